From an optimization exercise on the open Yosys and OpenROAD flow, aimed at small area, a short achievable clock period and few clock cycles per item; shortcuts taken in it are not production practice.
RTL that was checked went through simulation tests only; none was proved equivalent to the original.
Order is by start time. A run may have started before the one above it ended, and the first run may already hold edits.
Not every run is shown, and edits may drop behaviour that the tests do not exercise.
Function not checked in runs 2 to 4: the RTL went through the layout flow alone.
No activity file was given, so power comes from the tool's default toggle rates.

===== config.mk =====
export PLATFORM = sky130hd
export DESIGN_NAME = sparse_matrix_mult
export DESIGN_NICKNAME = sparse_matrix_mult
export VERILOG_FILES = /design/flow/design.v
export SDC_FILE = /design/flow/constraint.sdc
export NUM_CORES = 4
export LEC_CHECK = 0
export CAP_MARGIN = 20
export CORE_MARGIN = 2
export CORE_UTILIZATION = 25
export PLACE_DENSITY = 0.35
export SLEW_MARGIN = 20

===== constraint.sdc =====
create_clock -name core_clock -period 60.0 [get_ports {clk}]
set_input_delay 12.0000 -clock core_clock [delete_from_list [all_inputs] [get_ports {clk}]]
set_output_delay 12.0000 -clock core_clock [all_outputs]
set_load 0.01 [all_outputs]

===== design.v =====
package smm_pkg;
  localparam int unsigned MAX_NNZ = 8;
  localparam int unsigned IDX_W   = 5;
  localparam int unsigned VAL_W   = 4;
  localparam int unsigned OUT_W   = 9;
  localparam int unsigned KEY_W   = 2 * IDX_W;
  localparam int unsigned PROD_W  = 2 * VAL_W;
  localparam int unsigned ENTRY_W = 2 * IDX_W + VAL_W;
  localparam int unsigned LIST_N  = 64;
  localparam int unsigned CNT_W   = 7;
  localparam int unsigned RD_W    = 6;
  localparam int unsigned NNZ_W   = 4;
  localparam int unsigned PTR_W   = 3;
  typedef struct packed {
    logic [IDX_W-1:0] row;
    logic [IDX_W-1:0] col;
    logic [VAL_W-1:0] val;
  } entry_t;
  typedef enum logic [2:0] {IDLE, IN_A, IN_B, COMPUTE, OUTPUT} state_e;
endpackage
import smm_pkg::*;
module smm_result_list
(
  input  logic             clk_i,
  input  logic             rst_i,
  input  logic             clr_i,
  input  logic             ins_valid_i,
  input  logic [KEY_W-1:0] ins_key_i,
  input  logic [OUT_W-1:0] ins_val_i,
  input  logic [RD_W-1:0]  rd_idx_i,
  output logic [KEY_W-1:0] rd_key_c_o,
  output logic [OUT_W-1:0] rd_val_c_o,
  output logic [CNT_W-1:0] count_o
);
  logic [KEY_W-1:0] key_q [LIST_N];
  logic [OUT_W-1:0] val_q [LIST_N];
  logic [CNT_W-1:0] count_q;
  logic [CNT_W-1:0] pos_c;
  logic             hit_c;
  logic [RD_W-1:0]  hit_idx_c;
  always_comb begin
    pos_c     = '0;
    hit_c     = 1'b0;
    hit_idx_c = '0;
    for (int s = 0; s < LIST_N; s++) begin
      if (CNT_W'(s) < count_q) begin
        if (key_q[s] < ins_key_i) pos_c = pos_c + CNT_W'(1);
        if (key_q[s] == ins_key_i) begin
          hit_c     = 1'b1;
          hit_idx_c = RD_W'(s);
        end
      end
    end
  end
  always_ff @(posedge clk_i or posedge rst_i) begin
    if (rst_i) begin
      count_q <= '0;
      for (int s = 0; s < LIST_N; s++) begin
        key_q[s] <= '0;
        val_q[s] <= '0;
      end
    end else if (clr_i) begin
      count_q <= '0;
    end else if (ins_valid_i) begin
      if (hit_c) begin
        val_q[hit_idx_c] <= val_q[hit_idx_c] + ins_val_i;
      end else if (count_q < CNT_W'(LIST_N)) begin
        for (int s = 1; s < LIST_N; s++) begin
          if (CNT_W'(s) > pos_c) begin
            key_q[s] <= key_q[s-1];
            val_q[s] <= val_q[s-1];
          end
        end
        key_q[pos_c[RD_W-1:0]] <= ins_key_i;
        val_q[pos_c[RD_W-1:0]] <= ins_val_i;
        count_q <= count_q + CNT_W'(1);
      end
    end
  end
  assign rd_key_c_o = key_q[rd_idx_i];
  assign rd_val_c_o = val_q[rd_idx_i];
  assign count_o    = count_q;
endmodule
import smm_pkg::*;
module sparse_matrix_mult
(
  input  logic             clk,
  input  logic             rst_n,
  input  logic             in_valid_size,
  input  logic             in_size,
  input  logic             in_valid_a,
  input  logic [IDX_W-1:0] in_row_a,
  input  logic [IDX_W-1:0] in_col_a,
  input  logic [VAL_W-1:0] in_val_a,
  input  logic             in_valid_b,
  input  logic [IDX_W-1:0] in_row_b,
  input  logic [IDX_W-1:0] in_col_b,
  input  logic [VAL_W-1:0] in_val_b,
  output logic             out_valid,
  output logic [IDX_W-1:0] out_row,
  output logic [IDX_W-1:0] out_col,
  output logic [OUT_W-1:0] out_val
);
  smm_pkg::state_e  state_q, state_d;
  logic             size_q, size_d;
  logic [NNZ_W-1:0] na_q, na_d, nb_q, nb_d;
  logic [PTR_W-1:0] i_q, i_d, j_q, j_d;
  logic [RD_W-1:0]  rd_q, rd_d;
  logic             out_valid_q, out_valid_d;
  logic [IDX_W-1:0] out_row_q, out_row_d, out_col_q, out_col_d;
  logic [OUT_W-1:0] out_val_q, out_val_d;
  logic [ENTRY_W-1:0] a_q [MAX_NNZ];
  logic [ENTRY_W-1:0] b_q [MAX_NNZ];
  logic             a_we_c, b_we_c, clr_c, ins_valid_c, last_i_c, last_j_c;
  logic [IDX_W-1:0] mask_c;
  logic [ENTRY_W-1:0] in_a_c, in_b_c, pa_c, pb_c;
  logic [PROD_W-1:0] prod_c;
  logic [KEY_W-1:0] rd_key_c;
  logic [OUT_W-1:0] rd_val_c;
  logic [CNT_W-1:0] count;
  assign mask_c   = {size_q, {(IDX_W-1){1'b1}}};
  assign in_a_c   = {in_row_a & mask_c, in_col_a & mask_c, in_val_a};
  assign in_b_c   = {in_row_b & mask_c, in_col_b & mask_c, in_val_b};
  assign pa_c     = a_q[i_q];
  assign pb_c     = b_q[j_q];
  assign prod_c   = PROD_W'(pa_c[VAL_W-1:0]) * PROD_W'(pb_c[VAL_W-1:0]);
  assign last_i_c = {1'b0, i_q} == na_q - NNZ_W'(1);
  assign last_j_c = {1'b0, j_q} == nb_q - NNZ_W'(1);
  smm_result_list u_list (
    .clk_i       (clk),
    .rst_i       (rst_n),
    .clr_i       (clr_c),
    .ins_valid_i (ins_valid_c),
    .ins_key_i   ({pa_c[VAL_W+IDX_W+:IDX_W], pb_c[VAL_W+:IDX_W]}),
    .ins_val_i   (OUT_W'(prod_c)),
    .rd_idx_i    (rd_q),
    .rd_key_c_o  (rd_key_c),
    .rd_val_c_o  (rd_val_c),
    .count_o     (count)
  );
  always_comb begin
    state_d     = state_q;
    size_d      = size_q;
    na_d        = na_q;
    nb_d        = nb_q;
    i_d         = i_q;
    j_d         = j_q;
    rd_d        = rd_q;
    out_valid_d = 1'b0;
    out_row_d   = '0;
    out_col_d   = '0;
    out_val_d   = '0;
    a_we_c      = 1'b0;
    b_we_c      = 1'b0;
    clr_c       = 1'b0;
    ins_valid_c = 1'b0;
    unique case (state_q)
      IDLE: if (in_valid_size) begin
        state_d = IN_A;
        size_d  = in_size;
        na_d    = '0;
        nb_d    = '0;
        clr_c   = 1'b1;
      end
      IN_A: begin
        if (in_valid_b) begin
          state_d = IN_B;
          b_we_c  = nb_q < NNZ_W'(MAX_NNZ);
        end else if (in_valid_a) begin
          a_we_c  = na_q < NNZ_W'(MAX_NNZ);
        end
      end
      IN_B: begin
        if (in_valid_b) begin
          b_we_c = nb_q < NNZ_W'(MAX_NNZ);
        end else begin
          state_d = (na_q == '0 || nb_q == '0) ? OUTPUT : COMPUTE;
          i_d     = '0;
          j_d     = '0;
          rd_d    = '0;
        end
      end
      COMPUTE: begin
        ins_valid_c = pa_c[VAL_W+:IDX_W] == pb_c[VAL_W+IDX_W+:IDX_W];
        if (last_i_c && last_j_c) begin
          state_d = OUTPUT;
        end else if (last_j_c) begin
          j_d = '0;
          i_d = i_q + PTR_W'(1);
        end else begin
          j_d = j_q + PTR_W'(1);
        end
      end
      OUTPUT: begin
        out_valid_d = 1'b1;
        if (count == '0) begin
          state_d = IDLE;
        end else begin
          out_row_d = rd_key_c[KEY_W-1 -: IDX_W];
          out_col_d = rd_key_c[IDX_W-1:0];
          out_val_d = rd_val_c;
          if (CNT_W'(rd_q) == count - CNT_W'(1)) state_d = IDLE;
          else rd_d = rd_q + RD_W'(1);
        end
      end
      default: state_d = IDLE;
    endcase
    if (a_we_c) na_d = na_q + NNZ_W'(1);
    if (b_we_c) nb_d = nb_q + NNZ_W'(1);
  end
  always_ff @(posedge clk or posedge rst_n) begin
    if (rst_n) begin
      state_q     <= IDLE;
      size_q      <= 1'b0;
      na_q        <= '0;
      nb_q        <= '0;
      i_q         <= '0;
      j_q         <= '0;
      rd_q        <= '0;
      out_valid_q <= 1'b0;
      out_row_q   <= '0;
      out_col_q   <= '0;
      out_val_q   <= '0;
      for (int k = 0; k < MAX_NNZ; k++) begin
        a_q[k] <= '0;
        b_q[k] <= '0;
      end
    end else begin
      state_q     <= state_d;
      size_q      <= size_d;
      na_q        <= na_d;
      nb_q        <= nb_d;
      i_q         <= i_d;
      j_q         <= j_d;
      rd_q        <= rd_d;
      out_valid_q <= out_valid_d;
      out_row_q   <= out_row_d;
      out_col_q   <= out_col_d;
      out_val_q   <= out_val_d;
      if (a_we_c) a_q[na_q[PTR_W-1:0]] <= in_a_c;
      if (b_we_c) b_q[nb_q[PTR_W-1:0]] <= in_b_c;
    end
  end
  assign out_valid = out_valid_q;
  assign out_row   = out_row_q;
  assign out_col   = out_col_q;
  assign out_val   = out_val_q;
endmodule

===== run.sh =====
#!/bin/bash
# synth_recipe.tcl (not shown) runs the flow's synth.tcl, then flattens the netlist and writes it again
# the make line also repeats each setting of config.mk as NAME=value (left out here)
make -C /OpenROAD-flow-scripts/flow DESIGN_CONFIG=/design/flow/config.mk WORK_HOME=/design/flow/orfs CLKGATE_MAP_FILE= SYNTH_SCRIPT=/design/flow/synth_recipe.tcl finish

==> impl_metrics.py, run 1 <==
metrics = {
    "outcome": {
        "outcome": "no timing/DRC/antenna violations",
    },
    "critical_path": {
        "crit_path_end_kind": "register",
        "cpMaxStageDelayCell": "dfrtp_1",
        "r2r_cells": 241,
        "critPathLaunchType": "register",
        "r2r-end": "u_list.val_q[16][7]$_DFFE_PP0P_",
        "critical_path.most_common_cell": "ha_1",
        "r2r_slack_ns": 9.05,
        "r2r_start": "j_q[2]$_DFFE_PP0P_",
        "crit_type": "reg -> reg",
        "critPathMaxFanout": 35,
        "critPathRequiredTime_ns": 60.92,
        "slowest_delay_ns": 0.94,
        "worstPathArrival_ns": 51.88,
    },
    "yosys": {
        "synth_edf_count": 0,
        "yosys-top-cells-area": "dfrtp_1, ha_1, mux2_2",
        "synth-main-ff-cell": "dfrtp_1",
        "ys_ff_latch": 1491,
        "syn_nets": 13600,
        "yosys_warnings": 6,
        "synth.avg_cell_area_um2": 8.74,
        "yosysTopAreaCell": "dfrtp_1",
        "synth_common_cells": "dfrtp_1, nand2_1, nor2_1",
        "post-synth-top-count-cell": "dfrtp_1",
        "yosysSeqAreaShare": 0.331,
        "synthArstFlopShare": 1.00,
        "synth_top_area_share": 0.331,
        "synth_cells": 12900,
        "netlist_area_um2": 113000,
        "synth_cell_type_count": 140,
    },
    "die": {
        "pin_count": 54,
        "die-area_um2": 456000,
        "die_w_um": 675,
        "die_y_um": 675,
        "coreArea_um2": 449000,
        "initial_utilization": 0.251,
        "row_count": 246,
    },
    "timing": {
        "maxSlewHeadroom": 0.0409,
        "fin_crit_ns": 50.95,
        "fin_tns_setup_ns": 0,
        "fmax_mhz": 19.6,
        "worst-slew-pin-transition_ns": 1.44,
        "setup_violations": 0,
        "finalMaxSlewViolations": 0,
        "rsz0062_at_grt": "no",
        "fin_skew_ns": 0.133,
        "hold_viol": 0,
        "fin_hold_ws_ns": 0.473,
        "post-route-period-util": 0.849,
    },
    "global_route": {
        "grt_usage": 0.444,
        "grt_overflow_total": 0,
        "grt_pass1_vias": 115000,
        "grt_max_degree": 133,
        "antenna_found_initial": 232,
        "grt_first_pass_wirelength_um": 1320000,
    },
    "detailed_routing": {
        "wl_per_cell_um": 54.2,
        "avgViaCountPerCell": 6.54,
        "routed_wirelength_um": 1040000,
        "drt_iter0_drc": 18100,
        "vias": 126000,
        "drc": 0,
        "drtPass1Iterations": 6,
        "ant_nets": 0,
    },
    "clock_network": {
        "postCtsHoldBufs": 0,
        "clk_pin_slew_worst_paths_ns": 0.07,
        "cts-root-buf": "clkbuf_16",
        "cts_tree": "done",
        "postCtsSetupRepairBufs": 0,
        "clk_latency_ns": 1.07,
        "htree_levels": 4,
        "cts_sinks": 1491,
        "cts_resized": 0,
        "numCtsBuffers": 211,
        "clockBufferDepth": 4,
    },
    "pwr": {
        "power_leakage_nw": 57.2,
        "power_density_nw_per_um2": 59.9,
        "max-vdd-ir-drop_v": 0.000181,
    },
    "place": {
        "portBuffers": 53,
        "dp_hpwl_um": 809000,
        "gp_congestion": 1.08,
    },
    "finish": {
        "drive_above_1_share": 0.165,
        "fill_cells": 47500,
        "fin_nets": 13700,
        "area_growth_pct": 17.2,
    },
    "hold_path": {
        "min_from": "a_q[2][8]$_DFFE_PP0P_",
        "hold_class": "reg -> reg",
        "hold_path_end": "a_q[2][8]$_DFFE_PP0P_",
        "min_path_cells": 2,
    },
    "job": {
        "cap_violations": 0,
    },
}
flip-flops by register name, indices dropped and copies added, names as in the netlist, 4 cells and up:
signal / flops
a_q: 112
b_q: 112
na_q: 4
nb_q: 4
out_col_q: 5
out_row_q: 5
out_val_q: 9
rd_q: 6
u_list.count_q: 7
u_list.key_q: 640
u_list.val_q: 576
through the flow:
stage | utilization | instance area [um^2] | power [mW] | worst slack [ns] | instances
floorplan | - | 113000 | 3.67 | 5.94 | 12900
global placement | 0.277 | 124000 | 6.31 | 9.10 | 18700
detailed placement | 0.277 | 124000 | 6.34 | 9.49 | 18700
CTS | 0.293 | 132000 | 7.71 | 9.24 | 19100
global route | 0.293 | 132000 | 7.99 | 5.41 | 19200
finish | 0.294 | 132000 | 7.90 | 9.05 | 19300
layer usage:
layer / global-route usage / vias to the layer above / wire (um) / share of wire
met5: 0.000213 / - / 536 / 0.00051
met3: 0.123 / 2683 / 93900 / 0.090
met2: 0.647 / 8962 / 438000 / 0.42
met1: 0.534 / 65500 / 404000 / 0.39
met4: 0.396 / 74 / 108000 / 0.10
li1: - / 48800 / - / -
area by class of cell:
type / count / area [um^2] / share of cell area
Antenna cell: 141 / 353 / 0.00267
Clock inverter: 73 / 891 / 0.00675
Clock buffer: 309 / 6240 / 0.0473
Sequential cell: 1491 / 37300 / 0.283
Multi-Input combinational cell: 10200 / 72200 / 0.547
Timing Repair Buffer: 781 / 6270 / 0.0475
Tap cell: 5952 / 7450 / 0.0564
Inverter: 323 / 1260 / 0.00957
worst max-delay path: cells and delay by family, from the launching register on:
family	cells	cell delay [ns]
XOR/XNOR	1	0.19
AO/OA/AOI/OAI	62	13.00
AND/OR/NAND/NOR	69	9.87
adder cells (fa/ha/maj)	65	18.85
buffers and inverters	27	3.21
multiplexers	17	4.68
flip-flops	1	0.94
logic make-up (layout without fill, tap and decap cells):
group	after synthesis	in the layout	share of synthesized area
AND/OR/NAND/NOR	3810	3810	0.156
XOR/XNOR	468	468	0.0470
flip-flops	1491	1491	0.331
other	0	141	0
multiplexers	923	923	0.0911
adder cells (fa/ha/maj)	751	751	0.0826
AO/OA/AOI/OAI	4254	4254	0.251
buffers and inverters	1189	1486	0.0413
worst max-delay path by stage:
stage / endpoint / cells after the start / from
final: u_list.val_q[16][7]$_DFFE_PP0P_ / 241 / j_q[2]$_DFFE_PP0P_
after global routing: u_list.key_q[42][7]$_DFFE_PP0P_ / 243 / j_q[2]$_DFFE_PP0P_
after CTS: u_list.val_q[52][4]$_DFFE_PP0P_ / 240 / j_q[2]$_DFFE_PP0P_
after detailed placement: u_list.val_q[52][1]$_DFFE_PP0P_ / 240 / j_q[2]$_DFFE_PP0P_
after global placement: u_list.key_q[41][7]$_DFFE_PP0P_ / 242 / j_q[2]$_DFFE_PP0P_
after floorplan: a_q[0][0]$_DFFE_PP0P_ / 1 / rst_n
placed cells by master (no fill, tap or decap), types with 69 or more instances in the layout:
| cell type | count |
|---|---|
| nand3_1 | 327 |
| o21ai_0 | 793 |
| clkbuf_16 | 211 |
| diode_2 | 141 |
| mux2_2 | 595 |
| buf_4 | 703 |
| o211ai_1 | 134 |
| nor4_1 | 69 |
| a21oi_1 | 1040 |
| dfrtp_1 | 1490 |
| o22ai_1 | 187 |
| xnor2_1 | 270 |
| nor2_1 | 1039 |
| nor2_4 | 70 |
| a21o_1 | 199 |
| a221oi_1 | 211 |
| a22oi_1 | 501 |
| a22o_1 | 152 |
| nor2b_1 | 99 |
| nor3_1 | 211 |
| a222oi_1 | 80 |
| a211oi_1 | 174 |
| o21ai_1 | 106 |
| nand4_1 | 255 |
| xor2_1 | 93 |
| inv_1 | 308 |
| ha_1 | 691 |
| mux2_1 | 173 |
| a31oi_1 | 132 |
| nand2_1 | 1175 |
| mux2i_1 | 145 |
| and2_1 | 69 |
where the power goes:
part | switching (mW) | internal (mW) | leakage, nW
Combinational | 3.66 | 1.15 | 33.2
Sequential | 0.536 | 1.19 | 20.5
Clock | 0.589 | 0.772 | 3.51
Total | 4.78 | 3.12 | 57.2
Testbench counts, summed over its fixed seeds: cycles 46,353, jobs 800.
==> run 2, diff against run 1 <==
==> design.v (replaced) <==
package smm_pkg;
  localparam int unsigned MAX_NNZ = 8;
  localparam int unsigned IDX_W   = 5;
  localparam int unsigned VAL_W   = 4;
  localparam int unsigned OUT_W   = 9;
  localparam int unsigned SUM_W   = 7;    
endpackage
import smm_pkg::*;
module smm_result_list
(
  input  logic                     start_i,    
  input  logic [MAX_NNZ-1:0]       va_i,
  input  logic [MAX_NNZ-1:0][IDX_W-1:0]         ar_i,
  input  logic [MAX_NNZ-1:0][IDX_W-1:0]         ac_i,
  input  logic [MAX_NNZ-1:0][SUM_W-1:0]         av_i,
  input  logic [MAX_NNZ-1:0]       vb_i,
  input  logic [MAX_NNZ-1:0][IDX_W-1:0]         br_i,
  input  logic [MAX_NNZ-1:0][IDX_W-1:0]         bc_i,
  input  logic [MAX_NNZ-1:0][VAL_W-1:0]         bv_i,
  input  logic [MAX_NNZ-1:0]       gm_i,
  input  logic [MAX_NNZ-1:0]       pm_i,
  output logic [IDX_W-1:0]         row_o,
  output logic [IDX_W-1:0]         col_o,
  output logic [OUT_W-1:0]         val_o,
  output logic [MAX_NNZ-1:0]       gm_o,
  output logic [MAX_NNZ-1:0]       pm_o,
  output logic                     last_o
);
  localparam int N = MAX_NNZ;
  logic [N-1:0][N-1:0] m;           
  logic [N-1:0] has;             
  logic [N-1:0] sr;              
  logic [N-1:0] sc;              
  logic [N-1:0] f0, g0, gm, pm, match, cand, fb, grp, pfb, pnext, pga, after, fn, gn;
  logic [N-1:0][SUM_W-1:0] t;
  logic [N*VAL_W-1:0] gbv;
  logic more, any_next;
  always_comb begin
    for (int i = 0; i < N; i++) begin
      for (int j = 0; j < N; j++) m[i][j] = vb_i[j] && (ac_i[i] == br_i[j]);
      has[i] = va_i[i] && (|m[i]);
    end
    sr[0] = 1'b0;
    sc[0] = 1'b0;
    for (int i = 1; i < N; i++) begin
      sr[i] = va_i[i] && (ar_i[i] == ar_i[i-1]);
      sc[i] = vb_i[i] && (bc_i[i] == bc_i[i-1]);
    end
    for (int i = 0; i < N; i++) begin
      f0[i] = has[i];
      for (int k = 0; k < i; k++) if (has[k]) f0[i] = 1'b0;
      if (i == 0) g0[i] = f0[i];
      else        g0[i] = f0[i] || (g0[i-1] && sr[i]);
    end
    gm = start_i ? g0 : gm_i;
    pm = start_i ? vb_i : pm_i;
    for (int j = 0; j < N; j++) begin
      match[j] = 1'b0;
      t[j]     = '0;
      for (int i = 0; i < N; i++) if (gm[i] && m[i][j]) begin
        match[j] = 1'b1;
        t[j]     = t[j] | av_i[i];
      end
      cand[j] = match[j] && pm[j];
    end
    for (int j = 0; j < N; j++) begin
      fb[j] = cand[j];
      for (int k = 0; k < j; k++) if (cand[k]) fb[j] = 1'b0;
      if (j == 0) begin
        grp[j] = fb[j];
        pfb[j] = fb[j];
      end else begin
        grp[j] = fb[j] || (grp[j-1] && sc[j]);
        pfb[j] = fb[j] || pfb[j-1];
      end
    end
    pnext = pfb & ~grp & vb_i;
    more  = |(cand & pnext);
    row_o = '0;
    for (int i = 0; i < N; i++) if (gm[i]) row_o = row_o | ar_i[i];
    col_o = '0;
    for (int j = 0; j < N; j++) if (grp[j]) begin
      col_o = col_o | bc_i[j];
    end
    for (int j = 0; j < N; j++) gbv[j*VAL_W +: VAL_W] = grp[j] ? bv_i[j] : '0;
    for (int i = 0; i < N; i++) begin
      if (i == 0) pga[i] = gm[i];
      else        pga[i] = gm[i] || pga[i-1];
    end
    after = pga & ~gm & has;
    any_next = |after;
    for (int i = 0; i < N; i++) begin
      fn[i] = after[i];
      for (int k = 0; k < i; k++) if (after[k]) fn[i] = 1'b0;
      if (i == 0) gn[i] = fn[i];
      else        gn[i] = fn[i] || (gn[i-1] && sr[i]);
    end
    gm_o   = more ? gm : gn;
    pm_o   = more ? pnext : vb_i;
    last_o = !more && !any_next;
  end
  smm_val_sum u_sum (
    .gb  (gbv),
    .t   (t),
    .val (val_o)
  );
endmodule
module smm_val_sum (
  input  logic [31:0] gb,
  input  logic [55:0] t,
  output logic [8:0] val
);
  logic s1, c2, s3, c4, s5, c6, s7, c8;
  logic s9, c10, s11, c12, s13, c14, s15, c16;
  logic s17, c18, s19, c20, s21, c22, s23, c24;
  logic s25, c26, s27, c28, s29, c30, s31, c32;
  logic s33, c34, s35, c36, s37, c38, s39, c40;
  logic s41, c42, s43, c44, s45, c46, s47, c48;
  logic s49, c50, s51, c52, s53, c54, s55, c56;
  logic s57, c58, s59, c60, s61, c62, s63, c64;
  logic s65, c66, s67, c68, s69, c70, s71, c72;
  logic s73, c74, s75, c76, s77, c78, s79, c80;
  logic s81, c82, s83, c84, s85, c86, s87, c88;
  logic s89, c90, s91, c92, s93, c94, s95, c96;
  logic s97, c98, s99, c100, s101, c102, s103, c104;
  logic s105, c106, s107, c108, s109, c110, s111, c112;
  logic s113, c114, s115, c116, s117, c118, s119, c120;
  logic s121, c122, s123, c124, s125, c126, s127, c128;
  logic s129, c130, s131, c132, s133, c134, s135, c136;
  logic s137, c138, s139, c140, s141, c142, s143, c144;
  logic s145, c146, s147, c148, s149, c150, s151, c152;
  logic s153, c154, s155, c156, s157, c158, s159, c160;
  logic s161, c162, s163, c164, s165, c166, s167, c168;
  logic s169, c170, s171, c172, s173, c174, s175, c176;
  logic s177, c178, s179, c180, s181, c182, s183, c184;
  logic s185, c186, s187, c188, s189, c190, s191, c192;
  logic s193, c194, s195, c196, s197, c198, s199, c200;
  logic s201, c202, s203, c204, s205, c206, s207, c208;
  logic s209, c210, s211, c212, s213, c214, s215, c216;
  logic s217, c218, s219, c220, s221, c222, s223, c224;
  logic s225, c226, s227, c228, s229, c230, s231, c232;
  logic s233, c234, s235, c236, s237, c238, s239, c240;
  logic s241, c242, s243, c244, s245, c246, s247, c248;
  logic s249, c250, s251, c252, s253, c254, s255, c256;
  logic s257, c258, s259, c260, s261, c262, s263, c264;
  logic s265, c266, s267, c268, s269, c270, s271, c272;
  logic s273, c274, s275, c276, s277, c278, s279, c280;
  logic s281, c282, s283, c284, s285, c286, s287, c288;
  logic s289, c290, s291, c292, s293, c294, s295, c296;
  logic s297, c298, s299, c300, s301, c302, s303, c304;
  logic s305, c306, s307, c308, s309, c310, s311, c312;
  logic s313, c314, s315, c316, s317, c318, s319, c320;
  logic s321, c322, s323, c324, s325, c326, s327, c328;
  logic s329, c330, s331, c332, s333, c334, s335, c336;
  logic s337, c338, s339, c340, s341, c342, s343, c344;
  logic s345, c346, s347, c348, s349, c350, s351, c352;
  logic s353, c354, s355, c356, s357, c358, s359, c360;
  logic s361, c362, s363, c364, s365, c366, s367, c368;
  logic s369, c370, s371, c372, s373, c374, s375, c376;
  logic s377, c378;
  logic [8:0] ra, rb;
  assign s1 = (gb[0] & t[3]) ^ (gb[1] & t[2]) ^ (gb[2] & t[1]);
  assign c2 = ((gb[0] & t[3]) & (gb[1] & t[2])) | ((gb[2] & t[1]) & ((gb[0] & t[3]) ^ (gb[1] & t[2])));
  assign s3 = (gb[3] & t[0]) ^ (gb[4] & t[10]) ^ (gb[5] & t[9]);
  assign c4 = ((gb[3] & t[0]) & (gb[4] & t[10])) | ((gb[5] & t[9]) & ((gb[3] & t[0]) ^ (gb[4] & t[10])));
  assign s5 = (gb[0] & t[4]) ^ (gb[1] & t[3]) ^ (gb[2] & t[2]);
  assign c6 = ((gb[0] & t[4]) & (gb[1] & t[3])) | ((gb[2] & t[2]) & ((gb[0] & t[4]) ^ (gb[1] & t[3])));
  assign s7 = (gb[3] & t[1]) ^ (gb[4] & t[11]) ^ (gb[5] & t[10]);
  assign c8 = ((gb[3] & t[1]) & (gb[4] & t[11])) | ((gb[5] & t[10]) & ((gb[3] & t[1]) ^ (gb[4] & t[11])));
  assign s9 = (gb[6] & t[9]) ^ (gb[7] & t[8]) ^ (gb[8] & t[18]);
  assign c10 = ((gb[6] & t[9]) & (gb[7] & t[8])) | ((gb[8] & t[18]) & ((gb[6] & t[9]) ^ (gb[7] & t[8])));
  assign s11 = (gb[0] & t[5]) ^ (gb[1] & t[4]) ^ (gb[2] & t[3]);
  assign c12 = ((gb[0] & t[5]) & (gb[1] & t[4])) | ((gb[2] & t[3]) & ((gb[0] & t[5]) ^ (gb[1] & t[4])));
  assign s13 = (gb[3] & t[2]) ^ (gb[4] & t[12]) ^ (gb[5] & t[11]);
  assign c14 = ((gb[3] & t[2]) & (gb[4] & t[12])) | ((gb[5] & t[11]) & ((gb[3] & t[2]) ^ (gb[4] & t[12])));
  assign s15 = (gb[6] & t[10]) ^ (gb[7] & t[9]) ^ (gb[8] & t[19]);
  assign c16 = ((gb[6] & t[10]) & (gb[7] & t[9])) | ((gb[8] & t[19]) & ((gb[6] & t[10]) ^ (gb[7] & t[9])));
  assign s17 = (gb[9] & t[18]) ^ (gb[10] & t[17]);
  assign c18 = (gb[9] & t[18]) & (gb[10] & t[17]);
  assign s19 = (gb[0] & t[6]) ^ (gb[1] & t[5]) ^ (gb[2] & t[4]);
  assign c20 = ((gb[0] & t[6]) & (gb[1] & t[5])) | ((gb[2] & t[4]) & ((gb[0] & t[6]) ^ (gb[1] & t[5])));
  assign s21 = (gb[3] & t[3]) ^ (gb[4] & t[13]) ^ (gb[5] & t[12]);
  assign c22 = ((gb[3] & t[3]) & (gb[4] & t[13])) | ((gb[5] & t[12]) & ((gb[3] & t[3]) ^ (gb[4] & t[13])));
  assign s23 = (gb[6] & t[11]) ^ (gb[7] & t[10]) ^ (gb[8] & t[20]);
  assign c24 = ((gb[6] & t[11]) & (gb[7] & t[10])) | ((gb[8] & t[20]) & ((gb[6] & t[11]) ^ (gb[7] & t[10])));
  assign s25 = (gb[9] & t[19]) ^ (gb[10] & t[18]) ^ (gb[11] & t[17]);
  assign c26 = ((gb[9] & t[19]) & (gb[10] & t[18])) | ((gb[11] & t[17]) & ((gb[9] & t[19]) ^ (gb[10] & t[18])));
  assign s27 = (gb[0] & t[2]) ^ (gb[1] & t[1]) ^ (gb[2] & t[0]);
  assign c28 = ((gb[0] & t[2]) & (gb[1] & t[1])) | ((gb[2] & t[0]) & ((gb[0] & t[2]) ^ (gb[1] & t[1])));
  assign s29 = (gb[4] & t[9]) ^ (gb[5] & t[8]) ^ (gb[6] & t[7]);
  assign c30 = ((gb[4] & t[9]) & (gb[5] & t[8])) | ((gb[6] & t[7]) & ((gb[4] & t[9]) ^ (gb[5] & t[8])));
  assign s31 = (gb[8] & t[16]) ^ (gb[9] & t[15]);
  assign c32 = (gb[8] & t[16]) & (gb[9] & t[15]);
  assign s33 = s1 ^ s3 ^ (gb[6] & t[8]);
  assign c34 = (s1 & s3) | ((gb[6] & t[8]) & (s1 ^ s3));
  assign s35 = (gb[7] & t[7]) ^ (gb[8] & t[17]) ^ (gb[9] & t[16]);
  assign c36 = ((gb[7] & t[7]) & (gb[8] & t[17])) | ((gb[9] & t[16]) & ((gb[7] & t[7]) ^ (gb[8] & t[17])));
  assign s37 = (gb[10] & t[15]) ^ (gb[11] & t[14]) ^ (gb[12] & t[24]);
  assign c38 = ((gb[10] & t[15]) & (gb[11] & t[14])) | ((gb[12] & t[24]) & ((gb[10] & t[15]) ^ (gb[11] & t[14])));
  assign s39 = (gb[13] & t[23]) ^ (gb[14] & t[22]) ^ (gb[15] & t[21]);
  assign c40 = ((gb[13] & t[23]) & (gb[14] & t[22])) | ((gb[15] & t[21]) & ((gb[13] & t[23]) ^ (gb[14] & t[22])));
  assign s41 = (gb[16] & t[31]) ^ (gb[17] & t[30]) ^ (gb[18] & t[29]);
  assign c42 = ((gb[16] & t[31]) & (gb[17] & t[30])) | ((gb[18] & t[29]) & ((gb[16] & t[31]) ^ (gb[17] & t[30])));
  assign s43 = (gb[19] & t[28]) ^ (gb[20] & t[38]) ^ (gb[21] & t[37]);
  assign c44 = ((gb[19] & t[28]) & (gb[20] & t[38])) | ((gb[21] & t[37]) & ((gb[19] & t[28]) ^ (gb[20] & t[38])));
  assign s45 = s5 ^ s7 ^ s9;
  assign c46 = (s5 & s7) | (s9 & (s5 ^ s7));
  assign s47 = (gb[9] & t[17]) ^ (gb[10] & t[16]) ^ (gb[11] & t[15]);
  assign c48 = ((gb[9] & t[17]) & (gb[10] & t[16])) | ((gb[11] & t[15]) & ((gb[9] & t[17]) ^ (gb[10] & t[16])));
  assign s49 = (gb[12] & t[25]) ^ (gb[13] & t[24]) ^ (gb[14] & t[23]);
  assign c50 = ((gb[12] & t[25]) & (gb[13] & t[24])) | ((gb[14] & t[23]) & ((gb[12] & t[25]) ^ (gb[13] & t[24])));
  assign s51 = (gb[15] & t[22]) ^ (gb[16] & t[32]) ^ (gb[17] & t[31]);
  assign c52 = ((gb[15] & t[22]) & (gb[16] & t[32])) | ((gb[17] & t[31]) & ((gb[15] & t[22]) ^ (gb[16] & t[32])));
  assign s53 = (gb[18] & t[30]) ^ (gb[19] & t[29]) ^ (gb[20] & t[39]);
  assign c54 = ((gb[18] & t[30]) & (gb[19] & t[29])) | ((gb[20] & t[39]) & ((gb[18] & t[30]) ^ (gb[19] & t[29])));
  assign s55 = (gb[21] & t[38]) ^ (gb[22] & t[37]) ^ (gb[23] & t[36]);
  assign c56 = ((gb[21] & t[38]) & (gb[22] & t[37])) | ((gb[23] & t[36]) & ((gb[21] & t[38]) ^ (gb[22] & t[37])));
  assign s57 = (gb[24] & t[46]) ^ (gb[25] & t[45]) ^ (gb[26] & t[44]);
  assign c58 = ((gb[24] & t[46]) & (gb[25] & t[45])) | ((gb[26] & t[44]) & ((gb[24] & t[46]) ^ (gb[25] & t[45])));
  assign s59 = (gb[27] & t[43]) ^ (gb[28] & t[53]);
  assign c60 = (gb[27] & t[43]) & (gb[28] & t[53]);
  assign s61 = s11 ^ s13 ^ s15;
  assign c62 = (s11 & s13) | (s15 & (s11 ^ s13));
  assign s63 = s17 ^ (gb[11] & t[16]) ^ (gb[12] & t[26]);
  assign c64 = (s17 & (gb[11] & t[16])) | ((gb[12] & t[26]) & (s17 ^ (gb[11] & t[16])));
  assign s65 = (gb[13] & t[25]) ^ (gb[14] & t[24]) ^ (gb[15] & t[23]);
  assign c66 = ((gb[13] & t[25]) & (gb[14] & t[24])) | ((gb[15] & t[23]) & ((gb[13] & t[25]) ^ (gb[14] & t[24])));
  assign s67 = (gb[16] & t[33]) ^ (gb[17] & t[32]) ^ (gb[18] & t[31]);
  assign c68 = ((gb[16] & t[33]) & (gb[17] & t[32])) | ((gb[18] & t[31]) & ((gb[16] & t[33]) ^ (gb[17] & t[32])));
  assign s69 = (gb[19] & t[30]) ^ (gb[20] & t[40]) ^ (gb[21] & t[39]);
  assign c70 = ((gb[19] & t[30]) & (gb[20] & t[40])) | ((gb[21] & t[39]) & ((gb[19] & t[30]) ^ (gb[20] & t[40])));
  assign s71 = (gb[22] & t[38]) ^ (gb[23] & t[37]) ^ (gb[24] & t[47]);
  assign c72 = ((gb[22] & t[38]) & (gb[23] & t[37])) | ((gb[24] & t[47]) & ((gb[22] & t[38]) ^ (gb[23] & t[37])));
  assign s73 = (gb[25] & t[46]) ^ (gb[26] & t[45]) ^ (gb[27] & t[44]);
  assign c74 = ((gb[25] & t[46]) & (gb[26] & t[45])) | ((gb[27] & t[44]) & ((gb[25] & t[46]) ^ (gb[26] & t[45])));
  assign s75 = (gb[28] & t[54]) ^ (gb[29] & t[53]) ^ (gb[30] & t[52]);
  assign c76 = ((gb[28] & t[54]) & (gb[29] & t[53])) | ((gb[30] & t[52]) & ((gb[28] & t[54]) ^ (gb[29] & t[53])));
  assign s77 = (gb[31] & t[51]) ^ c6;
  assign c78 = (gb[31] & t[51]) & c6;
  assign s79 = s19 ^ s21 ^ s23;
  assign c80 = (s19 & s21) | (s23 & (s19 ^ s21));
  assign s81 = s25 ^ (gb[12] & t[27]) ^ (gb[13] & t[26]);
  assign c82 = (s25 & (gb[12] & t[27])) | ((gb[13] & t[26]) & (s25 ^ (gb[12] & t[27])));
  assign s83 = (gb[14] & t[25]) ^ (gb[15] & t[24]) ^ (gb[16] & t[34]);
  assign c84 = ((gb[14] & t[25]) & (gb[15] & t[24])) | ((gb[16] & t[34]) & ((gb[14] & t[25]) ^ (gb[15] & t[24])));
  assign s85 = (gb[17] & t[33]) ^ (gb[18] & t[32]) ^ (gb[19] & t[31]);
  assign c86 = ((gb[17] & t[33]) & (gb[18] & t[32])) | ((gb[19] & t[31]) & ((gb[17] & t[33]) ^ (gb[18] & t[32])));
  assign s87 = (gb[20] & t[41]) ^ (gb[21] & t[40]) ^ (gb[22] & t[39]);
  assign c88 = ((gb[20] & t[41]) & (gb[21] & t[40])) | ((gb[22] & t[39]) & ((gb[20] & t[41]) ^ (gb[21] & t[40])));
  assign s89 = (gb[23] & t[38]) ^ (gb[24] & t[48]) ^ (gb[25] & t[47]);
  assign c90 = ((gb[23] & t[38]) & (gb[24] & t[48])) | ((gb[25] & t[47]) & ((gb[23] & t[38]) ^ (gb[24] & t[48])));
  assign s91 = (gb[26] & t[46]) ^ (gb[27] & t[45]) ^ (gb[28] & t[55]);
  assign c92 = ((gb[26] & t[46]) & (gb[27] & t[45])) | ((gb[28] & t[55]) & ((gb[26] & t[46]) ^ (gb[27] & t[45])));
  assign s93 = (gb[29] & t[54]) ^ (gb[30] & t[53]) ^ (gb[31] & t[52]);
  assign c94 = ((gb[29] & t[54]) & (gb[30] & t[53])) | ((gb[31] & t[52]) & ((gb[29] & t[54]) ^ (gb[30] & t[53])));
  assign s95 = c12 ^ c14 ^ c16;
  assign c96 = (c12 & c14) | (c16 & (c12 ^ c14));
  assign s97 = (gb[1] & t[6]) ^ (gb[2] & t[5]) ^ (gb[3] & t[4]);
  assign c98 = ((gb[1] & t[6]) & (gb[2] & t[5])) | ((gb[3] & t[4]) & ((gb[1] & t[6]) ^ (gb[2] & t[5])));
  assign s99 = (gb[5] & t[13]) ^ (gb[6] & t[12]) ^ (gb[7] & t[11]);
  assign c100 = ((gb[5] & t[13]) & (gb[6] & t[12])) | ((gb[7] & t[11]) & ((gb[5] & t[13]) ^ (gb[6] & t[12])));
  assign s101 = (gb[9] & t[20]) ^ (gb[10] & t[19]) ^ (gb[11] & t[18]);
  assign c102 = ((gb[9] & t[20]) & (gb[10] & t[19])) | ((gb[11] & t[18]) & ((gb[9] & t[20]) ^ (gb[10] & t[19])));
  assign s103 = (gb[13] & t[27]) ^ (gb[14] & t[26]) ^ (gb[15] & t[25]);
  assign c104 = ((gb[13] & t[27]) & (gb[14] & t[26])) | ((gb[15] & t[25]) & ((gb[13] & t[27]) ^ (gb[14] & t[26])));
  assign s105 = (gb[17] & t[34]) ^ (gb[18] & t[33]) ^ (gb[19] & t[32]);
  assign c106 = ((gb[17] & t[34]) & (gb[18] & t[33])) | ((gb[19] & t[32]) & ((gb[17] & t[34]) ^ (gb[18] & t[33])));
  assign s107 = (gb[21] & t[41]) ^ (gb[22] & t[40]) ^ (gb[23] & t[39]);
  assign c108 = ((gb[21] & t[41]) & (gb[22] & t[40])) | ((gb[23] & t[39]) & ((gb[21] & t[41]) ^ (gb[22] & t[40])));
  assign s109 = (gb[25] & t[48]) ^ (gb[26] & t[47]) ^ (gb[27] & t[46]);
  assign c110 = ((gb[25] & t[48]) & (gb[26] & t[47])) | ((gb[27] & t[46]) & ((gb[25] & t[48]) ^ (gb[26] & t[47])));
  assign s111 = (gb[29] & t[55]) ^ (gb[30] & t[54]) ^ (gb[31] & t[53]);
  assign c112 = ((gb[29] & t[55]) & (gb[30] & t[54])) | ((gb[31] & t[53]) & ((gb[29] & t[55]) ^ (gb[30] & t[54])));
  assign s113 = c20 ^ c22 ^ c24;
  assign c114 = (c20 & c22) | (c24 & (c20 ^ c22));
  assign s115 = (gb[2] & t[6]) ^ (gb[3] & t[5]) ^ (gb[6] & t[13]);
  assign c116 = ((gb[2] & t[6]) & (gb[3] & t[5])) | ((gb[6] & t[13]) & ((gb[2] & t[6]) ^ (gb[3] & t[5])));
  assign s117 = (gb[7] & t[12]) ^ (gb[10] & t[20]) ^ (gb[11] & t[19]);
  assign c118 = ((gb[7] & t[12]) & (gb[10] & t[20])) | ((gb[11] & t[19]) & ((gb[7] & t[12]) ^ (gb[10] & t[20])));
  assign s119 = (gb[14] & t[27]) ^ (gb[15] & t[26]) ^ (gb[18] & t[34]);
  assign c120 = ((gb[14] & t[27]) & (gb[15] & t[26])) | ((gb[18] & t[34]) & ((gb[14] & t[27]) ^ (gb[15] & t[26])));
  assign s121 = (gb[0] & t[1]) ^ (gb[1] & t[0]) ^ (gb[4] & t[8]);
  assign c122 = ((gb[0] & t[1]) & (gb[1] & t[0])) | ((gb[4] & t[8]) & ((gb[0] & t[1]) ^ (gb[1] & t[0])));
  assign s123 = (gb[5] & t[7]) ^ (gb[8] & t[15]);
  assign c124 = (gb[5] & t[7]) & (gb[8] & t[15]);
  assign s125 = s27 ^ s29 ^ s31;
  assign c126 = (s27 & s29) | (s31 & (s27 ^ s29));
  assign s127 = (gb[10] & t[14]) ^ (gb[12] & t[23]) ^ (gb[13] & t[22]);
  assign c128 = ((gb[10] & t[14]) & (gb[12] & t[23])) | ((gb[13] & t[22]) & ((gb[10] & t[14]) ^ (gb[12] & t[23])));
  assign s129 = (gb[14] & t[21]) ^ (gb[16] & t[30]) ^ (gb[17] & t[29]);
  assign c130 = ((gb[14] & t[21]) & (gb[16] & t[30])) | ((gb[17] & t[29]) & ((gb[14] & t[21]) ^ (gb[16] & t[30])));
  assign s131 = (gb[18] & t[28]) ^ (gb[20] & t[37]) ^ (gb[21] & t[36]);
  assign c132 = ((gb[18] & t[28]) & (gb[20] & t[37])) | ((gb[21] & t[36]) & ((gb[18] & t[28]) ^ (gb[20] & t[37])));
  assign s133 = s33 ^ s35 ^ s37;
  assign c134 = (s33 & s35) | (s37 & (s33 ^ s35));
  assign s135 = s39 ^ s41 ^ s43;
  assign c136 = (s39 & s41) | (s43 & (s39 ^ s41));
  assign s137 = (gb[22] & t[36]) ^ (gb[23] & t[35]) ^ (gb[24] & t[45]);
  assign c138 = ((gb[22] & t[36]) & (gb[23] & t[35])) | ((gb[24] & t[45]) & ((gb[22] & t[36]) ^ (gb[23] & t[35])));
  assign s139 = (gb[25] & t[44]) ^ (gb[26] & t[43]) ^ (gb[27] & t[42]);
  assign c140 = ((gb[25] & t[44]) & (gb[26] & t[43])) | ((gb[27] & t[42]) & ((gb[25] & t[44]) ^ (gb[26] & t[43])));
  assign s141 = (gb[28] & t[52]) ^ (gb[29] & t[51]) ^ (gb[30] & t[50]);
  assign c142 = ((gb[28] & t[52]) & (gb[29] & t[51])) | ((gb[30] & t[50]) & ((gb[28] & t[52]) ^ (gb[29] & t[51])));
  assign s143 = s45 ^ s47 ^ s49;
  assign c144 = (s45 & s47) | (s49 & (s45 ^ s47));
  assign s145 = s51 ^ s53 ^ s55;
  assign c146 = (s51 & s53) | (s55 & (s51 ^ s53));
  assign s147 = s57 ^ s59 ^ (gb[29] & t[52]);
  assign c148 = (s57 & s59) | ((gb[29] & t[52]) & (s57 ^ s59));
  assign s149 = (gb[30] & t[51]) ^ (gb[31] & t[50]) ^ c2;
  assign c150 = ((gb[30] & t[51]) & (gb[31] & t[50])) | (c2 & ((gb[30] & t[51]) ^ (gb[31] & t[50])));
  assign s151 = c4 ^ c34 ^ c36;
  assign c152 = (c4 & c34) | (c36 & (c4 ^ c34));
  assign s153 = c38 ^ c40;
  assign c154 = c38 & c40;
  assign s155 = s61 ^ s63 ^ s65;
  assign c156 = (s61 & s63) | (s65 & (s61 ^ s63));
  assign s157 = s67 ^ s69 ^ s71;
  assign c158 = (s67 & s69) | (s71 & (s67 ^ s69));
  assign s159 = s73 ^ s75 ^ s77;
  assign c160 = (s73 & s75) | (s77 & (s73 ^ s75));
  assign s161 = c8 ^ c10 ^ c46;
  assign c162 = (c8 & c10) | (c46 & (c8 ^ c10));
  assign s163 = c48 ^ c50 ^ c52;
  assign c164 = (c48 & c50) | (c52 & (c48 ^ c50));
  assign s165 = c54 ^ c56 ^ c58;
  assign c166 = (c54 & c56) | (c58 & (c54 ^ c56));
  assign s167 = s79 ^ s81 ^ s83;
  assign c168 = (s79 & s81) | (s83 & (s79 ^ s81));
  assign s169 = s85 ^ s87 ^ s89;
  assign c170 = (s85 & s87) | (s89 & (s85 ^ s87));
  assign s171 = s91 ^ s93 ^ s95;
  assign c172 = (s91 & s93) | (s95 & (s91 ^ s93));
  assign s173 = c18 ^ c62 ^ c64;
  assign c174 = (c18 & c62) | (c64 & (c18 ^ c62));
  assign s175 = c66 ^ c68 ^ c70;
  assign c176 = (c66 & c68) | (c70 & (c66 ^ c68));
  assign s177 = c72 ^ c74 ^ c76;
  assign c178 = (c72 & c74) | (c76 & (c72 ^ c74));
  assign s179 = s97 ^ s99 ^ s101;
  assign c180 = (s97 & s99) | (s101 & (s97 ^ s99));
  assign s181 = s103 ^ s105 ^ s107;
  assign c182 = (s103 & s105) | (s107 & (s103 ^ s105));
  assign s183 = s109 ^ s111 ^ s113;
  assign c184 = (s109 & s111) | (s113 & (s109 ^ s111));
  assign s185 = c26 ^ c80 ^ c82;
  assign c186 = (c26 & c80) | (c82 & (c26 ^ c80));
  assign s187 = c84 ^ c86 ^ c88;
  assign c188 = (c84 & c86) | (c88 & (c84 ^ c86));
  assign s189 = c90 ^ c92 ^ c94;
  assign c190 = (c90 & c92) | (c94 & (c90 ^ c92));
  assign s191 = s115 ^ s117 ^ s119;
  assign c192 = (s115 & s117) | (s119 & (s115 ^ s117));
  assign s193 = (gb[19] & t[33]) ^ (gb[22] & t[41]) ^ (gb[23] & t[40]);
  assign c194 = ((gb[19] & t[33]) & (gb[22] & t[41])) | ((gb[23] & t[40]) & ((gb[19] & t[33]) ^ (gb[22] & t[41])));
  assign s195 = (gb[26] & t[48]) ^ (gb[27] & t[47]) ^ (gb[30] & t[55]);
  assign c196 = ((gb[26] & t[48]) & (gb[27] & t[47])) | ((gb[30] & t[55]) & ((gb[26] & t[48]) ^ (gb[27] & t[47])));
  assign s197 = (gb[31] & t[54]) ^ c98 ^ c100;
  assign c198 = ((gb[31] & t[54]) & c98) | (c100 & ((gb[31] & t[54]) ^ c98));
  assign s199 = c102 ^ c104 ^ c106;
  assign c200 = (c102 & c104) | (c106 & (c102 ^ c104));
  assign s201 = c108 ^ c110 ^ c112;
  assign c202 = (c108 & c110) | (c112 & (c108 ^ c110));
  assign s203 = s121 ^ s123 ^ (gb[9] & t[14]);
  assign c204 = (s121 & s123) | ((gb[9] & t[14]) & (s121 ^ s123));
  assign s205 = (gb[12] & t[22]) ^ (gb[13] & t[21]) ^ (gb[16] & t[29]);
  assign c206 = ((gb[12] & t[22]) & (gb[13] & t[21])) | ((gb[16] & t[29]) & ((gb[12] & t[22]) ^ (gb[13] & t[21])));
  assign s207 = s125 ^ s127 ^ s129;
  assign c208 = (s125 & s127) | (s129 & (s125 ^ s127));
  assign s209 = s131 ^ (gb[22] & t[35]) ^ (gb[24] & t[44]);
  assign c210 = (s131 & (gb[22] & t[35])) | ((gb[24] & t[44]) & (s131 ^ (gb[22] & t[35])));
  assign s211 = (gb[25] & t[43]) ^ (gb[26] & t[42]) ^ (gb[28] & t[51]);
  assign c212 = ((gb[25] & t[43]) & (gb[26] & t[42])) | ((gb[28] & t[51]) & ((gb[25] & t[43]) ^ (gb[26] & t[42])));
  assign s213 = s133 ^ s135 ^ s137;
  assign c214 = (s133 & s135) | (s137 & (s133 ^ s135));
  assign s215 = s139 ^ s141 ^ (gb[31] & t[49]);
  assign c216 = (s139 & s141) | ((gb[31] & t[49]) & (s139 ^ s141));
  assign s217 = c28 ^ c30 ^ c32;
  assign c218 = (c28 & c30) | (c32 & (c28 ^ c30));
  assign s219 = c126 ^ c128;
  assign c220 = c126 & c128;
  assign s221 = s143 ^ s145 ^ s147;
  assign c222 = (s143 & s145) | (s147 & (s143 ^ s145));
  assign s223 = s149 ^ s151 ^ s153;
  assign c224 = (s149 & s151) | (s153 & (s149 ^ s151));
  assign s225 = c42 ^ c44 ^ c134;
  assign c226 = (c42 & c44) | (c134 & (c42 ^ c44));
  assign s227 = c136 ^ c138 ^ c140;
  assign c228 = (c136 & c138) | (c140 & (c136 ^ c138));
  assign s229 = s155 ^ s157 ^ s159;
  assign c230 = (s155 & s157) | (s159 & (s155 ^ s157));
  assign s231 = s161 ^ s163 ^ s165;
  assign c232 = (s161 & s163) | (s165 & (s161 ^ s163));
  assign s233 = c60 ^ c144 ^ c146;
  assign c234 = (c60 & c144) | (c146 & (c60 ^ c144));
  assign s235 = c148 ^ c150 ^ c152;
  assign c236 = (c148 & c150) | (c152 & (c148 ^ c150));
  assign s237 = s167 ^ s169 ^ s171;
  assign c238 = (s167 & s169) | (s171 & (s167 ^ s169));
  assign s239 = s173 ^ s175 ^ s177;
  assign c240 = (s173 & s175) | (s177 & (s173 ^ s175));
  assign s241 = c78 ^ c156 ^ c158;
  assign c242 = (c78 & c156) | (c158 & (c78 ^ c156));
  assign s243 = c160 ^ c162 ^ c164;
  assign c244 = (c160 & c162) | (c164 & (c160 ^ c162));
  assign s245 = s179 ^ s181 ^ s183;
  assign c246 = (s179 & s181) | (s183 & (s179 ^ s181));
  assign s247 = s185 ^ s187 ^ s189;
  assign c248 = (s185 & s187) | (s189 & (s185 ^ s187));
  assign s249 = c96 ^ c168 ^ c170;
  assign c250 = (c96 & c168) | (c170 & (c96 ^ c168));
  assign s251 = c172 ^ c174 ^ c176;
  assign c252 = (c172 & c174) | (c176 & (c172 ^ c174));
  assign s253 = s191 ^ s193 ^ s195;
  assign c254 = (s191 & s193) | (s195 & (s191 ^ s193));
  assign s255 = s197 ^ s199 ^ s201;
  assign c256 = (s197 & s199) | (s201 & (s197 ^ s199));
  assign s257 = c114 ^ c180 ^ c182;
  assign c258 = (c114 & c180) | (c182 & (c114 ^ c180));
  assign s259 = c184 ^ c186 ^ c188;
  assign c260 = (c184 & c186) | (c188 & (c184 ^ c186));
  assign s261 = (gb[0] & t[0]) ^ (gb[4] & t[7]) ^ (gb[8] & t[14]);
  assign c262 = ((gb[0] & t[0]) & (gb[4] & t[7])) | ((gb[8] & t[14]) & ((gb[0] & t[0]) ^ (gb[4] & t[7])));
  assign s263 = s203 ^ s205 ^ (gb[17] & t[28]);
  assign c264 = (s203 & s205) | ((gb[17] & t[28]) & (s203 ^ s205));
  assign s265 = (gb[20] & t[36]) ^ (gb[21] & t[35]) ^ (gb[24] & t[43]);
  assign c266 = ((gb[20] & t[36]) & (gb[21] & t[35])) | ((gb[24] & t[43]) & ((gb[20] & t[36]) ^ (gb[21] & t[35])));
  assign s267 = s207 ^ s209 ^ s211;
  assign c268 = (s207 & s209) | (s211 & (s207 ^ s209));
  assign s269 = (gb[29] & t[50]) ^ (gb[30] & t[49]) ^ c122;
  assign c270 = ((gb[29] & t[50]) & (gb[30] & t[49])) | (c122 & ((gb[29] & t[50]) ^ (gb[30] & t[49])));
  assign s271 = c124 ^ c204;
  assign c272 = c124 & c204;
  assign s273 = s213 ^ s215 ^ s217;
  assign c274 = (s213 & s215) | (s217 & (s213 ^ s215));
  assign s275 = s219 ^ c130 ^ c132;
  assign c276 = (s219 & c130) | (c132 & (s219 ^ c130));
  assign s277 = c208 ^ c210 ^ c212;
  assign c278 = (c208 & c210) | (c212 & (c208 ^ c210));
  assign s279 = s221 ^ s223 ^ s225;
  assign c280 = (s221 & s223) | (s225 & (s221 ^ s223));
  assign s281 = s227 ^ c142 ^ c214;
  assign c282 = (s227 & c142) | (c214 & (s227 ^ c142));
  assign s283 = c216 ^ c218 ^ c220;
  assign c284 = (c216 & c218) | (c220 & (c216 ^ c218));
  assign s285 = s229 ^ s231 ^ s233;
  assign c286 = (s229 & s231) | (s233 & (s229 ^ s231));
  assign s287 = s235 ^ c154 ^ c222;
  assign c288 = (s235 & c154) | (c222 & (s235 ^ c154));
  assign s289 = c224 ^ c226 ^ c228;
  assign c290 = (c224 & c226) | (c228 & (c224 ^ c226));
  assign s291 = s237 ^ s239 ^ s241;
  assign c292 = (s237 & s239) | (s241 & (s237 ^ s239));
  assign s293 = s243 ^ c166 ^ c230;
  assign c294 = (s243 & c166) | (c230 & (s243 ^ c166));
  assign s295 = c232 ^ c234 ^ c236;
  assign c296 = (c232 & c234) | (c236 & (c232 ^ c234));
  assign s297 = s245 ^ s247 ^ s249;
  assign c298 = (s245 & s247) | (s249 & (s245 ^ s247));
  assign s299 = s251 ^ c178 ^ c238;
  assign c300 = (s251 & c178) | (c238 & (s251 ^ c178));
  assign s301 = c240 ^ c242 ^ c244;
  assign c302 = (c240 & c242) | (c244 & (c240 ^ c242));
  assign s303 = s253 ^ s255 ^ s257;
  assign c304 = (s253 & s255) | (s257 & (s253 ^ s255));
  assign s305 = s259 ^ c190 ^ c246;
  assign c306 = (s259 & c190) | (c246 & (s259 ^ c190));
  assign s307 = c248 ^ c250 ^ c252;
  assign c308 = (c248 & c250) | (c252 & (c248 ^ c250));
  assign s309 = s261 ^ (gb[12] & t[21]) ^ (gb[16] & t[28]);
  assign c310 = (s261 & (gb[12] & t[21])) | ((gb[16] & t[28]) & (s261 ^ (gb[12] & t[21])));
  assign s311 = s263 ^ s265 ^ (gb[25] & t[42]);
  assign c312 = (s263 & s265) | ((gb[25] & t[42]) & (s263 ^ s265));
  assign s313 = (gb[28] & t[50]) ^ (gb[29] & t[49]);
  assign c314 = (gb[28] & t[50]) & (gb[29] & t[49]);
  assign s315 = s267 ^ s269 ^ s271;
  assign c316 = (s267 & s269) | (s271 & (s267 ^ s269));
  assign s317 = c206 ^ c264 ^ c266;
  assign c318 = (c206 & c264) | (c266 & (c206 ^ c264));
  assign s319 = s273 ^ s275 ^ s277;
  assign c320 = (s273 & s275) | (s277 & (s273 ^ s275));
  assign s321 = c268 ^ c270 ^ c272;
  assign c322 = (c268 & c270) | (c272 & (c268 ^ c270));
  assign s323 = s279 ^ s281 ^ s283;
  assign c324 = (s279 & s281) | (s283 & (s279 ^ s281));
  assign s325 = c274 ^ c276 ^ c278;
  assign c326 = (c274 & c276) | (c278 & (c274 ^ c276));
  assign s327 = s285 ^ s287 ^ s289;
  assign c328 = (s285 & s287) | (s289 & (s285 ^ s287));
  assign s329 = c280 ^ c282 ^ c284;
  assign c330 = (c280 & c282) | (c284 & (c280 ^ c282));
  assign s331 = s291 ^ s293 ^ s295;
  assign c332 = (s291 & s293) | (s295 & (s291 ^ s293));
  assign s333 = c286 ^ c288 ^ c290;
  assign c334 = (c286 & c288) | (c290 & (c286 ^ c288));
  assign s335 = s297 ^ s299 ^ s301;
  assign c336 = (s297 & s299) | (s301 & (s297 ^ s299));
  assign s337 = c292 ^ c294 ^ c296;
  assign c338 = (c292 & c294) | (c296 & (c292 ^ c294));
  assign s339 = s303 ^ s305 ^ s307;
  assign c340 = (s303 & s305) | (s307 & (s303 ^ s305));
  assign s341 = c298 ^ c300 ^ c302;
  assign c342 = (c298 & c300) | (c302 & (c298 ^ c300));
  assign s343 = s309 ^ (gb[20] & t[35]);
  assign c344 = s309 & (gb[20] & t[35]);
  assign s345 = s311 ^ s313 ^ c262;
  assign c346 = (s311 & s313) | (c262 & (s311 ^ s313));
  assign s347 = s315 ^ s317 ^ c312;
  assign c348 = (s315 & s317) | (c312 & (s315 ^ s317));
  assign s349 = s319 ^ s321 ^ c316;
  assign c350 = (s319 & s321) | (c316 & (s319 ^ s321));
  assign s351 = s323 ^ s325 ^ c320;
  assign c352 = (s323 & s325) | (c320 & (s323 ^ s325));
  assign s353 = s327 ^ s329 ^ c324;
  assign c354 = (s327 & s329) | (c324 & (s327 ^ s329));
  assign s355 = s331 ^ s333 ^ c328;
  assign c356 = (s331 & s333) | (c328 & (s331 ^ s333));
  assign s357 = s335 ^ s337 ^ c332;
  assign c358 = (s335 & s337) | (c332 & (s335 ^ s337));
  assign s359 = s339 ^ s341 ^ c336;
  assign c360 = (s339 & s341) | (c336 & (s339 ^ s341));
  assign s361 = s343 ^ (gb[24] & t[42]);
  assign c362 = s343 & (gb[24] & t[42]);
  assign s363 = s345 ^ c310 ^ c344;
  assign c364 = (s345 & c310) | (c344 & (s345 ^ c310));
  assign s365 = s347 ^ c314 ^ c346;
  assign c366 = (s347 & c314) | (c346 & (s347 ^ c314));
  assign s367 = s349 ^ c318 ^ c348;
  assign c368 = (s349 & c318) | (c348 & (s349 ^ c318));
  assign s369 = s351 ^ c322 ^ c350;
  assign c370 = (s351 & c322) | (c350 & (s351 ^ c322));
  assign s371 = s353 ^ c326 ^ c352;
  assign c372 = (s353 & c326) | (c352 & (s353 ^ c326));
  assign s373 = s355 ^ c330 ^ c354;
  assign c374 = (s355 & c330) | (c354 & (s355 ^ c330));
  assign s375 = s357 ^ c334 ^ c356;
  assign c376 = (s357 & c334) | (c356 & (s357 ^ c334));
  assign s377 = s359 ^ c338 ^ c358;
  assign c378 = (s359 & c338) | (c358 & (s359 ^ c338));
  assign ra = {s377, s375, s373, s371, s369, s367, s365, s363, s361};
  assign rb = {c376, c374, c372, c370, c368, c366, c364, c362, (gb[28] & t[49])};
  assign val = ra + rb;
endmodule
import smm_pkg::*;
module sparse_matrix_mult
(
  input  logic             clk,
  input  logic             rst_n,
  input  logic             in_valid_size,
  input  logic             in_size,
  input  logic             in_valid_a,
  input  logic [IDX_W-1:0] in_row_a,
  input  logic [IDX_W-1:0] in_col_a,
  input  logic [VAL_W-1:0] in_val_a,
  input  logic             in_valid_b,
  input  logic [IDX_W-1:0] in_row_b,
  input  logic [IDX_W-1:0] in_col_b,
  input  logic [VAL_W-1:0] in_val_b,
  output logic             out_valid,
  output logic [IDX_W-1:0] out_row,
  output logic [IDX_W-1:0] out_col,
  output logic [OUT_W-1:0] out_val
);
  localparam int N = MAX_NNZ;
  function automatic logic lt_key_f(input logic [2*IDX_W-1:0] a, input logic [2*IDX_W-1:0] b);
    logic r;
    r = 1'b0;
    for (int i = 0; i < 2*IDX_W; i++) r = (!a[i] && b[i]) || (!(a[i] ^ b[i]) && r);
    lt_key_f = r;
  endfunction
  function automatic logic lt_idx_f(input logic [IDX_W-1:0] a, input logic [IDX_W-1:0] b);
    logic r;
    r = 1'b0;
    for (int i = 0; i < IDX_W; i++) r = (!a[i] && b[i]) || (!(a[i] ^ b[i]) && r);
    lt_idx_f = r;
  endfunction
  function automatic logic [SUM_W-1:0] add_f(input logic [SUM_W-1:0] a, input logic [SUM_W-1:0] b);
    logic [SUM_W-1:0] s;
    logic c;
    c = 1'b0;
    for (int i = 0; i < SUM_W; i++) begin
      s[i] = a[i] ^ b[i] ^ c;
      c    = (a[i] && b[i]) || (c && (a[i] ^ b[i]));
    end
    add_f = s;
  endfunction
  localparam logic [1:0] S_IDLE = 2'd0, S_INA = 2'd1, S_INB = 2'd2, S_OUT = 2'd3;
  logic [1:0]       st_q;
  logic             size_q;
  logic [IDX_W-1:0] mask_c;
  logic             aq_v;
  logic [IDX_W-1:0] aq_r, aq_c;
  logic [VAL_W-1:0] aq_w;
  logic [N-1:0]     va_q;
  logic [N-1:0][IDX_W-1:0] ar_q;
  logic [N-1:0][IDX_W-1:0] ac_q;
  logic [N-1:0][SUM_W-1:0] av_q;
  logic [N-1:0]     vb_q;
  logic [N-1:0][IDX_W-1:0] br_q;
  logic [N-1:0][IDX_W-1:0] bc_q;
  logic [N-1:0][VAL_W-1:0] bv_q;
  logic [N-1:0]     gm_q, pm_q;
  logic             out_valid_q;
  logic [IDX_W-1:0] out_row_q, out_col_q;
  logic [OUT_W-1:0] out_val_q;
  logic             in_job_c, emit_c;
  logic [IDX_W-1:0] g_row, g_col;
  logic [OUT_W-1:0] g_val;
  logic [N-1:0]     g_gm, g_pm;
  logic             g_last;
  assign mask_c   = {size_q, {(IDX_W-1){1'b1}}};
  assign in_job_c = (st_q == S_INA) || (st_q == S_INB);
  assign emit_c   = ((st_q == S_INB) && !in_valid_b) || (st_q == S_OUT);
  smm_result_list u_gen (
    .start_i (st_q == S_INB),
    .va_i    (va_q),
    .ar_i    (ar_q),
    .ac_i    (ac_q),
    .av_i    (av_q),
    .vb_i    (vb_q),
    .br_i    (br_q),
    .bc_i    (bc_q),
    .bv_i    (bv_q),
    .gm_i    (gm_q),
    .pm_i    (pm_q),
    .row_o   (g_row),
    .col_o   (g_col),
    .val_o   (g_val),
    .gm_o    (g_gm),
    .pm_o    (g_pm),
    .last_o  (g_last)
  );
  always_ff @(posedge clk or posedge rst_n) begin
    if (rst_n) begin
      st_q        <= S_IDLE;
      out_valid_q <= 1'b0;
    end else begin
      out_valid_q <= emit_c;
      case (st_q)
        S_IDLE:  if (in_valid_size) st_q <= S_INA;
        S_INA:   if (in_valid_b) st_q <= S_INB;
        S_INB:   if (!in_valid_b) st_q <= g_last ? S_IDLE : S_OUT;
        default: if (g_last) st_q <= S_IDLE;
      endcase
    end
  end
  always_ff @(posedge clk) begin
    if ((st_q == S_IDLE) && in_valid_size) size_q <= in_size;
    aq_v <= in_valid_a;
    aq_r <= in_row_a;
    aq_c <= in_col_a;
    aq_w <= in_val_a;
    out_row_q <= g_row;
    out_col_q <= g_col;
    out_val_q <= g_val;
    if (emit_c) begin
      gm_q <= g_gm;
      pm_q <= g_pm;
    end
  end
  logic [2*IDX_W-1:0] a_key_c;
  logic [N-1:0]       a_lt_c, a_eq_c;
  logic [SUM_W-1:0]   a_hit_v_c, a_sum_c;
  always_comb begin
    a_key_c   = {aq_r & mask_c, aq_c & mask_c};
    a_hit_v_c = '0;
    for (int k = 0; k < N; k++) begin
      a_lt_c[k] = va_q[k] && lt_key_f({ar_q[k], ac_q[k]}, a_key_c);
      a_eq_c[k] = va_q[k] && ({ar_q[k], ac_q[k]} == a_key_c);
      if (a_eq_c[k]) a_hit_v_c = a_hit_v_c | av_q[k];
    end
    a_sum_c = add_f(a_hit_v_c, SUM_W'(aq_w));
  end
  always_ff @(posedge clk) begin
    if ((st_q == S_IDLE) && in_valid_size) begin
      va_q <= '0;
    end else if (in_job_c && aq_v) begin
      if (|a_eq_c) begin
        for (int k = 0; k < N; k++) if (a_eq_c[k]) av_q[k] <= a_sum_c;
      end else begin
        va_q <= {va_q[N-2:0], 1'b1};
        for (int k = 0; k < N; k++) begin
          if (!a_lt_c[k]) begin
            if (k == 0 || a_lt_c[(k+N-1)%N]) begin
              ar_q[k] <= aq_r & mask_c;
              ac_q[k] <= aq_c & mask_c;
              av_q[k] <= SUM_W'(aq_w);
            end else begin
              ar_q[k] <= ar_q[(k+N-1)%N];
              ac_q[k] <= ac_q[(k+N-1)%N];
              av_q[k] <= av_q[(k+N-1)%N];
            end
          end
        end
      end
    end
  end
  logic [IDX_W-1:0] b_col_c;
  logic [N-1:0]     b_le_c;
  always_comb begin
    b_col_c = in_col_b & mask_c;
    for (int k = 0; k < N; k++) b_le_c[k] = vb_q[k] && !lt_idx_f(b_col_c, bc_q[k]);
  end
  always_ff @(posedge clk) begin
    if ((st_q == S_IDLE) && in_valid_size) begin
      vb_q <= '0;
    end else if (in_job_c && in_valid_b) begin
      vb_q <= {vb_q[N-2:0], 1'b1};
      for (int k = 0; k < N; k++) begin
        if (!b_le_c[k]) begin
          if (k == 0 || b_le_c[(k+N-1)%N]) begin
            br_q[k] <= in_row_b & mask_c;
            bc_q[k] <= b_col_c;
            bv_q[k] <= in_val_b;
          end else begin
            br_q[k] <= br_q[(k+N-1)%N];
            bc_q[k] <= bc_q[(k+N-1)%N];
            bv_q[k] <= bv_q[(k+N-1)%N];
          end
        end
      end
    end
  end
  assign out_valid = out_valid_q;
  assign out_row   = out_row_q;
  assign out_col   = out_col_q;
  assign out_val   = out_val_q;
endmodule
==> run 2 against run 1 <==
Against the previous run:
- die area down 72%
- global-route usage down 23 points
- largest cell class unchanged
- maximum frequency rose to 3.4 times the previous value
- utilization down 1.2 points
- combinational power down 92%
- routed wire length down 87%
==> impl_metrics.py, run 2 <==
metrics = {
    "outcome": {
        "outcome": "no timing/DRC/antenna violations",
    },
    "finish": {
        "largest_reg_flops": 56,
        "final_cell_mix": "xor2_1, inv_1, edfxtp_1",
        "fin_nets": 3553,
        "fin_area_um2": 34800,
        "layout_commonest_cell": "xor2_1",
        "final_core_util": 0.282,
        "drive_above_1_share": 0.127,
        "regMostFlops": "av_q",
        "area_growth_pct": 11.9,
    },
    "timing": {
        "maxSlewHeadroom": 0.208,
        "fmax_mhz": 67.4,
        "fin_hold_ws_ns": 0.591,
        "fin_skew_ns": 0.0210,
        "hold_viol": 0,
        "fin_crit_ns": 14.83,
        "worst-slew-pin-transition_ns": 1.18,
        "finalMaxSlewViolations": 0,
        "rsz0062_at_grt": "no",
        "post-route-period-util": 0.247,
        "setup_violations": 0,
        "fin_tns_setup_ns": 0,
    },
    "critical_path": {
        "slowest_delay_ns": 0.63,
        "r2r-end": "out_val_q[8]$_DFF_P_",
        "r2r_cells": 40,
        "critical_path.cell_chain": "clkdlybuf4s50_1, inv_1, ha_1, a31o_2, a21oi_1, nor2b_1, o21ai_0, nand3b_1, nor2b_1, buf_4",
        "cp-startpoint": "in_col_b[1]",
        "crit_type": "in -> reg",
        "crit_buf_inv": 3,
        "r2r_start": "br_q[6]$_DFFE_PP_",
        "crit_family": "buffers and inverters",
        "endpoint": "bv_q[26]$_DFFE_PP_",
        "r2r_slack_ns": 46.25,
        "cpMaxStageDelayCell": "nand3b_1",
        "crit_path_end_kind": "register",
        "critPathMaxFanout": 21,
        "critPathLaunchType": "input port",
        "critPathRequiredTime_ns": 60.37,
        "critical_path.most_common_cell": "nor2b_1",
        "cp.depth": 10,
        "worstPathArrival_ns": 15.21,
    },
    "yosys": {
        "post-synth-top-count-cell": "xor2_1",
        "ys_ff_latch": 318,
        "netlist_area_um2": 31100,
        "synth_cells": 3284,
        "yosys_warnings": 2,
        "syn_nets": 3619,
        "synth-main-ff-cell": "edfxtp_1",
        "yosys-top-cells-area": "edfxtp_1, fa_1, xor2_1",
        "synthArstFlopShare": 0.00943,
        "synth_top_area_share": 0.256,
        "yosysTopAreaCell": "edfxtp_1",
        "synth_cell_type_count": 90,
        "synth.avg_cell_area_um2": 9.47,
        "synth_common_cells": "xor2_1, inv_1, edfxtp_1",
        "yosysSeqAreaShare": 0.291,
        "synth_edf_count": 265,
    },
    "place": {
        "dp_hpwl_um": 106000,
        "portBuffers": 53,
        "gp_congestion": 0.877,
        "placed_cell_area_um2": 33200,
    },
    "global_route": {
        "grt_first_pass_wirelength_um": 195000,
        "grt_usage": 0.212,
        "grt_use_met2": 0.346,
        "grt_overflow_total": 0,
        "grt-busiest-layer": "met2",
        "antenna_found_initial": 9,
        "globalRouteMet1Util": 0.301,
        "grt_pass1_vias": 25600,
        "grt_max_degree": 39,
        "grt.met3_usage": 0.0202,
    },
    "clock_network": {
        "htree_levels": 2,
        "clk_pin_slew_worst_paths_ns": 0.06,
        "cts_resized": 0,
        "postCtsHoldBufs": 0,
        "clockBufferDepth": 3,
        "clk_latency_ns": 0.63,
        "cts_sinks": 318,
        "cts_tree": "done",
        "postCtsSetupRepairBufs": 0,
        "numCtsBuffers": 45,
        "cts-root-buf": "clkbuf_16",
    },
    "pwr": {
        "power_density_nw_per_um2": 33.8,
        "max-vdd-ir-drop_v": 0.0000208,
        "power_leakage_nw": 13.6,
    },
    "detailed_routing": {
        "ant_nets": 0,
        "drt_iter0_drc": 2610,
        "drtPass1Iterations": 12,
        "avgViaCountPerCell": 5.18,
        "vias": 25400,
        "routed_wirelength_um": 136000,
        "drc": 0,
        "wl_per_cell_um": 27.8,
    },
    "die": {
        "initial_utilization": 0.252,
        "coreArea_um2": 123000,
        "die-area_um2": 127000,
        "die_w_um": 357,
        "die_y_um": 357,
        "row_count": 129,
        "pin_count": 54,
    },
    "hold_path": {
        "hold_class": "reg -> reg",
    },
    "job": {
        "cap_violations": 0,
    },
}
[run 2: cell count changes after synthesis, moves of 211 or more]
cell,previous run,this run
dfrtp_1,1491,3
ha_1,693,139
o21ai_0,801,107
a22oi_1,503,69
nand3_1,330,98
nand2_1,1215,237
nand4_1,255,40
nor2_1,1158,140
a21oi_1,1050,107
clkbuf_1,706,109
mux2_2,595,146
xor2_1,98,309
edfxtp_1,0,265
[run 2: worst min path at each step]
stage	endpoint	depth (start not counted)	slack (ns)	startpoint
after floorplan	va_q[2]$_SDFFE_PP0P_	2	0.50	va_q[2]$_SDFFE_PP0P_
after global placement	va_q[7]$_SDFFE_PP0P_	2	0.56	va_q[7]$_SDFFE_PP0P_
after detailed placement	va_q[7]$_SDFFE_PP0P_	2	0.57	va_q[7]$_SDFFE_PP0P_
after CTS	va_q[7]$_SDFFE_PP0P_	2	0.58	va_q[7]$_SDFFE_PP0P_
after global routing	va_q[4]$_SDFFE_PP0P_	2	0.62	va_q[4]$_SDFFE_PP0P_
final	va_q[7]$_SDFFE_PP0P_	2	0.59	va_q[7]$_SDFFE_PP0P_
[run 2: layout make-up]
cell class                 instances  area [um^2]
timing repair buffer             120         1030
clock inverter                    22          295
tap                             1637         2050
antenna                            4         10.0
multi-input combinational       2445        20000
clock buffer                      61         1260
fill                           13100        88700
inverter                         288         1080
sequential                       318         9030
[run 2: where the power goes]
part | switching (mW) | internal (mW) | total (mW)
Clock | 0.115 | 0.173 | 0.288
Sequential | 0.180 | 0.332 | 0.512
Combinational | 0.212 | 0.163 | 0.376
[run 2: cells by family (layout without fill, tap and decap cells)]
logic type,count (synthesis),after routing,share of synthesized area
simple gates,956,956,0.161
compound gates,576,576,0.135
buf+inv,521,491,0.0676
xor+xnor,437,437,0.124
flops,318,318,0.291
fa+ha+maj,301,301,0.160
mux,175,175,0.0625
other cells,0,4,0
[run 2: worst register-to-register path, delay by kind of cell, from the launching register on]
family / cells / cell delay, ns
AOI/OAI and AO/OA: 11 / 3.98
adders and majority gates: 8 / 3.88
xor gates and xnor gates: 8 / 1.68
muxes: 1 / 0.45
and+or+nand+nor: 8 / 2.60
buffers and inverters: 4 / 0.20
DFF: 1 / 0.89
[run 2: metrics by stage]
step,std cells,power (mW),setup slack [ns]
after floorplan,3284,0.707,45.64
after global placement,4808,0.889,44.51
after detailed placement,4808,0.889,44.50
after CTS,4891,1.18,45.19
after global routing,4891,1.24,44.93
final,4895,1.18,45.17
[run 2: routing by layer]
layer,vias up,wire (um)
li1,11500,-
met5,-,13
met3,154,6250
met4,2,3020
met1,13000,64100
met2,801,62700
==> run 3, diff against run 2 <==
--- a/design.v
+++ b/design.v
@@ -9,31 +9,37 @@
 module smm_result_list
 (
-  input  logic                     start_i,    
-  input  logic [MAX_NNZ-1:0]       va_i,
-  input  logic [MAX_NNZ-1:0][IDX_W-1:0]         ar_i,
-  input  logic [MAX_NNZ-1:0][IDX_W-1:0]         ac_i,
-  input  logic [MAX_NNZ-1:0][SUM_W-1:0]         av_i,
-  input  logic [MAX_NNZ-1:0]       vb_i,
-  input  logic [MAX_NNZ-1:0][IDX_W-1:0]         br_i,
-  input  logic [MAX_NNZ-1:0][IDX_W-1:0]         bc_i,
-  input  logic [MAX_NNZ-1:0][VAL_W-1:0]         bv_i,
-  input  logic [MAX_NNZ-1:0]       gm_i,
-  input  logic [MAX_NNZ-1:0]       pm_i,
-  output logic [IDX_W-1:0]         row_o,
-  output logic [IDX_W-1:0]         col_o,
-  output logic [OUT_W-1:0]         val_o,
-  output logic [MAX_NNZ-1:0]       gm_o,
-  output logic [MAX_NNZ-1:0]       pm_o,
-  output logic                     last_o
+  input  logic                            start_i,    
+  input  logic [MAX_NNZ-1:0]              va_i,
+  input  logic [MAX_NNZ-1:0][IDX_W-1:0]   ar_i,
+  input  logic [MAX_NNZ-1:0][IDX_W-1:0]   ac_i,
+  input  logic [MAX_NNZ-1:0][SUM_W-1:0]   av_i,
+  input  logic [MAX_NNZ-1:0]              vb_i,
+  input  logic [MAX_NNZ-1:0][IDX_W-1:0]   br_i,
+  input  logic [MAX_NNZ-1:0][IDX_W-1:0]   bc_i,
+  input  logic [MAX_NNZ-1:0][VAL_W-1:0]   bv_i,
+  input  logic [MAX_NNZ-1:0]              gm_i,
+  input  logic [MAX_NNZ-1:0]              pm_i,
+  output logic [IDX_W-1:0]                row_o,
+  output logic [IDX_W-1:0]                col_o,
+  output logic [OUT_W-1:0]                val_o,
+  output logic [MAX_NNZ-1:0]              gm_o,
+  output logic [MAX_NNZ-1:0]              pm_o,
+  output logic                            last_o
 );
   localparam int N = MAX_NNZ;
-  logic [N-1:0][N-1:0] m;           
+  logic [N-1:0][N-1:0] m;        
+  logic [N-1:0][N-1:0] le;       
   logic [N-1:0] has;             
   logic [N-1:0] sr;              
-  logic [N-1:0] sc;              
-  logic [N-1:0] f0, g0, gm, pm, match, cand, fb, grp, pfb, pnext, pga, after, fn, gn;
+  logic [N-1:0] f0, g0, gm, pm, match, cand, hm, pga, after, fn, gn;
   logic [N-1:0][SUM_W-1:0] t;
   logic [N*VAL_W-1:0] gbv;
   logic more, any_next;
+  function automatic logic le_f(input logic [IDX_W-1:0] a, input logic [IDX_W-1:0] b);
+    logic r;
+    r = 1'b1;
+    for (int i = 0; i < IDX_W; i++) r = (!a[i] && b[i]) || (!(a[i] ^ b[i]) && r);
+    le_f = r;
+  endfunction
   always_comb begin
     for (int i = 0; i < N; i++) begin
@@ -41,10 +47,13 @@
       has[i] = va_i[i] && (|m[i]);
     end
-    sr[0] = 1'b0;
-    sc[0] = 1'b0;
-    for (int i = 1; i < N; i++) begin
-      sr[i] = va_i[i] && (ar_i[i] == ar_i[i-1]);
-      sc[i] = vb_i[i] && (bc_i[i] == bc_i[i-1]);
+    for (int j = 0; j < N; j++) begin
+      le[j][j] = 1'b1;
+      for (int k = j + 1; k < N; k++) begin
+        le[j][k] = bc_i[j] <= bc_i[k];
+        le[k][j] = !(bc_i[j] < bc_i[k]);
+      end
     end
+    sr[0] = 1'b0;
+    for (int i = 1; i < N; i++) sr[i] = va_i[i] && (ar_i[i] == ar_i[i-1]);
     for (int i = 0; i < N; i++) begin
       f0[i] = has[i];
@@ -65,23 +74,13 @@
     end
     for (int j = 0; j < N; j++) begin
-      fb[j] = cand[j];
-      for (int k = 0; k < j; k++) if (cand[k]) fb[j] = 1'b0;
-      if (j == 0) begin
-        grp[j] = fb[j];
-        pfb[j] = fb[j];
-      end else begin
-        grp[j] = fb[j] || (grp[j-1] && sc[j]);
-        pfb[j] = fb[j] || pfb[j-1];
-      end
+      hm[j] = cand[j];
+      for (int k = 0; k < N; k++) if (k != j && cand[k] && !le[j][k]) hm[j] = 1'b0;
     end
-    pnext = pfb & ~grp & vb_i;
-    more  = |(cand & pnext);
+    more = |(cand & ~hm);
     row_o = '0;
     for (int i = 0; i < N; i++) if (gm[i]) row_o = row_o | ar_i[i];
     col_o = '0;
-    for (int j = 0; j < N; j++) if (grp[j]) begin
-      col_o = col_o | bc_i[j];
-    end
-    for (int j = 0; j < N; j++) gbv[j*VAL_W +: VAL_W] = grp[j] ? bv_i[j] : '0;
+    for (int j = 0; j < N; j++) if (hm[j]) col_o = col_o | bc_i[j];
+    for (int j = 0; j < N; j++) gbv[j*VAL_W +: VAL_W] = hm[j] ? bv_i[j] : '0;
     for (int i = 0; i < N; i++) begin
       if (i == 0) pga[i] = gm[i];
@@ -97,5 +96,5 @@
     end
     gm_o   = more ? gm : gn;
-    pm_o   = more ? pnext : vb_i;
+    pm_o   = more ? (pm & ~hm) : vb_i;
     last_o = !more && !any_next;
   end
@@ -563,16 +562,4 @@
 );
   localparam int N = MAX_NNZ;
-  function automatic logic lt_key_f(input logic [2*IDX_W-1:0] a, input logic [2*IDX_W-1:0] b);
-    logic r;
-    r = 1'b0;
-    for (int i = 0; i < 2*IDX_W; i++) r = (!a[i] && b[i]) || (!(a[i] ^ b[i]) && r);
-    lt_key_f = r;
-  endfunction
-  function automatic logic lt_idx_f(input logic [IDX_W-1:0] a, input logic [IDX_W-1:0] b);
-    logic r;
-    r = 1'b0;
-    for (int i = 0; i < IDX_W; i++) r = (!a[i] && b[i]) || (!(a[i] ^ b[i]) && r);
-    lt_idx_f = r;
-  endfunction
   function automatic logic [SUM_W-1:0] add_f(input logic [SUM_W-1:0] a, input logic [SUM_W-1:0] b);
     logic [SUM_W-1:0] s;
@@ -597,4 +584,5 @@
   logic [N-1:0][SUM_W-1:0] av_q;
   logic [N-1:0]     vb_q;
+  logic [N-1:0]     bnx_q;    
   logic [N-1:0][IDX_W-1:0] br_q;
   logic [N-1:0][IDX_W-1:0] bc_q;
@@ -654,8 +642,6 @@
     out_col_q <= g_col;
     out_val_q <= g_val;
-    if (emit_c) begin
-      gm_q <= g_gm;
-      pm_q <= g_pm;
-    end
+    gm_q <= g_gm;
+    pm_q <= g_pm;
   end
   logic [2*IDX_W-1:0] a_key_c;
@@ -666,5 +652,5 @@
     a_hit_v_c = '0;
     for (int k = 0; k < N; k++) begin
-      a_lt_c[k] = va_q[k] && lt_key_f({ar_q[k], ac_q[k]}, a_key_c);
+      a_lt_c[k] = va_q[k] && ({ar_q[k], ac_q[k]} < a_key_c);
       a_eq_c[k] = va_q[k] && ({ar_q[k], ac_q[k]} == a_key_c);
       if (a_eq_c[k]) a_hit_v_c = a_hit_v_c | av_q[k];
@@ -673,11 +659,12 @@
   end
   always_ff @(posedge clk) begin
-    if ((st_q == S_IDLE) && in_valid_size) begin
-      va_q <= '0;
-    end else if (in_job_c && aq_v) begin
+    if ((st_q == S_IDLE) && in_valid_size) va_q <= '0;
+    else if (in_job_c && aq_v && !(|a_eq_c)) va_q <= {va_q[N-2:0], 1'b1};
+  end
+  always_ff @(posedge clk) begin
+    if (in_job_c && aq_v) begin
       if (|a_eq_c) begin
         for (int k = 0; k < N; k++) if (a_eq_c[k]) av_q[k] <= a_sum_c;
       end else begin
-        va_q <= {va_q[N-2:0], 1'b1};
         for (int k = 0; k < N; k++) begin
           if (!a_lt_c[k]) begin
@@ -696,27 +683,17 @@
     end
   end
-  logic [IDX_W-1:0] b_col_c;
-  logic [N-1:0]     b_le_c;
-  always_comb begin
-    b_col_c = in_col_b & mask_c;
-    for (int k = 0; k < N; k++) b_le_c[k] = vb_q[k] && !lt_idx_f(b_col_c, bc_q[k]);
-  end
   always_ff @(posedge clk) begin
     if ((st_q == S_IDLE) && in_valid_size) begin
-      vb_q <= '0;
-    end else if (in_job_c && in_valid_b) begin
-      vb_q <= {vb_q[N-2:0], 1'b1};
-      for (int k = 0; k < N; k++) begin
-        if (!b_le_c[k]) begin
-          if (k == 0 || b_le_c[(k+N-1)%N]) begin
-            br_q[k] <= in_row_b & mask_c;
-            bc_q[k] <= b_col_c;
-            bv_q[k] <= in_val_b;
-          end else begin
-            br_q[k] <= br_q[(k+N-1)%N];
-            bc_q[k] <= bc_q[(k+N-1)%N];
-            bv_q[k] <= bv_q[(k+N-1)%N];
-          end
-        end
+      vb_q  <= '0;
+      bnx_q <= N'(1);
+    end else if (in_valid_b) begin
+      vb_q  <= {vb_q[N-2:0], 1'b1};
+      bnx_q <= {bnx_q[N-2:0], 1'b0};
+    end
+    for (int k = 0; k < N; k++) begin
+      if (in_valid_b && bnx_q[k]) begin
+        br_q[k] <= in_row_b & mask_c;
+        bc_q[k] <= in_col_b & mask_c;
+        bv_q[k] <= in_val_b;
       end
     end
==> run 3 against run 2 <==
Against the previous run:
- critical endpoint is now bv_q[12]$_DFFE_PP_
- register-to-register slack better by 0.31 ns
- count of clock-buffer cells in the layout rose by 2
- design area up 3.3%
- sequential cell count grew 8
- largest cell class unchanged
- hold slack worse by 0.14 ns
- maximum frequency up 7.1%
==> impl_metrics.py, run 3 <==
metrics = {
    "hold_path": {
        "min_from": "bnx_q[0]$_SDFFE_PP1P_",
        "hold_class": "reg -> reg",
    },
    "timing": {
        "fin_crit_ns": 13.84,
        "rsz0062_at_grt": "no",
        "fin_skew_ns": 0.0719,
        "setup_ws_ns": 46.16,
        "worst-slew-pin-transition_ns": 1.10,
        "finalMaxSlewViolations": 0,
        "fin_tns_setup_ns": 0,
        "post-route-period-util": 0.231,
        "setup_violations": 0,
        "fmax_mhz": 72.2,
        "maxSlewHeadroom": 0.257,
        "hold_viol": 0,
    },
    "yosys": {
        "synth_top_area_share": 0.231,
        "synth_cells": 3430,
        "synth.avg_cell_area_um2": 9.44,
        "synth_common_cells": "xor2_1, nand2_1, edfxtp_1",
        "yosysTopAreaCell": "edfxtp_1",
        "yosys_warnings": 2,
        "synthArstFlopShare": 0.00920,
        "syn_nets": 3872,
        "yosysSeqAreaShare": 0.279,
        "synth-main-ff-cell": "edfxtp_1",
        "synth_cell_type_count": 90,
        "ys_ff_latch": 326,
        "netlist_area_um2": 32400,
        "synth_edf_count": 249,
        "post-synth-top-count-cell": "xor2_1",
        "yosys-top-cells-area": "edfxtp_1, fa_1, ha_1",
    },
    "detailed_routing": {
        "avgViaCountPerCell": 5.32,
        "drc": 0,
        "ant_nets": 0,
        "routed_wirelength_um": 145000,
        "wl_per_cell_um": 28.4,
        "drtPass1Iterations": 10,
        "drt_iter0_drc": 2890,
        "vias": 27200,
    },
    "die": {
        "die_w_um": 364,
        "pin_count": 54,
        "initial_utilization": 0.251,
        "coreArea_um2": 129000,
        "die_y_um": 364,
        "row_count": 132,
        "die-area_um2": 132000,
    },
    "pwr": {
        "switching_power_uw": 554,
        "pwr-share-clk": 0.235,
        "swShare": 0.452,
        "power.internal_uw": 670,
        "max-vdd-ir-drop_v": 0.0000207,
        "p_comb_frac": 0.343,
        "seq_power_share": 0.422,
        "power_leakage_nw": 14.5,
        "power_density_nw_per_um2": 34.1,
    },
    "clock_network": {
        "htree_levels": 2,
        "postCtsHoldBufs": 0,
        "clk_pin_slew_worst_paths_ns": 0.06,
        "clk_latency_ns": 0.64,
        "clockBufferDepth": 3,
        "cts_resized": 0,
        "numCtsBuffers": 47,
        "postCtsSetupRepairBufs": 0,
        "cts-root-buf": "clkbuf_16",
        "cts_tree": "done",
        "cts_sinks": 326,
    },
    "critical_path": {
        "cpMaxStageDelayCell": "clkdlybuf4s50_1",
        "crit_buf_inv": 1,
        "r2r_cells": 39,
        "critPathRequiredTime_ns": 60.19,
        "critPathLaunchType": "input port",
        "critical_path.cell_chain": "clkdlybuf4s50_1, and2_1",
        "cp.depth": 2,
        "cp-startpoint": "in_valid_b",
        "crit_family": "buffers and inverters",
        "r2r-end": "out_val_q[8]$_DFF_P_",
        "r2r_start": "br_q[15]$_DFFE_PP_",
        "crit_path_end_kind": "register",
        "r2r_slack_ns": 46.56,
        "worstPathArrival_ns": 14.04,
        "endpoint": "bv_q[12]$_DFFE_PP_",
        "critPathMaxFanout": 19,
        "slowest_delay_ns": 1.04,
        "crit_type": "in -> reg",
    },
    "place": {
        "portBuffers": 53,
        "gp_congestion": 0.924,
        "place_ws_ns": 45.49,
        "dp_hpwl_um": 113000,
    },
    "global_route": {
        "grt_usage": 0.217,
        "grt_overflow_total": 0,
        "grt_pass1_vias": 27200,
        "antenna_found_initial": 3,
        "grt_first_pass_wirelength_um": 209000,
        "grt_max_degree": 32,
    },
    "finish": {
        "drive_above_1_share": 0.0682,
        "largest_reg_flops": 56,
        "layout_commonest_cell": "xor2_1",
        "area_growth_pct": 11.0,
        "final_cell_mix": "xor2_1, nand2_1, edfxtp_1",
        "regMostFlops": "av_q",
        "fin_nets": 3777,
    },
    "job": {
        "cap_violations": 0,
    },
    "outcome": {
        "outcome": "no timing/DRC/antenna violations",
    },
}
-- run 3: cell count changes after synthesis, moves of 43 or more --
| cell | delta |
|---|---|
| a22oi_1 | +44 |
| mux2_2 | -123 |
| o21a_1 | +43 |
| or2_2 | -78 |
| nand3_1 | +51 |
| inv_1 | -57 |
| ha_1 | +107 |
| and3_1 | +86 |
-- run 3: worst min-delay path by stage --
| stage | to | slack (ns) | cells after the start |
|---|---|---|---|
| 4_1_cts | bnx_q[0]$_SDFFE_PP1P_ | 0.45 | 1 |
| 3_5_place_dp | bnx_q[0]$_SDFFE_PP1P_ | 0.43 | 1 |
| 3_3_place_gp | bnx_q[0]$_SDFFE_PP1P_ | 0.43 | 1 |
| 6_report | bnx_q[0]$_SDFFE_PP1P_ | 0.45 | 1 |
| 2_1_floorplan | bnx_q[0]$_SDFFE_PP1P_ | 0.42 | 1 |
| 5_1_grt | ar_q[2]$_DFFE_PP_ | 0.47 | 0 |
-- run 3: per-layer routing --
metal | GRT usage | wire (um)
met1 | 0.307 | 67800
met2 | 0.361 | 68000
met3 | 0.0190 | 6950
met4 | 0.0421 | 2730
met5 | 0 | 0
-- run 3: kinds of logic (layout without fill, tap and decap cells) --
logic type               after synthesis  count (layout)  synth area share
adder cells (fa/ha/maj)              408             408             0.195
buffers and inverters                485             428            0.0641
AO/OA/AOI/OAI                        714             714             0.159
XOR/XNOR                             400             400             0.110
multiplexers                          53              53            0.0173
AND/OR/NAND/NOR                     1044            1044             0.176
flip-flops                           326             326             0.279
other                                  0               2                 0
-- run 3: per-stage QoR --
stage               power [mW]  cell area (um^2)  instances  utilization  hold WS, ns
CTS                       1.23             35900       5115        0.278        0.449
finish                    1.22             35900       5117        0.279        0.447
floorplan                0.729             32400       3430            -        0.423
global route              1.29             35900       5115        0.278        0.472
detailed placement       0.938             34300       5028        0.266        0.435
global placement         0.939             34300       5028        0.266        0.429
-- run 3: power groups by stage --
stage | registers, mW | clock network [mW] | logic (mW)
2_1_floorplan | 0.365 | 0 | 0.365
3_3_place_gp | 0.521 | 0 | 0.418
3_5_place_dp | 0.518 | 0 | 0.420
4_1_cts | 0.514 | 0.295 | 0.421
5_1_grt | 0.524 | 0.303 | 0.468
6_report | 0.517 | 0.287 | 0.420
-- run 3: area by class of cell --
| type | instances | area [um^2] |
|---|---|---|
| antenna | 2 | 5.00 |
| clock buffer | 63 | 1300 |
| clock inverter | 24 | 273 |
| fill | 13700 | 93100 |
| inverter | 232 | 871 |
| multi-input combinational | 2619 | 21300 |
| sequential | 326 | 9030 |
| tap | 1742 | 2180 |
| timing repair buffer | 109 | 951 |
==> run 4, diff against run 3 <==
--- a/design.v
+++ b/design.v
@@ -12,8 +12,8 @@
   input  logic [MAX_NNZ-1:0]              va_i,
   input  logic [MAX_NNZ-1:0][IDX_W-1:0]   ar_i,
-  input  logic [MAX_NNZ-1:0][IDX_W-1:0]   ac_i,
   input  logic [MAX_NNZ-1:0][SUM_W-1:0]   av_i,
   input  logic [MAX_NNZ-1:0]              vb_i,
-  input  logic [MAX_NNZ-1:0][IDX_W-1:0]   br_i,
+  input  logic [MAX_NNZ-1:0][MAX_NNZ-1:0] m_i,      
+  input  logic [MAX_NNZ-1:0]              has_i,    
   input  logic [MAX_NNZ-1:0][IDX_W-1:0]   bc_i,
   input  logic [MAX_NNZ-1:0][VAL_W-1:0]   bv_i,
@@ -28,7 +28,5 @@
 );
   localparam int N = MAX_NNZ;
-  logic [N-1:0][N-1:0] m;        
   logic [N-1:0][N-1:0] le;       
-  logic [N-1:0] has;             
   logic [N-1:0] sr;              
   logic [N-1:0] f0, g0, gm, pm, match, cand, hm, pga, after, fn, gn;
@@ -36,15 +34,5 @@
   logic [N*VAL_W-1:0] gbv;
   logic more, any_next;
-  function automatic logic le_f(input logic [IDX_W-1:0] a, input logic [IDX_W-1:0] b);
-    logic r;
-    r = 1'b1;
-    for (int i = 0; i < IDX_W; i++) r = (!a[i] && b[i]) || (!(a[i] ^ b[i]) && r);
-    le_f = r;
-  endfunction
   always_comb begin
-    for (int i = 0; i < N; i++) begin
-      for (int j = 0; j < N; j++) m[i][j] = vb_i[j] && (ac_i[i] == br_i[j]);
-      has[i] = va_i[i] && (|m[i]);
-    end
     for (int j = 0; j < N; j++) begin
       le[j][j] = 1'b1;
@@ -57,6 +45,6 @@
     for (int i = 1; i < N; i++) sr[i] = va_i[i] && (ar_i[i] == ar_i[i-1]);
     for (int i = 0; i < N; i++) begin
-      f0[i] = has[i];
-      for (int k = 0; k < i; k++) if (has[k]) f0[i] = 1'b0;
+      f0[i] = has_i[i];
+      for (int k = 0; k < i; k++) if (has_i[k]) f0[i] = 1'b0;
       if (i == 0) g0[i] = f0[i];
       else        g0[i] = f0[i] || (g0[i-1] && sr[i]);
@@ -67,5 +55,5 @@
       match[j] = 1'b0;
       t[j]     = '0;
-      for (int i = 0; i < N; i++) if (gm[i] && m[i][j]) begin
+      for (int i = 0; i < N; i++) if (gm[i] && m_i[i][j]) begin
         match[j] = 1'b1;
         t[j]     = t[j] | av_i[i];
@@ -87,5 +75,5 @@
       else        pga[i] = gm[i] || pga[i-1];
     end
-    after = pga & ~gm & has;
+    after = pga & ~gm & has_i;
     any_next = |after;
     for (int i = 0; i < N; i++) begin
@@ -583,7 +571,8 @@
   logic [N-1:0][IDX_W-1:0] ac_q;
   logic [N-1:0][SUM_W-1:0] av_q;
-  logic [N-1:0]     vb_q;
-  logic [N-1:0]     bnx_q;    
-  logic [N-1:0][IDX_W-1:0] br_q;
+  logic [N-1:0]     vb_c;     
+  logic [N:0]       bnx_q;    
+  logic [N-1:0][N-1:0] m_q;  
+  logic [N-1:0]     has_q;    
   logic [N-1:0][IDX_W-1:0] bc_q;
   logic [N-1:0][VAL_W-1:0] bv_q;
@@ -604,8 +593,8 @@
     .va_i    (va_q),
     .ar_i    (ar_q),
-    .ac_i    (ac_q),
     .av_i    (av_q),
-    .vb_i    (vb_q),
-    .br_i    (br_q),
+    .vb_i    (vb_c),
+    .m_i     (m_q),
+    .has_i   (has_q),
     .bc_i    (bc_q),
     .bv_i    (bv_q),
@@ -658,9 +647,23 @@
     a_sum_c = add_f(a_hit_v_c, SUM_W'(aq_w));
   end
+  logic [N-1:0] va_d_c;    
+  always_comb begin
+    va_d_c = va_q;
+    if (in_job_c && aq_v && !(|a_eq_c)) va_d_c = {va_q[N-2:0], 1'b1};
+  end
   always_ff @(posedge clk) begin
-    if ((st_q == S_IDLE) && in_valid_size) va_q <= '0;
-    else if (in_job_c && aq_v && !(|a_eq_c)) va_q <= {va_q[N-2:0], 1'b1};
+    if (st_q == S_IDLE) va_q <= '0;
+    else va_q <= va_d_c;
+  end
+  logic [N-1:0][IDX_W-1:0] ac_d;    
+  always_comb begin
+    for (int k = 0; k < N; k++) begin
+      ac_d[k] = ac_q[k];
+      if (in_job_c && aq_v && !(|a_eq_c) && !a_lt_c[k])
+        ac_d[k] = (k == 0 || a_lt_c[(k+N-1)%N]) ? (aq_c & mask_c) : ac_q[(k+N-1)%N];
+    end
   end
   always_ff @(posedge clk) begin
+    ac_q <= ac_d;
     if (in_job_c && aq_v) begin
       if (|a_eq_c) begin
@@ -671,9 +674,7 @@
             if (k == 0 || a_lt_c[(k+N-1)%N]) begin
               ar_q[k] <= aq_r & mask_c;
-              ac_q[k] <= aq_c & mask_c;
               av_q[k] <= SUM_W'(aq_w);
             end else begin
               ar_q[k] <= ar_q[(k+N-1)%N];
-              ac_q[k] <= ac_q[(k+N-1)%N];
               av_q[k] <= av_q[(k+N-1)%N];
             end
@@ -683,15 +684,13 @@
     end
   end
+  always_comb begin
+    vb_c[0] = !bnx_q[0];
+    for (int k = 1; k < N; k++) vb_c[k] = vb_c[k-1] && !bnx_q[k];
+  end
   always_ff @(posedge clk) begin
-    if ((st_q == S_IDLE) && in_valid_size) begin
-      vb_q  <= '0;
-      bnx_q <= N'(1);
-    end else if (in_valid_b) begin
-      vb_q  <= {vb_q[N-2:0], 1'b1};
-      bnx_q <= {bnx_q[N-2:0], 1'b0};
-    end
+    if (st_q == S_IDLE) bnx_q <= (N+1)'(1);
+    else if (in_valid_b) bnx_q <= {bnx_q[N-1:0], 1'b0};
     for (int k = 0; k < N; k++) begin
-      if (in_valid_b && bnx_q[k]) begin
-        br_q[k] <= in_row_b & mask_c;
+      if (bnx_q[k]) begin
         bc_q[k] <= in_col_b & mask_c;
         bv_q[k] <= in_val_b;
@@ -699,4 +698,15 @@
     end
   end
+  logic [N-1:0] b_hit_c;
+  always_comb begin
+    for (int i = 0; i < N; i++) b_hit_c[i] = ac_d[i] == (in_row_b & mask_c);
+  end
+  always_ff @(posedge clk) begin
+    if (st_q == S_IDLE) has_q <= '0;
+    else if (in_valid_b) has_q <= has_q | (b_hit_c & va_d_c);
+    for (int k = 0; k < N; k++)
+      if (bnx_q[k])
+        for (int i = 0; i < N; i++) m_q[i][k] <= b_hit_c[i];
+  end
   assign out_valid = out_valid_q;
   assign out_row   = out_row_q;
==> flow/run.sh (new file) <==
#!/bin/bash
# The standard layout (standard.sh: the standard flow's synthesis and ORFS flow, unchanged
# scripts), with two optimisation knobs passed to ORFS's make:
#  - port buffers use buf_2 instead of the resizer's default pick (a slow
#    delay buffer), so input and output paths are not held back by them;
#  - repair_timing aims for 46.5 ns of setup slack on the 60 ns clock, so it
#    upsizes/buffers the few paths that are slower than the I/O paths anyway.
# The clock period and the SDC are the design's; nothing else changes.
set -euo pipefail
bash standard.sh SETUP_SLACK_MARGIN=46.5 'BUFFER_PORTS_ARGS=-buffer_cell sky130_fd_sc_hd__buf_2' finish > layout.log 2>&1
==> standard.sh (new file) <==
#!/bin/bash
# synth_recipe.tcl (not shown) runs the flow's synth.tcl, then flattens the netlist and writes it again
# the make line also repeats each setting of config.mk as NAME=value (left out here)
make -C /OpenROAD-flow-scripts/flow DESIGN_CONFIG=/design/flow/config.mk WORK_HOME=/design/flow/orfs CLKGATE_MAP_FILE= SYNTH_SCRIPT=/design/flow/synth_recipe.tcl "${@:-finish}"
--- a/config.mk
+++ b/config.mk
@@ -6,7 +6,8 @@
 export NUM_CORES = 4
 export LEC_CHECK = 0
+export ABC_AREA = 1
 export CAP_MARGIN = 20
 export CORE_MARGIN = 2
-export CORE_UTILIZATION = 25
-export PLACE_DENSITY = 0.35
+export CORE_UTILIZATION = 45
+export PLACE_DENSITY = 0.6
 export SLEW_MARGIN = 20
removed: run.sh
==> run 4 against run 3 <==
Against the previous run:
- maximum frequency grew 3.5%
- still clean on timing, DRC and antenna
- design area shrank 11%
- die area shrank 49%
- register-to-register slack gained 2.2 ns
- count of clock-buffer cells in the layout shrank 15
- utilization grew 22 points
==> impl_metrics.py, run 4 <==
metrics = {
    "timing": {
        "finalMaxSlewViolations": 0,
        "rsz0062_at_grt": "yes",
        "fmax_mhz": 74.8,
        "fin_crit_ns": 13.37,
        "hold_viol": 0,
        "fin_skew_ns": 0.0293,
        "post-route-period-util": 0.223,
        "setup_violations": 0,
        "worst-slew-pin-transition_ns": 1.05,
        "fin_tns_setup_ns": 0,
        "maxSlewHeadroom": 0.282,
    },
    "global_route": {
        "globalRouteMet1Util": 0.430,
        "grt_pass1_vias": 25800,
        "grt-busiest-layer": "met2",
        "grt_max_degree": 24,
        "antenna_found_initial": 0,
        "grt_overflow_total": 0,
        "grt_first_pass_wirelength_um": 164000,
        "grt.met3_usage": 0.0497,
        "grt_usage": 0.330,
        "grt_use_met2": 0.541,
    },
    "detailed_routing": {
        "wl_per_cell_um": 24.6,
        "drtPass1Iterations": 6,
        "vias": 26700,
        "avgViaCountPerCell": 5.88,
        "routed_wirelength_um": 112000,
        "drc": 0,
        "drt_iter0_drc": 2757,
        "ant_nets": 0,
    },
    "clock_network": {
        "htree_levels": 2,
        "clk_pin_slew_worst_paths_ns": 0.06,
        "postCtsSetupRepairBufs": 0,
        "cts-root-buf": "clkbuf_16",
        "cts_tree": "done",
        "clk_latency_ns": 0.60,
        "numCtsBuffers": 41,
        "cts_sinks": 350,
        "clockBufferDepth": 3,
    },
    "place": {
        "dp_hpwl_um": 87100,
        "gp_congestion": 1.01,
        "portBuffers": 53,
    },
    "yosys": {
        "synthXorXnorAreaFrac": 0.0179,
        "yosys_warnings": 2,
        "synth_common_cells": "nand2_1, inv_1, nor2_1",
        "yosysTopAreaCell": "edfxtp_1",
        "synthArstFlopShare": 0.00857,
        "synth-main-ff-cell": "edfxtp_1",
        "synth_compound_area_frac": 0.152,
        "synthAdderAreaFrac": 0.216,
        "synth_edf_count": 233,
        "syn_nets": 4014,
        "synth.avg_cell_area_um2": 8.20,
        "netlist_area_um2": 29300,
        "ys_ff_latch": 350,
        "synth_comb_area_leader": "adder cells",
        "synth_cells": 3572,
        "post-synth-top-count-cell": "nand2_1",
        "yosysSeqAreaShare": 0.320,
        "synth_cell_type_count": 64,
        "synthSimpleGateAreaFrac": 0.206,
        "yosys-top-cells-area": "edfxtp_1, fa_1, ha_1",
        "synth_top_area_share": 0.239,
        "synth_mux_area_frac": 0,
    },
    "critical_path": {
        "crit_buf_inv": 1,
        "crit_type": "in -> reg",
        "critPathLaunchType": "input port",
        "r2r_slack_ns": 48.79,
        "critical_path.most_common_cell": "o21ai_0",
        "critical_path.cell_chain": "buf_2, nand2_1, o21ai_0, a2111oi_2, nand3_1, o21ai_0",
        "critPathMaxFanout": 10,
        "crit_family": "compound AO/OA/AOI/OAI gates",
        "crit_path_end_kind": "register",
        "slowest_delay_ns": 0.86,
        "critPathRequiredTime_ns": 60.52,
        "cpMaxStageDelayCell": "a2111oi_2",
        "worstPathArrival_ns": 13.89,
    },
    "outcome": {
        "outcome": "no timing/DRC/antenna violations",
    },
    "finish": {
        "fill_cells": 6302,
        "area_growth_pct": 9.83,
        "regMostFlops": "m_q",
        "top_regs": "m_q: 64 flops, av_q: 56 flops",
        "drive_above_1_share": 0.0722,
        "final_cell_mix": "nand2_1, inv_1, nor2_1",
        "fin_nets": 4092,
        "layout_commonest_cell": "nand2_1",
        "largest_reg_flops": 64,
    },
    "die": {
        "die-area_um2": 67100,
        "initial_utilization": 0.455,
        "pin_count": 54,
        "row_count": 93,
        "coreArea_um2": 64300,
        "die_w_um": 259,
        "die_y_um": 259,
    },
    "hold_path": {
        "hold_class": "reg -> reg",
    },
    "job": {
        "cap_violations": 0,
    },
}
run 4: layer usage:
metal,up-vias,routed length [um],share of wire
met2,1373,51100,0.46
met4,0,5510,0.049
met3,338,8900,0.080
met5,-,0,0
met1,12700,46000,0.41
li1,12300,-,-
run 4: what timing repair did:
action                                  in CTS  in global routing
endpoints found under the setup margin      35                  4
gates cloned                                 0                  0
endpoints found under the hold margin        0                  0
hold buffers                                 0                  0
gates resized for setup                      4                  1
run 4: through the flow:
stage	instances	instance area [um^2]	worst slack (ns)	hold slack, ns	utilization
after floorplan	3572	29300	46.36	0.408	-
after global placement	4462	30600	45.79	0.421	0.476
after detailed placement	4462	30600	45.74	0.413	0.476
after CTS	4538	32100	46.70	0.423	0.499
after global routing	4538	32200	46.50	0.442	0.500
final	4539	32200	46.63	0.422	0.500
run 4: worst paths after layout:
check                                     from               endpoint  depth (start not counted)
max                                in_row_b[4]  has_q[0]$_SDFFE_PP0P_                          6
min                            aq_r[3]$_DFF_P_      ar_q[3]$_DFFE_PP_                          0
max reg2reg                st_q[0]$_DFFE_PP0P_   out_val_q[8]$_DFF_P_                         53
min reg2reg                    aq_r[3]$_DFF_P_      ar_q[3]$_DFFE_PP_                          0
max in group asynchronous                rst_n    st_q[1]$_DFFE_PP0P_                          2
min in group asynchronous                rst_n  out_valid_q$_DFF_PP0_                          2
run 4: final cells by class:
cell class                      count  area [um^2]  share of cell area
Multi-Input combinational cell   2546        17400               0.542
Sequential cell                   350         9350               0.291
Inverter                          629         2370              0.0736
Clock buffer                       48         1130              0.0350
Tap cell                          855         1070              0.0333
Timing Repair Buffer               82          483              0.0150
Clock inverter                     28          337              0.0105
Antenna cell                        1         2.50           0.0000778
run 4: kinds of logic after synthesis:
logic type,count (synthesis)
compound gates,716
xor+xnor,60
fa+ha+maj,408
buf+inv,676
flops,350
simple gates,1362
Power of run 4 is not shown: the default activity estimate is doubtful for this run.
==> run 5, diff against run 4 <==
--- a/design.v
+++ b/design.v
@@ -571,6 +571,6 @@
   logic [N-1:0][IDX_W-1:0] ac_q;
   logic [N-1:0][SUM_W-1:0] av_q;
-  logic [N-1:0]     vb_c;     
-  logic [N:0]       bnx_q;    
+  logic [N-1:0]     vb_q;
+  logic [N-1:0]     bnx_q;    
   logic [N-1:0][N-1:0] m_q;  
   logic [N-1:0]     has_q;    
@@ -594,5 +594,5 @@
     .ar_i    (ar_q),
     .av_i    (av_q),
-    .vb_i    (vb_c),
+    .vb_i    (vb_q),
     .m_i     (m_q),
     .has_i   (has_q),
@@ -653,5 +653,5 @@
   end
   always_ff @(posedge clk) begin
-    if (st_q == S_IDLE) va_q <= '0;
+    if ((st_q == S_IDLE) && in_valid_size) va_q <= '0;
     else va_q <= va_d_c;
   end
@@ -684,13 +684,14 @@
     end
   end
-  always_comb begin
-    vb_c[0] = !bnx_q[0];
-    for (int k = 1; k < N; k++) vb_c[k] = vb_c[k-1] && !bnx_q[k];
-  end
   always_ff @(posedge clk) begin
-    if (st_q == S_IDLE) bnx_q <= (N+1)'(1);
-    else if (in_valid_b) bnx_q <= {bnx_q[N-1:0], 1'b0};
+    if ((st_q == S_IDLE) && in_valid_size) begin
+      vb_q  <= '0;
+      bnx_q <= N'(1);
+    end else if (in_valid_b) begin
+      vb_q  <= {vb_q[N-2:0], 1'b1};
+      bnx_q <= {bnx_q[N-2:0], 1'b0};
+    end
     for (int k = 0; k < N; k++) begin
-      if (bnx_q[k]) begin
+      if (in_valid_b && bnx_q[k]) begin
         bc_q[k] <= in_col_b & mask_c;
         bv_q[k] <= in_val_b;
@@ -703,8 +704,8 @@
   end
   always_ff @(posedge clk) begin
-    if (st_q == S_IDLE) has_q <= '0;
+    if ((st_q == S_IDLE) && in_valid_size) has_q <= '0;
     else if (in_valid_b) has_q <= has_q | (b_hit_c & va_d_c);
     for (int k = 0; k < N; k++)
-      if (bnx_q[k])
+      if (in_valid_b && bnx_q[k])
         for (int i = 0; i < N; i++) m_q[i][k] <= b_hit_c[i];
   end
==> run.sh (new file) <==
#!/bin/bash
# synth_recipe.tcl (not shown) runs the flow's synth.tcl, then flattens the netlist and writes it again
# the make line also repeats each setting of config.mk as NAME=value (left out here)
make -C /OpenROAD-flow-scripts/flow DESIGN_CONFIG=/design/flow/config.mk WORK_HOME=/design/flow/orfs CLKGATE_MAP_FILE= SYNTH_SCRIPT=/design/flow/synth_recipe.tcl finish
--- a/config.mk
+++ b/config.mk
@@ -6,8 +6,7 @@
 export NUM_CORES = 4
 export LEC_CHECK = 0
-export ABC_AREA = 1
 export CAP_MARGIN = 20
 export CORE_MARGIN = 2
-export CORE_UTILIZATION = 45
-export PLACE_DENSITY = 0.6
+export CORE_UTILIZATION = 25
+export PLACE_DENSITY = 0.35
 export SLEW_MARGIN = 20
removed: flow/run.sh
removed: standard.sh
==> run 5 against run 4 <==
Against the previous run:
- non-clock buffer count up 19
- hold slack better by 0.0058 ns
- still clean on timing, DRC and antenna
- setup slack worse by 1.1 ns
- die area up 83%
- global-route usage down 13 points
- via count down 4.7%
- highest routed layer unchanged
==> impl_metrics.py, run 5 <==
metrics = {
    "outcome": {
        "outcome": "no timing/DRC/antenna violations",
    },
    "timing": {
        "fmax_mhz": 69.2,
        "fin_skew_ns": 0.0455,
        "worst-slew-pin-transition_ns": 1.10,
        "finalMaxSlewViolations": 0,
        "maxSlewHeadroom": 0.270,
        "hold_viol": 0,
        "post-route-period-util": 0.241,
        "setup_violations": 0,
        "fin_crit_ns": 14.45,
        "setup_ws_ns": 45.55,
        "rsz0062_at_grt": "no",
        "fin_tns_setup_ns": 0,
    },
    "yosys": {
        "yosysSeqAreaShare": 0.317,
        "synth_cell_type_count": 94,
        "syn_nets": 3614,
        "synth_top_area_share": 0.233,
        "synth_compound_area_frac": 0.177,
        "synth_cells": 3172,
        "netlist_area_um2": 30000,
        "yosys-top-cells-area": "edfxtp_1, fa_1, ha_1",
        "synth_comb_area_leader": "adder cells",
        "post-synth-top-count-cell": "nand2_1",
        "synth_edf_count": 233,
        "synthSimpleGateAreaFrac": 0.173,
        "synthArstFlopShare": 0.00838,
        "ys_ff_latch": 358,
        "yosysTopAreaCell": "edfxtp_1",
        "synth-main-ff-cell": "edfxtp_1",
        "yosys_warnings": 2,
        "synth_common_cells": "nand2_1, ha_1, edfxtp_1",
        "synth_mux_area_frac": 0.0261,
        "synth.avg_cell_area_um2": 9.46,
        "synthAdderAreaFrac": 0.211,
        "synthXorXnorAreaFrac": 0.0362,
    },
    "place": {
        "gp_congestion": 0.910,
        "place_ws_ns": 44.99,
        "dp_hpwl_um": 99000,
        "portBuffers": 53,
        "placed_cell_area_um2": 32000,
    },
    "finish": {
        "area_growth_pct": 11.7,
        "final_cell_mix": "nand2_1, ha_1, edfxtp_1",
        "fin_area_um2": 33500,
        "drive_above_1_share": 0.0587,
        "final_core_util": 0.280,
        "layout_commonest_cell": "nand2_1",
        "fin_nets": 3536,
        "regMostFlops": "m_q",
        "largest_reg_flops": 64,
        "top_regs": "m_q: 64 flops, av_q: 56 flops",
    },
    "clock_network": {
        "postCtsHoldBufs": 0,
        "cts_tree": "done",
        "clk_latency_ns": 0.63,
        "cts_sinks": 358,
        "clk_pin_slew_worst_paths_ns": 0.06,
        "postCtsSetupRepairBufs": 0,
        "cts-root-buf": "clkbuf_16",
        "htree_levels": 2,
        "numCtsBuffers": 47,
        "cts_resized": 0,
        "clockBufferDepth": 3,
    },
    "job": {
        "cap_violations": 0,
    },
    "critical_path": {
        "r2r-end": "out_val_q[8]$_DFF_P_",
        "r2r_start": "st_q[0]$_DFFE_PP0P_",
        "critPathRequiredTime_ns": 60.29,
        "crit_path_end_kind": "register",
        "critPathLaunchType": "input port",
        "r2r_cells": 41,
        "critPathMaxFanout": 13,
        "crit_type": "in -> reg",
        "worstPathArrival_ns": 14.74,
        "r2r_slack_ns": 47.73,
    },
    "hold_path": {
        "min_path_cells": 0,
        "min_from": "aq_r[0]$_DFF_P_",
        "hold_path_end": "ar_q[0]$_DFFE_PP_",
        "hold_class": "reg -> reg",
    },
    "global_route": {
        "grt_first_pass_wirelength_um": 183000,
        "grt_pass1_vias": 26100,
        "grt_overflow_total": 0,
        "antenna_found_initial": 2,
        "grt_usage": 0.203,
        "grt_max_degree": 44,
    },
    "die": {
        "pin_count": 54,
        "coreArea_um2": 119000,
        "row_count": 127,
        "die_y_um": 350,
        "die_w_um": 350,
        "initial_utilization": 0.251,
        "die-area_um2": 123000,
    },
    "pwr": {
        "switching_power_uw": 750,
        "p_total_mw": 1.56,
        "power.internal_uw": 809,
        "power_density_nw_per_um2": 46.5,
        "max-vdd-ir-drop_v": 0.0000205,
        "seq_power_share": 0.296,
        "pwr-share-clk": 0.175,
        "swShare": 0.481,
        "power_leakage_nw": 13.3,
        "p_comb_frac": 0.529,
    },
    "detailed_routing": {
        "vias": 25400,
        "avgViaCountPerCell": 5.36,
        "drt_iter0_drc": 2588,
        "wl_per_cell_um": 26.7,
        "ant_nets": 0,
        "routed_wirelength_um": 127000,
        "drtPass1Iterations": 13,
        "drc": 0,
    },
}
[run 5: cell count changes in the layout (fill, tap and decap cells not counted), sizes merged, moves of 99 or more]
cell / delta
inv: -355
and2: +99
o21ai: -102
nand2: -369
o22ai: -99
nor2: -228
[run 5: metal layers]
metal | wire length (um) | global-route usage
met2 | 61600 | 0.356
met1 | 54800 | 0.259
met4 | 4130 | 0.0670
met5 | 0 | 0
met3 | 6010 | 0.0224
[run 5: how the worst max path moves through the flow]
| stage | startpoint | end | slack [ns] | cells past startpoint |
|---|---|---|---|---|
| finish | in_row_b[1] | m_q[9]$_DFFE_PP_ | 45.55 | 6 |
| CTS | in_row_b[1] | m_q[9]$_DFFE_PP_ | 45.61 | 6 |
| global route | in_row_b[1] | m_q[9]$_DFFE_PP_ | 45.36 | 6 |
| detailed placement | in_row_b[1] | m_q[11]$_DFFE_PP_ | 44.99 | 6 |
| floorplan | in_row_b[4] | m_q[56]$_DFFE_PP_ | 46.15 | 5 |
| global placement | in_row_b[1] | m_q[10]$_DFFE_PP_ | 45.05 | 6 |
[run 5: layout make-up]
cell class / instances / area (um^2)
Sequential cell: 358 / 9510
Clock buffer: 68 / 1320
Inverter: 234 / 878
Fill cell: 12700 / 86000
Antenna cell: 1 / 2.50
Tap cell: 1612 / 2020
Multi-Input combinational cell: 2352 / 18700
Timing Repair Buffer: 101 / 891
Clock inverter: 20 / 144
[run 5: metrics by stage]
| step | std cells | hold WS [ns] |
|---|---|---|
| floorplan | 3172 | 0.408 |
| global placement | 4657 | 0.416 |
| detailed placement | 4657 | 0.416 |
| CTS | 4745 | 0.430 |
| global route | 4745 | 0.443 |
| finish | 4746 | 0.428 |
[run 5: power by group through the flow]
| stage | Clock [mW] | Sequential [mW] | Combinational, mW |
|---|---|---|---|
| after floorplan | 0 | 0.389 | 0.576 |
| after global placement | 0 | 0.462 | 0.813 |
| after detailed placement | 0 | 0.464 | 0.824 |
| after CTS | 0.283 | 0.459 | 0.828 |
| after global routing | 0.290 | 0.468 | 0.911 |
| final | 0.273 | 0.461 | 0.825 |
[run 5: cells by family after synthesis]
kind of cell               Yosys count
and+or+nand+nor                   1018
xor gates and xnor gates           121
muxes                               75
DFF                                358
adders and majority gates          408
buffers and inverters              462
AOI/OAI and AO/OA                  730
[run 5: critical path: stages]
cell,delay [ns]
clkdlybuf4s50_1,0.89
inv_1,0.27
a22o_1,0.29
o41ai_1,0.33
o221ai_1,0.28
nor2_1,0.66
Testbench counts for the RTL of run 5, summed over its fixed seeds: cycles 14,413, jobs 800.
==> run 6, diff against run 5 <==
--- a/design.v
+++ b/design.v
@@ -28,5 +28,6 @@
 );
   localparam int N = MAX_NNZ;
-  logic [N-1:0][N-1:0] le;       
+  logic [N-1:0] alive;           
+  logic         any0;
   logic [N-1:0] sr;              
   logic [N-1:0] f0, g0, gm, pm, match, cand, hm, pga, after, fn, gn;
@@ -35,11 +36,4 @@
   logic more, any_next;
   always_comb begin
-    for (int j = 0; j < N; j++) begin
-      le[j][j] = 1'b1;
-      for (int k = j + 1; k < N; k++) begin
-        le[j][k] = bc_i[j] <= bc_i[k];
-        le[k][j] = !(bc_i[j] < bc_i[k]);
-      end
-    end
     sr[0] = 1'b0;
     for (int i = 1; i < N; i++) sr[i] = va_i[i] && (ar_i[i] == ar_i[i-1]);
@@ -61,8 +55,11 @@
       cand[j] = match[j] && pm[j];
     end
-    for (int j = 0; j < N; j++) begin
-      hm[j] = cand[j];
-      for (int k = 0; k < N; k++) if (k != j && cand[k] && !le[j][k]) hm[j] = 1'b0;
+    alive = cand;
+    for (int b = IDX_W - 1; b >= 0; b--) begin
+      any0 = 1'b0;
+      for (int j = 0; j < N; j++) if (alive[j] && !bc_i[j][b]) any0 = 1'b1;
+      for (int j = 0; j < N; j++) if (any0 && bc_i[j][b]) alive[j] = 1'b0;
     end
+    hm = alive;
     more = |(cand & ~hm);
     row_o = '0;
@@ -571,6 +568,6 @@
   logic [N-1:0][IDX_W-1:0] ac_q;
   logic [N-1:0][SUM_W-1:0] av_q;
-  logic [N-1:0]     vb_q;
-  logic [N-1:0]     bnx_q;    
+  logic [N-1:0]     vb_c;     
+  logic [N:0]       bnx_q;    
   logic [N-1:0][N-1:0] m_q;  
   logic [N-1:0]     has_q;    
@@ -594,5 +591,5 @@
     .ar_i    (ar_q),
     .av_i    (av_q),
-    .vb_i    (vb_q),
+    .vb_i    (vb_c),
     .m_i     (m_q),
     .has_i   (has_q),
@@ -653,5 +650,5 @@
   end
   always_ff @(posedge clk) begin
-    if ((st_q == S_IDLE) && in_valid_size) va_q <= '0;
+    if (st_q == S_IDLE) va_q <= '0;
     else va_q <= va_d_c;
   end
@@ -684,14 +681,13 @@
     end
   end
+  always_comb begin
+    vb_c[0] = !bnx_q[0];
+    for (int k = 1; k < N; k++) vb_c[k] = vb_c[k-1] && !bnx_q[k];
+  end
   always_ff @(posedge clk) begin
-    if ((st_q == S_IDLE) && in_valid_size) begin
-      vb_q  <= '0;
-      bnx_q <= N'(1);
-    end else if (in_valid_b) begin
-      vb_q  <= {vb_q[N-2:0], 1'b1};
-      bnx_q <= {bnx_q[N-2:0], 1'b0};
-    end
+    if (st_q == S_IDLE) bnx_q <= (N+1)'(1);
+    else if (in_valid_b) bnx_q <= {bnx_q[N-1:0], 1'b0};
     for (int k = 0; k < N; k++) begin
-      if (in_valid_b && bnx_q[k]) begin
+      if (bnx_q[k]) begin
         bc_q[k] <= in_col_b & mask_c;
         bv_q[k] <= in_val_b;
@@ -704,8 +700,8 @@
   end
   always_ff @(posedge clk) begin
-    if ((st_q == S_IDLE) && in_valid_size) has_q <= '0;
+    if (st_q == S_IDLE) has_q <= '0;
     else if (in_valid_b) has_q <= has_q | (b_hit_c & va_d_c);
     for (int k = 0; k < N; k++)
-      if (in_valid_b && bnx_q[k])
+      if (bnx_q[k])
         for (int i = 0; i < N; i++) m_q[i][k] <= b_hit_c[i];
   end
==> flow/run.sh (new file) <==
#!/bin/bash
# The standard layout (standard.sh: the standard flow's synthesis and ORFS flow, unchanged
# scripts), with two optimisation knobs passed to ORFS's make:
#  - port buffers use buf_2 instead of the resizer's default pick (a slow
#    delay buffer), so input and output paths are not held back by them;
#  - repair_timing aims for 46.5 ns of setup slack on the 60 ns clock, so it
#    upsizes/buffers the few paths that are slower than the I/O paths anyway.
# The clock period and the SDC are the design's; nothing else changes.
set -euo pipefail
bash standard.sh SETUP_SLACK_MARGIN=46.5 'BUFFER_PORTS_ARGS=-buffer_cell sky130_fd_sc_hd__buf_2' finish > layout.log 2>&1
==> standard.sh (new file) <==
#!/bin/bash
# synth_recipe.tcl (not shown) runs the flow's synth.tcl, then flattens the netlist and writes it again
# the make line also repeats each setting of config.mk as NAME=value (left out here)
make -C /OpenROAD-flow-scripts/flow DESIGN_CONFIG=/design/flow/config.mk WORK_HOME=/design/flow/orfs CLKGATE_MAP_FILE= SYNTH_SCRIPT=/design/flow/synth_recipe.tcl "${@:-finish}"
--- a/config.mk
+++ b/config.mk
@@ -6,7 +6,8 @@
 export NUM_CORES = 4
 export LEC_CHECK = 0
+export ABC_AREA = 1
 export CAP_MARGIN = 20
 export CORE_MARGIN = 2
-export CORE_UTILIZATION = 25
-export PLACE_DENSITY = 0.35
+export CORE_UTILIZATION = 45
+export PLACE_DENSITY = 0.6
 export SLEW_MARGIN = 20
removed: run.sh
==> run 6 against run 5 <==
Against the previous run:
- still clean on timing, DRC and antenna
- design area is 14% lower
- critical path depth rose by 1
- register-to-register slack lost 0.59 ns
- die area fell by 51%
- routed wire length decreased by 18%
- hold slack about the same
- sequential share of layout area increased by 3.9 points
- area after synthesis shrank 13%
- maximum frequency rose by 8.1%
- sequential cell count shrank 8
- non-clock buffer count fell by 21
- critical endpoint is now has_q[6]$_SDFFE_PP0P_
- largest cell class unchanged
- highest routed layer unchanged
==> impl_metrics.py, run 6 <==
metrics = {
    "critical_path": {
        "crit_path_end_kind": "register",
        "worstPathArrival_ns": 13.87,
        "crit_family": "compound AO/OA/AOI/OAI gates",
        "cpMaxStageDelayCell": "a2111oi_4",
        "r2r-end": "out_val_q[8]$_DFF_P_",
        "r2r_start": "ar_q[23]$_DFFE_PP_",
        "slowest_delay_ns": 0.60,
        "crit_buf_inv": 1,
        "crit_type": "in -> reg",
        "critPathRequiredTime_ns": 60.50,
        "critPathLaunchType": "input port",
        "r2r_cells": 70,
        "r2r_slack_ns": 47.14,
        "critPathMaxFanout": 13,
        "critical_path.cell_chain": "buf_2, nand2_1, xor2_1, o2111ai_1, a2111oi_4, nand3_1, o21ai_0",
    },
    "global_route": {
        "grt_usage": 0.342,
        "grt_overflow_total": 0,
        "grt_first_pass_wirelength_um": 152000,
        "antenna_found_initial": 2,
        "grt_max_degree": 34,
        "grt_pass1_vias": 23500,
    },
    "timing": {
        "fin_tns_setup_ns": 0,
        "hold_viol": 0,
        "fin_hold_ws_ns": 0.427,
        "maxSlewHeadroom": 0.206,
        "setup_violations": 0,
        "rsz0062_at_grt": "yes",
        "worst-slew-pin-transition_ns": 1.18,
        "fmax_mhz": 74.8,
        "setup_ws_ns": 46.63,
        "finalMaxSlewViolations": 0,
        "post-route-period-util": 0.223,
        "fin_skew_ns": 0.0342,
        "fin_crit_ns": 13.37,
    },
    "place": {
        "gp_congestion": 1.04,
        "place_ws_ns": 45.80,
        "dp_hpwl_um": 81200,
        "portBuffers": 53,
    },
    "yosys": {
        "yosysTopAreaCell": "edfxtp_1",
        "netlist_area_um2": 26200,
        "synth_cell_type_count": 56,
        "synthArstFlopShare": 0.00857,
        "yosys-top-cells-area": "edfxtp_1, fa_1, dfxtp_1",
        "synth_common_cells": "nand2_1, inv_1, nor2_1",
        "synth_edf_count": 233,
        "post-synth-top-count-cell": "nand2_1",
        "synth_top_area_share": 0.267,
        "synth_cells": 3140,
        "ys_ff_latch": 350,
        "yosysSeqAreaShare": 0.357,
        "synth.avg_cell_area_um2": 8.35,
        "syn_nets": 3442,
        "synth-main-ff-cell": "edfxtp_1",
        "yosys_warnings": 2,
    },
    "finish": {
        "fill_cells": 5588,
        "n_antenna_cell": 0,
        "final_cell_mix": "nand2_1, inv_1, nor2_1",
        "top_regs": "m_q: 64 flops, av_q: 56 flops",
        "area_growth_pct": 10.6,
        "fin_nets": 3511,
        "layout_commonest_cell": "nand2_1",
        "regMostFlops": "m_q",
        "largest_reg_flops": 64,
        "drive_above_1_share": 0.0889,
    },
    "clock_network": {
        "cts_tree": "done",
        "htree_levels": 2,
        "clk_pin_slew_worst_paths_ns": 0.06,
        "cts-root-buf": "clkbuf_16",
        "postCtsSetupRepairBufs": 0,
        "clockBufferDepth": 3,
        "numCtsBuffers": 41,
        "cts_sinks": 350,
        "clk_latency_ns": 0.60,
    },
    "outcome": {
        "outcome": "no timing/DRC/antenna violations",
    },
    "detailed_routing": {
        "wl_per_cell_um": 25.8,
        "ant_nets": 0,
        "drtPass1Iterations": 6,
        "drc": 0,
        "drt_iter0_drc": 2592,
        "avgViaCountPerCell": 5.99,
        "vias": 24000,
        "routed_wirelength_um": 103000,
    },
    "hold_path": {
        "min_from": "aq_r[3]$_DFF_P_",
        "hold_path_end": "ar_q[3]$_DFFE_PP_",
        "min_path_cells": 0,
        "hold_class": "reg -> reg",
    },
    "die": {
        "pin_count": 54,
        "coreArea_um2": 57600,
        "row_count": 88,
        "die_y_um": 245,
        "die-area_um2": 60200,
        "initial_utilization": 0.455,
        "die_w_um": 245,
    },
    "job": {
        "cap_violations": 0,
    },
}
run 6: routing by layer:
layer / GRT usage / vias up / share of wire
met5: 0 / - / 0
met4: 0.139 / 0 / 0.045
met3: 0.0539 / 241 / 0.080
met2: 0.538 / 1230 / 0.45
met1: 0.473 / 11800 / 0.43
li1: - / 10700 / -
run 6: area by class of cell:
type | instances | area [um^2] | share of cell area
Sequential cell | 350 | 9350 | 0.323
Clock inverter | 22 | 262 | 0.00902
Multi-Input combinational cell | 2159 | 14700 | 0.506
Clock buffer | 53 | 1110 | 0.0383
Tap cell | 765 | 957 | 0.0330
Timing Repair Buffer | 80 | 468 | 0.0161
Inverter | 577 | 2170 | 0.0747
run 6: per-stage QoR:
| step | cell area (um^2) | cells | utilization |
|---|---|---|---|
| 6_report | 29000 | 4006 | 0.503 |
| 5_1_grt | 29000 | 4006 | 0.503 |
| 4_1_cts | 28800 | 4005 | 0.501 |
| 3_5_place_dp | 27400 | 3930 | 0.477 |
| 3_3_place_gp | 27400 | 3930 | 0.477 |
| 2_1_floorplan | 26200 | 3140 | - |
run 6: repair_timing:
item	in CTS	in global routing
pin swaps	0	0
resized for setup	2	23
endpoints found under the setup margin	26	47
hold buffers	0	0
run 6: how the worst max path moves through the flow:
stage | startpoint | endpoint | slack (ns) | cells past startpoint
floorplan | in_row_b[3] | m_q[32]$_DFFE_PP_ | 46.34 | 4
global placement | in_row_b[4] | m_q[48]$_DFFE_PP_ | 45.85 | 5
detailed placement | in_row_b[4] | m_q[48]$_DFFE_PP_ | 45.80 | 5
CTS | in_row_b[2] | has_q[5]$_SDFFE_PP0P_ | 46.44 | 8
global route | ar_q[23]$_DFFE_PP_ | out_val_q[8]$_DFF_P_ | 46.23 | 70
finish | in_row_b[4] | has_q[6]$_SDFFE_PP0P_ | 46.63 | 7
run 6: cells by family (layout without fill, tap and decap cells):
logic type / count (synthesis) / count (layout) / synth area share
buffers and inverters: 631 / 732 / 0.0917
XOR/XNOR: 55 / 55 / 0.0184
adder cells (fa/ha/maj): 268 / 268 / 0.174
flip-flops: 350 / 350 / 0.357
AO/OA/AOI/OAI: 598 / 598 / 0.149
AND/OR/NAND/NOR: 1238 / 1238 / 0.210
Testbench counts for the RTL of run 6, summed over its fixed seeds: cycles 14,413, jobs 800.
Power of run 6 is left out: the tool's default activity adds up to more than one toggle a clock period on the data nets, which glitch-free logic cannot reach.
==> run 7, diff against run 6 <==
--- a/design.v
+++ b/design.v
@@ -143,159 +143,159 @@
   logic s369, c370, s371, c372, s373, c374, s375, c376;
   logic s377, c378;
-  logic [8:0] ra, rb;
-  assign s1 = (gb[0] & t[3]) ^ (gb[1] & t[2]) ^ (gb[2] & t[1]);
-  assign c2 = ((gb[0] & t[3]) & (gb[1] & t[2])) | ((gb[2] & t[1]) & ((gb[0] & t[3]) ^ (gb[1] & t[2])));
-  assign s3 = (gb[3] & t[0]) ^ (gb[4] & t[10]) ^ (gb[5] & t[9]);
-  assign c4 = ((gb[3] & t[0]) & (gb[4] & t[10])) | ((gb[5] & t[9]) & ((gb[3] & t[0]) ^ (gb[4] & t[10])));
-  assign s5 = (gb[0] & t[4]) ^ (gb[1] & t[3]) ^ (gb[2] & t[2]);
-  assign c6 = ((gb[0] & t[4]) & (gb[1] & t[3])) | ((gb[2] & t[2]) & ((gb[0] & t[4]) ^ (gb[1] & t[3])));
-  assign s7 = (gb[3] & t[1]) ^ (gb[4] & t[11]) ^ (gb[5] & t[10]);
-  assign c8 = ((gb[3] & t[1]) & (gb[4] & t[11])) | ((gb[5] & t[10]) & ((gb[3] & t[1]) ^ (gb[4] & t[11])));
-  assign s9 = (gb[6] & t[9]) ^ (gb[7] & t[8]) ^ (gb[8] & t[18]);
-  assign c10 = ((gb[6] & t[9]) & (gb[7] & t[8])) | ((gb[8] & t[18]) & ((gb[6] & t[9]) ^ (gb[7] & t[8])));
-  assign s11 = (gb[0] & t[5]) ^ (gb[1] & t[4]) ^ (gb[2] & t[3]);
-  assign c12 = ((gb[0] & t[5]) & (gb[1] & t[4])) | ((gb[2] & t[3]) & ((gb[0] & t[5]) ^ (gb[1] & t[4])));
-  assign s13 = (gb[3] & t[2]) ^ (gb[4] & t[12]) ^ (gb[5] & t[11]);
-  assign c14 = ((gb[3] & t[2]) & (gb[4] & t[12])) | ((gb[5] & t[11]) & ((gb[3] & t[2]) ^ (gb[4] & t[12])));
-  assign s15 = (gb[6] & t[10]) ^ (gb[7] & t[9]) ^ (gb[8] & t[19]);
-  assign c16 = ((gb[6] & t[10]) & (gb[7] & t[9])) | ((gb[8] & t[19]) & ((gb[6] & t[10]) ^ (gb[7] & t[9])));
-  assign s17 = (gb[9] & t[18]) ^ (gb[10] & t[17]);
-  assign c18 = (gb[9] & t[18]) & (gb[10] & t[17]);
-  assign s19 = (gb[0] & t[6]) ^ (gb[1] & t[5]) ^ (gb[2] & t[4]);
-  assign c20 = ((gb[0] & t[6]) & (gb[1] & t[5])) | ((gb[2] & t[4]) & ((gb[0] & t[6]) ^ (gb[1] & t[5])));
-  assign s21 = (gb[3] & t[3]) ^ (gb[4] & t[13]) ^ (gb[5] & t[12]);
-  assign c22 = ((gb[3] & t[3]) & (gb[4] & t[13])) | ((gb[5] & t[12]) & ((gb[3] & t[3]) ^ (gb[4] & t[13])));
-  assign s23 = (gb[6] & t[11]) ^ (gb[7] & t[10]) ^ (gb[8] & t[20]);
-  assign c24 = ((gb[6] & t[11]) & (gb[7] & t[10])) | ((gb[8] & t[20]) & ((gb[6] & t[11]) ^ (gb[7] & t[10])));
-  assign s25 = (gb[9] & t[19]) ^ (gb[10] & t[18]) ^ (gb[11] & t[17]);
-  assign c26 = ((gb[9] & t[19]) & (gb[10] & t[18])) | ((gb[11] & t[17]) & ((gb[9] & t[19]) ^ (gb[10] & t[18])));
-  assign s27 = (gb[0] & t[2]) ^ (gb[1] & t[1]) ^ (gb[2] & t[0]);
-  assign c28 = ((gb[0] & t[2]) & (gb[1] & t[1])) | ((gb[2] & t[0]) & ((gb[0] & t[2]) ^ (gb[1] & t[1])));
-  assign s29 = (gb[4] & t[9]) ^ (gb[5] & t[8]) ^ (gb[6] & t[7]);
-  assign c30 = ((gb[4] & t[9]) & (gb[5] & t[8])) | ((gb[6] & t[7]) & ((gb[4] & t[9]) ^ (gb[5] & t[8])));
-  assign s31 = (gb[8] & t[16]) ^ (gb[9] & t[15]);
-  assign c32 = (gb[8] & t[16]) & (gb[9] & t[15]);
-  assign s33 = s1 ^ s3 ^ (gb[6] & t[8]);
-  assign c34 = (s1 & s3) | ((gb[6] & t[8]) & (s1 ^ s3));
-  assign s35 = (gb[7] & t[7]) ^ (gb[8] & t[17]) ^ (gb[9] & t[16]);
-  assign c36 = ((gb[7] & t[7]) & (gb[8] & t[17])) | ((gb[9] & t[16]) & ((gb[7] & t[7]) ^ (gb[8] & t[17])));
-  assign s37 = (gb[10] & t[15]) ^ (gb[11] & t[14]) ^ (gb[12] & t[24]);
-  assign c38 = ((gb[10] & t[15]) & (gb[11] & t[14])) | ((gb[12] & t[24]) & ((gb[10] & t[15]) ^ (gb[11] & t[14])));
-  assign s39 = (gb[13] & t[23]) ^ (gb[14] & t[22]) ^ (gb[15] & t[21]);
-  assign c40 = ((gb[13] & t[23]) & (gb[14] & t[22])) | ((gb[15] & t[21]) & ((gb[13] & t[23]) ^ (gb[14] & t[22])));
-  assign s41 = (gb[16] & t[31]) ^ (gb[17] & t[30]) ^ (gb[18] & t[29]);
-  assign c42 = ((gb[16] & t[31]) & (gb[17] & t[30])) | ((gb[18] & t[29]) & ((gb[16] & t[31]) ^ (gb[17] & t[30])));
-  assign s43 = (gb[19] & t[28]) ^ (gb[20] & t[38]) ^ (gb[21] & t[37]);
-  assign c44 = ((gb[19] & t[28]) & (gb[20] & t[38])) | ((gb[21] & t[37]) & ((gb[19] & t[28]) ^ (gb[20] & t[38])));
+  logic [8:0] ra, rb;    
+  assign s1 = ~(gb[0] & t[3]) ^ ~(gb[1] & t[2]) ^ ~(gb[2] & t[1]);
+  assign c2 = (~(gb[0] & t[3]) & ~(gb[1] & t[2])) | (~(gb[2] & t[1]) & (~(gb[0] & t[3]) ^ ~(gb[1] & t[2])));
+  assign s3 = ~(gb[3] & t[0]) ^ ~(gb[4] & t[10]) ^ ~(gb[5] & t[9]);
+  assign c4 = (~(gb[3] & t[0]) & ~(gb[4] & t[10])) | (~(gb[5] & t[9]) & (~(gb[3] & t[0]) ^ ~(gb[4] & t[10])));
+  assign s5 = ~(gb[0] & t[4]) ^ ~(gb[1] & t[3]) ^ ~(gb[2] & t[2]);
+  assign c6 = (~(gb[0] & t[4]) & ~(gb[1] & t[3])) | (~(gb[2] & t[2]) & (~(gb[0] & t[4]) ^ ~(gb[1] & t[3])));
+  assign s7 = ~(gb[3] & t[1]) ^ ~(gb[4] & t[11]) ^ ~(gb[5] & t[10]);
+  assign c8 = (~(gb[3] & t[1]) & ~(gb[4] & t[11])) | (~(gb[5] & t[10]) & (~(gb[3] & t[1]) ^ ~(gb[4] & t[11])));
+  assign s9 = ~(gb[6] & t[9]) ^ ~(gb[7] & t[8]) ^ ~(gb[8] & t[18]);
+  assign c10 = (~(gb[6] & t[9]) & ~(gb[7] & t[8])) | (~(gb[8] & t[18]) & (~(gb[6] & t[9]) ^ ~(gb[7] & t[8])));
+  assign s11 = ~(gb[0] & t[5]) ^ ~(gb[1] & t[4]) ^ ~(gb[2] & t[3]);
+  assign c12 = (~(gb[0] & t[5]) & ~(gb[1] & t[4])) | (~(gb[2] & t[3]) & (~(gb[0] & t[5]) ^ ~(gb[1] & t[4])));
+  assign s13 = ~(gb[3] & t[2]) ^ ~(gb[4] & t[12]) ^ ~(gb[5] & t[11]);
+  assign c14 = (~(gb[3] & t[2]) & ~(gb[4] & t[12])) | (~(gb[5] & t[11]) & (~(gb[3] & t[2]) ^ ~(gb[4] & t[12])));
+  assign s15 = ~(gb[6] & t[10]) ^ ~(gb[7] & t[9]) ^ ~(gb[8] & t[19]);
+  assign c16 = (~(gb[6] & t[10]) & ~(gb[7] & t[9])) | (~(gb[8] & t[19]) & (~(gb[6] & t[10]) ^ ~(gb[7] & t[9])));
+  assign s17 = ~(~(gb[9] & t[18]) ^ ~(gb[10] & t[17]));
+  assign c18 = ~(gb[9] & t[18]) | ~(gb[10] & t[17]);
+  assign s19 = ~(gb[0] & t[6]) ^ ~(gb[1] & t[5]) ^ ~(gb[2] & t[4]);
+  assign c20 = (~(gb[0] & t[6]) & ~(gb[1] & t[5])) | (~(gb[2] & t[4]) & (~(gb[0] & t[6]) ^ ~(gb[1] & t[5])));
+  assign s21 = ~(gb[3] & t[3]) ^ ~(gb[4] & t[13]) ^ ~(gb[5] & t[12]);
+  assign c22 = (~(gb[3] & t[3]) & ~(gb[4] & t[13])) | (~(gb[5] & t[12]) & (~(gb[3] & t[3]) ^ ~(gb[4] & t[13])));
+  assign s23 = ~(gb[6] & t[11]) ^ ~(gb[7] & t[10]) ^ ~(gb[8] & t[20]);
+  assign c24 = (~(gb[6] & t[11]) & ~(gb[7] & t[10])) | (~(gb[8] & t[20]) & (~(gb[6] & t[11]) ^ ~(gb[7] & t[10])));
+  assign s25 = ~(gb[9] & t[19]) ^ ~(gb[10] & t[18]) ^ ~(gb[11] & t[17]);
+  assign c26 = (~(gb[9] & t[19]) & ~(gb[10] & t[18])) | (~(gb[11] & t[17]) & (~(gb[9] & t[19]) ^ ~(gb[10] & t[18])));
+  assign s27 = ~(gb[0] & t[2]) ^ ~(gb[1] & t[1]) ^ ~(gb[2] & t[0]);
+  assign c28 = (~(gb[0] & t[2]) & ~(gb[1] & t[1])) | (~(gb[2] & t[0]) & (~(gb[0] & t[2]) ^ ~(gb[1] & t[1])));
+  assign s29 = ~(gb[4] & t[9]) ^ ~(gb[5] & t[8]) ^ ~(gb[6] & t[7]);
+  assign c30 = (~(gb[4] & t[9]) & ~(gb[5] & t[8])) | (~(gb[6] & t[7]) & (~(gb[4] & t[9]) ^ ~(gb[5] & t[8])));
+  assign s31 = ~(~(gb[8] & t[16]) ^ ~(gb[9] & t[15]));
+  assign c32 = ~(gb[8] & t[16]) | ~(gb[9] & t[15]);
+  assign s33 = s1 ^ s3 ^ ~(gb[6] & t[8]);
+  assign c34 = (s1 & s3) | (~(gb[6] & t[8]) & (s1 ^ s3));
+  assign s35 = ~(gb[7] & t[7]) ^ ~(gb[8] & t[17]) ^ ~(gb[9] & t[16]);
+  assign c36 = (~(gb[7] & t[7]) & ~(gb[8] & t[17])) | (~(gb[9] & t[16]) & (~(gb[7] & t[7]) ^ ~(gb[8] & t[17])));
+  assign s37 = ~(gb[10] & t[15]) ^ ~(gb[11] & t[14]) ^ ~(gb[12] & t[24]);
+  assign c38 = (~(gb[10] & t[15]) & ~(gb[11] & t[14])) | (~(gb[12] & t[24]) & (~(gb[10] & t[15]) ^ ~(gb[11] & t[14])));
+  assign s39 = ~(gb[13] & t[23]) ^ ~(gb[14] & t[22]) ^ ~(gb[15] & t[21]);
+  assign c40 = (~(gb[13] & t[23]) & ~(gb[14] & t[22])) | (~(gb[15] & t[21]) & (~(gb[13] & t[23]) ^ ~(gb[14] & t[22])));
+  assign s41 = ~(gb[16] & t[31]) ^ ~(gb[17] & t[30]) ^ ~(gb[18] & t[29]);
+  assign c42 = (~(gb[16] & t[31]) & ~(gb[17] & t[30])) | (~(gb[18] & t[29]) & (~(gb[16] & t[31]) ^ ~(gb[17] & t[30])));
+  assign s43 = ~(gb[19] & t[28]) ^ ~(gb[20] & t[38]) ^ ~(gb[21] & t[37]);
+  assign c44 = (~(gb[19] & t[28]) & ~(gb[20] & t[38])) | (~(gb[21] & t[37]) & (~(gb[19] & t[28]) ^ ~(gb[20] & t[38])));
   assign s45 = s5 ^ s7 ^ s9;
   assign c46 = (s5 & s7) | (s9 & (s5 ^ s7));
-  assign s47 = (gb[9] & t[17]) ^ (gb[10] & t[16]) ^ (gb[11] & t[15]);
-  assign c48 = ((gb[9] & t[17]) & (gb[10] & t[16])) | ((gb[11] & t[15]) & ((gb[9] & t[17]) ^ (gb[10] & t[16])));
-  assign s49 = (gb[12] & t[25]) ^ (gb[13] & t[24]) ^ (gb[14] & t[23]);
-  assign c50 = ((gb[12] & t[25]) & (gb[13] & t[24])) | ((gb[14] & t[23]) & ((gb[12] & t[25]) ^ (gb[13] & t[24])));
-  assign s51 = (gb[15] & t[22]) ^ (gb[16] & t[32]) ^ (gb[17] & t[31]);
-  assign c52 = ((gb[15] & t[22]) & (gb[16] & t[32])) | ((gb[17] & t[31]) & ((gb[15] & t[22]) ^ (gb[16] & t[32])));
-  assign s53 = (gb[18] & t[30]) ^ (gb[19] & t[29]) ^ (gb[20] & t[39]);
-  assign c54 = ((gb[18] & t[30]) & (gb[19] & t[29])) | ((gb[20] & t[39]) & ((gb[18] & t[30]) ^ (gb[19] & t[29])));
-  assign s55 = (gb[21] & t[38]) ^ (gb[22] & t[37]) ^ (gb[23] & t[36]);
-  assign c56 = ((gb[21] & t[38]) & (gb[22] & t[37])) | ((gb[23] & t[36]) & ((gb[21] & t[38]) ^ (gb[22] & t[37])));
-  assign s57 = (gb[24] & t[46]) ^ (gb[25] & t[45]) ^ (gb[26] & t[44]);
-  assign c58 = ((gb[24] & t[46]) & (gb[25] & t[45])) | ((gb[26] & t[44]) & ((gb[24] & t[46]) ^ (gb[25] & t[45])));
-  assign s59 = (gb[27] & t[43]) ^ (gb[28] & t[53]);
-  assign c60 = (gb[27] & t[43]) & (gb[28] & t[53]);
+  assign s47 = ~(gb[9] & t[17]) ^ ~(gb[10] & t[16]) ^ ~(gb[11] & t[15]);
+  assign c48 = (~(gb[9] & t[17]) & ~(gb[10] & t[16])) | (~(gb[11] & t[15]) & (~(gb[9] & t[17]) ^ ~(gb[10] & t[16])));
+  assign s49 = ~(gb[12] & t[25]) ^ ~(gb[13] & t[24]) ^ ~(gb[14] & t[23]);
+  assign c50 = (~(gb[12] & t[25]) & ~(gb[13] & t[24])) | (~(gb[14] & t[23]) & (~(gb[12] & t[25]) ^ ~(gb[13] & t[24])));
+  assign s51 = ~(gb[15] & t[22]) ^ ~(gb[16] & t[32]) ^ ~(gb[17] & t[31]);
+  assign c52 = (~(gb[15] & t[22]) & ~(gb[16] & t[32])) | (~(gb[17] & t[31]) & (~(gb[15] & t[22]) ^ ~(gb[16] & t[32])));
+  assign s53 = ~(gb[18] & t[30]) ^ ~(gb[19] & t[29]) ^ ~(gb[20] & t[39]);
+  assign c54 = (~(gb[18] & t[30]) & ~(gb[19] & t[29])) | (~(gb[20] & t[39]) & (~(gb[18] & t[30]) ^ ~(gb[19] & t[29])));
+  assign s55 = ~(gb[21] & t[38]) ^ ~(gb[22] & t[37]) ^ ~(gb[23] & t[36]);
+  assign c56 = (~(gb[21] & t[38]) & ~(gb[22] & t[37])) | (~(gb[23] & t[36]) & (~(gb[21] & t[38]) ^ ~(gb[22] & t[37])));
+  assign s57 = ~(gb[24] & t[46]) ^ ~(gb[25] & t[45]) ^ ~(gb[26] & t[44]);
+  assign c58 = (~(gb[24] & t[46]) & ~(gb[25] & t[45])) | (~(gb[26] & t[44]) & (~(gb[24] & t[46]) ^ ~(gb[25] & t[45])));
+  assign s59 = ~(~(gb[27] & t[43]) ^ ~(gb[28] & t[53]));
+  assign c60 = ~(gb[27] & t[43]) | ~(gb[28] & t[53]);
   assign s61 = s11 ^ s13 ^ s15;
   assign c62 = (s11 & s13) | (s15 & (s11 ^ s13));
-  assign s63 = s17 ^ (gb[11] & t[16]) ^ (gb[12] & t[26]);
-  assign c64 = (s17 & (gb[11] & t[16])) | ((gb[12] & t[26]) & (s17 ^ (gb[11] & t[16])));
-  assign s65 = (gb[13] & t[25]) ^ (gb[14] & t[24]) ^ (gb[15] & t[23]);
-  assign c66 = ((gb[13] & t[25]) & (gb[14] & t[24])) | ((gb[15] & t[23]) & ((gb[13] & t[25]) ^ (gb[14] & t[24])));
-  assign s67 = (gb[16] & t[33]) ^ (gb[17] & t[32]) ^ (gb[18] & t[31]);
-  assign c68 = ((gb[16] & t[33]) & (gb[17] & t[32])) | ((gb[18] & t[31]) & ((gb[16] & t[33]) ^ (gb[17] & t[32])));
-  assign s69 = (gb[19] & t[30]) ^ (gb[20] & t[40]) ^ (gb[21] & t[39]);
-  assign c70 = ((gb[19] & t[30]) & (gb[20] & t[40])) | ((gb[21] & t[39]) & ((gb[19] & t[30]) ^ (gb[20] & t[40])));
-  assign s71 = (gb[22] & t[38]) ^ (gb[23] & t[37]) ^ (gb[24] & t[47]);
-  assign c72 = ((gb[22] & t[38]) & (gb[23] & t[37])) | ((gb[24] & t[47]) & ((gb[22] & t[38]) ^ (gb[23] & t[37])));
-  assign s73 = (gb[25] & t[46]) ^ (gb[26] & t[45]) ^ (gb[27] & t[44]);
-  assign c74 = ((gb[25] & t[46]) & (gb[26] & t[45])) | ((gb[27] & t[44]) & ((gb[25] & t[46]) ^ (gb[26] & t[45])));
-  assign s75 = (gb[28] & t[54]) ^ (gb[29] & t[53]) ^ (gb[30] & t[52]);
-  assign c76 = ((gb[28] & t[54]) & (gb[29] & t[53])) | ((gb[30] & t[52]) & ((gb[28] & t[54]) ^ (gb[29] & t[53])));
-  assign s77 = (gb[31] & t[51]) ^ c6;
-  assign c78 = (gb[31] & t[51]) & c6;
+  assign s63 = s17 ^ ~(gb[11] & t[16]) ^ ~(gb[12] & t[26]);
+  assign c64 = (s17 & ~(gb[11] & t[16])) | (~(gb[12] & t[26]) & (s17 ^ ~(gb[11] & t[16])));
+  assign s65 = ~(gb[13] & t[25]) ^ ~(gb[14] & t[24]) ^ ~(gb[15] & t[23]);
+  assign c66 = (~(gb[13] & t[25]) & ~(gb[14] & t[24])) | (~(gb[15] & t[23]) & (~(gb[13] & t[25]) ^ ~(gb[14] & t[24])));
+  assign s67 = ~(gb[16] & t[33]) ^ ~(gb[17] & t[32]) ^ ~(gb[18] & t[31]);
+  assign c68 = (~(gb[16] & t[33]) & ~(gb[17] & t[32])) | (~(gb[18] & t[31]) & (~(gb[16] & t[33]) ^ ~(gb[17] & t[32])));
+  assign s69 = ~(gb[19] & t[30]) ^ ~(gb[20] & t[40]) ^ ~(gb[21] & t[39]);
+  assign c70 = (~(gb[19] & t[30]) & ~(gb[20] & t[40])) | (~(gb[21] & t[39]) & (~(gb[19] & t[30]) ^ ~(gb[20] & t[40])));
+  assign s71 = ~(gb[22] & t[38]) ^ ~(gb[23] & t[37]) ^ ~(gb[24] & t[47]);
+  assign c72 = (~(gb[22] & t[38]) & ~(gb[23] & t[37])) | (~(gb[24] & t[47]) & (~(gb[22] & t[38]) ^ ~(gb[23] & t[37])));
+  assign s73 = ~(gb[25] & t[46]) ^ ~(gb[26] & t[45]) ^ ~(gb[27] & t[44]);
+  assign c74 = (~(gb[25] & t[46]) & ~(gb[26] & t[45])) | (~(gb[27] & t[44]) & (~(gb[25] & t[46]) ^ ~(gb[26] & t[45])));
+  assign s75 = ~(gb[28] & t[54]) ^ ~(gb[29] & t[53]) ^ ~(gb[30] & t[52]);
+  assign c76 = (~(gb[28] & t[54]) & ~(gb[29] & t[53])) | (~(gb[30] & t[52]) & (~(gb[28] & t[54]) ^ ~(gb[29] & t[53])));
+  assign s77 = ~(~(gb[31] & t[51]) ^ c6);
+  assign c78 = ~(gb[31] & t[51]) | c6;
   assign s79 = s19 ^ s21 ^ s23;
   assign c80 = (s19 & s21) | (s23 & (s19 ^ s21));
-  assign s81 = s25 ^ (gb[12] & t[27]) ^ (gb[13] & t[26]);
-  assign c82 = (s25 & (gb[12] & t[27])) | ((gb[13] & t[26]) & (s25 ^ (gb[12] & t[27])));
-  assign s83 = (gb[14] & t[25]) ^ (gb[15] & t[24]) ^ (gb[16] & t[34]);
-  assign c84 = ((gb[14] & t[25]) & (gb[15] & t[24])) | ((gb[16] & t[34]) & ((gb[14] & t[25]) ^ (gb[15] & t[24])));
-  assign s85 = (gb[17] & t[33]) ^ (gb[18] & t[32]) ^ (gb[19] & t[31]);
-  assign c86 = ((gb[17] & t[33]) & (gb[18] & t[32])) | ((gb[19] & t[31]) & ((gb[17] & t[33]) ^ (gb[18] & t[32])));
-  assign s87 = (gb[20] & t[41]) ^ (gb[21] & t[40]) ^ (gb[22] & t[39]);
-  assign c88 = ((gb[20] & t[41]) & (gb[21] & t[40])) | ((gb[22] & t[39]) & ((gb[20] & t[41]) ^ (gb[21] & t[40])));
-  assign s89 = (gb[23] & t[38]) ^ (gb[24] & t[48]) ^ (gb[25] & t[47]);
-  assign c90 = ((gb[23] & t[38]) & (gb[24] & t[48])) | ((gb[25] & t[47]) & ((gb[23] & t[38]) ^ (gb[24] & t[48])));
-  assign s91 = (gb[26] & t[46]) ^ (gb[27] & t[45]) ^ (gb[28] & t[55]);
-  assign c92 = ((gb[26] & t[46]) & (gb[27] & t[45])) | ((gb[28] & t[55]) & ((gb[26] & t[46]) ^ (gb[27] & t[45])));
-  assign s93 = (gb[29] & t[54]) ^ (gb[30] & t[53]) ^ (gb[31] & t[52]);
-  assign c94 = ((gb[29] & t[54]) & (gb[30] & t[53])) | ((gb[31] & t[52]) & ((gb[29] & t[54]) ^ (gb[30] & t[53])));
+  assign s81 = s25 ^ ~(gb[12] & t[27]) ^ ~(gb[13] & t[26]);
+  assign c82 = (s25 & ~(gb[12] & t[27])) | (~(gb[13] & t[26]) & (s25 ^ ~(gb[12] & t[27])));
+  assign s83 = ~(gb[14] & t[25]) ^ ~(gb[15] & t[24]) ^ ~(gb[16] & t[34]);
+  assign c84 = (~(gb[14] & t[25]) & ~(gb[15] & t[24])) | (~(gb[16] & t[34]) & (~(gb[14] & t[25]) ^ ~(gb[15] & t[24])));
+  assign s85 = ~(gb[17] & t[33]) ^ ~(gb[18] & t[32]) ^ ~(gb[19] & t[31]);
+  assign c86 = (~(gb[17] & t[33]) & ~(gb[18] & t[32])) | (~(gb[19] & t[31]) & (~(gb[17] & t[33]) ^ ~(gb[18] & t[32])));
+  assign s87 = ~(gb[20] & t[41]) ^ ~(gb[21] & t[40]) ^ ~(gb[22] & t[39]);
+  assign c88 = (~(gb[20] & t[41]) & ~(gb[21] & t[40])) | (~(gb[22] & t[39]) & (~(gb[20] & t[41]) ^ ~(gb[21] & t[40])));
+  assign s89 = ~(gb[23] & t[38]) ^ ~(gb[24] & t[48]) ^ ~(gb[25] & t[47]);
+  assign c90 = (~(gb[23] & t[38]) & ~(gb[24] & t[48])) | (~(gb[25] & t[47]) & (~(gb[23] & t[38]) ^ ~(gb[24] & t[48])));
+  assign s91 = ~(gb[26] & t[46]) ^ ~(gb[27] & t[45]) ^ ~(gb[28] & t[55]);
+  assign c92 = (~(gb[26] & t[46]) & ~(gb[27] & t[45])) | (~(gb[28] & t[55]) & (~(gb[26] & t[46]) ^ ~(gb[27] & t[45])));
+  assign s93 = ~(gb[29] & t[54]) ^ ~(gb[30] & t[53]) ^ ~(gb[31] & t[52]);
+  assign c94 = (~(gb[29] & t[54]) & ~(gb[30] & t[53])) | (~(gb[31] & t[52]) & (~(gb[29] & t[54]) ^ ~(gb[30] & t[53])));
   assign s95 = c12 ^ c14 ^ c16;
   assign c96 = (c12 & c14) | (c16 & (c12 ^ c14));
-  assign s97 = (gb[1] & t[6]) ^ (gb[2] & t[5]) ^ (gb[3] & t[4]);
-  assign c98 = ((gb[1] & t[6]) & (gb[2] & t[5])) | ((gb[3] & t[4]) & ((gb[1] & t[6]) ^ (gb[2] & t[5])));
-  assign s99 = (gb[5] & t[13]) ^ (gb[6] & t[12]) ^ (gb[7] & t[11]);
-  assign c100 = ((gb[5] & t[13]) & (gb[6] & t[12])) | ((gb[7] & t[11]) & ((gb[5] & t[13]) ^ (gb[6] & t[12])));
-  assign s101 = (gb[9] & t[20]) ^ (gb[10] & t[19]) ^ (gb[11] & t[18]);
-  assign c102 = ((gb[9] & t[20]) & (gb[10] & t[19])) | ((gb[11] & t[18]) & ((gb[9] & t[20]) ^ (gb[10] & t[19])));
-  assign s103 = (gb[13] & t[27]) ^ (gb[14] & t[26]) ^ (gb[15] & t[25]);
-  assign c104 = ((gb[13] & t[27]) & (gb[14] & t[26])) | ((gb[15] & t[25]) & ((gb[13] & t[27]) ^ (gb[14] & t[26])));
-  assign s105 = (gb[17] & t[34]) ^ (gb[18] & t[33]) ^ (gb[19] & t[32]);
-  assign c106 = ((gb[17] & t[34]) & (gb[18] & t[33])) | ((gb[19] & t[32]) & ((gb[17] & t[34]) ^ (gb[18] & t[33])));
-  assign s107 = (gb[21] & t[41]) ^ (gb[22] & t[40]) ^ (gb[23] & t[39]);
-  assign c108 = ((gb[21] & t[41]) & (gb[22] & t[40])) | ((gb[23] & t[39]) & ((gb[21] & t[41]) ^ (gb[22] & t[40])));
-  assign s109 = (gb[25] & t[48]) ^ (gb[26] & t[47]) ^ (gb[27] & t[46]);
-  assign c110 = ((gb[25] & t[48]) & (gb[26] & t[47])) | ((gb[27] & t[46]) & ((gb[25] & t[48]) ^ (gb[26] & t[47])));
-  assign s111 = (gb[29] & t[55]) ^ (gb[30] & t[54]) ^ (gb[31] & t[53]);
-  assign c112 = ((gb[29] & t[55]) & (gb[30] & t[54])) | ((gb[31] & t[53]) & ((gb[29] & t[55]) ^ (gb[30] & t[54])));
+  assign s97 = ~(gb[1] & t[6]) ^ ~(gb[2] & t[5]) ^ ~(gb[3] & t[4]);
+  assign c98 = (~(gb[1] & t[6]) & ~(gb[2] & t[5])) | (~(gb[3] & t[4]) & (~(gb[1] & t[6]) ^ ~(gb[2] & t[5])));
+  assign s99 = ~(gb[5] & t[13]) ^ ~(gb[6] & t[12]) ^ ~(gb[7] & t[11]);
+  assign c100 = (~(gb[5] & t[13]) & ~(gb[6] & t[12])) | (~(gb[7] & t[11]) & (~(gb[5] & t[13]) ^ ~(gb[6] & t[12])));
+  assign s101 = ~(gb[9] & t[20]) ^ ~(gb[10] & t[19]) ^ ~(gb[11] & t[18]);
+  assign c102 = (~(gb[9] & t[20]) & ~(gb[10] & t[19])) | (~(gb[11] & t[18]) & (~(gb[9] & t[20]) ^ ~(gb[10] & t[19])));
+  assign s103 = ~(gb[13] & t[27]) ^ ~(gb[14] & t[26]) ^ ~(gb[15] & t[25]);
+  assign c104 = (~(gb[13] & t[27]) & ~(gb[14] & t[26])) | (~(gb[15] & t[25]) & (~(gb[13] & t[27]) ^ ~(gb[14] & t[26])));
+  assign s105 = ~(gb[17] & t[34]) ^ ~(gb[18] & t[33]) ^ ~(gb[19] & t[32]);
+  assign c106 = (~(gb[17] & t[34]) & ~(gb[18] & t[33])) | (~(gb[19] & t[32]) & (~(gb[17] & t[34]) ^ ~(gb[18] & t[33])));
+  assign s107 = ~(gb[21] & t[41]) ^ ~(gb[22] & t[40]) ^ ~(gb[23] & t[39]);
+  assign c108 = (~(gb[21] & t[41]) & ~(gb[22] & t[40])) | (~(gb[23] & t[39]) & (~(gb[21] & t[41]) ^ ~(gb[22] & t[40])));
+  assign s109 = ~(gb[25] & t[48]) ^ ~(gb[26] & t[47]) ^ ~(gb[27] & t[46]);
+  assign c110 = (~(gb[25] & t[48]) & ~(gb[26] & t[47])) | (~(gb[27] & t[46]) & (~(gb[25] & t[48]) ^ ~(gb[26] & t[47])));
+  assign s111 = ~(gb[29] & t[55]) ^ ~(gb[30] & t[54]) ^ ~(gb[31] & t[53]);
+  assign c112 = (~(gb[29] & t[55]) & ~(gb[30] & t[54])) | (~(gb[31] & t[53]) & (~(gb[29] & t[55]) ^ ~(gb[30] & t[54])));
   assign s113 = c20 ^ c22 ^ c24;
   assign c114 = (c20 & c22) | (c24 & (c20 ^ c22));
-  assign s115 = (gb[2] & t[6]) ^ (gb[3] & t[5]) ^ (gb[6] & t[13]);
-  assign c116 = ((gb[2] & t[6]) & (gb[3] & t[5])) | ((gb[6] & t[13]) & ((gb[2] & t[6]) ^ (gb[3] & t[5])));
-  assign s117 = (gb[7] & t[12]) ^ (gb[10] & t[20]) ^ (gb[11] & t[19]);
-  assign c118 = ((gb[7] & t[12]) & (gb[10] & t[20])) | ((gb[11] & t[19]) & ((gb[7] & t[12]) ^ (gb[10] & t[20])));
-  assign s119 = (gb[14] & t[27]) ^ (gb[15] & t[26]) ^ (gb[18] & t[34]);
-  assign c120 = ((gb[14] & t[27]) & (gb[15] & t[26])) | ((gb[18] & t[34]) & ((gb[14] & t[27]) ^ (gb[15] & t[26])));
-  assign s121 = (gb[0] & t[1]) ^ (gb[1] & t[0]) ^ (gb[4] & t[8]);
-  assign c122 = ((gb[0] & t[1]) & (gb[1] & t[0])) | ((gb[4] & t[8]) & ((gb[0] & t[1]) ^ (gb[1] & t[0])));
-  assign s123 = (gb[5] & t[7]) ^ (gb[8] & t[15]);
-  assign c124 = (gb[5] & t[7]) & (gb[8] & t[15]);
+  assign s115 = ~(gb[2] & t[6]) ^ ~(gb[3] & t[5]) ^ ~(gb[6] & t[13]);
+  assign c116 = (~(gb[2] & t[6]) & ~(gb[3] & t[5])) | (~(gb[6] & t[13]) & (~(gb[2] & t[6]) ^ ~(gb[3] & t[5])));
+  assign s117 = ~(gb[7] & t[12]) ^ ~(gb[10] & t[20]) ^ ~(gb[11] & t[19]);
+  assign c118 = (~(gb[7] & t[12]) & ~(gb[10] & t[20])) | (~(gb[11] & t[19]) & (~(gb[7] & t[12]) ^ ~(gb[10] & t[20])));
+  assign s119 = ~(gb[14] & t[27]) ^ ~(gb[15] & t[26]) ^ ~(gb[18] & t[34]);
+  assign c120 = (~(gb[14] & t[27]) & ~(gb[15] & t[26])) | (~(gb[18] & t[34]) & (~(gb[14] & t[27]) ^ ~(gb[15] & t[26])));
+  assign s121 = ~(gb[0] & t[1]) ^ ~(gb[1] & t[0]) ^ ~(gb[4] & t[8]);
+  assign c122 = (~(gb[0] & t[1]) & ~(gb[1] & t[0])) | (~(gb[4] & t[8]) & (~(gb[0] & t[1]) ^ ~(gb[1] & t[0])));
+  assign s123 = ~(~(gb[5] & t[7]) ^ ~(gb[8] & t[15]));
+  assign c124 = ~(gb[5] & t[7]) | ~(gb[8] & t[15]);
   assign s125 = s27 ^ s29 ^ s31;
   assign c126 = (s27 & s29) | (s31 & (s27 ^ s29));
-  assign s127 = (gb[10] & t[14]) ^ (gb[12] & t[23]) ^ (gb[13] & t[22]);
-  assign c128 = ((gb[10] & t[14]) & (gb[12] & t[23])) | ((gb[13] & t[22]) & ((gb[10] & t[14]) ^ (gb[12] & t[23])));
-  assign s129 = (gb[14] & t[21]) ^ (gb[16] & t[30]) ^ (gb[17] & t[29]);
-  assign c130 = ((gb[14] & t[21]) & (gb[16] & t[30])) | ((gb[17] & t[29]) & ((gb[14] & t[21]) ^ (gb[16] & t[30])));
-  assign s131 = (gb[18] & t[28]) ^ (gb[20] & t[37]) ^ (gb[21] & t[36]);
-  assign c132 = ((gb[18] & t[28]) & (gb[20] & t[37])) | ((gb[21] & t[36]) & ((gb[18] & t[28]) ^ (gb[20] & t[37])));
+  assign s127 = ~(gb[10] & t[14]) ^ ~(gb[12] & t[23]) ^ ~(gb[13] & t[22]);
+  assign c128 = (~(gb[10] & t[14]) & ~(gb[12] & t[23])) | (~(gb[13] & t[22]) & (~(gb[10] & t[14]) ^ ~(gb[12] & t[23])));
+  assign s129 = ~(gb[14] & t[21]) ^ ~(gb[16] & t[30]) ^ ~(gb[17] & t[29]);
+  assign c130 = (~(gb[14] & t[21]) & ~(gb[16] & t[30])) | (~(gb[17] & t[29]) & (~(gb[14] & t[21]) ^ ~(gb[16] & t[30])));
+  assign s131 = ~(gb[18] & t[28]) ^ ~(gb[20] & t[37]) ^ ~(gb[21] & t[36]);
+  assign c132 = (~(gb[18] & t[28]) & ~(gb[20] & t[37])) | (~(gb[21] & t[36]) & (~(gb[18] & t[28]) ^ ~(gb[20] & t[37])));
   assign s133 = s33 ^ s35 ^ s37;
   assign c134 = (s33 & s35) | (s37 & (s33 ^ s35));
   assign s135 = s39 ^ s41 ^ s43;
   assign c136 = (s39 & s41) | (s43 & (s39 ^ s41));
-  assign s137 = (gb[22] & t[36]) ^ (gb[23] & t[35]) ^ (gb[24] & t[45]);
-  assign c138 = ((gb[22] & t[36]) & (gb[23] & t[35])) | ((gb[24] & t[45]) & ((gb[22] & t[36]) ^ (gb[23] & t[35])));
-  assign s139 = (gb[25] & t[44]) ^ (gb[26] & t[43]) ^ (gb[27] & t[42]);
-  assign c140 = ((gb[25] & t[44]) & (gb[26] & t[43])) | ((gb[27] & t[42]) & ((gb[25] & t[44]) ^ (gb[26] & t[43])));
-  assign s141 = (gb[28] & t[52]) ^ (gb[29] & t[51]) ^ (gb[30] & t[50]);
-  assign c142 = ((gb[28] & t[52]) & (gb[29] & t[51])) | ((gb[30] & t[50]) & ((gb[28] & t[52]) ^ (gb[29] & t[51])));
+  assign s137 = ~(gb[22] & t[36]) ^ ~(gb[23] & t[35]) ^ ~(gb[24] & t[45]);
+  assign c138 = (~(gb[22] & t[36]) & ~(gb[23] & t[35])) | (~(gb[24] & t[45]) & (~(gb[22] & t[36]) ^ ~(gb[23] & t[35])));
+  assign s139 = ~(gb[25] & t[44]) ^ ~(gb[26] & t[43]) ^ ~(gb[27] & t[42]);
+  assign c140 = (~(gb[25] & t[44]) & ~(gb[26] & t[43])) | (~(gb[27] & t[42]) & (~(gb[25] & t[44]) ^ ~(gb[26] & t[43])));
+  assign s141 = ~(gb[28] & t[52]) ^ ~(gb[29] & t[51]) ^ ~(gb[30] & t[50]);
+  assign c142 = (~(gb[28] & t[52]) & ~(gb[29] & t[51])) | (~(gb[30] & t[50]) & (~(gb[28] & t[52]) ^ ~(gb[29] & t[51])));
   assign s143 = s45 ^ s47 ^ s49;
   assign c144 = (s45 & s47) | (s49 & (s45 ^ s47));
   assign s145 = s51 ^ s53 ^ s55;
   assign c146 = (s51 & s53) | (s55 & (s51 ^ s53));
-  assign s147 = s57 ^ s59 ^ (gb[29] & t[52]);
-  assign c148 = (s57 & s59) | ((gb[29] & t[52]) & (s57 ^ s59));
-  assign s149 = (gb[30] & t[51]) ^ (gb[31] & t[50]) ^ c2;
-  assign c150 = ((gb[30] & t[51]) & (gb[31] & t[50])) | (c2 & ((gb[30] & t[51]) ^ (gb[31] & t[50])));
+  assign s147 = s57 ^ s59 ^ ~(gb[29] & t[52]);
+  assign c148 = (s57 & s59) | (~(gb[29] & t[52]) & (s57 ^ s59));
+  assign s149 = ~(gb[30] & t[51]) ^ ~(gb[31] & t[50]) ^ c2;
+  assign c150 = (~(gb[30] & t[51]) & ~(gb[31] & t[50])) | (c2 & (~(gb[30] & t[51]) ^ ~(gb[31] & t[50])));
   assign s151 = c4 ^ c34 ^ c36;
   assign c152 = (c4 & c34) | (c36 & (c4 ^ c34));
-  assign s153 = c38 ^ c40;
-  assign c154 = c38 & c40;
+  assign s153 = ~(c38 ^ c40);
+  assign c154 = c38 | c40;
   assign s155 = s61 ^ s63 ^ s65;
   assign c156 = (s61 & s63) | (s65 & (s61 ^ s63));
@@ -336,32 +336,32 @@
   assign s191 = s115 ^ s117 ^ s119;
   assign c192 = (s115 & s117) | (s119 & (s115 ^ s117));
-  assign s193 = (gb[19] & t[33]) ^ (gb[22] & t[41]) ^ (gb[23] & t[40]);
-  assign c194 = ((gb[19] & t[33]) & (gb[22] & t[41])) | ((gb[23] & t[40]) & ((gb[19] & t[33]) ^ (gb[22] & t[41])));
-  assign s195 = (gb[26] & t[48]) ^ (gb[27] & t[47]) ^ (gb[30] & t[55]);
-  assign c196 = ((gb[26] & t[48]) & (gb[27] & t[47])) | ((gb[30] & t[55]) & ((gb[26] & t[48]) ^ (gb[27] & t[47])));
-  assign s197 = (gb[31] & t[54]) ^ c98 ^ c100;
-  assign c198 = ((gb[31] & t[54]) & c98) | (c100 & ((gb[31] & t[54]) ^ c98));
+  assign s193 = ~(gb[19] & t[33]) ^ ~(gb[22] & t[41]) ^ ~(gb[23] & t[40]);
+  assign c194 = (~(gb[19] & t[33]) & ~(gb[22] & t[41])) | (~(gb[23] & t[40]) & (~(gb[19] & t[33]) ^ ~(gb[22] & t[41])));
+  assign s195 = ~(gb[26] & t[48]) ^ ~(gb[27] & t[47]) ^ ~(gb[30] & t[55]);
+  assign c196 = (~(gb[26] & t[48]) & ~(gb[27] & t[47])) | (~(gb[30] & t[55]) & (~(gb[26] & t[48]) ^ ~(gb[27] & t[47])));
+  assign s197 = ~(gb[31] & t[54]) ^ c98 ^ c100;
+  assign c198 = (~(gb[31] & t[54]) & c98) | (c100 & (~(gb[31] & t[54]) ^ c98));
   assign s199 = c102 ^ c104 ^ c106;
   assign c200 = (c102 & c104) | (c106 & (c102 ^ c104));
   assign s201 = c108 ^ c110 ^ c112;
   assign c202 = (c108 & c110) | (c112 & (c108 ^ c110));
-  assign s203 = s121 ^ s123 ^ (gb[9] & t[14]);
-  assign c204 = (s121 & s123) | ((gb[9] & t[14]) & (s121 ^ s123));
-  assign s205 = (gb[12] & t[22]) ^ (gb[13] & t[21]) ^ (gb[16] & t[29]);
-  assign c206 = ((gb[12] & t[22]) & (gb[13] & t[21])) | ((gb[16] & t[29]) & ((gb[12] & t[22]) ^ (gb[13] & t[21])));
+  assign s203 = s121 ^ s123 ^ ~(gb[9] & t[14]);
+  assign c204 = (s121 & s123) | (~(gb[9] & t[14]) & (s121 ^ s123));
+  assign s205 = ~(gb[12] & t[22]) ^ ~(gb[13] & t[21]) ^ ~(gb[16] & t[29]);
+  assign c206 = (~(gb[12] & t[22]) & ~(gb[13] & t[21])) | (~(gb[16] & t[29]) & (~(gb[12] & t[22]) ^ ~(gb[13] & t[21])));
   assign s207 = s125 ^ s127 ^ s129;
   assign c208 = (s125 & s127) | (s129 & (s125 ^ s127));
-  assign s209 = s131 ^ (gb[22] & t[35]) ^ (gb[24] & t[44]);
-  assign c210 = (s131 & (gb[22] & t[35])) | ((gb[24] & t[44]) & (s131 ^ (gb[22] & t[35])));
-  assign s211 = (gb[25] & t[43]) ^ (gb[26] & t[42]) ^ (gb[28] & t[51]);
-  assign c212 = ((gb[25] & t[43]) & (gb[26] & t[42])) | ((gb[28] & t[51]) & ((gb[25] & t[43]) ^ (gb[26] & t[42])));
+  assign s209 = s131 ^ ~(gb[22] & t[35]) ^ ~(gb[24] & t[44]);
+  assign c210 = (s131 & ~(gb[22] & t[35])) | (~(gb[24] & t[44]) & (s131 ^ ~(gb[22] & t[35])));
+  assign s211 = ~(gb[25] & t[43]) ^ ~(gb[26] & t[42]) ^ ~(gb[28] & t[51]);
+  assign c212 = (~(gb[25] & t[43]) & ~(gb[26] & t[42])) | (~(gb[28] & t[51]) & (~(gb[25] & t[43]) ^ ~(gb[26] & t[42])));
   assign s213 = s133 ^ s135 ^ s137;
   assign c214 = (s133 & s135) | (s137 & (s133 ^ s135));
-  assign s215 = s139 ^ s141 ^ (gb[31] & t[49]);
-  assign c216 = (s139 & s141) | ((gb[31] & t[49]) & (s139 ^ s141));
+  assign s215 = s139 ^ s141 ^ ~(gb[31] & t[49]);
+  assign c216 = (s139 & s141) | (~(gb[31] & t[49]) & (s139 ^ s141));
   assign s217 = c28 ^ c30 ^ c32;
   assign c218 = (c28 & c30) | (c32 & (c28 ^ c30));
-  assign s219 = c126 ^ c128;
-  assign c220 = c126 & c128;
+  assign s219 = ~(c126 ^ c128);
+  assign c220 = c126 | c128;
   assign s221 = s143 ^ s145 ^ s147;
   assign c222 = (s143 & s145) | (s147 & (s143 ^ s145));
@@ -404,16 +404,16 @@
   assign s259 = c184 ^ c186 ^ c188;
   assign c260 = (c184 & c186) | (c188 & (c184 ^ c186));
-  assign s261 = (gb[0] & t[0]) ^ (gb[4] & t[7]) ^ (gb[8] & t[14]);
-  assign c262 = ((gb[0] & t[0]) & (gb[4] & t[7])) | ((gb[8] & t[14]) & ((gb[0] & t[0]) ^ (gb[4] & t[7])));
-  assign s263 = s203 ^ s205 ^ (gb[17] & t[28]);
-  assign c264 = (s203 & s205) | ((gb[17] & t[28]) & (s203 ^ s205));
-  assign s265 = (gb[20] & t[36]) ^ (gb[21] & t[35]) ^ (gb[24] & t[43]);
-  assign c266 = ((gb[20] & t[36]) & (gb[21] & t[35])) | ((gb[24] & t[43]) & ((gb[20] & t[36]) ^ (gb[21] & t[35])));
+  assign s261 = ~(gb[0] & t[0]) ^ ~(gb[4] & t[7]) ^ ~(gb[8] & t[14]);
+  assign c262 = (~(gb[0] & t[0]) & ~(gb[4] & t[7])) | (~(gb[8] & t[14]) & (~(gb[0] & t[0]) ^ ~(gb[4] & t[7])));
+  assign s263 = s203 ^ s205 ^ ~(gb[17] & t[28]);
+  assign c264 = (s203 & s205) | (~(gb[17] & t[28]) & (s203 ^ s205));
+  assign s265 = ~(gb[20] & t[36]) ^ ~(gb[21] & t[35]) ^ ~(gb[24] & t[43]);
+  assign c266 = (~(gb[20] & t[36]) & ~(gb[21] & t[35])) | (~(gb[24] & t[43]) & (~(gb[20] & t[36]) ^ ~(gb[21] & t[35])));
   assign s267 = s207 ^ s209 ^ s211;
   assign c268 = (s207 & s209) | (s211 & (s207 ^ s209));
-  assign s269 = (gb[29] & t[50]) ^ (gb[30] & t[49]) ^ c122;
-  assign c270 = ((gb[29] & t[50]) & (gb[30] & t[49])) | (c122 & ((gb[29] & t[50]) ^ (gb[30] & t[49])));
-  assign s271 = c124 ^ c204;
-  assign c272 = c124 & c204;
+  assign s269 = ~(gb[29] & t[50]) ^ ~(gb[30] & t[49]) ^ c122;
+  assign c270 = (~(gb[29] & t[50]) & ~(gb[30] & t[49])) | (c122 & (~(gb[29] & t[50]) ^ ~(gb[30] & t[49])));
+  assign s271 = ~(c124 ^ c204);
+  assign c272 = c124 | c204;
   assign s273 = s213 ^ s215 ^ s217;
   assign c274 = (s213 & s215) | (s217 & (s213 ^ s215));
@@ -452,10 +452,10 @@
   assign s307 = c248 ^ c250 ^ c252;
   assign c308 = (c248 & c250) | (c252 & (c248 ^ c250));
-  assign s309 = s261 ^ (gb[12] & t[21]) ^ (gb[16] & t[28]);
-  assign c310 = (s261 & (gb[12] & t[21])) | ((gb[16] & t[28]) & (s261 ^ (gb[12] & t[21])));
-  assign s311 = s263 ^ s265 ^ (gb[25] & t[42]);
-  assign c312 = (s263 & s265) | ((gb[25] & t[42]) & (s263 ^ s265));
-  assign s313 = (gb[28] & t[50]) ^ (gb[29] & t[49]);
-  assign c314 = (gb[28] & t[50]) & (gb[29] & t[49]);
+  assign s309 = s261 ^ ~(gb[12] & t[21]) ^ ~(gb[16] & t[28]);
+  assign c310 = (s261 & ~(gb[12] & t[21])) | (~(gb[16] & t[28]) & (s261 ^ ~(gb[12] & t[21])));
+  assign s311 = s263 ^ s265 ^ ~(gb[25] & t[42]);
+  assign c312 = (s263 & s265) | (~(gb[25] & t[42]) & (s263 ^ s265));
+  assign s313 = ~(~(gb[28] & t[50]) ^ ~(gb[29] & t[49]));
+  assign c314 = ~(gb[28] & t[50]) | ~(gb[29] & t[49]);
   assign s315 = s267 ^ s269 ^ s271;
   assign c316 = (s267 & s269) | (s271 & (s267 ^ s269));
@@ -486,6 +486,6 @@
   assign s341 = c298 ^ c300 ^ c302;
   assign c342 = (c298 & c300) | (c302 & (c298 ^ c300));
-  assign s343 = s309 ^ (gb[20] & t[35]);
-  assign c344 = s309 & (gb[20] & t[35]);
+  assign s343 = ~(s309 ^ ~(gb[20] & t[35]));
+  assign c344 = s309 | ~(gb[20] & t[35]);
   assign s345 = s311 ^ s313 ^ c262;
   assign c346 = (s311 & s313) | (c262 & (s311 ^ s313));
@@ -504,6 +504,6 @@
   assign s359 = s339 ^ s341 ^ c336;
   assign c360 = (s339 & s341) | (c336 & (s339 ^ s341));
-  assign s361 = s343 ^ (gb[24] & t[42]);
-  assign c362 = s343 & (gb[24] & t[42]);
+  assign s361 = ~(s343 ^ ~(gb[24] & t[42]));
+  assign c362 = s343 | ~(gb[24] & t[42]);
   assign s363 = s345 ^ c310 ^ c344;
   assign c364 = (s345 & c310) | (c344 & (s345 ^ c310));
@@ -523,6 +523,6 @@
   assign c378 = (s359 & c338) | (c358 & (s359 ^ c338));
   assign ra = {s377, s375, s373, s371, s369, s367, s365, s363, s361};
-  assign rb = {c376, c374, c372, c370, c368, c366, c364, c362, (gb[28] & t[49])};
-  assign val = ra + rb;
+  assign rb = {c376, c374, c372, c370, c368, c366, c364, c362, ~(gb[28] & t[49])};
+  assign val = (~ra) + (~rb);
 endmodule
 import smm_pkg::*;
@@ -593,5 +593,5 @@
     .vb_i    (vb_c),
     .m_i     (m_q),
-    .has_i   (has_q),
+    .has_i   (has_q & va_q),
     .bc_i    (bc_q),
     .bv_i    (bv_q),
@@ -638,5 +638,5 @@
     a_hit_v_c = '0;
     for (int k = 0; k < N; k++) begin
-      a_lt_c[k] = va_q[k] && ({ar_q[k], ac_q[k]} < a_key_c);
+      a_lt_c[k] = va_q[k] && (ar_q[k] <= a_key_c[2*IDX_W-1:IDX_W]);
       a_eq_c[k] = va_q[k] && ({ar_q[k], ac_q[k]} == a_key_c);
       if (a_eq_c[k]) a_hit_v_c = a_hit_v_c | av_q[k];
@@ -701,5 +701,5 @@
   always_ff @(posedge clk) begin
     if (st_q == S_IDLE) has_q <= '0;
-    else if (in_valid_b) has_q <= has_q | (b_hit_c & va_d_c);
+    else if (in_valid_b) has_q <= has_q | b_hit_c;
     for (int k = 0; k < N; k++)
       if (bnx_q[k])
--- a/config.mk
+++ b/config.mk
@@ -10,4 +10,6 @@
 export CORE_MARGIN = 2
 export CORE_UTILIZATION = 45
+export CTS_CLUSTER_DIAMETER = 100
+export CTS_CLUSTER_SIZE = 20
 export PLACE_DENSITY = 0.6
 export SLEW_MARGIN = 20
==> run 7 against run 6 <==
Against the previous run:
- setup slack got worse by 0.012 ns
- register-to-register slack improved by 0.09 ns
- via count fell by 3.2%
- hold slack gained 0.037 ns
- critical path type unchanged
- clock skew grew 0.017 ns
- area after synthesis shrank 2.6%
- utilization fell by 0.71 points
- sequential cell count is the same
- design area shrank 3.7%
- global-route usage fell by 2.0 points
- still clean on timing, DRC and antenna
- critical path depth unchanged
==> impl_metrics.py, run 7 <==
metrics = {
    "yosys": {
        "synth_edf_count": 233,
        "synth_common_cells": "nand2_1, inv_1, nor2_1",
        "post-synth-top-count-cell": "nand2_1",
        "yosys-top-cells-area": "edfxtp_1, fa_1, dfxtp_1",
        "yosysSeqAreaShare": 0.366,
        "synth_top_area_share": 0.274,
        "yosys_warnings": 2,
        "synth.avg_cell_area_um2": 8.46,
        "ys_ff_latch": 350,
        "synth_cell_type_count": 57,
        "yosysTopAreaCell": "edfxtp_1",
        "synth_cells": 3019,
        "synth-main-ff-cell": "edfxtp_1",
        "netlist_area_um2": 25500,
        "syn_nets": 3281,
        "synthArstFlopShare": 0.00857,
    },
    "critical_path": {
        "r2r-end": "out_val_q[8]$_DFF_P_",
        "crit_buf_inv": 1,
        "cpMaxStageDelayCell": "nor4b_4",
        "crit_type": "in -> reg",
        "r2r_start": "ar_q[6]$_DFFE_PP_",
        "slowest_delay_ns": 0.57,
        "worstPathArrival_ns": 13.88,
        "critical_path.cell_chain": "buf_2, nand2_1, o22ai_1, a221oi_1, nor4b_4, a21oi_1, nor2_1",
        "r2r_slack_ns": 47.23,
        "r2r_cells": 68,
        "crit_family": "simple AND/OR/NAND/NOR gates",
        "crit_path_end_kind": "register",
        "critPathLaunchType": "input port",
        "critPathMaxFanout": 14,
        "critPathRequiredTime_ns": 60.50,
    },
    "timing": {
        "rsz0062_at_grt": "yes",
        "setup_violations": 0,
        "finalMaxSlewViolations": 0,
        "fin_skew_ns": 0.0508,
        "fin_crit_ns": 13.38,
        "fin_tns_setup_ns": 0,
        "post-route-period-util": 0.223,
        "fmax_mhz": 74.7,
        "maxSlewHeadroom": 0.217,
        "worst-slew-pin-transition_ns": 1.17,
        "hold_viol": 0,
        "setup_ws_ns": 46.62,
    },
    "die": {
        "die-area_um2": 58700,
        "die_y_um": 242,
        "initial_utilization": 0.454,
        "pin_count": 54,
        "die_w_um": 242,
        "coreArea_um2": 56300,
        "row_count": 87,
    },
    "finish": {
        "final_cell_mix": "nand2_1, inv_1, nor2_1",
        "final_core_util": 0.496,
        "drive_above_1_share": 0.100,
        "regMostFlops": "m_q",
        "fin_nets": 3333,
        "area_growth_pct": 9.32,
        "layout_commonest_cell": "nand2_1",
        "largest_reg_flops": 64,
        "fill_cells": 5408,
        "n_antenna_cell": 0,
        "top_regs": "m_q: 64 flops, av_q: 56 flops",
    },
    "detailed_routing": {
        "routed_wirelength_um": 96000,
        "vias": 23200,
        "drc": 0,
        "drt_iter0_drc": 3028,
        "avgViaCountPerCell": 6.04,
        "wl_per_cell_um": 25.0,
        "ant_nets": 0,
        "drtPass1Iterations": 6,
    },
    "clock_network": {
        "cts-root-buf": "clkbuf_16",
        "cts_tree": "done",
        "clk_latency_ns": 0.59,
        "cts_sinks": 350,
        "clk_pin_slew_worst_paths_ns": 0.09,
        "clockBufferDepth": 3,
        "htree_levels": 1,
        "numCtsBuffers": 24,
    },
    "global_route": {
        "grt_pass1_vias": 22700,
        "grt_max_degree": 29,
        "grt_usage": 0.323,
        "grt.met3_usage": 0.0377,
        "grt_first_pass_wirelength_um": 143000,
        "antenna_found_initial": 0,
        "grt-busiest-layer": "met2",
        "globalRouteMet1Util": 0.456,
        "grt_use_met2": 0.519,
        "grt_overflow_total": 0,
    },
    "job": {
        "cap_violations": 0,
    },
    "place": {
        "dp_hpwl_um": 75600,
        "place_ws_ns": 45.92,
        "portBuffers": 53,
        "gp_congestion": 1.02,
    },
    "outcome": {
        "outcome": "no timing/DRC/antenna violations",
    },
    "hold_path": {
        "hold_class": "reg -> reg",
        "min_from": "aq_r[2]$_DFF_P_",
        "hold_path_end": "ar_q[2]$_DFFE_PP_",
        "min_path_cells": 0,
    },
}
[run 7: changes by cell type after synthesis, moves of 14 or more]
cell      previous run  this run
inv_1              507       415
nor2_1             319       368
xor2_1              33        59
o22ai_1            103       125
a221oi_1             4        23
a31oi_1             30        12
nand2_1            607       509
o221ai_1            88        74
ha_1               106        66
[run 7: cells by family after synthesis]
| kind of cell | Yosys count | synth area share |
|---|---|---|
| and+or+nand+nor | 1208 | 0.214 |
| AOI/OAI and AO/OA | 593 | 0.149 |
| buffers and inverters | 561 | 0.0850 |
| DFF | 350 | 0.366 |
| adders and majority gates | 228 | 0.159 |
| xor gates and xnor gates | 79 | 0.0271 |
[run 7: metrics by stage]
step / area, um^2 / hold WS (ns) / cells
5_1_grt: 27900 / 0.480 / 3845
2_1_floorplan: 25600 / 0.430 / 3019
3_3_place_gp: 26700 / 0.452 / 3798
4_1_cts: 27500 / 0.464 / 3844
3_5_place_dp: 26800 / 0.447 / 3800
6_report: 27900 / 0.464 / 3845
[run 7: worst reg2reg max path, delay by kind of cell (launching register included)]
kind            cells  cell delay (ns)
compound gates      5             0.89
fa+ha+maj           9             4.56
buf+inv             7             0.75
flops               1             0.50
simple gates       47             5.91
[run 7: routing by layer]
metal	up-vias	wire length [um]
met1	11400	41600
met4	0	3720
met2	1256	43400
met3	223	7330
li1	10400	-
met5	-	0
[run 7: what timing repair did]
action                     CTS  global route
setup endpoints to repair    8            58
gates resized for setup      1            78
pin swaps                    0             3
setup buffers                0             1
hold buffers                 0             0
[run 7: worst max-delay path by stage]
stage,startpoint,end,slack [ns],cells after the start
2_1_floorplan,in_row_b[3],m_q[0]$_DFFE_PP_,46.27,5
5_1_grt,ar_q[6]$_DFFE_PP_,out_val_q[8]$_DFF_P_,46.32,75
3_3_place_gp,in_row_b[4],m_q[18]$_DFFE_PP_,45.96,5
3_5_place_dp,in_row_b[4],m_q[18]$_DFFE_PP_,45.92,5
6_report,in_row_b[4],has_q[7]$_SDFFE_PP0P_,46.62,7
4_1_cts,in_row_b[4],m_q[58]$_DFFE_PP_,46.50,5
[run 7: cell type report]
cell class | instances | area, um^2 | share of cell area
Clock buffer | 35 | 642 | 0.0230
Clock inverter | 9 | 105 | 0.00376
Inverter | 501 | 1890 | 0.0678
Multi-Input combinational cell | 2108 | 14500 | 0.518
Sequential cell | 350 | 9360 | 0.335
Tap cell | 756 | 946 | 0.0339
Timing Repair Buffer | 86 | 518 | 0.0186
Testbench counts for the RTL of run 7, summed over its fixed seeds: cycles 14,413, jobs 800.
Power of run 7 is left out for the same reason.
==> run 8, diff against run 7 <==
==> flow/run.sh (replaced) <==
#!/bin/bash
# The standard layout (standard.sh: the standard flow's synthesis and ORFS flow, unchanged
# scripts), with two optimisation knobs passed to ORFS's make:
#  - port buffers use buf_2 instead of the resizer's default pick (a slow
#    delay buffer), so input and output paths are not held back by them;
#  - repair_timing aims for 46.9 ns of setup slack on the 60 ns clock, so it
#    upsizes/buffers the few paths that are slower than the I/O paths anyway.
# The clock period and the SDC are the design's; nothing else changes.
set -euo pipefail
bash standard.sh SETUP_SLACK_MARGIN=46.9 'BUFFER_PORTS_ARGS=-buffer_cell sky130_fd_sc_hd__buf_2' finish > layout.log 2>&1
==> run 8 against run 7 <==
Against the previous run:
- non-clock buffer count up 11
- sequential cell count unchanged
- die area unchanged
- sequential share of layout area about the same
- via count up 0.36%
- critical path type is now reg -> out
==> impl_metrics.py, run 8 <==
metrics = {
    "finish": {
        "drive_above_1_share": 0.103,
        "largest_reg_flops": 64,
        "final_cell_mix": "nand2_1, inv_1, nor2_1",
        "top_regs": "m_q: 64 flops, av_q: 56 flops",
        "layout_commonest_cell": "nand2_1",
        "instances_no_fill": 3855,
        "area_growth_pct": 9.39,
        "fin_nets": 3344,
        "regMostFlops": "m_q",
        "fin_area_um2": 27900,
        "n_antenna_cell": 0,
    },
    "clock_network": {
        "cts_tree": "done",
        "clk_pin_slew_worst_paths_ns": 0.09,
        "postCtsHoldBufs": 0,
        "clockBufferDepth": 3,
        "cts_sinks": 350,
        "clk_latency_ns": 0.60,
        "numCtsBuffers": 23,
        "htree_levels": 1,
        "cts-root-buf": "clkbuf_16",
    },
    "yosys": {
        "synthArstFlopShare": 0.00857,
        "yosys-top-cells-area": "edfxtp_1, fa_1, dfxtp_1",
        "yosysTopAreaCell": "edfxtp_1",
        "ys_ff_latch": 350,
        "yosysSeqAreaShare": 0.366,
        "syn_nets": 3281,
        "post-synth-top-count-cell": "nand2_1",
        "synth_cell_type_count": 57,
        "synth-main-ff-cell": "edfxtp_1",
        "netlist_area_um2": 25500,
        "yosys_warnings": 2,
        "synth.avg_cell_area_um2": 8.46,
        "synth_cells": 3019,
        "synth_top_area_share": 0.274,
        "synth_common_cells": "nand2_1, inv_1, nor2_1",
        "synth_edf_count": 233,
    },
    "timing": {
        "worst-slew-pin-transition_ns": 1.10,
        "fin_tns_setup_ns": 0,
        "hold_viol": 0,
        "fin_crit_ns": 13.09,
        "fmax_mhz": 76.4,
        "finalMaxSlewViolations": 0,
        "post-route-period-util": 0.218,
        "setup_violations": 0,
        "maxSlewHeadroom": 0.265,
        "rsz0062_at_grt": "yes",
        "fin_skew_ns": 0.0339,
    },
    "die": {
        "coreArea_um2": 56300,
        "pin_count": 54,
        "die-area_um2": 58700,
        "die_w_um": 242,
        "row_count": 87,
        "initial_utilization": 0.454,
        "die_y_um": 242,
    },
    "critical_path": {
        "critPathLaunchType": "register",
        "worstPathArrival_ns": 1.09,
        "critPathRequiredTime_ns": 48.00,
        "crit_family": "flip-flops",
        "cpMaxStageDelayCell": "dfrtp_1",
        "crit_path_end_kind": "output port",
        "crit_buf_inv": 1,
        "slowest_delay_ns": 0.37,
        "critPathMaxFanout": 1,
        "critical_path.cell_chain": "buf_2",
        "crit_type": "reg -> out",
    },
    "place": {
        "dp_hpwl_um": 77900,
        "placed_cell_area_um2": 26900,
        "dp.cells": 3797,
        "portBuffers": 53,
        "gp_congestion": 1.03,
    },
    "job": {
        "cap_violations": 0,
    },
    "global_route": {
        "grt_max_degree": 31,
        "grt_pass1_vias": 22800,
        "antenna_found_initial": 0,
        "grt_usage": 0.338,
        "grt_first_pass_wirelength_um": 148000,
        "grt_overflow_total": 0,
    },
    "detailed_routing": {
        "drc": 0,
        "top_layer": "met4",
        "vias": 23300,
        "ant_nets": 0,
        "routed_wirelength_um": 100000,
        "wl_met1_um": 43500,
        "avgViaCountPerCell": 6.04,
        "dr_wl_met3_um": 9730,
        "drt_iter0_drc": 2683,
        "drtPass1Iterations": 7,
        "wl_per_cell_um": 26.0,
        "wl_met2_um": 43500,
    },
    "hold_path": {
        "hold_class": "reg -> reg",
    },
    "outcome": {
        "outcome": "no timing/DRC/antenna violations",
    },
}
-- run 8: path summary, 6_finish.rpt --
check / start / to / slack, ns / depth (start not counted)
min in group asynchronous: rst_n / out_valid_q$_DFF_PP0_ / 11.25 / 2
worst min register to register: aq_r[3]$_DFF_P_ / ar_q[3]$_DFFE_PP_ / 0.47 / 0
worst max-delay path: out_valid_q$_DFF_PP0_ / out_valid / 46.91 / 1
max in group asynchronous: rst_n / st_q[0]$_DFFE_PP0P_ / 48.62 / 2
worst max register to register: st_q[0]$_DFFE_PP0P_ / out_val_q[8]$_DFF_P_ / 47.50 / 74
worst min-delay path: aq_r[3]$_DFF_P_ / ar_q[3]$_DFFE_PP_ / 0.47 / 0
-- run 8: per-stage QoR --
step / hold slack, ns / setup slack, ns / util
detailed placement: 0.462 / 46.31 / 0.477
CTS: 0.480 / 46.88 / 0.490
finish: 0.473 / 46.91 / 0.496
global route: 0.487 / 46.79 / 0.496
global placement: 0.448 / 46.31 / 0.477
floorplan: 0.430 / 46.84 / -
-- run 8: layer usage --
| metal | global-route usage | vias to the layer above |
|---|---|---|
| met5 | 0 | - |
| met4 | 0.0993 | 0 |
| met2 | 0.517 | 1251 |
| met3 | 0.0637 | 186 |
| li1 | - | 10400 |
| met1 | 0.488 | 11500 |
-- run 8: kinds of logic after synthesis --
kind of cell | after synthesis | synth area share
compound gates | 593 | 0.149
xor+xnor | 79 | 0.0271
fa+ha+maj | 228 | 0.159
buf+inv | 561 | 0.0850
flops | 350 | 0.366
simple gates | 1208 | 0.214
-- run 8: what timing repair did --
item | CTS | global route
pin swaps | 0 | 5
resized for setup | 1 | 64
setup endpoints to repair | 2 | 33
setup buffers | 0 | 15
gates cloned | 0 | 1
-- run 8: area by class of cell --
class                      count  area, um^2
fill                        5483       28300
multi-input combinational   2109       14400
sequential                   350        9350
inverter                     501        1900
tap                          756         946
clock buffer                  36         634
timing repair buffer          97         599
clock inverter                 6        77.6
Power of run 8 is left out for the same reason.
==> run 9, diff against run 8 <==
==> flow/run.sh (replaced) <==
#!/bin/bash
# The standard layout (standard.sh: the standard flow's synthesis and ORFS flow, unchanged
# scripts), with two optimisation knobs passed to ORFS's make:
#  - port buffers use buf_2 instead of the resizer's default pick (a slow
#    delay buffer), so input and output paths are not held back by them;
#  - repair_timing aims for 47.3 ns of setup slack on the 60 ns clock, so it
#    upsizes/buffers the few paths that are slower than the I/O paths anyway.
# The clock period and the SDC are the design's; nothing else changes.
set -euo pipefail
bash standard.sh SETUP_SLACK_MARGIN=47.3 'BUFFER_PORTS_ARGS=-buffer_cell sky130_fd_sc_hd__buf_2' finish > layout.log 2>&1
==> run 9 against run 8 <==
Against the previous run:
- clock skew up 0.012 ns
- routed wire length down 2.7%
- maximum frequency about the same
- hold slack better by 0.013 ns
- die area unchanged
- utilization up 1.3 points
- synthesized cell count unchanged
- highest routed layer unchanged
==> impl_metrics.py, run 9 <==
metrics = {
    "global_route": {
        "antenna_found_initial": 0,
        "grt_pass1_vias": 22800,
        "grt_max_degree": 31,
        "grt_overflow_total": 0,
        "grt_usage": 0.329,
        "grt_first_pass_wirelength_um": 146000,
    },
    "finish": {
        "drive_above_1_share": 0.127,
        "layout_commonest_cell": "nand2_1",
        "regMostFlops": "m_q",
        "n_antenna_cell": 0,
        "largest_reg_flops": 64,
        "fin_nets": 3383,
        "final_core_util": 0.509,
        "top_regs": "m_q: 64 flops, av_q: 56 flops",
        "area_growth_pct": 12.2,
        "fill_cells": 5353,
        "final_cell_mix": "nand2_1, inv_1, nor2_1",
    },
    "timing": {
        "finalMaxSlewViolations": 0,
        "fin_crit_ns": 13.09,
        "setup_violations": 0,
        "rsz0062_at_grt": "yes",
        "fin_skew_ns": 0.0454,
        "fin_tns_setup_ns": 0,
        "worst-slew-pin-transition_ns": 1.08,
        "hold_viol": 0,
        "maxSlewHeadroom": 0.276,
        "fmax_mhz": 76.4,
        "post-route-period-util": 0.218,
    },
    "die": {
        "row_count": 87,
        "coreArea_um2": 56300,
        "initial_utilization": 0.454,
        "die_y_um": 242,
        "die-area_um2": 58700,
        "die_w_um": 242,
        "pin_count": 54,
    },
    "critical_path": {
        "crit_type": "reg -> out",
        "critical_path.cell_chain": "buf_2",
        "slowest_delay_ns": 0.36,
        "r2r_start": "ar_q[29]$_DFFE_PP_",
        "crit_path_end_kind": "output port",
        "critPathRequiredTime_ns": 48.00,
        "crit_buf_inv": 1,
        "cpMaxStageDelayCell": "dfrtp_1",
        "critPathLaunchType": "register",
        "crit_family": "flip-flops",
        "critPathMaxFanout": 1,
        "worstPathArrival_ns": 1.09,
        "cp-startpoint": "out_valid_q$_DFF_PP0_",
    },
    "yosys": {
        "yosysSeqAreaShare": 0.366,
        "post-synth-top-count-cell": "nand2_1",
        "synth_edf_count": 233,
        "yosys_warnings": 2,
        "synth_cells": 3019,
        "synth.avg_cell_area_um2": 8.46,
        "ys_ff_latch": 350,
        "synth_cell_type_count": 57,
        "synth_common_cells": "nand2_1, inv_1, nor2_1",
        "synthArstFlopShare": 0.00857,
        "netlist_area_um2": 25500,
        "yosys-top-cells-area": "edfxtp_1, fa_1, dfxtp_1",
        "yosysTopAreaCell": "edfxtp_1",
        "synth-main-ff-cell": "edfxtp_1",
        "syn_nets": 3281,
        "synth_top_area_share": 0.274,
    },
    "clock_network": {
        "postCtsHoldBufs": 0,
        "numCtsBuffers": 22,
        "cts-root-buf": "clkbuf_16",
        "clk_pin_slew_worst_paths_ns": 0.09,
        "clk_latency_ns": 0.61,
        "htree_levels": 1,
        "cts_tree": "done",
        "cts_sinks": 350,
        "clockBufferDepth": 3,
    },
    "job": {
        "cap_violations": 0,
    },
    "place": {
        "gp_congestion": 1.00,
        "portBuffers": 53,
        "dp_hpwl_um": 76600,
    },
    "detailed_routing": {
        "drtPass1Iterations": 5,
        "routed_wirelength_um": 97500,
        "drc": 0,
        "wl_per_cell_um": 25.0,
        "vias": 23400,
        "avgViaCountPerCell": 6.01,
        "ant_nets": 0,
        "drt_iter0_drc": 2887,
    },
    "hold_path": {
        "hold_class": "reg -> reg",
        "min_from": "has_q[6]$_SDFFE_PP0P_",
    },
    "outcome": {
        "outcome": "no timing/DRC/antenna violations",
    },
}
run 9: worst paths after layout:
check                                        end  slack, ns  depth (start not counted)
min in group asynchronous  out_valid_q$_DFF_PP0_      11.25                          2
setup / recovery                       out_valid      46.91                          1
hold reg to reg            has_q[6]$_SDFFE_PP0P_       0.49                          2
setup reg to reg            out_val_q[8]$_DFF_P_      47.57                         65
hold / removal             has_q[6]$_SDFFE_PP0P_       0.49                          2
max in group asynchronous    st_q[0]$_DFFE_PP0P_      48.62                          2
run 9: metal layers:
layer | share of wire | global-route usage
met1 | 0.44 | 0.476
met2 | 0.43 | 0.502
met3 | 0.095 | 0.0584
met4 | 0.038 | 0.103
met5 | 0 | 0
run 9: cells by family after synthesis:
family | after synthesis | share of synthesized area
XOR/XNOR | 79 | 0.0271
buffers and inverters | 561 | 0.0850
adder cells (fa/ha/maj) | 228 | 0.159
flip-flops | 350 | 0.366
AND/OR/NAND/NOR | 1208 | 0.214
AO/OA/AOI/OAI | 593 | 0.149
run 9: layout make-up:
cell class	count	area, um^2	area share
inverter	501	1910	0.0667
clock inverter	4	63.8	0.00223
multi-input combinational	2109	14600	0.510
sequential	350	9370	0.327
timing repair buffer	136	1110	0.0388
clock buffer	36	623	0.0217
tap	756	946	0.0330
timing repair inverter	1	7.51	0.000262
run 9: metrics by stage:
step                      area (um^2)  hold slack (ns)  cells  setup WS (ns)
after global routing            28700            0.507   3893          46.86
after floorplan                 25800            0.430   3019          46.84
after global placement          26900            0.448   3799          46.45
after detailed placement        26900            0.458   3799          46.40
after CTS                       28000            0.480   3871          46.88
final                           28700            0.485   3893          46.91
run 9: worst reg2reg max path, delay by kind of cell, from the launching register on:
kind / cells / cell delay (ns)
AOI/OAI and AO/OA: 5 / 0.74
adders and majority gates: 9 / 4.54
DFF: 1 / 0.54
buffers and inverters: 8 / 0.83
xor gates and xnor gates: 1 / 0.22
and+or+nand+nor: 42 / 5.43
run 9: timing repair:
item	4_1_cts	5_1_grt
endpoints found under the setup margin	93	87
setup buffers	27	20
resized for setup	54	109
cloned	5	1
pin swaps	13	18
Power of run 9 is left out for the same reason.
==> run 10, diff against run 9 <==
==> flow/run.sh (replaced) <==
#!/bin/bash
# The standard layout (standard.sh: the standard flow's synthesis and ORFS flow, unchanged
# scripts), with two optimisation knobs passed to ORFS's make:
#  - port buffers use buf_2 instead of the resizer's default pick (a slow
#    delay buffer), so input and output paths are not held back by them;
#  - repair_timing aims for 46.9 ns of setup slack on the 60 ns clock, so it
#    upsizes/buffers the few paths that are slower than the I/O paths anyway.
# The clock period and the SDC are the design's; nothing else changes.
set -euo pipefail
bash standard.sh SETUP_SLACK_MARGIN=46.9 'BUFFER_PORTS_ARGS=-buffer_cell sky130_fd_sc_hd__buf_2' finish > layout.log 2>&1
--- a/config.mk
+++ b/config.mk
@@ -9,7 +9,7 @@
 export CAP_MARGIN = 20
 export CORE_MARGIN = 2
-export CORE_UTILIZATION = 45
+export CORE_UTILIZATION = 60
 export CTS_CLUSTER_DIAMETER = 100
 export CTS_CLUSTER_SIZE = 20
-export PLACE_DENSITY = 0.6
+export PLACE_DENSITY = 0.75
 export SLEW_MARGIN = 20
==> run 10 against run 9 <==
Against the previous run:
- clock skew is 0.012 ns lower
- design area is 3.0% lower
- area after synthesis stayed put
- sequential cell count stayed put
- routed wire length is 4.5% lower
- utilization is 15 points higher
- still clean on timing, DRC and antenna
- maximum frequency hardly changed
- setup slack better by 0.0090 ns
==> impl_metrics.py, run 10 <==
metrics = {
    "timing": {
        "post-route-period-util": 0.218,
        "fin_tns_setup_ns": 0,
        "rsz0062_at_grt": "yes",
        "setup_violations": 0,
        "fmax_mhz": 76.4,
        "fin_skew_ns": 0.0336,
        "finalMaxSlewViolations": 0,
        "worst-slew-pin-transition_ns": 1.09,
        "hold_viol": 0,
        "setup_ws_ns": 46.92,
        "maxSlewHeadroom": 0.272,
        "fin_crit_ns": 13.08,
    },
    "critical_path": {
        "r2r_cells": 70,
        "r2r-end": "out_val_q[8]$_DFF_P_",
        "cpMaxStageDelayCell": "dfrtp_1",
        "worstPathArrival_ns": 1.08,
        "critPathRequiredTime_ns": 48.00,
        "cp.depth": 1,
        "r2r_start": "ar_q[18]$_DFFE_PP_",
        "critPathLaunchType": "register",
        "slowest_delay_ns": 0.37,
        "crit_path_end_kind": "output port",
        "critical_path.cell_chain": "buf_2",
        "endpoint": "out_valid",
        "crit_type": "reg -> out",
        "r2r_slack_ns": 47.54,
        "cp-startpoint": "out_valid_q$_DFF_PP0_",
        "critPathMaxFanout": 1,
        "crit_family": "flip-flops",
        "crit_buf_inv": 1,
    },
    "detailed_routing": {
        "routed_wirelength_um": 93000,
        "drt_iter0_drc": 3486,
        "vias": 24200,
        "drc": 0,
        "drtPass1Iterations": 6,
        "wl_per_cell_um": 25.6,
        "avgViaCountPerCell": 6.64,
        "ant_nets": 0,
    },
    "global_route": {
        "grt_usage": 0.418,
        "antenna_found_initial": 1,
        "grt_first_pass_wirelength_um": 139000,
        "grt_overflow_total": 0,
        "grt_pass1_vias": 23300,
        "grt_max_degree": 30,
    },
    "yosys": {
        "ys_ff_latch": 350,
        "synth.avg_cell_area_um2": 8.46,
        "yosysTopAreaCell": "edfxtp_1",
        "syn_nets": 3281,
        "netlist_area_um2": 25500,
        "synth_common_cells": "nand2_1, inv_1, nor2_1",
        "post-synth-top-count-cell": "nand2_1",
        "synth-main-ff-cell": "edfxtp_1",
        "synth_cells": 3019,
        "synth_cell_type_count": 57,
        "synth_edf_count": 233,
        "yosys_warnings": 2,
        "synth_top_area_share": 0.274,
        "synthArstFlopShare": 0.00857,
        "yosys-top-cells-area": "edfxtp_1, fa_1, dfxtp_1",
        "yosysSeqAreaShare": 0.366,
    },
    "clock_network": {
        "htree_levels": 1,
        "cts-root-buf": "clkbuf_16",
        "numCtsBuffers": 23,
        "clockBufferDepth": 3,
        "postCtsHoldBufs": 0,
        "cts_sinks": 350,
        "cts_tree": "done",
        "clk_latency_ns": 0.60,
        "clk_pin_slew_worst_paths_ns": 0.09,
    },
    "die": {
        "row_count": 75,
        "die-area_um2": 44200,
        "coreArea_um2": 41900,
        "die_y_um": 210,
        "pin_count": 54,
        "initial_utilization": 0.609,
        "die_w_um": 210,
    },
    "finish": {
        "final_cell_mix": "nand2_1, inv_1, nor2_1",
        "drive_above_1_share": 0.106,
        "largest_reg_flops": 64,
        "regMostFlops": "m_q",
        "fill_cells": 3435,
        "area_growth_pct": 8.84,
        "n_antenna_cell": 0,
        "layout_commonest_cell": "nand2_1",
        "fin_nets": 3347,
        "top_regs": "m_q: 64 flops, av_q: 56 flops",
    },
    "place": {
        "place_ws_ns": 46.28,
        "portBuffers": 53,
        "dp_hpwl_um": 71200,
        "gp_congestion": 1.05,
    },
    "job": {
        "cap_violations": 0,
    },
    "outcome": {
        "outcome": "no timing/DRC/antenna violations",
    },
    "hold_path": {
        "hold_class": "reg -> reg",
    },
}
-- run 10: cell counts after synthesis --
Identical to the previous run, type by type.
-- run 10: logic make-up after synthesis --
| group | count (synthesis) | synth area share |
|---|---|---|
| xor gates and xnor gates | 79 | 0.0271 |
| AOI/OAI and AO/OA | 593 | 0.149 |
| adders and majority gates | 228 | 0.159 |
| DFF | 350 | 0.366 |
| buffers and inverters | 561 | 0.0850 |
| and+or+nand+nor | 1208 | 0.214 |
-- run 10: through the flow --
stage | utilization | hold WS (ns) | instances | area, um^2
6_report | 0.663 | 0.488 | 3641 | 27800
3_5_place_dp | 0.634 | 0.458 | 3577 | 26600
5_1_grt | 0.663 | 0.505 | 3641 | 27800
2_1_floorplan | - | 0.430 | 3019 | 25800
4_1_cts | 0.651 | 0.483 | 3620 | 27300
3_3_place_gp | 0.633 | 0.448 | 3576 | 26600
-- run 10: final cells by class --
type	count	area, um^2	area share
Multi-Input combinational cell	2110	14500	0.522
Tap cell	539	674	0.0243
Timing Repair inverter	1	7.51	0.000270
Clock buffer	37	628	0.0226
Clock inverter	5	81.3	0.00293
Inverter	501	1910	0.0686
Sequential cell	350	9360	0.337
Timing Repair Buffer	98	628	0.0226
-- run 10: worst min path at each step --
stage	start	to	slack (ns)	depth (start not counted)
final	has_q[7]$_SDFFE_PP0P_	has_q[7]$_SDFFE_PP0P_	0.49	2
after global routing	has_q[7]$_SDFFE_PP0P_	has_q[7]$_SDFFE_PP0P_	0.50	2
after global placement	has_q[7]$_SDFFE_PP0P_	has_q[7]$_SDFFE_PP0P_	0.45	2
after floorplan	aq_r[1]$_DFF_P_	ar_q[1]$_DFFE_PP_	0.43	0
after detailed placement	has_q[7]$_SDFFE_PP0P_	has_q[7]$_SDFFE_PP0P_	0.46	2
after CTS	has_q[7]$_SDFFE_PP0P_	has_q[7]$_SDFFE_PP0P_	0.48	2
-- run 10: repair_timing --
action,4_1_cts,5_1_grt
gates resized for setup,1,84
endpoints found under the setup margin,5,41
setup buffers,1,17
pin swaps,1,6
cloned,0,3
-- run 10: tightest hold or removal path: stages (launching register included) --
cell     delay [ns]
dfxtp_1        0.34
a21oi_1        0.05
nor2_1         0.07
-- run 10: metal layers --
layer | global-route usage | wire length [um] | up-vias
met1 | 0.572 | 34600 | 11500
met4 | 0.191 | 5080 | 2
li1 | - | - | 10400
met3 | 0.103 | 13000 | 331
met2 | 0.632 | 40300 | 1899
met5 | 0 | 16 | -
Power of run 10 is left out for the same reason.
==> run 11, diff against run 10 <==
--- a/config.mk
+++ b/config.mk
@@ -7,9 +7,9 @@
 export LEC_CHECK = 0
 export ABC_AREA = 1
-export CAP_MARGIN = 20
+export CAP_MARGIN = 0
 export CORE_MARGIN = 2
-export CORE_UTILIZATION = 60
+export CORE_UTILIZATION = 45
 export CTS_CLUSTER_DIAMETER = 100
 export CTS_CLUSTER_SIZE = 20
-export PLACE_DENSITY = 0.75
-export SLEW_MARGIN = 20
+export PLACE_DENSITY = 0.6
+export SLEW_MARGIN = 0
==> run 11 against run 10 <==
Against the previous run:
- still clean on timing, DRC and antenna
- die area grew 33%
- register-to-register slack about the same
- sequential cell count is the same
- non-clock buffer count rose by 1
- final cell count up 5.9%
- utilization decreased by 16 points
- count of clock-buffer cells in the layout stayed put
- critical path depth is the same
- area after synthesis unchanged
- design area up 0.94%
- critical endpoint unchanged
- highest routed layer is now met4
==> impl_metrics.py, run 11 <==
metrics = {
    "clock_network": {
        "numCtsBuffers": 23,
        "cts_tree": "done",
        "cts-root-buf": "clkbuf_16",
        "clk_latency_ns": 0.58,
        "cts_sinks": 350,
        "clockBufferDepth": 3,
        "clk_pin_slew_worst_paths_ns": 0.09,
        "htree_levels": 1,
    },
    "global_route": {
        "grt_overflow_total": 0,
        "globalRouteMet1Util": 0.491,
        "grt_max_degree": 31,
        "grt.met3_usage": 0.0542,
        "grt_first_pass_wirelength_um": 148000,
        "grt_use_met2": 0.513,
        "antenna_found_initial": 0,
        "grt-busiest-layer": "met2",
        "grt_usage": 0.337,
        "grt_pass1_vias": 22600,
    },
    "die": {
        "row_count": 87,
        "die_w_um": 242,
        "die-area_um2": 58700,
        "initial_utilization": 0.454,
        "die_y_um": 242,
        "pin_count": 54,
        "coreArea_um2": 56300,
    },
    "yosys": {
        "synth_edf_count": 233,
        "post-synth-top-count-cell": "nand2_1",
        "ys_ff_latch": 350,
        "yosys_warnings": 2,
        "synth.avg_cell_area_um2": 8.46,
        "yosysSeqAreaShare": 0.366,
        "synth_cells": 3019,
        "synth-main-ff-cell": "edfxtp_1",
        "synth_top_area_share": 0.274,
        "netlist_area_um2": 25500,
        "synth_cell_type_count": 57,
        "yosys-top-cells-area": "edfxtp_1, fa_1, dfxtp_1",
        "yosysTopAreaCell": "edfxtp_1",
        "synth_common_cells": "nand2_1, inv_1, nor2_1",
        "synthArstFlopShare": 0.00857,
        "syn_nets": 3281,
    },
    "outcome": {
        "outcome": "no timing/DRC/antenna violations",
    },
    "critical_path": {
        "critPathMaxFanout": 1,
        "critPathLaunchType": "register",
        "worstPathArrival_ns": 1.08,
        "crit_buf_inv": 1,
        "slowest_delay_ns": 0.37,
        "crit_type": "reg -> out",
        "critical_path.cell_chain": "buf_2",
        "critPathRequiredTime_ns": 48.00,
        "crit_family": "flip-flops",
        "crit_path_end_kind": "output port",
        "cpMaxStageDelayCell": "dfrtp_1",
    },
    "detailed_routing": {
        "drc": 0,
        "drtPass1Iterations": 7,
        "wl_per_cell_um": 26.0,
        "drt_iter0_drc": 3013,
        "ant_nets": 0,
        "avgViaCountPerCell": 6.03,
        "vias": 23200,
        "routed_wirelength_um": 100000,
    },
    "finish": {
        "top_regs": "m_q: 64 flops, av_q: 56 flops",
        "layout_commonest_cell": "nand2_1",
        "largest_reg_flops": 64,
        "drive_above_1_share": 0.103,
        "fin_nets": 3346,
        "area_growth_pct": 9.86,
        "n_antenna_cell": 0,
        "regMostFlops": "m_q",
        "final_cell_mix": "nand2_1, inv_1, nor2_1",
    },
    "timing": {
        "post-route-period-util": 0.218,
        "setup_violations": 0,
        "maxSlewHeadroom": 0.217,
        "finalMaxSlewViolations": 0,
        "fin_tns_setup_ns": 0,
        "hold_viol": 0,
        "worst-slew-pin-transition_ns": 1.17,
        "fin_skew_ns": 0.0249,
        "fmax_mhz": 76.5,
        "rsz0062_at_grt": "yes",
        "fin_crit_ns": 13.08,
    },
    "place": {
        "gp_congestion": 1.03,
        "portBuffers": 53,
        "dp_hpwl_um": 77800,
    },
    "hold_path": {
        "hold_class": "reg -> reg",
    },
    "job": {
        "cap_violations": 0,
    },
}
[run 11: cell counts after synthesis]
No cell type changed its count.
[run 11: area by class of cell]
class | instances | area [um^2]
clock buffers | 37 | 638
clock inverters | 4 | 57.6
fillers | 5490 | 28200
inverters | 501 | 1910
multi-input cells | 2108 | 14500
flip-flops and latches | 350 | 9350
well taps | 756 | 946
repair buffers | 99 | 616
repair inverters | 1 | 5.00
[run 11: through the flow]
| stage | hold WS (ns) | setup slack [ns] | std cells | instance area [um^2] | utilization |
|---|---|---|---|---|---|
| after CTS | 0.480 | 46.89 | 3838 | 27600 | 0.490 |
| after global routing | 0.494 | 46.86 | 3856 | 28100 | 0.499 |
| after detailed placement | 0.459 | 46.27 | 3797 | 26900 | 0.477 |
| after global placement | 0.448 | 46.31 | 3797 | 26900 | 0.477 |
| after floorplan | 0.430 | 46.84 | 3019 | 25800 | - |
| final | 0.476 | 46.92 | 3856 | 28100 | 0.499 |
[run 11: path summary, 6_finish.rpt]
kind / start / to / depth (start not counted) / slack [ns]
worst min-delay path: aq_r[1]$_DFF_P_ / ar_q[1]$_DFFE_PP_ / 0 / 0.48
worst min register to register: aq_r[1]$_DFF_P_ / ar_q[1]$_DFFE_PP_ / 0 / 0.48
max in group asynchronous: rst_n / st_q[0]$_DFFE_PP0P_ / 2 / 48.61
min in group asynchronous: rst_n / out_valid_q$_DFF_PP0_ / 2 / 11.27
worst max register to register: ar_q[7]$_DFFE_PP_ / out_val_q[8]$_DFF_P_ / 75 / 47.53
worst max-delay path: out_valid_q$_DFF_PP0_ / out_valid / 1 / 46.92
[run 11: cell families after synthesis]
group                    count (synthesis)  share of synthesized area
AND/OR/NAND/NOR                       1208                      0.214
AO/OA/AOI/OAI                          593                      0.149
buffers and inverters                  561                     0.0850
flip-flops                             350                      0.366
adder cells (fa/ha/maj)                228                      0.159
XOR/XNOR                                79                     0.0271
[run 11: timing repair]
| action | 4_1_cts | 5_1_grt |
|---|---|---|
| endpoints found under the setup margin | 6 | 31 |
| pin swaps | 0 | 7 |
| cloned | 0 | 1 |
| gates resized for setup | 2 | 85 |
| hold buffers | 0 | 0 |
| setup buffers | 0 | 17 |
[run 11: layer usage]
metal	up-vias	routed length, um	part of all wire
met3	211	9270	0.092
met4	0	3660	0.036
met1	11500	44000	0.44
met5	-	0	0
li1	10400	-	-
met2	1206	43400	0.43
Power of run 11 is left out for the same reason.

==> static timing again, ports no longer ideal <==
How much do the figures lean on ideal ports? The routed layouts below were timed once more, with nothing changed but the port constraints.
Step 1, drivers: a clkbuf_16 drives clk and a buf_2 each remaining input, both assumed.
Step 2 moves the port delays by t, midway between the first and last clock arrival at a register: inputs arrive t later, outputs are due t later. That takes back most of the time a late clock gives input paths.
Slacks: ideal / step 1 / step 2; pairs: ideal / step 1.
run | t, ns | setup WS [ns] | pins driven straight from the clock port
run 1 | 1.131 | 9.049 / 9.049 / 9.049 | 1
run 2 | 0.697 | 45.170 / 45.210 / 44.513 | 1
run 3 | 0.686 | 46.156 / 46.171 / 45.484 | 1
run 4 | 0.657 | 46.629 / 46.680 / 46.023 | 1
run 5 | 0.671 | 45.552 / 45.588 / 44.917 | 1
run 6 | 0.645 | 46.629 / 46.672 / 46.027 | 1
run 7 | 0.635 | 46.617 / 46.664 / 46.029 | 1
run 8 | 0.644 | 46.907 / 46.844 / 46.388 | 1
run 9 | 0.644 | 46.908 / 46.847 / 46.553 | 1
run 10 | 0.644 | 46.917 / 46.858 / 46.362 | 1
run 11 | 0.635 | 46.923 / 46.860 / 46.366 | 1
After both steps every run listed still meets setup and hold. For run 3, which loses most, drivers alone change the setup slack by +0.015 ns; drivers and shift together by -0.672 ns.
